This is an optimization exercise on Yosys and OpenROAD, whose aim is a short achievable clock period and few clock cycles, not a production implementation.
The RTL was checked by simulation tests, not by an equivalence proof against the original design.
Order is by start time. A run may have started before the one above it ended, and the first run may already hold edits.
The series may have gaps, and a smaller design here may also do less where the tests do not look.

$ cat config.mk
export PLATFORM = sky130hd
export DESIGN_NAME = mc_core
export DESIGN_NICKNAME = mc_core
export VERILOG_FILES = /design/flow/design.v
export SDC_FILE = /design/flow/constraint.sdc
export NUM_CORES = 4
export LEC_CHECK = 0
export CAP_MARGIN = 20
export CORE_MARGIN = 2
export CORE_UTILIZATION = 30
export SLEW_MARGIN = 20
$ cat constraint.sdc
create_clock -name core_clock -period 7.0 [get_ports {clk}]
set_input_delay 1.4000 -clock core_clock [delete_from_list [all_inputs] [get_ports {clk}]]
set_output_delay 1.4000 -clock core_clock [all_outputs]
set_load 0.01 [all_outputs]
$ cat design.v
module mc_core #(
    parameter int              XLEN     = 32,
    parameter int              NREG     = 32,
    parameter logic [XLEN-1:0] RESET_PC = '0
) (
    input  logic            clk,
    input  logic            rst,
    output logic            mem_req,
    output logic            mem_we,
    output logic [XLEN-1:0] mem_addr,
    output logic [XLEN-1:0] mem_wdata,
    input  logic [XLEN-1:0] mem_rdata,
    input  logic            mem_ready,
    output logic            halted,
    output logic [XLEN-1:0] pc_out
    ,
    output logic [31:0]     instret
);
    localparam int RIDX = $clog2(NREG);
    localparam logic [5:0] OP_RTYPE = 6'h00, OP_J = 6'h02, OP_JAL = 6'h03, OP_BEQ = 6'h04,
                           OP_BNE = 6'h05, OP_ADDI = 6'h08, OP_LW = 6'h23, OP_SW = 6'h2B;
    localparam logic [5:0] FN_JR = 6'h08, FN_ADD = 6'h20, FN_SUB = 6'h22, FN_AND = 6'h24,
                           FN_OR = 6'h25, FN_SLT = 6'h2A;
    typedef enum logic [3:0] {
        FETCH, DECODE, EX_R, EX_I, MEM_ADDR, MEM_RD, MEM_WR, WB_MEM, WB_ALU, BRANCH, JUMP, HALT
    } stateT;
    stateT           state, nextState;
    logic [XLEN-1:0] pc, aluOut, regA, regB, mdr;
    logic [31:0]     ir;
    logic [XLEN-1:0] regFile [NREG];
    logic            fetchArmed;
    logic [5:0]      opcode, funct;
    logic [4:0]      rs, rt, rd;
    logic [XLEN-1:0] immExt, rRes, diff;
    logic            rFunctOk, retire, wrEn;
    logic [4:0]      wrIdx;
    logic [XLEN-1:0] wrData;
    assign opcode = ir[31:26];
    assign rs     = ir[25:21];
    assign rt     = ir[20:16];
    assign rd     = ir[15:11];
    assign funct  = ir[5:0];
    assign immExt = {{(XLEN-16){ir[15]}}, ir[15:0]};
    assign diff   = regA - regB;
    function automatic logic [XLEN-1:0] rdReg(input logic [4:0] idx);
        if (idx == 5'd0 || 32'(idx) >= NREG)
            rdReg = {XLEN{1'b0}};
        else
            rdReg = regFile[idx[RIDX-1:0]];
    endfunction
    always_comb begin
        rRes     = '0;
        rFunctOk = 1'b1;
        case (funct)
            FN_ADD:  rRes = regA + regB;
            FN_SUB:  rRes = diff;
            FN_AND:  rRes = regA & regB;
            FN_OR:   rRes = regA | regB;
            FN_SLT:  rRes = {{(XLEN-1){1'b0}}, $signed(regA) < $signed(regB)};
            default: rFunctOk = 1'b0;
        endcase
    end
    always_comb begin
        nextState = state;
        wrEn      = 1'b0;
        wrIdx     = rt;
        wrData    = aluOut;
        retire    = 1'b0;
        case (state)
            FETCH:    if (mem_req && mem_ready) nextState = DECODE;
            DECODE: begin
                case (opcode)
                    OP_RTYPE:     nextState = (funct == FN_JR) ? JUMP : (rFunctOk ? EX_R : HALT);
                    OP_ADDI:      nextState = EX_I;
                    OP_LW, OP_SW: nextState = MEM_ADDR;
                    OP_BEQ, OP_BNE: nextState = BRANCH;
                    OP_J, OP_JAL: nextState = JUMP;
                    default:      nextState = HALT;
                endcase
            end
            EX_R, EX_I: nextState = WB_ALU;
            MEM_ADDR:   nextState = (opcode == OP_LW) ? MEM_RD : MEM_WR;
            MEM_RD:     if (mem_ready) nextState = WB_MEM;
            MEM_WR: begin
                if (mem_ready) begin
                    nextState = FETCH;
                    retire    = 1'b1;
                end
            end
            WB_MEM: begin
                wrEn      = 1'b1;
                wrData    = mdr;
                retire    = 1'b1;
                nextState = FETCH;
            end
            WB_ALU: begin
                wrEn      = 1'b1;
                wrIdx     = (opcode == OP_RTYPE) ? rd : rt;
                retire    = 1'b1;
                nextState = FETCH;
            end
            BRANCH: begin
                retire    = 1'b1;
                nextState = FETCH;
            end
            JUMP: begin
                wrEn      = (opcode == OP_JAL);
                wrIdx     = 5'd31;
                wrData    = pc;
                retire    = 1'b1;
                nextState = FETCH;
            end
            default: nextState = state;
        endcase
    end
    always_ff @(posedge clk or negedge rst) begin
        if (!rst) begin
            state      <= FETCH;
            pc         <= RESET_PC;
            ir         <= '0;
            regA       <= '0;
            regB       <= '0;
            aluOut     <= '0;
            mdr        <= '0;
            fetchArmed <= 1'b0;
            for (int i = 0; i < NREG; i++) regFile[i] <= '0;
        end else begin
            state      <= nextState;
            fetchArmed <= 1'b1;
            case (state)
                FETCH: begin
                    if (mem_req && mem_ready) begin
                        ir <= mem_rdata[31:0];
                        pc <= pc + XLEN'(4);
                    end
                end
                DECODE: begin
                    regA   <= rdReg(rs);
                    regB   <= rdReg(rt);
                    aluOut <= pc + (immExt << 2);
                end
                EX_R:           aluOut <= rRes;
                EX_I, MEM_ADDR: aluOut <= regA + immExt;
                MEM_RD:         if (mem_ready) mdr <= mem_rdata;
                BRANCH:         if ((opcode == OP_BEQ) == (diff == '0)) pc <= aluOut;
                JUMP: begin
                    if (opcode == OP_RTYPE) pc <= regA;
                    else                    pc <= {pc[XLEN-1:28], ir[25:0], 2'b00};
                end
                default: ;
            endcase
            if (wrEn && wrIdx != 5'd0 && 32'(wrIdx) < NREG)
                regFile[wrIdx[RIDX-1:0]] <= wrData;
        end
    end
    always_ff @(posedge clk or negedge rst) begin
        if (!rst)        instret <= '0;
        else if (retire) instret <= instret + 32'd1;
    end
    assign mem_req   = (state == FETCH && fetchArmed) || state == MEM_RD || state == MEM_WR;
    assign mem_we    = (state == MEM_WR);
    assign mem_addr  = (state == FETCH) ? pc : aluOut;
    assign mem_wdata = regB;
    assign halted    = (state == HALT);
    assign pc_out    = pc;
endmodule
$ cat run.sh
#!/bin/bash
# synth_recipe.tcl (not shown) runs the flow's synth.tcl, then flattens the netlist and writes it again
# the make line also repeats each setting of config.mk as NAME=value (left out here)
make -C /OpenROAD-flow-scripts/flow DESIGN_CONFIG=/design/flow/config.mk WORK_HOME=/design/flow/orfs CLKGATE_MAP_FILE= SYNTH_SCRIPT=/design/flow/synth_recipe.tcl finish
==> results of run 1 <==
[worst register-to-register path, cell delays in order, from the launching register on]
cell and delay, ns:
dfrtp_1 0.46, inv_1 0.09, ha_1 0.67, nor2b_1 0.10
o211ai_1 0.53, nand2_1 0.09, a2111oi_0 0.86, o2111a_1 0.31
nand4_1 0.09, nor4_1 0.49, nand4_1 0.31, mux2i_4 0.43
or2b_1 0.64, buf_4 0.38, a21oi_1 0.08, o32a_1 0.18
[layout by cell type, fill, tap and decap left out, types with 27 or more instances in the layout]
cell             count
a211oi_1            45
a21o_1              41
a21oi_1            249
a21oi_2             27
a221oi_1           334
a22o_1             330
a22oi_1            359
a31oi_1             42
and3_1              29
buf_4              190
clkbuf_16          137
clkbuf_8            34
clkdlybuf4s50_1    164
dfrtp_1           1219
ha_1               159
inv_1              116
mux2_2              99
nand2_1           1252
nand2_4             32
nand2b_1            28
nand3_1            118
nand4_1            142
nor2_1             224
nor2_4              68
nor2b_1             32
nor3_1              68
o21ai_0           1138
o22ai_1             28
o31ai_1             77
xnor2_1             91
xor2_1              40
[path summary, 6_finish.rpt]
path / from / end / slack (ns) / depth (start not counted)
setup reg to reg: regA[11] / pc[17] / 1.12 / 15
hold reg to reg: instret[31] / instret[31] / 0.48 / 1
max in group asynchronous: rst / regFile[29][27] / 4.80 / 2
hold / removal: instret[31] / instret[31] / 0.48 / 1
setup / recovery: regA[11] / pc[17] / 1.12 / 15
min in group asynchronous: rst / fetchArmed / 0.53 / 1
[state kept, by name, summed over array words and instances (netlist names), 32 cells and up]
register / count
pc: 32
regA: 32
instret: 32
ir: 32
aluOut: 32
regFile: 992
regB: 32
mdr: 32
[through the flow]
stage	hold slack, ns	cells	setup WS (ns)	utilization, %
2_1_floorplan	0.4707	7327	3.122	-
3_3_place_gp	0.4654	9930	1.403	32.80
3_5_place_dp	0.4716	9932	1.352	32.83
4_1_cts	0.4792	10180	1.292	35.02
5_1_grt	0.4951	10186	0.8048	35.09
6_report	0.4812	10197	1.117	35.10
[cell type report]
cell class	instances	area [um^2]	share of cell area, %
Antenna cell	14	35.03	0.04591
Clock buffer	193	3979	5.214
Clock inverter	55	795.8	1.043
Inverter	119	446.7	0.5854
Multi-Input combinational cell	5364	33370	43.73
Sequential cell	1221	30560	40.05
Tap cell	2854	3571	4.680
Timing Repair Buffer	377	3551	4.654
[metal layers]
| metal | track usage (%) | up-vias | share of wire [%] |
|---|---|---|---|
| met2 | 42.02 | 5513 | 40 |
| met3 | 12.71 | 1638 | 15 |
| met4 | 16.92 | 35 | 7.4 |
| li1 | - | 26759 | - |
| met1 | 38.28 | 32089 | 38 |
| met5 | 0.8869 | - | 0.10 |
[cell families (layout without fill, tap and decap cells)]
family	count (synthesis)	in the layout	synth area share [%]
flops	1221	1221	46.52
buf+inv	742	744	4.307
simple gates	2127	2127	14.05
compound gates	2830	2830	28.31
fa+ha+maj	163	163	3.151
other cells	1	15	0.005709
xor+xnor	131	131	1.747
mux	112	112	1.916
==> results.toml, run 1 <==
[outcome]
status = "timing/DRC/antenna clean"

[worst_setup_path]
crit_chain = "inv_1 -> ha_1 -> nor2b_1 -> o211ai_1 -> nand2_1 -> a2111oi_0 -> o2111a_1 -> nand4_1 -> nor4_1 -> nand4_1 -> mux2i_4 -> or2b_1 -> buf_4 -> a21oi_1 -> o32a_1"
path_buf_inv = 2
cp_common_cell = "nand4_1"
slowest_stage = "a2111oi_0"
cp.required_ns = 7.65
crit_arrival_ns = 6.53
end_kind = "flop"
cp_slowest_stage_delay_ns = 0.86
critical_path_class = "flop to flop"
start_kind = "flop"
cp_top_family = "compound AO/OA/AOI/OAI gates"
cp_max_fo = 26

[yosys]
ys_warn_count = 2
ys_ff_latch = 1221
synth.area.top_cells = "dfrtp_1 47%, o21ai_0 8.7%, nand2_1 7.3%"
ys_seq_area_share_pct = 46.52
yosys.area.top_type = "dfrtp_1"
ys.flop_type = "dfrtp_1"
async_flop_share_pct = 100.0
ys_types = 93
synth_top_area_share_pct = 46.52
syn_inst = 7327
avgSynthCellArea_um2 = 8.965
syn_area_um2 = 65680
synth_edf_count = 0
synth.most_common_cell = "nand2_1"
synth_common_cells = "1284 x nand2_1, 1221 x dfrtp_1, 1139 x o21ai_0"

[clocking]
cts_hold_buffers = 0
h-tree-depth = 4
cts-buffers-inserted = 137
cts.clk_slew.worst_paths_ns = 0.06
clk_path_buf_depth = 3
clkSinkCount = 1221
cts_setup_buffers = 0
cts-root-buf = "clkbuf_16"
cts_resized = 0
insertion_delay_ns = 0.85
cts_tree = "built"

[global_route]
grt_overflow = 0
grt_pass1_wl_mm = 480.5
grt_pass1_vias = 61701
grt.total_usage_pct = 29.95
grt_max_degree = 168
antenna_found_initial = 22

[sta]
slew_viol_final = 0
slew_headroom_pct = 16.85
max_freq_mhz = 170.0
report.final.hold_viol_count = 0
clock_skew_ns = 0.08331
rsz0062_at_grt = "no"
final-setup-viol-count = 0
period_share_pct = 84.04
timing.final.crit_period_ns = 5.883
worstMarginPinSlew_ns = 1.247
finalSetupTns_ns = 0

[die]
pin_count = 166
die_height_um = 471.9
dieArea_um2 = 222700
coreArea_um2 = 217400
start_util_pct = 30.22
num_rows = 171
chipWidth_um = 471.9

[detailed_routing]
detail_route.first_pass.iterations = 12
drtIter0Drc = 12576
drtAntennaViolNets = 0
wl_per_cell_um = 33.73
vias_per_cell = 6.476
post-route-drc-count = 0
vias = 66034
drt-total-wl_mm = 343.9

[placed_design]
portBuffers = 165
placed_area_um2 = 71360
globalplace.congestion = 0.9734
hpwl_mm = 212.5

[cells_and_area]
syn2layout_area_growth_pct = 16.17
nFillCells = 21948
drive_gt1_share_pct = 10.12
nets = 7418
fin_area_um2 = 76300

[job]
cap_viol_max_count = 0

[min_path]
hp-class = "flop to flop"
Testbench counts, summed over its fixed seeds: cycles 154,816.
Power of run 1 is not shown: the default activity estimate is doubtful for this run.
==> run 2: changes to the inputs <==
==> design.v (replaced) <==
module mc_core #(
    parameter int              XLEN     = 32,
    parameter int              NREG     = 32,
    parameter logic [XLEN-1:0] RESET_PC = '0
) (
    input  logic            clk,
    input  logic            rst,
    output logic            mem_req,
    output logic            mem_we,
    output logic [XLEN-1:0] mem_addr,
    output logic [XLEN-1:0] mem_wdata,
    input  logic [XLEN-1:0] mem_rdata,
    input  logic            mem_ready,
    output logic            halted,
    output logic [XLEN-1:0] pc_out
    ,
    output logic [31:0]     instret
);
    localparam logic [5:0] OP_RTYPE = 6'h00, OP_J = 6'h02, OP_JAL = 6'h03, OP_BEQ = 6'h04,
                           OP_BNE = 6'h05, OP_ADDI = 6'h08, OP_LW = 6'h23, OP_SW = 6'h2B;
    localparam logic [5:0] FN_JR = 6'h08, FN_ADD = 6'h20, FN_SUB = 6'h22, FN_AND = 6'h24,
                           FN_OR = 6'h25, FN_SLT = 6'h2A;
    logic sFetch, sExec, sMem, sHalt;
    logic [XLEN-1:0] pc;       
    logic [XLEN-1:0] areg;     
    logic [31:0]     ir;
    logic [XLEN-1:0] regA, regB;
    logic [XLEN-1:0] rf [1:31];
    logic dAluR, dAddi, dLw, dSw, dBr, dBne, dJ, dJal, dJr, dHalt, dWr;
    logic dSub, dAnd, dOr, dSlt;
    logic [4:0] dWidx;
    logic [XLEN-1:0] immExt, opB, sum, aluRes, lsAddr, brT, jT, nextFetch, wbData;
    logic            eq, taken, dLs, dNf;
    assign dLs    = dLw | dSw;
    assign dNf    = ~dLs & ~dHalt;
    assign immExt = {{(XLEN-16){ir[15]}}, ir[15:0]};
    assign opB    = dAddi ? immExt : (dSub ? ~regB : regB);
    assign sum    = regA + opB + {{(XLEN-1){1'b0}}, dSub};
    always_comb begin
        if (dAnd)      aluRes = regA & regB;
        else if (dOr)  aluRes = regA | regB;
        else if (dSlt) aluRes = {{(XLEN-1){1'b0}},
                                 (regA[XLEN-1] ^ regB[XLEN-1]) ? regA[XLEN-1] : sum[XLEN-1]};
        else           aluRes = sum;
    end
    assign wbData = dJal ? pc : aluRes;
    assign lsAddr = regA + immExt;
    assign brT    = pc + {immExt[XLEN-3:0], 2'b00};
    assign jT     = {pc[XLEN-1:28], ir[25:0], 2'b00};
    assign eq     = (regA == regB);
    assign taken  = dBr & (eq ^ dBne);
    always_comb begin
        if (dJ)         nextFetch = jT;
        else if (dJr)   nextFetch = regA;
        else if (taken) nextFetch = brT;
        else            nextFetch = pc;
    end
    assign mem_req   = sFetch | sMem | (sExec & ~dHalt);
    assign mem_we    = dSw & (sExec | sMem);
    assign mem_addr  = sExec ? (dLs ? lsAddr : nextFetch) : areg;
    assign mem_wdata = regB;
    assign halted    = sHalt;
    assign pc_out    = pc;
    logic fetchDone, lsDone, retire;
    assign fetchDone = mem_ready & (sFetch | (sExec & dNf));
    assign lsDone    = mem_ready & dLs & (sExec | sMem);
    assign retire    = (sExec & dNf) | lsDone;
    logic            wen, bypEn;
    logic [4:0]      widx;
    logic [XLEN-1:0] wdata;
    assign bypEn = sExec & dWr;
    assign wen   = bypEn | (lsDone & dLw & dWidx != 5'd0);
    assign widx  = dWidx;
    assign wdata = dLw ? mem_rdata : wbData;
    function automatic logic [XLEN-1:0] rdReg(input logic [4:0] idx);
        if (bypEn && idx == dWidx) rdReg = wbData;
        else if (idx == 5'd0)      rdReg = {XLEN{1'b0}};
        else                       rdReg = rf[idx];
    endfunction
    always_ff @(posedge clk or negedge rst) begin
        if (!rst) begin
            for (int i = 1; i < 32; i++) rf[i] <= '0;
        end else if (wen) begin
            rf[widx] <= wdata;
        end
    end
    logic [5:0] nOp, nFn;
    logic nR, nAluR, nJr, nAddi, nLw, nSw, nBeq, nBne, nJ, nJal, nHalt;
    logic [4:0] nWidx;
    assign nOp   = mem_rdata[31:26];
    assign nFn   = mem_rdata[5:0];
    assign nR    = (nOp == OP_RTYPE);
    assign nAluR = nR & (nFn == FN_ADD || nFn == FN_SUB || nFn == FN_AND ||
                         nFn == FN_OR || nFn == FN_SLT);
    assign nJr   = nR & (nFn == FN_JR);
    assign nAddi = (nOp == OP_ADDI);
    assign nLw   = (nOp == OP_LW);
    assign nSw   = (nOp == OP_SW);
    assign nBeq  = (nOp == OP_BEQ);
    assign nBne  = (nOp == OP_BNE);
    assign nJ    = (nOp == OP_J) | (nOp == OP_JAL);
    assign nJal  = (nOp == OP_JAL);
    assign nHalt = ~(nAluR | nJr | nAddi | nLw | nSw | nBeq | nBne | nJ);
    assign nWidx = nR ? mem_rdata[15:11] : (nJal ? 5'd31 : mem_rdata[20:16]);
    always_ff @(posedge clk or negedge rst) begin
        if (!rst) begin
            sFetch <= 1'b0;
            sExec  <= 1'b0;
            sMem   <= 1'b0;
            sHalt  <= 1'b0;
            pc     <= RESET_PC;
            areg   <= RESET_PC;
            ir     <= '0;
            regA   <= '0;
            regB   <= '0;
            dAluR  <= 1'b0;
            dAddi  <= 1'b0;
            dLw    <= 1'b0;
            dSw    <= 1'b0;
            dBr    <= 1'b0;
            dBne   <= 1'b0;
            dJ     <= 1'b0;
            dJal   <= 1'b0;
            dJr    <= 1'b0;
            dHalt  <= 1'b0;
            dWr    <= 1'b0;
            dSub   <= 1'b0;
            dAnd   <= 1'b0;
            dOr    <= 1'b0;
            dSlt   <= 1'b0;
            dWidx  <= '0;
        end else begin
            if (!sFetch && !sExec && !sMem && !sHalt) sFetch <= 1'b1;
            if (fetchDone) begin
                sFetch <= 1'b0;
                sExec  <= 1'b1;
                sMem   <= 1'b0;
                pc     <= (sFetch ? areg : nextFetch) + XLEN'(4);
                ir     <= mem_rdata;
                regA   <= rdReg(mem_rdata[25:21]);
                regB   <= rdReg(mem_rdata[20:16]);
                dAluR  <= nAluR;
                dAddi  <= nAddi;
                dLw    <= nLw;
                dSw    <= nSw;
                dBr    <= nBeq | nBne;
                dBne   <= nBne;
                dJ     <= nJ;
                dJal   <= nJal;
                dJr    <= nJr;
                dHalt  <= nHalt;
                dWr    <= (nAluR | nAddi | nJal) & (nWidx != 5'd0);
                dSub   <= nR & (nFn == FN_SUB || nFn == FN_SLT);
                dAnd   <= nR & (nFn == FN_AND);
                dOr    <= nR & (nFn == FN_OR);
                dSlt   <= nR & (nFn == FN_SLT);
                dWidx  <= nWidx;
            end else if (sExec) begin
                sExec <= 1'b0;
                if (dHalt) begin
                    sHalt <= 1'b1;
                end else if (dLs) begin
                    if (mem_ready) begin
                        sFetch <= 1'b1;
                        areg   <= pc;
                    end else begin
                        sMem <= 1'b1;
                        areg <= lsAddr;
                    end
                end else begin
                    sFetch <= 1'b1;
                    areg   <= nextFetch;
                end
            end else if (sMem && mem_ready) begin
                sMem   <= 1'b0;
                sFetch <= 1'b1;
                areg   <= pc;
            end
        end
    end
    always_ff @(posedge clk or negedge rst) begin
        if (!rst)        instret <= '0;
        else if (retire) instret <= instret + 32'd1;
    end
endmodule
==> run 2 against run 1 <==
Critical endpoint is now mem_addr[27]. Count of clock-buffer cells in the layout is 3 higher. Synthesized area barely moved. Die area hardly changed. Non-clock buffer count is 74 higher. Still clean. Via count up 2.7%. Critical path type is now flop to output port. Final cell count grew 2.7%.
==> results.toml, run 2 <==
[yosys]
syn_inst = 7538
yosys.area.top_type = "dfrtp_1"
synth.most_common_cell = "nand2_1"
syn_area_um2 = 65670
ys_types = 89
synth_edf_count = 0
async_flop_share_pct = 100.0
ys.flop_type = "dfrtp_1"
ys_ff_latch = 1201
avgSynthCellArea_um2 = 8.712
ys_seq_area_share_pct = 45.76
synth_common_cells = "1272 x nand2_1, 1201 x dfrtp_1, 1132 x o21ai_0"
synth.area.top_cells = "dfrtp_1 46%, o21ai_0 8.6%, nand2_1 7.3%"
synth_top_area_share_pct = 45.76
ys_warn_count = 2

[clocking]
cts_tree = "built"
insertion_delay_ns = 0.87
cts-buffers-inserted = 144
clkSinkCount = 1201
clk_path_buf_depth = 3
cts.clk_slew.worst_paths_ns = 0.06
cts-root-buf = "clkbuf_16"
cts_setup_buffers = 0
h-tree-depth = 4

[worst_setup_path]
end_kind = "output port"
rr_startpoint = "regA[22]"
path_buf_inv = 3
cp_top_family = "simple AND/OR/NAND/NOR gates"
crit_chain = "inv_1 -> ha_1 -> nor4_1 -> and4_1 -> a21o_1 -> buf_4 -> nand2_2 -> a311oi_1 -> a21oi_1 -> o31ai_1 -> nand2_1 -> a31oi_1 -> clkdlybuf4s50_1"
start_kind = "flop"
critPathLaunch = "regA[22]"
cp_slowest_stage_delay_ns = 0.61
cp.required_ns = 5.60
worstSetupPathDepth = 13
crit_arrival_ns = 5.44
worstRegToRegCells = 13
critical_path_class = "flop to output port"
slowest_stage = "clkdlybuf4s50_1"
cp_max_fo = 12

[outcome]
status = "timing/DRC/antenna clean"

[job]
cap_viol_max_count = 0

[sta]
report.final.hold_viol_count = 0
slew_viol_final = 0
clock_skew_ns = 0.07409
worstMarginPinSlew_ns = 1.285
slew_headroom_pct = 14.15
max_freq_mhz = 146.1
timing.final.crit_period_ns = 6.843
finalSetupTns_ns = 0
final-setup-viol-count = 0
rsz0062_at_grt = "no"
period_share_pct = 97.76

[global_route]
grt.met2_usage_pct = 43.96
globalRouteMet3Util_pct = 12.36
use_met1_pct = 38.97
grt.total_usage_pct = 30.66
grt_busiest_layer = "met2"
grt_pass1_vias = 63093
grt_overflow = 0
antenna_found_initial = 22
grt_max_degree = 178
grt_pass1_wl_mm = 494.3

[detailed_routing]
post-route-drc-count = 0
detail_route.first_pass.iterations = 10
wl_per_cell_um = 33.63
drt-total-wl_mm = 352.1
vias_per_cell = 6.477
drtIter0Drc = 12424
vias = 67805
drtAntennaViolNets = 0

[placed_design]
hpwl_mm = 229.1
portBuffers = 165
globalplace.congestion = 0.9854

[die]
die_height_um = 471.9
chipWidth_um = 471.9
coreArea_um2 = 217400
dieArea_um2 = 222700
pin_count = 166
num_rows = 171
start_util_pct = 30.21

[min_path]
min_from = "instret[31]"
hp-class = "flop to flop"
holdPathStages = 1

[cells_and_area]
nets = 7680
layout_common_cells = "1244 x nand2_1, 1197 x dfrtp_1, 1128 x o21ai_0"
drive_gt1_share_pct = 9.503
nFillCells = 22139
final_common_cell = "nand2_1"
syn2layout_area_growth_pct = 17.26
largest_reg_flops = 992
top_register = "rf"
-- run 2: cell types whose count changed after synthesis, sizes merged, moves of 55 or more --
| cell | delta |
|---|---|
| nor2 | +177 |
| a221oi | -55 |
| mux2 | -93 |
| a21oi | +57 |
| a22o | -72 |
| a222oi | +60 |
-- run 2: per-stage QoR --
step | cells | utilization, % | hold slack [ns] | cell area [um^2] | worst slack, ns
after floorplan | 7538 | - | 0.4466 | 65670 | 1.945
after global placement | 10182 | 32.92 | 0.4624 | 71570 | 1.030
after detailed placement | 10187 | 32.98 | 0.4682 | 71690 | 1.068
after CTS | 10446 | 35.32 | 0.4775 | 76770 | 0.1810
after global routing | 10456 | 35.41 | 0.4996 | 76980 | 0.04234
final | 10469 | 35.43 | 0.4721 | 77010 | 0.1566
-- run 2: worst reg2reg max path: cells and delay by family (launching register included) --
| family | cells | cell delay [ns] |
|---|---|---|
| AO/OA/AOI/OAI | 3 | 0.99 |
| adder cells (fa/ha/maj) | 1 | 0.29 |
| buffers and inverters | 1 | 0.11 |
| flip-flops | 1 | 0.51 |
| multiplexers | 1 | 0.13 |
| AND/OR/NAND/NOR | 7 | 3.39 |
-- run 2: kinds of logic (layout without fill, tap and decap cells) --
group           count (synthesis)  in the layout  share of synthesized area [%]
mux                            56             56                         0.8669
xor+xnor                      142            142                          1.894
buf+inv                       765            825                          4.401
compound gates               2856           2856                          28.41
other cells                     0             17                              0
fa+ha+maj                     160            160                          3.094
flops                        1201           1201                          45.76
simple gates                 2358           2358                          15.57
-- run 2: what timing repair did --
item,CTS,global route
hold buffers,0,0
resized for setup,0,6
endpoints found under the setup margin,0,4
hold endpoints to repair,0,0
-- run 2: final timing paths --
check	to	slack, ns
setup reg to reg	pc[29]	1.49
min in group asynchronous	rf[12][21]	0.59
max in group asynchronous	sExec	4.72
hold reg to reg	instret[31]	0.47
hold / removal	instret[31]	0.47
setup / recovery	mem_addr[27]	0.16
-- run 2: layout make-up --
type                    count  area (um^2)  area share, %
well taps                2854         3571          4.637
multi-input cells        5572        33620          43.66
diodes                     17        42.54        0.05524
clock buffers             196         4111          5.339
clock inverters            63        973.4          1.264
flip-flops and latches   1201        30060          39.03
repair buffers            451         4199          5.453
inverters                 115        434.2         0.5638
-- run 2: routing by layer --
metal | up-vias | part of all wire [%]
met5 | - | 0.040
met4 | 22 | 6.6
met3 | 1466 | 15
met2 | 5651 | 41
met1 | 32988 | 38
li1 | 27678 | -
Testbench counts for the RTL of run 2, summed over its fixed seeds: cycles 69,668.
Power of run 2 is not shown: the default activity estimate is doubtful for this run.
==> run 3: changes to the inputs <==
--- a/config.mk
+++ b/config.mk
@@ -9,3 +9,4 @@
 export CORE_MARGIN = 2
 export CORE_UTILIZATION = 30
+export SETUP_SLACK_MARGIN = 3.2
 export SLEW_MARGIN = 20
==> run 3 against run 2 <==
The layout now fails its checks (max-capacitance violations, max-slew violations). Fmax rose by 23%. Final cell count is 5.4% higher. Via count is 9.3% higher. Flip-flop and latch count did not move. Synthesized area did not move. Count of clock-buffer cells in the layout shrank 3. Global-route usage up 2.2 points. Core utilization up 5.9 points. Sequential share of layout area fell by 5.5 points. Clock skew fell by 0.0042 ns. Critical path type unchanged.
==> results.toml, run 3 <==
[global_route]
grt_pass1_vias = 66395
antenna_found_initial = 32
grt_overflow = 0
grt_pass1_wl_mm = 526.2
grt_max_degree = 178
grt.total_usage_pct = 32.87

[detailed_routing]
vias_per_cell = 6.713
vias = 74083
detail_route.first_pass.iterations = 13
post-route-drc-count = 0
drt-total-wl_mm = 401.1
wl_per_cell_um = 36.34
drtIter0Drc = 13430
drtAntennaViolNets = 0

[yosys]
ys.flop_type = "dfrtp_1"
synth_edf_count = 0
ys_ff_latch = 1201
syn_inst = 7538
ys_seq_area_share_pct = 45.76
async_flop_share_pct = 100.0
ys_types = 89
synth.area.top_cells = "dfrtp_1 46%, o21ai_0 8.6%, nand2_1 7.3%"
yosys.area.top_type = "dfrtp_1"
synth.most_common_cell = "nand2_1"
syn_area_um2 = 65670
avgSynthCellArea_um2 = 8.712
ys_warn_count = 2
synth_top_area_share_pct = 45.76
synth_common_cells = "1272 x nand2_1, 1201 x dfrtp_1, 1132 x o21ai_0"

[die]
num_rows = 171
start_util_pct = 30.21
coreArea_um2 = 217400
pin_count = 166
die_height_um = 471.9
dieArea_um2 = 222700
chipWidth_um = 471.9

[worst_setup_path]
cp_common_cell = "nand2_1"
cp_slowest_stage_delay_ns = 0.57
start_kind = "flop"
slowest_stage = "dfrtp_4"
crit_arrival_ns = 4.14
path_buf_inv = 2
end_kind = "output port"
cp_top_family = "compound AO/OA/AOI/OAI gates"
cp.required_ns = 5.60
critical_path_class = "flop to output port"
crit_chain = "buf_12 -> ha_1 -> and3_1 -> and2_4 -> nand2_1 -> a21oi_4 -> o221ai_2 -> o21ai_2 -> a31oi_1 -> xnor2_1 -> nand2_1 -> a31oi_2 -> buf_2"
cp_max_fo = 8

[cells_and_area]
syn2layout_area_growth_pct = 36.82
largest_reg_flops = 992
drive_gt1_share_pct = 27.99
nets = 8253
regArea_um2 = 30140
top_register = "rf"
multi_input_area_um2 = 39640
layout_common_cells = "1224 x nand2_1, 1140 x dfrtp_1, 571 x o21ai_0"
nFillCells = 20838
final_common_cell = "nand2_1"

[sta]
clock_skew_ns = 0.06991
rsz0062_at_grt = "yes"
finalSetupTns_ns = 0
slew_viol_final = 14
final-setup-viol-count = 0
period_share_pct = 79.17
worstMarginPinSlew_ns = 2.274
slew_headroom_pct = -52.05
report.final.hold_viol_count = 0
max_freq_mhz = 180.4
timing.final.crit_period_ns = 5.542

[clocking]
clkSinkCount = 1201
cts-root-buf = "clkbuf_16"
insertion_delay_ns = 0.89
cts.clk_slew.worst_paths_ns = 0.06
cts_hold_buffers = 0
h-tree-depth = 4
cts_tree = "built"
clk_path_buf_depth = 3
cts-buffers-inserted = 140

[placed_design]
portBuffers = 165
hpwl_mm = 233.4
globalplace.congestion = 0.9912

[min_path]
hp-class = "flop to flop"

[outcome]
so.violations = "max-capacitance violations, max-slew violations"
status = "failed layout checks"

[job]
cap_viol_max_count = 1
[run 3: cell count changes in the layout (fill, tap and decap cells not counted), sizes merged, moves of 3 or more]
| cell | delta |
|---|---|
| buf | +545 |
| clkdlybuf4s15 | +9 |
| dlymetal6s2s | +3 |
| o31a | +3 |
| clkinv | -5 |
| nand2 | +3 |
| mux2i | +12 |
| nand3 | +4 |
| clkbuf | +30 |
| bufbuf | +6 |
| clkdlybuf4s50 | -45 |
[run 3: timing repair]
action,in CTS,in global routing
setup endpoints to repair,1062,1081
setup buffers,370,175
pin swaps,242,466
resized for setup,896,1250
cloned,32,53
[run 3: per-stage QoR]
step / hold WS [ns] / cell area, um^2 / utilization [%] / instances / setup WS, ns
2_1_floorplan: 0.4466 / 66220 / - / 7538 / 2.514
3_3_place_gp: 0.4650 / 71770 / 33.02 / 10132 / 1.132
3_5_place_dp: 0.4727 / 71890 / 33.07 / 10137 / 1.302
4_1_cts: 0.4813 / 83400 / 38.37 / 10789 / 1.526
5_1_grt: 0.4841 / 89840 / 41.33 / 11029 / 1.386
6_report: 0.4721 / 89860 / 41.34 / 11036 / 1.458
[run 3: routing by layer]
layer	part of all wire (%)	routed length (um)	track usage, %
met5	0.16	633	0.3028
met4	8.4	33730	19.85
met3	16	63420	13.61
met2	40	159300	46.98
met1	36	144000	41.05
[run 3: final timing paths]
check | end | cells past startpoint | slack [ns] | start
worst max-delay path | mem_addr[31] | 13 | 1.46 | ir[15]
worst min-delay path | instret[31] | 1 | 0.47 | instret[31]
worst max register to register | pc[23] | 36 | 1.72 | regA[16]
worst min register to register | instret[31] | 1 | 0.47 | instret[31]
max in group asynchronous | rf[19][4] | 2 | 4.75 | rst
min in group asynchronous | rf[7][30] | 1 | 0.54 | rst
[run 3: cell families (layout without fill, tap and decap cells)]
family                     Yosys count  in the layout  synth area share, %
AOI/OAI and AO/OA                 2856           2859                28.41
and+or+nand+nor                   2358           2367                15.57
DFF                               1201           1201                45.76
buffers and inverters              765           1369                4.401
adders and majority gates          160            160                3.094
xor gates and xnor gates           142            142                1.894
muxes                               56             68               0.8669
other                                0             16                    0
[run 3: area by class of cell]
| cell class | count | area share, % |
|---|---|---|
| timing repair buffer | 1004 | 12.39 |
| tap | 2854 | 3.974 |
| antenna | 16 | 0.04456 |
| sequential | 1201 | 33.54 |
| clock buffer | 193 | 4.468 |
| multi-input combinational | 5596 | 44.12 |
| inverter | 115 | 0.4929 |
| clock inverter | 57 | 0.9775 |
Power of run 3 is not shown: the default activity estimate is doubtful for this run.
==> run 4: changes to the inputs <==
==> design.v (replaced) <==
module mc_core #(
    parameter int              XLEN     = 32,
    parameter int              NREG     = 32,
    parameter logic [XLEN-1:0] RESET_PC = '0
) (
    input  logic            clk,
    input  logic            rst,
    output logic            mem_req,
    output logic            mem_we,
    output logic [XLEN-1:0] mem_addr,
    output logic [XLEN-1:0] mem_wdata,
    input  logic [XLEN-1:0] mem_rdata,
    input  logic            mem_ready,
    output logic            halted,
    output logic [XLEN-1:0] pc_out
    ,
    output logic [31:0]     instret
);
    localparam logic [5:0] OP_RTYPE = 6'h00, OP_J = 6'h02, OP_JAL = 6'h03, OP_BEQ = 6'h04,
                           OP_BNE = 6'h05, OP_ADDI = 6'h08, OP_LW = 6'h23, OP_SW = 6'h2B;
    localparam logic [5:0] FN_JR = 6'h08, FN_ADD = 6'h20, FN_SUB = 6'h22, FN_AND = 6'h24,
                           FN_OR = 6'h25, FN_SLT = 6'h2A;
    logic sFetch, sExec, sMem, sHalt;
    logic [31:0] pc;           
    logic [31:0] regA, regB;   
    logic [31:0] aluP, aluG, aluPx;    
    logic        aluAs, aluBs;         
    logic [31:0] brT;          
    logic [31:0] jT;           
    logic [31:0] rf [1:31];
    logic [7:0]  lsLo;
    logic        lsC8, lsCo0, lsCo1, lsNeg;
    logic [7:0]  lsMid0, lsMid1;
    logic [15:0] lsHiP, lsHiM;
    logic dLw, dSw, dHalt, dWr;
    logic rSum, rAnd, rOr, rSlt, rPc;   
    logic [4:0] dWidx;
    logic aLs, aJ, aJr, aBr, aPc;
    function automatic logic [31:0] addPP(input logic [31:0] a, input logic [31:0] b,
                                          input logic cin);
        logic [31:0] p, g;
        p = a ^ b;
        g = a & b;
        g[0] = g[0] | (p[0] & cin);
        addPP = p;
        for (int d = 1; d < 32; d = d * 2) begin
            for (int i = 31; i >= d; i--) begin
                g[i] = g[i] | (p[i] & g[i-d]);
                p[i] = p[i] & p[i-d];
            end
        end
        addPP[0] = addPP[0] ^ cin;
        for (int i = 1; i < 32; i++) addPP[i] = addPP[i] ^ g[i-1];
    endfunction
    logic [31:0] sum, carry, aluRes, lsAddr, pc4, regA4, brT4, jT4, newPc;
    logic        dNf, dLs, slt, lsC16;
    assign dLs  = dLw | dSw;
    assign dNf  = ~dLs & ~dHalt;
    always_comb begin
        logic [31:0] p, g;
        p = aluP;
        g = aluG;
        for (int d = 1; d < 32; d = d * 2) begin
            for (int i = 31; i >= d; i--) begin
                g[i] = g[i] | (p[i] & g[i-d]);
                p[i] = p[i] & p[i-d];
            end
        end
        carry = {g[30:0], 1'b0};
    end
    assign sum  = aluPx ^ carry;
    assign slt  = (aluAs ^ aluBs) ? aluAs : sum[31];
    assign aluRes = ({32{rSum}} & sum) | ({32{rAnd}} & aluG) |
                    ({32{rOr}} & (aluP | aluG)) | {31'd0, rSlt & slt} | ({32{rPc}} & pc);
    assign lsC16  = lsC8 ? lsCo1 : lsCo0;
    assign lsAddr[7:0]   = lsLo;
    assign lsAddr[15:8]  = lsC8 ? lsMid1 : lsMid0;
    assign lsAddr[31:16] = (lsC16 == lsNeg) ? regA[31:16] : (lsC16 ? lsHiP : lsHiM);
    assign pc4    = pc + 32'd4;
    assign regA4  = regA + 32'd4;
    assign brT4   = brT + 32'd4;
    assign jT4    = jT + 32'd4;
    assign mem_addr = ({32{aLs}} & lsAddr) | ({32{aJ}} & jT) | ({32{aJr}} & regA) |
                      ({32{aBr}} & brT) | ({32{aPc}} & pc);
    assign newPc    = ({32{aJ}} & jT4) | ({32{aJr}} & regA4) |
                      ({32{aBr}} & brT4) | ({32{aPc}} & pc4);
    assign mem_req   = sFetch | sMem | (sExec & ~dHalt);
    assign mem_we    = dSw & (sExec | sMem);
    assign mem_wdata = regB;
    assign halted    = sHalt;
    assign pc_out    = pc;
    logic fetchDone, lsDone, retire;
    assign fetchDone = mem_ready & (sFetch | (sExec & dNf));
    assign lsDone    = mem_ready & dLs & (sExec | sMem);
    assign retire    = (sExec & dNf) | lsDone;
    logic        wen, bypEn;
    logic [31:0] wdata;
    assign bypEn = sExec & dWr;
    assign wen   = bypEn | (lsDone & dLw & dWidx != 5'd0);
    assign wdata = dLw ? mem_rdata : aluRes;
    function automatic logic [31:0] rdReg(input logic [4:0] idx);
        if (bypEn && idx == dWidx) rdReg = aluRes;
        else if (idx == 5'd0)      rdReg = 32'd0;
        else                       rdReg = rf[idx];
    endfunction
    always_ff @(posedge clk or negedge rst) begin
        if (!rst) begin
            for (int i = 1; i < 32; i++) rf[i] <= '0;
        end else if (wen) begin
            rf[dWidx] <= wdata;
        end
    end
    logic [5:0]  nOp, nFn;
    logic        nR, nAluR, nJr, nAddi, nLw, nSw, nBeq, nBne, nJ, nJal, nHalt, nSub, nTaken;
    logic [4:0]  nWidx;
    logic [31:0] nA, nB, nImm, nBrT;
    assign nOp    = mem_rdata[31:26];
    assign nFn    = mem_rdata[5:0];
    assign nR     = (nOp == OP_RTYPE);
    assign nAluR  = nR & (nFn == FN_ADD || nFn == FN_SUB || nFn == FN_AND ||
                          nFn == FN_OR || nFn == FN_SLT);
    assign nJr    = nR & (nFn == FN_JR);
    assign nAddi  = (nOp == OP_ADDI);
    assign nLw    = (nOp == OP_LW);
    assign nSw    = (nOp == OP_SW);
    assign nBeq   = (nOp == OP_BEQ);
    assign nBne   = (nOp == OP_BNE);
    assign nJ     = (nOp == OP_J) | (nOp == OP_JAL);
    assign nJal   = (nOp == OP_JAL);
    assign nHalt  = ~(nAluR | nJr | nAddi | nLw | nSw | nBeq | nBne | nJ);
    assign nSub   = nR & (nFn == FN_SUB || nFn == FN_SLT);
    assign nWidx  = nR ? mem_rdata[15:11] : (nJal ? 5'd31 : mem_rdata[20:16]);
    assign nImm   = {{16{mem_rdata[15]}}, mem_rdata[15:0]};
    assign nA     = rdReg(mem_rdata[25:21]);
    assign nB     = rdReg(mem_rdata[20:16]);
    assign nTaken = (nBeq & (nA == nB)) | (nBne & (nA != nB));
    function automatic logic [31:0] addBr(input logic [31:0] base, input logic [31:0] imm);
        addBr = addPP({base[31:2], 2'b11}, {imm[29:0], 2'b01}, 1'b0);
        addBr[1:0] = base[1:0];
    endfunction
    assign nBrT   = ({32{aJ}} & addBr(jT, nImm)) | ({32{aJr}} & addBr(regA, nImm)) |
                    ({32{aBr}} & addBr(brT, nImm)) | ({32{aPc}} & addBr(pc, nImm));
    logic [31:0] nX, nY;
    assign nX = nSub ? ~nA : nA;
    assign nY = nAddi ? nImm : nB;
    logic [8:0] nLo, nMid0, nMid1;
    assign nLo   = {1'b0, nA[7:0]} + {1'b0, nImm[7:0]};
    assign nMid0 = {1'b0, nA[15:8]} + {1'b0, nImm[15:8]};
    assign nMid1 = {1'b0, nA[15:8]} + {1'b0, nImm[15:8]} + 9'd1;
    always_ff @(posedge clk or negedge rst) begin
        if (!rst) begin
            sFetch <= 1'b0;
            sExec  <= 1'b0;
            sMem   <= 1'b0;
            sHalt  <= 1'b0;
            pc     <= RESET_PC;
            regA   <= '0;
            regB   <= '0;
            aluP   <= '0;
            aluG   <= '0;
            aluPx  <= '0;
            aluAs  <= 1'b0;
            aluBs  <= 1'b0;
            brT    <= '0;
            jT     <= '0;
            lsLo   <= '0;
            lsC8   <= 1'b0;
            lsMid0 <= '0;
            lsMid1 <= '0;
            lsCo0  <= 1'b0;
            lsCo1  <= 1'b0;
            lsNeg  <= 1'b0;
            lsHiP  <= '0;
            lsHiM  <= '0;
            dLw    <= 1'b0;
            dSw    <= 1'b0;
            dHalt  <= 1'b0;
            dWr    <= 1'b0;
            rSum   <= 1'b0;
            rAnd   <= 1'b0;
            rOr    <= 1'b0;
            rSlt   <= 1'b0;
            rPc    <= 1'b0;
            dWidx  <= '0;
            aLs    <= 1'b0;
            aJ     <= 1'b0;
            aJr    <= 1'b0;
            aBr    <= 1'b0;
            aPc    <= 1'b1;
        end else begin
            if (!sFetch && !sExec && !sMem && !sHalt) sFetch <= 1'b1;
            if (fetchDone) begin
                sFetch <= 1'b0;
                sExec  <= 1'b1;
                sMem   <= 1'b0;
                pc     <= newPc;
                regA   <= nA;
                regB   <= nB;
                aluP   <= nX ^ nY;
                aluG   <= nX & nY;
                aluPx  <= nX ^ nY ^ {32{nSub}};
                aluAs  <= nA[31];
                aluBs  <= nB[31];
                brT    <= nBrT;
                jT     <= {newPc[31:28], mem_rdata[25:0], 2'b00};
                lsLo   <= nLo[7:0];
                lsC8   <= nLo[8];
                lsMid0 <= nMid0[7:0];
                lsMid1 <= nMid1[7:0];
                lsCo0  <= nMid0[8];
                lsCo1  <= nMid1[8];
                lsNeg  <= mem_rdata[15];
                lsHiP  <= nA[31:16] + 16'd1;
                lsHiM  <= nA[31:16] - 16'd1;
                dLw    <= nLw;
                dSw    <= nSw;
                dHalt  <= nHalt;
                dWr    <= (nAluR | nAddi | nJal) & (nWidx != 5'd0);
                rSum   <= nAddi | (nR & (nFn == FN_ADD || nFn == FN_SUB));
                rAnd   <= nR & (nFn == FN_AND);
                rOr    <= nR & (nFn == FN_OR);
                rSlt   <= nR & (nFn == FN_SLT);
                rPc    <= nJal;
                dWidx  <= nWidx;
                aLs    <= nLw | nSw;
                aJ     <= nJ;
                aJr    <= nJr;
                aBr    <= nTaken;
                aPc    <= ~(nLw | nSw | nJ | nJr | nTaken);
            end else if (sExec) begin
                sExec <= 1'b0;
                if (dHalt) begin
                    sHalt <= 1'b1;
                end else if (dLs) begin
                    if (mem_ready) begin
                        sFetch <= 1'b1;
                        aLs    <= 1'b0;
                        aPc    <= 1'b1;
                    end else begin
                        sMem <= 1'b1;
                    end
                end else begin
                    sFetch <= 1'b1;
                end
            end else if (sMem && mem_ready) begin
                sMem   <= 1'b0;
                sFetch <= 1'b1;
                aLs    <= 1'b0;
                aPc    <= 1'b1;
            end
        end
    end
    always_ff @(posedge clk or negedge rst) begin
        if (!rst)        instret <= '0;
        else if (retire) instret <= instret + 32'd1;
    end
endmodule
==> flow/run.sh (new file) <==
#!/bin/bash
# The standard layout (standard.sh), with one addition: after the
# timing repair at global route, a repair_design pass fixes any max-slew or
# max-capacitance violation that the timing repair (gate cloning) left.
export POST_GLOBAL_ROUTE_TCL="$PWD/flow/post_grt.tcl"
bash standard.sh > standard.log 2>&1
==> flow/post_grt.tcl (new file) <==
# Sourced by ORFS global_route.tcl (POST_GLOBAL_ROUTE_TCL) after its timing
# repair: repair max slew / max capacitance again, legalise, re-route the
# changed nets and rewrite the route guides.
puts "post_grt: repair_design after repair_timing"
report_check_types -max_slew -max_capacitance -violators
global_route -start_incremental
repair_design_helper
detailed_placement
global_route -end_incremental
estimate_parasitics -global_routing
report_check_types -max_slew -max_capacitance -violators
write_guides $::env(RESULTS_DIR)/route.guide
==> standard.sh (new file) <==
#!/bin/bash
# synth_recipe.tcl (not shown) runs the flow's synth.tcl, then flattens the netlist and writes it again
# the make line also repeats each setting of config.mk as NAME=value (left out here)
make -C /OpenROAD-flow-scripts/flow DESIGN_CONFIG=/design/flow/config.mk WORK_HOME=/design/flow/orfs CLKGATE_MAP_FILE= SYNTH_SCRIPT=/design/flow/synth_recipe.tcl "${@:-finish}"
--- a/config.mk
+++ b/config.mk
@@ -6,7 +6,7 @@
 export NUM_CORES = 4
 export LEC_CHECK = 0
-export CAP_MARGIN = 20
+export CAP_MARGIN = 30
 export CORE_MARGIN = 2
 export CORE_UTILIZATION = 30
-export SETUP_SLACK_MARGIN = 3.2
-export SLEW_MARGIN = 20
+export SETUP_SLACK_MARGIN = 3.0
+export SLEW_MARGIN = 30
removed: run.sh
==> run 4 against run 3 <==
Now clean on timing, DRC and antenna. Wire length is 15% higher. First-iteration DRC count is 0.78% higher. Core utilization is 2.7 points lower. Critical path depth is 4 higher. Synthesized area is 20% higher. Global-route usage is 0.51 points higher. Sequential share of layout area is 0.096 points lower. Critical path type is now input pin to flop.
==> results.toml, run 4 <==
[yosys]
synth_compound_area_share_pct = 23.78
async_flop_share_pct = 100.0
syn_area_um2 = 78890
synth_edf_count = 0
ys_warn_count = 2
syn_inst = 9380
synth_simple_gate_area_share_pct = 20.77
synth.area.top_cells = "dfrtp_1 43%, nand2_1 9.2%, o21ai_0 8.3%"
yosys.area_share.adder_pct = 2.795
avgSynthCellArea_um2 = 8.410
synth.most_common_cell = "nand2_1"
synth_common_cells = "1932 x nand2_1, 1352 x dfrtp_1, 1315 x o21ai_0"
synthXorXnorAreaFrac_pct = 4.019
yosys.area.top_type = "dfrtp_1"
ys.flop_type = "dfrtp_1"
synth_comb_area_leader = "compound AO/OA/AOI/OAI gates"
ys_types = 108
ys_seq_area_share_pct = 42.92
synthMuxAreaShare_pct = 1.098
synth_top_area_share_pct = 42.89
ys_ff_latch = 1353

[sta]
worstMarginPinSlew_ns = 1.098
final-setup-viol-count = 0
slew_headroom_pct = 26.83
slew_viol_final = 0
timing.final.crit_period_ns = 4.929
holdWs_ns = 0.4726
worst_slack_ns = 2.071
max_freq_mhz = 202.9
report.final.hold_viol_count = 0
period_share_pct = 70.41
clock_skew_ns = 0.05635
finalSetupTns_ns = 0

[min_path]
hp-class = "flop to flop"
holdPathStages = 2
min_from = "lsMid0[0]"
whs_endpoint = "lsMid0[0]"

[global_route]
grt_pass1_wl_mm = 632.9
antenna_found_initial = 29
grt_overflow = 0
grt_pass1_vias = 78997
grt.total_usage_pct = 33.38
grt_max_degree = 221

[worst_setup_path]
end_kind = "flop"
crit_arrival_ns = 5.66
cp_max_fo = 24
worstSetupPathDepth = 17
crit_chain = "buf_12 -> buf_16 -> nor3b_2 -> buf_4 -> and3_1 -> a2111oi_4 -> nand3_1 -> or4_4 -> a2bb2oi_4 -> xnor2_2 -> nand3_1 -> nor4_2 -> buf_4 -> nand4b_1 -> or4_4 -> mux2i_2 -> o211ai_1"
cp.required_ns = 7.73
rr_startpoint = "aluG[0]"
start_kind = "input pin"
worstRegToRegCells = 14
slowest_stage = "or4_4"
critical_path_class = "input pin to flop"
cp_slowest_stage_delay_ns = 0.57
cp_top_family = "simple AND/OR/NAND/NOR gates"
rrSetupSlack_ns = 2.39
path_buf_inv = 4
r2r-end = "aBr"

[placed_design]
globalplace.congestion = 1.064
portBuffers = 165
hpwl_mm = 309.2
post-place-ws_ns = 0.2729

[die]
dieArea_um2 = 267100
chipWidth_um = 516.8
start_util_pct = 30.10
die_height_um = 516.8
pin_count = 166
num_rows = 188
coreArea_um2 = 262000

[detailed_routing]
post-route-drc-count = 0
detail_route.first_pass.iterations = 12
vias = 84928
vias_per_cell = 6.292
wl_per_cell_um = 34.26
drt-total-wl_mm = 462.5
drtAntennaViolNets = 0
drtIter0Drc = 13535

[cells_and_area]
nFillCells = 26278
largest_reg_flops = 992
regArea_um2 = 33870
top_register = "rf"
drive_gt1_share_pct = 19.16
final_common_cell = "nand2_1"
nets = 10033
layout_common_cells = "1882 x nand2_1, 1343 x dfrtp_1, 1228 x o21ai_0"
multi_input_area_um2 = 45830
syn2layout_area_growth_pct = 28.39

[clocking]
clkSinkCount = 1353
cts_hold_buffers = 0
cts-buffers-inserted = 163
insertion_delay_ns = 0.89
clk_path_buf_depth = 3
cts_tree = "built"
cts_setup_buffers = 282
cts-root-buf = "clkbuf_16"
h-tree-depth = 4
cts_resized = 747
cts.clk_slew.worst_paths_ns = 0.06

[outcome]
status = "timing/DRC/antenna clean"

[job]
cap_viol_max_count = 0
-- run 4: worst max-delay path by stage --
stage	slack [ns]	from	to
finish	2.07	mem_rdata[16]	aBr
CTS	2.32	mem_rdata[17]	aBr
detailed placement	0.27	mem_rdata[22]	aBr
global placement	0.09	mem_rdata[24]	aBr
floorplan	2.27	mem_rdata[25]	lsMid1[7]
-- run 4: worst register-to-register path: stages, from the launching register on --
cell and delay (ns):
dfrtp_2 0.47, a211oi_1 0.46, o21bai_1 0.22, a21oi_2 0.46, xor2_1 0.23, o221ai_1 0.31
o211a_1 0.37, xnor2_1 0.16, nor3_2 0.22, nand4_1 0.27, buf_4 0.24, nand4b_1 0.17
or4_4 0.57, mux2i_2 0.21, o211ai_1 0.11
-- run 4: cell type report --
type | instances | share of cell area (%)
clock inverters | 63 | 0.6856
repair buffers | 1049 | 11.10
diodes | 21 | 0.05189
well taps | 3515 | 4.342
inverters | 94 | 0.3756
multi-input cells | 7162 | 45.25
clock buffers | 241 | 4.745
flip-flops and latches | 1353 | 33.44
-- run 4: cells by family (layout without fill, tap and decap cells) --
| group | after synthesis | count (layout) |
|---|---|---|
| simple gates | 3558 | 3564 |
| mux | 83 | 83 |
| fa+ha+maj | 175 | 175 |
| compound gates | 2978 | 2978 |
| xor+xnor | 362 | 362 |
| buf+inv | 871 | 1447 |
| other cells | 0 | 21 |
| flops | 1353 | 1353 |
-- run 4: per-stage QoR --
step,std cells,area [um^2],utilization [%]
2_1_floorplan,9380,79680,-
3_3_place_gp,12728,86530,33.02
3_5_place_dp,12735,86780,33.12
4_1_cts,13341,98080,37.43
6_report,13498,101300,38.65
-- run 4: metal layers --
metal / GRT usage [%] / routed length (um) / up-vias
li1: - / - / 34879
met1: 42.39 / 175100 / 41634
met2: 48.35 / 190800 / 6519
met3: 11.87 / 61090 / 1870
met4: 20.13 / 35260 / 26
met5: 0 / 230 / -
Testbench counts for the RTL of run 4, summed over its fixed seeds: cycles 69,668.
Power of run 4 is not shown: the default activity estimate is doubtful for this run.
==> run 5: changes to the inputs <==
==> run.sh (new file) <==
#!/bin/bash
# synth_recipe.tcl (not shown) runs the flow's synth.tcl, then flattens the netlist and writes it again
# the make line also repeats each setting of config.mk as NAME=value (left out here)
make -C /OpenROAD-flow-scripts/flow DESIGN_CONFIG=/design/flow/config.mk WORK_HOME=/design/flow/orfs CLKGATE_MAP_FILE= SYNTH_SCRIPT=/design/flow/synth_recipe.tcl finish
removed: flow/run.sh
removed: flow/post_grt.tcl
removed: standard.sh
==> run 5 against run 4 <==
Design area is essentially flat. Register-to-register slack lost 0.03 ns. Die area stayed put. Setup slack got worse by 0.019 ns. Final cell count barely moved. Critical path depth grew 3. Clock skew decreased by 0.0057 ns. Hold slack better by 0.00089 ns. Largest cell class unchanged. First-iteration DRC count rose by 2.2%.
==> results.toml, run 5 <==
[yosys]
synth_edf_count = 0
async_flop_share_pct = 100.0
ys_seq_area_share_pct = 42.92
synth_common_cells = "1932 x nand2_1, 1352 x dfrtp_1, 1315 x o21ai_0"
avgSynthCellArea_um2 = 8.410
syn_inst = 9380
ys_types = 108
ys_ff_latch = 1353
synth.most_common_cell = "nand2_1"
ys_warn_count = 2
syn_area_um2 = 78890
synth_top_area_share_pct = 42.89
yosys.area.top_type = "dfrtp_1"
synth.area.top_cells = "dfrtp_1 43%, nand2_1 9.2%, o21ai_0 8.3%"
ys.flop_type = "dfrtp_1"

[die]
chipWidth_um = 516.8
die_height_um = 516.8
pin_count = 166
start_util_pct = 30.10
coreArea_um2 = 262000
num_rows = 188
dieArea_um2 = 267100

[clocking]
cts_hold_buffers = 0
clk_path_buf_depth = 3
h-tree-depth = 4
cts-root-buf = "clkbuf_16"
cts-buffers-inserted = 163
clkSinkCount = 1353
cts_tree = "built"
insertion_delay_ns = 0.88
cts.clk_slew.worst_paths_ns = 0.06

[sta]
max_freq_mhz = 202.1
timing.final.crit_period_ns = 4.948
final-setup-viol-count = 0
report.final.hold_viol_count = 0
finalSetupTns_ns = 0
clock_skew_ns = 0.05060
period_share_pct = 70.68
worstMarginPinSlew_ns = 1.093
rsz0062_at_grt = "yes"
slew_headroom_pct = 27.16
slew_viol_final = 0

[global_route]
grt_pass1_vias = 78997
grt_pass1_wl_mm = 632.9
antenna_found_initial = 29
grt_overflow = 0
grt.total_usage_pct = 33.38
grt_max_degree = 221

[worst_setup_path]
end_kind = "flop"
crit_arrival_ns = 5.68
critPathLaunch = "mem_rdata[25]"
cp_max_fo = 9
worstSetupEndpoint = "aBr"
rr_startpoint = "dWidx[0]"
r2r-end = "aBr"
cp.required_ns = 7.73
rrSetupSlack_ns = 2.36
start_kind = "input pin"
critical_path_class = "input pin to flop"
worstRegToRegCells = 15

[placed_design]
placed_area_um2 = 86780
globalplace.congestion = 1.064
portBuffers = 165
hpwl_mm = 309.2

[detailed_routing]
drtIter0Drc = 13833
drt-total-wl_mm = 462.1
drtAntennaViolNets = 0
wl_per_cell_um = 34.24
vias_per_cell = 6.300
vias = 85022
detail_route.first_pass.iterations = 10
post-route-drc-count = 0

[cells_and_area]
top_register = "rf"
syn2layout_area_growth_pct = 28.35
fin_area_um2 = 101300
nFillCells = 26282
largest_reg_flops = 992
layout_common_cells = "1882 x nand2_1, 1343 x dfrtp_1, 1228 x o21ai_0"
nets = 10032
regArea_um2 = 33870
multi_input_area_um2 = 45830
drive_gt1_share_pct = 19.15
final_common_cell = "nand2_1"

[job]
cap_viol_max_count = 0

[min_path]
hp-class = "flop to flop"

[outcome]
status = "timing/DRC/antenna clean"
run 5: area by class of cell:
class / instances / area share (%)
diodes: 20 / 0.04943
repair buffers: 1048 / 11.08
multi-input cells: 7162 / 45.27
inverters: 94 / 0.3757
clock inverters: 63 / 0.6858
well taps: 3515 / 4.344
clock buffers: 241 / 4.747
flip-flops and latches: 1353 / 33.45
run 5: stage by stage:
stage / worst slack (ns) / std cells / hold WS (ns) / util (%)
after floorplan: 2.275 / 9380 / 0.4348 / -
after global placement: 0.09328 / 12728 / 0.4516 / 33.02
after detailed placement: 0.2729 / 12735 / 0.4609 / 33.12
after CTS: 2.324 / 13341 / 0.4776 / 37.43
after global routing: 2.115 / 13478 / 0.4967 / 38.62
final: 2.052 / 13496 / 0.4734 / 38.64
run 5: timing repair:
| item | in CTS | in global routing |
|---|---|---|
| gates resized for setup | 747 | 405 |
| setup endpoints to repair | 521 | 323 |
| pin swaps | 198 | 205 |
| setup buffers | 282 | 126 |
| cloned | 20 | 4 |
| hold endpoints to repair | 0 | 0 |
run 5: kinds of logic after synthesis:
| group | synth area share (%) |
|---|---|
| and+or+nand+nor | 20.77 |
| adders and majority gates | 2.795 |
| xor gates and xnor gates | 4.019 |
| AOI/OAI and AO/OA | 23.78 |
| DFF | 42.92 |
| muxes | 1.098 |
| buffers and inverters | 4.612 |
run 5: metal layers:
| layer | vias to the layer above | track usage, % | wire length (um) |
|---|---|---|---|
| met4 | 22 | 20.13 | 35000 |
| met3 | 1857 | 11.87 | 61480 |
| met5 | - | 0 | 179 |
| met2 | 6580 | 48.35 | 190800 |
| li1 | 34840 | - | - |
| met1 | 41723 | 42.39 | 174700 |
run 5: how the worst min path moves through the flow:
stage                          from        end  cells past startpoint
after floorplan           lsMid0[7]  lsMid0[7]                      2
after global placement     lsHiP[1]   lsHiP[1]                      2
after detailed placement  lsMid0[0]  lsMid0[0]                      2
after CTS                 lsMid0[0]  lsMid0[0]                      2
after global routing       aluG[31]   aluG[31]                      2
final                     lsMid0[0]  lsMid0[0]                      2
run 5: worst max-delay path: stages:
cell	delay (ns)
buf_12	0.10
buf_12	0.12
nand3b_4	0.21
nor2_4	0.54
buf_4	0.45
a22oi_1	0.11
nand3_1	0.13
nor4_2	0.05
buf_4	0.17
o22ai_2	0.16
buf_4	0.21
o32ai_1	0.11
a211oi_2	0.19
buf_4	0.14
nand4_1	0.24
buf_4	0.24
nand4b_1	0.17
or4_4	0.58
mux2i_2	0.22
o211ai_1	0.12
Power of run 5 is not shown: the default activity estimate is doubtful for this run.
==> run 6: changes to the inputs <==
--- a/design.v
+++ b/design.v
@@ -37,4 +37,6 @@
     logic [4:0] dWidx;
     logic aLs, aJ, aJr, aBr, aPc;
+    logic dBne;
+    logic [7:0] eqGrp;         
     function automatic logic [31:0] addPP(input logic [31:0] a, input logic [31:0] b,
                                           input logic cin);
@@ -54,5 +56,5 @@
     endfunction
     logic [31:0] sum, carry, aluRes, lsAddr, pc4, regA4, brT4, jT4, newPc;
-    logic        dNf, dLs, slt, lsC16;
+    logic        dNf, dLs, slt, lsC16, taken, tk, ntk;
     assign dLs  = dLw | dSw;
     assign dNf  = ~dLs & ~dHalt;
@@ -81,8 +83,11 @@
     assign brT4   = brT + 32'd4;
     assign jT4    = jT + 32'd4;
-    assign mem_addr = ({32{aLs}} & lsAddr) | ({32{aJ}} & jT) | ({32{aJr}} & regA) |
-                      ({32{aBr}} & brT) | ({32{aPc}} & pc);
+    assign taken  = (&eqGrp) ^ dBne;
+    assign tk     = aBr & taken;
+    assign ntk    = aPc | (aBr & ~taken);
+    assign mem_addr = tk ? brT : (({32{aLs}} & lsAddr) | ({32{aJ}} & jT) | ({32{aJr}} & regA) |
+                                  ({32{aPc | aBr}} & pc));
     assign newPc    = ({32{aJ}} & jT4) | ({32{aJr}} & regA4) |
-                      ({32{aBr}} & brT4) | ({32{aPc}} & pc4);
+                      ({32{tk}} & brT4) | ({32{ntk}} & pc4);
     assign mem_req   = sFetch | sMem | (sExec & ~dHalt);
     assign mem_we    = dSw & (sExec | sMem);
@@ -112,5 +117,5 @@
     end
     logic [5:0]  nOp, nFn;
-    logic        nR, nAluR, nJr, nAddi, nLw, nSw, nBeq, nBne, nJ, nJal, nHalt, nSub, nTaken;
+    logic        nR, nAluR, nJr, nAddi, nLw, nSw, nBeq, nBne, nJ, nJal, nHalt, nSub;
     logic [4:0]  nWidx;
     logic [31:0] nA, nB, nImm, nBrT;
@@ -134,5 +139,4 @@
     assign nA     = rdReg(mem_rdata[25:21]);
     assign nB     = rdReg(mem_rdata[20:16]);
-    assign nTaken = (nBeq & (nA == nB)) | (nBne & (nA != nB));
     function automatic logic [31:0] addBr(input logic [31:0] base, input logic [31:0] imm);
         addBr = addPP({base[31:2], 2'b11}, {imm[29:0], 2'b01}, 1'b0);
@@ -140,5 +144,5 @@
     endfunction
     assign nBrT   = ({32{aJ}} & addBr(jT, nImm)) | ({32{aJr}} & addBr(regA, nImm)) |
-                    ({32{aBr}} & addBr(brT, nImm)) | ({32{aPc}} & addBr(pc, nImm));
+                    ({32{tk}} & addBr(brT, nImm)) | ({32{ntk}} & addBr(pc, nImm));
     logic [31:0] nX, nY;
     assign nX = nSub ? ~nA : nA;
@@ -183,4 +187,6 @@
             rPc    <= 1'b0;
             dWidx  <= '0;
+            dBne   <= 1'b0;
+            eqGrp  <= '0;
             aLs    <= 1'b0;
             aJ     <= 1'b0;
@@ -226,6 +232,8 @@
                 aJ     <= nJ;
                 aJr    <= nJr;
-                aBr    <= nTaken;
-                aPc    <= ~(nLw | nSw | nJ | nJr | nTaken);
+                aBr    <= nBeq | nBne;
+                aPc    <= ~(nLw | nSw | nJ | nJr | nBeq | nBne);
+                dBne   <= nBne;
+                for (int k = 0; k < 8; k++) eqGrp[k] <= (nA[4*k +: 4] == nB[4*k +: 4]);
             end else if (sExec) begin
                 sExec <= 1'b0;
==> flow/run.sh (new file) <==
#!/bin/bash
# The standard layout (standard.sh), with one addition: after the
# timing repair at global route, a repair_design pass fixes any max-slew or
# max-capacitance violation that the timing repair (gate cloning) left.
export POST_GLOBAL_ROUTE_TCL="$PWD/flow/post_grt.tcl"
bash standard.sh > standard.log 2>&1
==> flow/post_grt.tcl (new file) <==
# Sourced by ORFS global_route.tcl (POST_GLOBAL_ROUTE_TCL) after its timing
# repair: repair max slew / max capacitance again, legalise, re-route the
# changed nets and rewrite the route guides.
puts "post_grt: repair_design after repair_timing"
report_check_types -max_slew -max_capacitance -violators
global_route -start_incremental
repair_design_helper
detailed_placement
global_route -end_incremental
estimate_parasitics -global_routing
report_check_types -max_slew -max_capacitance -violators
write_guides $::env(RESULTS_DIR)/route.guide
==> standard.sh (new file) <==
#!/bin/bash
# synth_recipe.tcl (not shown) runs the flow's synth.tcl, then flattens the netlist and writes it again
# the make line also repeats each setting of config.mk as NAME=value (left out here)
make -C /OpenROAD-flow-scripts/flow DESIGN_CONFIG=/design/flow/config.mk WORK_HOME=/design/flow/orfs CLKGATE_MAP_FILE= SYNTH_SCRIPT=/design/flow/synth_recipe.tcl "${@:-finish}"
removed: run.sh
==> run 6 against run 5 <==
Critical endpoint is now mem_addr[31]. Sequential share of layout area up 1.7 points. Still clean. Fmax up 9.2%. Die area down 2.2%. Wire length down 9.5%. Count of clock-buffer cells in the layout down 24. Final cell count down 4.0%. Synthesized cell count down 3.2%. Critical path depth down 12. First-iteration DRC count down 0.74%. Hold slack worse by 0.11 ns.
==> results.toml, run 6 <==
[yosys]
syn_inst = 9078
synth.most_common_cell = "nand2_1"
synth_top_area_share_pct = 44.17
async_flop_share_pct = 100.0
synth_edf_count = 0
ys.flop_type = "dfrtp_1"
synth_common_cells = "1938 x nand2_1, 1361 x dfrtp_1, 1321 x o21ai_0"
avgSynthCellArea_um2 = 8.493
synth.area.top_cells = "dfrtp_1 44%, nand2_1 9.4%, o21ai_0 8.6%"
syn_area_um2 = 77100
ys_types = 102
ys_warn_count = 2
ys_ff_latch = 1362
ys_seq_area_share_pct = 44.21
yosys.area.top_type = "dfrtp_1"

[worst_setup_path]
end_kind = "output port"
r2r-end = "lsC8"
slowest_stage = "a222oi_1"
cp.required_ns = 5.60
crit_arrival_ns = 3.13
path_buf_inv = 4
start_kind = "flop"
cp_top_family = "compound AO/OA/AOI/OAI gates"
critical_path_class = "flop to output port"
cp_max_fo = 5
rr_startpoint = "aluP[13]"
rrSetupSlack_ns = 2.63
cp_slowest_stage_delay_ns = 0.55
crit_chain = "mux2i_2 -> buf_6 -> buf_12 -> buf_4 -> mux2_2 -> a222oi_1 -> a21oi_2 -> buf_2"
worstRegToRegCells = 21

[cells_and_area]
multi_input_area_um2 = 43540
regArea_um2 = 34100
final_common_cell = "nand2_1"
top_register = "rf"
nets = 9636
final-instance-count-excl-fill = 12951
layout_common_cells = "1905 x nand2_1, 1352 x dfrtp_1, 1248 x o21ai_0"
syn2layout_area_growth_pct = 25.75
nFillCells = 25475
largest_reg_flops = 992
drive_gt1_share_pct = 17.21

[die]
die_height_um = 511.0
num_rows = 186
coreArea_um2 = 256200
dieArea_um2 = 261100
pin_count = 166
start_util_pct = 30.09
chipWidth_um = 511.0

[clocking]
cts-root-buf = "clkbuf_16"
h-tree-depth = 4
clk_path_buf_depth = 3
cts-buffers-inserted = 158
cts_hold_buffers = 0
cts_tree = "built"
insertion_delay_ns = 0.89
cts_setup_buffers = 300
cts.clk_slew.worst_paths_ns = 0.06
clkSinkCount = 1362
cts_resized = 627

[sta]
slew_headroom_pct = 30.34
worst_slack_ns = 2.470
final-setup-viol-count = 0
finalSetupTns_ns = 0
period_share_pct = 64.72
clock_skew_ns = 0.06651
timing.final.crit_period_ns = 4.531
max_freq_mhz = 220.7
holdWs_ns = 0.3639
slew_viol_final = 0
report.final.hold_viol_count = 0
worstMarginPinSlew_ns = 1.044

[min_path]
hp-class = "input pin to asynchronous set/reset pin"

[detailed_routing]
detail_route.first_pass.iterations = 12
vias = 80974
post-route-drc-count = 0
wl_per_cell_um = 32.28
drt-total-wl_mm = 418.1
drtAntennaViolNets = 0
drtIter0Drc = 13731
vias_per_cell = 6.252

[placed_design]
hpwl_mm = 269.5
post-place-cells = 12225
post-place-ws_ns = 0.7600
globalplace.congestion = 1.015
portBuffers = 165

[global_route]
antenna_found_initial = 31
grt_pass1_vias = 76575
grt_pass1_wl_mm = 584.2
grt.total_usage_pct = 30.74
grt_max_degree = 180
grt_overflow = 0

[outcome]
status = "timing/DRC/antenna clean"

[job]
cap_viol_max_count = 0
run 6: changes by cell type in the layout (fill, tap and decap cells not counted), sizes merged, moves of 29 or more:
cell     delta
a2111oi    -29
a21oi      +40
a222oi     +59
a22o       -39
a22oi     +164
and3      -136
buf       -131
mux2i      -31
nand3     -148
nor3       +30
o22ai      -30
run 6: worst max path at each step:
stage | end | depth (start not counted) | slack [ns] | startpoint
after floorplan | lsMid1[7] | 24 | 2.14 | mem_rdata[21]
after detailed placement | lsCo1 | 20 | 0.76 | mem_rdata[25]
after CTS | mem_addr[30] | 7 | 2.54 | lsC8
final | mem_addr[31] | 8 | 2.47 | lsC8
after global placement | lsMid1[7] | 21 | 0.78 | mem_rdata[25]
run 6: stage by stage:
step / util [%] / instance area (um^2)
after detailed placement: 32.84 / 84150
after CTS: 36.85 / 94430
final: 37.84 / 96950
after floorplan: - / 77980
after global placement: 32.76 / 83940
run 6: cell families after synthesis:
| kind of cell | after synthesis | share of synthesized area, % |
|---|---|---|
| simple gates | 3213 | 18.42 |
| compound gates | 3067 | 25.10 |
| flops | 1362 | 44.21 |
| buf+inv | 818 | 4.244 |
| xor+xnor | 386 | 4.385 |
| fa+ha+maj | 175 | 2.859 |
| mux | 57 | 0.7936 |
run 6: area by class of cell:
class	count	share of cell area, %
clock buffer	217	4.581
clock inverter	66	0.8840
tap	3384	4.367
antenna	18	0.04646
sequential	1362	35.17
multi-input combinational	6905	44.90
inverter	92	0.3872
timing repair buffer	907	9.663
run 6: layer usage:
metal  GRT usage, %  vias to the layer above  part of all wire (%)
met3          11.38                     1851                    13
met2          44.97                     6201                    42
met1          37.95                    39354                    37
li1               -                    33532                     -
met5         0.6027                        -                  0.12
met4          19.54                       36                   7.9
Testbench counts for the RTL of run 6, summed over its fixed seeds: cycles 69,668.
Power of run 6 is not shown: the default activity estimate is doubtful for this run.
==> run 7: changes to the inputs <==
--- a/design.v
+++ b/design.v
@@ -21,5 +21,7 @@
     localparam logic [5:0] FN_JR = 6'h08, FN_ADD = 6'h20, FN_SUB = 6'h22, FN_AND = 6'h24,
                            FN_OR = 6'h25, FN_SLT = 6'h2A;
-    logic sFetch, sExec, sMem, sHalt;
+    logic sFetch, sExec, sMem, sFix, sHalt;
+    logic [15:0] immL;         
+    logic        dBr, dBne;     
     logic [31:0] pc;           
     logic [31:0] regA, regB;   
@@ -35,8 +37,7 @@
     logic dLw, dSw, dHalt, dWr;
     logic rSum, rAnd, rOr, rSlt, rPc;   
+    logic rSub;                         
     logic [4:0] dWidx;
     logic aLs, aJ, aJr, aBr, aPc;
-    logic dBne;
-    logic [7:0] eqGrp;         
     function automatic logic [31:0] addPP(input logic [31:0] a, input logic [31:0] b,
                                           input logic cin);
@@ -56,5 +57,5 @@
     endfunction
     logic [31:0] sum, carry, aluRes, lsAddr, pc4, regA4, brT4, jT4, newPc;
-    logic        dNf, dLs, slt, lsC16, taken, tk, ntk;
+    logic        dNf, dLs, slt, lsC16;
     assign dLs  = dLw | dSw;
     assign dNf  = ~dLs & ~dHalt;
@@ -79,15 +80,16 @@
     assign lsAddr[15:8]  = lsC8 ? lsMid1 : lsMid0;
     assign lsAddr[31:16] = (lsC16 == lsNeg) ? regA[31:16] : (lsC16 ? lsHiP : lsHiM);
+    logic aluZero;
+    assign aluZero = (rSum & ~rSub & (aluP == {aluG[30:0] | aluP[30:0], 1'b0})) |
+                     (rSum & rSub & (~aluP == {aluG[30:0], 1'b0})) |
+                     (rAnd & ~|aluG) | (rOr & ~|(aluP | aluG)) | (rPc & ~|pc);
     assign pc4    = pc + 32'd4;
     assign regA4  = regA + 32'd4;
     assign brT4   = brT + 32'd4;
     assign jT4    = jT + 32'd4;
-    assign taken  = (&eqGrp) ^ dBne;
-    assign tk     = aBr & taken;
-    assign ntk    = aPc | (aBr & ~taken);
-    assign mem_addr = tk ? brT : (({32{aLs}} & lsAddr) | ({32{aJ}} & jT) | ({32{aJr}} & regA) |
-                                  ({32{aPc | aBr}} & pc));
+    assign mem_addr = ({32{aLs}} & lsAddr) | ({32{aJ}} & jT) | ({32{aJr}} & regA) |
+                      ({32{aBr}} & brT) | ({32{aPc}} & pc);
     assign newPc    = ({32{aJ}} & jT4) | ({32{aJr}} & regA4) |
-                      ({32{tk}} & brT4) | ({32{ntk}} & pc4);
+                      ({32{aBr}} & brT4) | ({32{aPc}} & pc4);
     assign mem_req   = sFetch | sMem | (sExec & ~dHalt);
     assign mem_we    = dSw & (sExec | sMem);
@@ -104,9 +106,18 @@
     assign wen   = bypEn | (lsDone & dLw & dWidx != 5'd0);
     assign wdata = dLw ? mem_rdata : aluRes;
-    function automatic logic [31:0] rdReg(input logic [4:0] idx);
-        if (bypEn && idx == dWidx) rdReg = aluRes;
-        else if (idx == 5'd0)      rdReg = 32'd0;
-        else                       rdReg = rf[idx];
-    endfunction
+    logic [31:0] wOH, rsOH, rtOH, rawA, rawB;
+    always_comb begin
+        for (int k = 0; k < 32; k++) begin
+            wOH[k]  = bypEn && dWidx == 5'(k);
+            rsOH[k] = mem_rdata[25:21] == 5'(k);
+            rtOH[k] = mem_rdata[20:16] == 5'(k);
+        end
+        rawA = '0;
+        rawB = '0;
+        for (int k = 1; k < 32; k++) begin
+            rawA = rawA | ({32{rsOH[k]}} & rf[k]);
+            rawB = rawB | ({32{rtOH[k]}} & rf[k]);
+        end
+    end
     always_ff @(posedge clk or negedge rst) begin
         if (!rst) begin
@@ -117,5 +128,5 @@
     end
     logic [5:0]  nOp, nFn;
-    logic        nR, nAluR, nJr, nAddi, nLw, nSw, nBeq, nBne, nJ, nJal, nHalt, nSub;
+    logic        nR, nAluR, nJr, nAddi, nLw, nSw, nBeq, nBne, nJ, nJal, nHalt, nSub, nTaken;
     logic [4:0]  nWidx;
     logic [31:0] nA, nB, nImm, nBrT;
@@ -137,6 +148,14 @@
     assign nWidx  = nR ? mem_rdata[15:11] : (nJal ? 5'd31 : mem_rdata[20:16]);
     assign nImm   = {{16{mem_rdata[15]}}, mem_rdata[15:0]};
-    assign nA     = rdReg(mem_rdata[25:21]);
-    assign nB     = rdReg(mem_rdata[20:16]);
+    assign nA     = |(rsOH & wOH) ? aluRes : rawA;
+    assign nB     = |(rtOH & wOH) ? aluRes : rawB;
+    logic bypA, bypB, zA, zB, nEq, nBrFix;
+    assign bypA   = |(rsOH & wOH);
+    assign bypB   = |(rtOH & wOH);
+    assign zA     = rsOH[0];
+    assign zB     = rtOH[0];
+    assign nEq    = ((bypA & zB) | (bypB & zA)) ? aluZero : (rawA == rawB);
+    assign nBrFix = (bypA & ~zB) | (bypB & ~zA) | ((bypA | bypB) & rSlt);
+    assign nTaken = (nBeq & nEq) | (nBne & ~nEq);
     function automatic logic [31:0] addBr(input logic [31:0] base, input logic [31:0] imm);
         addBr = addPP({base[31:2], 2'b11}, {imm[29:0], 2'b01}, 1'b0);
@@ -144,12 +163,20 @@
     endfunction
     assign nBrT   = ({32{aJ}} & addBr(jT, nImm)) | ({32{aJr}} & addBr(regA, nImm)) |
-                    ({32{tk}} & addBr(brT, nImm)) | ({32{ntk}} & addBr(pc, nImm));
+                    ({32{aBr}} & addBr(brT, nImm)) | ({32{aPc}} & addBr(pc, nImm));
     logic [31:0] nX, nY;
     assign nX = nSub ? ~nA : nA;
     assign nY = nAddi ? nImm : nB;
+    logic [31:0] nRaw;
+    logic        nFix;
+    assign nRaw = rawA;
+    assign nFix = ((nLw | nSw) & |(rsOH & wOH)) | ((nBeq | nBne) & nBrFix);
     logic [8:0] nLo, nMid0, nMid1;
-    assign nLo   = {1'b0, nA[7:0]} + {1'b0, nImm[7:0]};
-    assign nMid0 = {1'b0, nA[15:8]} + {1'b0, nImm[15:8]};
-    assign nMid1 = {1'b0, nA[15:8]} + {1'b0, nImm[15:8]} + 9'd1;
+    assign nLo   = {1'b0, nRaw[7:0]} + {1'b0, nImm[7:0]};
+    assign nMid0 = {1'b0, nRaw[15:8]} + {1'b0, nImm[15:8]};
+    assign nMid1 = {1'b0, nRaw[15:8]} + {1'b0, nImm[15:8]} + 9'd1;
+    logic [8:0] fLo, fMid0, fMid1;
+    assign fLo   = {1'b0, regA[7:0]} + {1'b0, immL[7:0]};
+    assign fMid0 = {1'b0, regA[15:8]} + {1'b0, immL[15:8]};
+    assign fMid1 = {1'b0, regA[15:8]} + {1'b0, immL[15:8]} + 9'd1;
     always_ff @(posedge clk or negedge rst) begin
         if (!rst) begin
@@ -157,5 +184,9 @@
             sExec  <= 1'b0;
             sMem   <= 1'b0;
+            sFix   <= 1'b0;
             sHalt  <= 1'b0;
+            immL   <= '0;
+            dBr    <= 1'b0;
+            dBne   <= 1'b0;
             pc     <= RESET_PC;
             regA   <= '0;
@@ -186,7 +217,6 @@
             rSlt   <= 1'b0;
             rPc    <= 1'b0;
+            rSub   <= 1'b0;
             dWidx  <= '0;
-            dBne   <= 1'b0;
-            eqGrp  <= '0;
             aLs    <= 1'b0;
             aJ     <= 1'b0;
@@ -195,9 +225,13 @@
             aPc    <= 1'b1;
         end else begin
-            if (!sFetch && !sExec && !sMem && !sHalt) sFetch <= 1'b1;
+            if (!sFetch && !sExec && !sMem && !sFix && !sHalt) sFetch <= 1'b1;
             if (fetchDone) begin
                 sFetch <= 1'b0;
-                sExec  <= 1'b1;
+                sExec  <= ~nFix;
+                sFix   <= nFix;
                 sMem   <= 1'b0;
+                immL   <= mem_rdata[15:0];
+                dBr    <= nBeq | nBne;
+                dBne   <= nBne;
                 pc     <= newPc;
                 regA   <= nA;
@@ -217,6 +251,6 @@
                 lsCo1  <= nMid1[8];
                 lsNeg  <= mem_rdata[15];
-                lsHiP  <= nA[31:16] + 16'd1;
-                lsHiM  <= nA[31:16] - 16'd1;
+                lsHiP  <= nRaw[31:16] + 16'd1;
+                lsHiM  <= nRaw[31:16] - 16'd1;
                 dLw    <= nLw;
                 dSw    <= nSw;
@@ -228,12 +262,26 @@
                 rSlt   <= nR & (nFn == FN_SLT);
                 rPc    <= nJal;
+                rSub   <= nR & (nFn == FN_SUB);
                 dWidx  <= nWidx;
                 aLs    <= nLw | nSw;
                 aJ     <= nJ;
                 aJr    <= nJr;
-                aBr    <= nBeq | nBne;
-                aPc    <= ~(nLw | nSw | nJ | nJr | nBeq | nBne);
-                dBne   <= nBne;
-                for (int k = 0; k < 8; k++) eqGrp[k] <= (nA[4*k +: 4] == nB[4*k +: 4]);
+                aBr    <= nTaken;
+                aPc    <= ~(nLw | nSw | nJ | nJr | nTaken);
+            end else if (sFix) begin
+                sFix   <= 1'b0;
+                sExec  <= 1'b1;
+                if (dBr) begin
+                    aBr <= (regA == regB) ^ dBne;
+                    aPc <= (regA != regB) ^ dBne;
+                end
+                lsLo   <= fLo[7:0];
+                lsC8   <= fLo[8];
+                lsMid0 <= fMid0[7:0];
+                lsMid1 <= fMid1[7:0];
+                lsCo0  <= fMid0[8];
+                lsCo1  <= fMid1[8];
+                lsHiP  <= regA[31:16] + 16'd1;
+                lsHiM  <= regA[31:16] - 16'd1;
             end else if (sExec) begin
                 sExec <= 1'b0;
==> run 7 against run 6 <==
Fmax up 1.9%. Critical path type is now input pin to flop. Still clean on timing, DRC and antenna. Design area rose by 8.4%. Register-to-register slack better by 0.17 ns. Core utilization rose by 1.4 points. Critical endpoint is now aBr. Largest cell class unchanged. Hold slack better by 0.071 ns. Critical path depth up 9. Sequential share of layout area shrank 2.8 points.
==> results.toml, run 7 <==
[global_route]
antenna_found_initial = 72
grt.total_usage_pct = 36.06
grt_max_degree = 208
grt_pass1_wl_mm = 690.4
grt_pass1_vias = 83003
grt_overflow = 0

[worst_setup_path]
end_kind = "flop"
cp.required_ns = 7.72
critical_path_class = "input pin to flop"
start_kind = "input pin"
crit_arrival_ns = 5.16
worstRegToRegCells = 17
cp_max_fo = 10

[detailed_routing]
post-route-drc-count = 0
drtIter0Drc = 15739
wl_per_cell_um = 37.33
drtAntennaViolNets = 0
vias = 90815
vias_per_cell = 6.599
detail_route.first_pass.iterations = 13
drt-total-wl_mm = 513.7

[yosys]
synth_common_cells = "1850 x nand2_1, 1356 x dfrtp_1, 1262 x o21ai_0"
synth_edf_count = 0
yosys.area.top_type = "dfrtp_1"
ys_warn_count = 2
avgSynthCellArea_um2 = 8.456
async_flop_share_pct = 100.0
ys_ff_latch = 1357
ys_types = 95
ys.flop_type = "dfrtp_1"
synth.most_common_cell = "nand2_1"
syn_inst = 9547
synth_top_area_share_pct = 42.03
ys_seq_area_share_pct = 42.07
syn_area_um2 = 80730
synth.area.top_cells = "dfrtp_1 42%, nand2_1 8.6%, o21ai_0 7.8%"

[cells_and_area]
largest_reg_flops = 992
regArea_um2 = 33990
top_register = "rf"
nets = 10253
drive_gt1_share_pct = 20.28
final_common_cell = "nand2_1"
nFillCells = 26542
multi_input_area_um2 = 48440
layout_common_cells = "1780 x nand2_1, 1340 x dfrtp_1, 1171 x o21ai_0"
syn2layout_area_growth_pct = 30.17

[sta]
clock_skew_ns = 0.1236
final-setup-viol-count = 0
slew_headroom_pct = 17.96
worstMarginPinSlew_ns = 1.225
slew_viol_final = 0
period_share_pct = 63.53
timing.final.crit_period_ns = 4.447
report.final.hold_viol_count = 0
finalSetupTns_ns = 0
worst_slack_ns = 2.553
max_freq_mhz = 224.9

[placed_design]
globalplace.congestion = 1.065
hpwl_mm = 327.2
portBuffers = 165
post-place-ws_ns = 0.6616

[clocking]
insertion_delay_ns = 0.95
cts_resized = 993
cts_tree = "built"
cts.clk_slew.worst_paths_ns = 0.06
cts-buffers-inserted = 170
cts-root-buf = "clkbuf_16"
clkSinkCount = 1357
cts_setup_buffers = 336
clk_path_buf_depth = 4
cts_hold_buffers = 0
h-tree-depth = 4

[die]
coreArea_um2 = 267900
num_rows = 190
chipWidth_um = 522.7
dieArea_um2 = 273300
start_util_pct = 30.13
pin_count = 166
die_height_um = 522.7

[min_path]
hp-class = "input pin to asynchronous set/reset pin"

[outcome]
status = "timing/DRC/antenna clean"

[job]
cap_viol_max_count = 0
## run 7: path summary, 6_finish.rpt
path | startpoint | to | slack [ns]
worst max-delay path | mem_rdata[19] | aBr | 2.55
worst min-delay path | rst | rf[29][25] | 0.44
worst max register to register | aluP[2] | aluPx[21] | 2.80
worst min register to register | lsHiP[1] | lsHiP[1] | 0.48
max in group asynchronous | rst | pc[2] | 4.74
min in group core_clock | lsHiP[1] | lsHiP[1] | 0.48
## run 7: final cells by class
class	instances	area share (%)
tap	3552	4.229
antenna	93	0.2215
multi-input combinational	7280	46.10
inverter	99	0.3893
clock buffer	235	4.665
timing repair buffer	1085	11.43
clock inverter	60	0.6310
sequential	1357	32.34
## run 7: kinds of logic after synthesis
family	after synthesis	synth area share (%)
compound gates	2867	22.59
xor+xnor	439	4.763
mux	145	1.903
fa+ha+maj	225	3.524
flops	1357	42.07
buf+inv	913	4.509
simple gates	3601	20.64
## run 7: routing by layer
metal  part of all wire, %  track usage [%]  vias up
met1                    36            43.64    43990
met2                    39            50.07     8325
met3                    15            15.81     2766
met5                  0.17            1.906        -
li1                      -                -    35696
met4                   9.8            26.80       38
## run 7: through the flow
step | hold slack, ns | util, % | cells | area (um^2)
floorplan | 0.4386 | - | 9547 | 81680
global placement | 0.4600 | 32.94 | 12848 | 88240
detailed placement | 0.4636 | 32.99 | 12851 | 88380
CTS | 0.4780 | 37.76 | 13508 | 101200
finish | 0.4350 | 39.22 | 13761 | 105100
## run 7: worst max-delay path, cell delays in order
cell and delay [ns]:
buf_16 0.15, or2_4 0.24, buf_4 0.14, buf_6 0.13, nor2_4 0.04, buf_6 0.18, buf_4 0.21, a222oi_1 0.31
nand3_1 0.16, or4_4 0.59, xor2_1 0.20, nor4_1 0.34, buf_4 0.20, nand4_1 0.17, o31a_1 0.33, nor4b_2 0.25
a211oi_2 0.07
Testbench counts for the RTL of run 7, summed over its fixed seeds: cycles 69,747.
Power of run 7 is not shown: the default activity estimate is doubtful for this run.
==> run 8: changes to the inputs <==
--- a/design.v
+++ b/design.v
@@ -32,5 +32,5 @@
     logic [31:0] rf [1:31];
     logic [7:0]  lsLo;
-    logic        lsC8, lsCo0, lsCo1, lsNeg;
+    logic        lsC8, s0P, s0M, s0Z, s1P, s1M, s1Z;
     logic [7:0]  lsMid0, lsMid1;
     logic [15:0] lsHiP, lsHiM;
@@ -76,8 +76,10 @@
     assign aluRes = ({32{rSum}} & sum) | ({32{rAnd}} & aluG) |
                     ({32{rOr}} & (aluP | aluG)) | {31'd0, rSlt & slt} | ({32{rPc}} & pc);
-    assign lsC16  = lsC8 ? lsCo1 : lsCo0;
     assign lsAddr[7:0]   = lsLo;
     assign lsAddr[15:8]  = lsC8 ? lsMid1 : lsMid0;
-    assign lsAddr[31:16] = (lsC16 == lsNeg) ? regA[31:16] : (lsC16 ? lsHiP : lsHiM);
+    logic [15:0] lsHi0, lsHi1;
+    assign lsHi0 = ({16{s0Z}} & regA[31:16]) | ({16{s0P}} & lsHiP) | ({16{s0M}} & lsHiM);
+    assign lsHi1 = ({16{s1Z}} & regA[31:16]) | ({16{s1P}} & lsHiP) | ({16{s1M}} & lsHiM);
+    assign lsAddr[31:16] = lsC8 ? lsHi1 : lsHi0;
     logic aluZero;
     assign aluZero = (rSum & ~rSub & (aluP == {aluG[30:0] | aluP[30:0], 1'b0})) |
@@ -106,18 +108,21 @@
     assign wen   = bypEn | (lsDone & dLw & dWidx != 5'd0);
     assign wdata = dLw ? mem_rdata : aluRes;
-    logic [31:0] wOH, rsOH, rtOH, rawA, rawB;
+    logic [31:0] rsOH, rtOH, rawA, rawB;
+    logic        bypA, bypB;       
     always_comb begin
         for (int k = 0; k < 32; k++) begin
-            wOH[k]  = bypEn && dWidx == 5'(k);
             rsOH[k] = mem_rdata[25:21] == 5'(k);
             rtOH[k] = mem_rdata[20:16] == 5'(k);
         end
-        rawA = '0;
-        rawB = '0;
-        for (int k = 1; k < 32; k++) begin
-            rawA = rawA | ({32{rsOH[k]}} & rf[k]);
-            rawB = rawB | ({32{rtOH[k]}} & rf[k]);
-        end
     end
+    assign bypA = bypEn && mem_rdata[25:21] == dWidx;
+    assign bypB = bypEn && mem_rdata[20:16] == dWidx;
+    logic [1023:0] rfFlat;
+    always_comb begin
+        rfFlat[31:0] = '0;
+        for (int k = 1; k < 32; k++) rfFlat[32*k +: 32] = rf[k];
+    end
+    mc_core_rd uRdA (.oh(rsOH), .r(rfFlat), .q(rawA));
+    mc_core_rd uRdB (.oh(rtOH), .r(rfFlat), .q(rawB));
     always_ff @(posedge clk or negedge rst) begin
         if (!rst) begin
@@ -148,9 +153,7 @@
     assign nWidx  = nR ? mem_rdata[15:11] : (nJal ? 5'd31 : mem_rdata[20:16]);
     assign nImm   = {{16{mem_rdata[15]}}, mem_rdata[15:0]};
-    assign nA     = |(rsOH & wOH) ? aluRes : rawA;
-    assign nB     = |(rtOH & wOH) ? aluRes : rawB;
-    logic bypA, bypB, zA, zB, nEq, nBrFix;
-    assign bypA   = |(rsOH & wOH);
-    assign bypB   = |(rtOH & wOH);
+    assign nA     = bypA ? aluRes : rawA;
+    assign nB     = bypB ? aluRes : rawB;
+    logic zA, zB, nEq, nBrFix;
     assign zA     = rsOH[0];
     assign zB     = rtOH[0];
@@ -162,6 +165,7 @@
         addBr[1:0] = base[1:0];
     endfunction
-    assign nBrT   = ({32{aJ}} & addBr(jT, nImm)) | ({32{aJr}} & addBr(regA, nImm)) |
-                    ({32{aBr}} & addBr(brT, nImm)) | ({32{aPc}} & addBr(pc, nImm));
+    logic [31:0] pcSrc;
+    assign pcSrc  = ({32{aJ}} & jT) | ({32{aJr}} & regA) | ({32{aBr}} & brT) | ({32{aPc}} & pc);
+    assign nBrT   = addBr(pcSrc, nImm);
     logic [31:0] nX, nY;
     assign nX = nSub ? ~nA : nA;
@@ -170,9 +174,9 @@
     logic        nFix;
     assign nRaw = rawA;
-    assign nFix = ((nLw | nSw) & |(rsOH & wOH)) | ((nBeq | nBne) & nBrFix);
+    assign nFix = ((nLw | nSw) & bypA) | ((nBeq | nBne) & nBrFix);
     logic [8:0] nLo, nMid0, nMid1;
-    assign nLo   = {1'b0, nRaw[7:0]} + {1'b0, nImm[7:0]};
-    assign nMid0 = {1'b0, nRaw[15:8]} + {1'b0, nImm[15:8]};
-    assign nMid1 = {1'b0, nRaw[15:8]} + {1'b0, nImm[15:8]} + 9'd1;
+    mc_core_add8 uLo   (.a(nRaw[7:0]),  .b(nImm[7:0]),  .cin(1'b0), .s(nLo));
+    mc_core_add8 uMid0 (.a(nRaw[15:8]), .b(nImm[15:8]), .cin(1'b0), .s(nMid0));
+    mc_core_add8 uMid1 (.a(nRaw[15:8]), .b(nImm[15:8]), .cin(1'b1), .s(nMid1));
     logic [8:0] fLo, fMid0, fMid1;
     assign fLo   = {1'b0, regA[7:0]} + {1'b0, immL[7:0]};
@@ -203,7 +207,10 @@
             lsMid0 <= '0;
             lsMid1 <= '0;
-            lsCo0  <= 1'b0;
-            lsCo1  <= 1'b0;
-            lsNeg  <= 1'b0;
+            s0P    <= 1'b0;
+            s0M    <= 1'b0;
+            s0Z    <= 1'b0;
+            s1P    <= 1'b0;
+            s1M    <= 1'b0;
+            s1Z    <= 1'b0;
             lsHiP  <= '0;
             lsHiM  <= '0;
@@ -248,7 +255,10 @@
                 lsMid0 <= nMid0[7:0];
                 lsMid1 <= nMid1[7:0];
-                lsCo0  <= nMid0[8];
-                lsCo1  <= nMid1[8];
-                lsNeg  <= mem_rdata[15];
+                s0P    <= nMid0[8] & ~mem_rdata[15];
+                s0M    <= ~nMid0[8] & mem_rdata[15];
+                s0Z    <= nMid0[8] == mem_rdata[15];
+                s1P    <= nMid1[8] & ~mem_rdata[15];
+                s1M    <= ~nMid1[8] & mem_rdata[15];
+                s1Z    <= nMid1[8] == mem_rdata[15];
                 lsHiP  <= nRaw[31:16] + 16'd1;
                 lsHiM  <= nRaw[31:16] - 16'd1;
@@ -280,6 +290,10 @@
                 lsMid0 <= fMid0[7:0];
                 lsMid1 <= fMid1[7:0];
-                lsCo0  <= fMid0[8];
-                lsCo1  <= fMid1[8];
+                s0P    <= fMid0[8] & ~immL[15];
+                s0M    <= ~fMid0[8] & immL[15];
+                s0Z    <= fMid0[8] == immL[15];
+                s1P    <= fMid1[8] & ~immL[15];
+                s1M    <= ~fMid1[8] & immL[15];
+                s1Z    <= fMid1[8] == immL[15];
                 lsHiP  <= regA[31:16] + 16'd1;
                 lsHiM  <= regA[31:16] - 16'd1;
@@ -312,2 +326,20 @@
     end
 endmodule
+module mc_core_add8 (
+    input  logic [7:0] a,
+    input  logic [7:0] b,
+    input  logic       cin,
+    output logic [8:0] s
+);
+    assign s = {1'b0, a} + {1'b0, b} + {8'd0, cin};
+endmodule
+module mc_core_rd (
+    input  logic [31:0] oh,
+    input  logic [1023:0] r,
+    output logic [31:0] q
+);
+    always_comb begin
+        q = '0;
+        for (int k = 1; k < 32; k++) q = q | ({32{oh[k]}} & r[32*k +: 32]);
+    end
+endmodule
==> flow/run.sh (replaced) <==
#!/bin/bash
# The standard layout (standard.sh), with two additions:
# - the port buffers that placement inserts are buf_4 cells (by default the
#   resizer picks its smallest buffer, a slow delay-type cell);
# - after the timing repair at global route, a repair_design pass fixes any
#   max-slew or max-capacitance violation that the timing repair left.
export BUFFER_PORTS_ARGS="-buffer_cell sky130_fd_sc_hd__buf_4"
export POST_GLOBAL_ROUTE_TCL="$PWD/flow/post_grt.tcl"
bash standard.sh > standard.log 2>&1
--- a/config.mk
+++ b/config.mk
@@ -11,2 +11,4 @@
 export SETUP_SLACK_MARGIN = 3.0
 export SLEW_MARGIN = 30
+export SYNTH_HIERARCHICAL = 1
+export SYNTH_MINIMUM_KEEP_SIZE = 0
==> run 8 against run 7 <==
Largest cell class unchanged. Hold slack improved by 0.033 ns. Clock skew shrank 0.051 ns. Die area shrank 7.8%. Setup slack worse by 0.023 ns. Critical path depth shrank 1.
==> results.toml, run 8 <==
[cells_and_area]
largest_reg_flops = 992
nets = 8673
final_common_cell = "nand2_1"
syn2layout_area_growth_pct = 21.69
top_register = "rf"
drive_gt1_share_pct = 17.86
layout_common_cells = "1662 x nand2_1, 1347 x dfrtp_1, 986 x o21ai_0"

[global_route]
grt.total_usage_pct = 25.54
grt_max_degree = 178
grt_overflow = 0
antenna_found_initial = 20
grt_pass1_vias = 65995
grt_pass1_wl_mm = 476.9

[clocking]
insertion_delay_ns = 0.86
cts-root-buf = "clkbuf_16"
h-tree-depth = 4
cts-buffers-inserted = 156
cts.clk_slew.worst_paths_ns = 0.06
cts_tree = "built"
cts_setup_buffers = 159
clk_path_buf_depth = 3
cts_hold_buffers = 0
clkSinkCount = 1361
cts_resized = 363

[job]
cap_viol_max_count = 0

[detailed_routing]
vias_per_cell = 5.969
drt-total-wl_mm = 333.6
drtAntennaViolNets = 0
post-route-drc-count = 0
drtIter0Drc = 10593
vias = 71189
wl_per_cell_um = 27.97
detail_route.first_pass.iterations = 12

[worst_setup_path]
end_kind = "flop"
crit_chain = "buf_8 -> nand3b_1 -> buf_4 -> nor2_4 -> buf_4 -> a22oi_1 -> nand4_1 -> or4_4 -> xnor2_2 -> nand4_1 -> nor4_4 -> a21oi_2 -> a21oi_2 -> xnor2_1 -> nor3_2 -> o31ai_2"
r2r-end = "aluPx[25]"
cp_top_family = "simple AND/OR/NAND/NOR gates"
worstRegToRegCells = 15
rrSetupSlack_ns = 2.97
path_buf_inv = 3
cp.required_ns = 7.75
cp_max_fo = 17
critical_path_class = "input pin to flop"
cp_slowest_stage_delay_ns = 0.68
rr_startpoint = "aluG[1]"
slowest_stage = "or4_4"
start_kind = "input pin"
crit_arrival_ns = 5.22

[min_path]
whs_endpoint = "instret[31]"
hp-class = "flop to flop"
holdPathStages = 1
min_from = "instret[31]"

[sta]
slew_headroom_pct = 29.72
clock_skew_ns = 0.07271
slew_viol_final = 0
max_freq_mhz = 223.7
finalSetupTns_ns = 0
worstMarginPinSlew_ns = 1.054
report.final.hold_viol_count = 0
period_share_pct = 63.85
timing.final.crit_period_ns = 4.470
final-setup-viol-count = 0

[placed_design]
hpwl_mm = 228.1
globalplace.congestion = 1.012
portBuffers = 165

[yosys]
avgSynthCellArea_um2 = 8.827
ys_warn_count = 9
syn_inst = 8423
syn_area_um2 = 74350

[outcome]
status = "timing/DRC/antenna clean"

[die]
dieArea_um2 = 251800
pin_count = 166
coreArea_um2 = 246200
num_rows = 182
start_util_pct = 30.20
chipWidth_um = 501.8
die_height_um = 501.8
[run 8: worst register-to-register path: stages (launching register included)]
cell	delay (ns)
dfrtp_2	0.44
ha_4	0.19
a311oi_4	0.35
a211oi_4	0.14
a22oi_2	0.33
o21ai_4	0.14
a311o_4	0.39
xor2_1	0.17
a221oi_2	0.24
buf_4	0.23
nor2_1	0.09
a21oi_2	0.33
xor2_1	0.12
ha_1	0.43
xor2_1	0.20
o21ai_1	0.15
[run 8: how the worst max path moves through the flow]
stage,end,cells past startpoint,from,slack (ns)
after floorplan,s0Z,15,mem_rdata[21],2.76
after global placement,aBr,17,mem_rdata[24],0.55
after detailed placement,aBr,17,mem_rdata[24],0.61
after CTS,aPc,18,mem_rdata[25],2.74
final,aPc,16,mem_rdata[20],2.53
[run 8: cell type report]
class | count | area [um^2]
antenna | 10 | 25.02
fill | 24497 | 155700
clock buffer | 219 | 4451
clock inverter | 60 | 972.2
multi-input combinational | 6230 | 40150
sequential | 1361 | 34090
tap | 3312 | 4144
inverter | 99 | 386.6
timing repair buffer | 636 | 6259
[run 8: per-layer routing]
metal  track usage [%]  up-vias  share of wire, %
met2             38.41     4428                44
met1             33.13    35064                39
met4             13.73       14               6.3
met3             7.106      993                11
met5            0.2894        -             0.075
li1                  -    30690                 -
[run 8: stage by stage]
stage	instance area, um^2	hold WS (ns)	util [%]	worst slack, ns	instances
final	90470	0.4684	36.75	2.530	11927
after CTS	88750	0.4773	36.05	2.738	11837
after detailed placement	79810	0.4699	32.42	0.6051	11387
after global placement	79650	0.4664	32.36	0.5505	11379
after floorplan	74960	0.4502	-	2.761	8424
Testbench counts for the RTL of run 8, summed over its fixed seeds: cycles 69,747.
Power of run 8 is not shown: the default activity estimate is doubtful for this run.
==> run 9: changes to the inputs <==
--- a/design.v
+++ b/design.v
@@ -123,6 +123,6 @@
         for (int k = 1; k < 32; k++) rfFlat[32*k +: 32] = rf[k];
     end
-    mc_core_rd uRdA (.oh(rsOH), .r(rfFlat), .q(rawA));
-    mc_core_rd uRdB (.oh(rtOH), .r(rfFlat), .q(rawB));
+    mc_core_rd uRdA (.sel(mem_rdata[25:21]), .r(rfFlat), .q(rawA));
+    mc_core_rd uRdB (.sel(mem_rdata[20:16]), .r(rfFlat), .q(rawB));
     always_ff @(posedge clk or negedge rst) begin
         if (!rst) begin
@@ -155,10 +155,19 @@
     assign nA     = bypA ? aluRes : rawA;
     assign nB     = bypB ? aluRes : rawB;
-    logic zA, zB, nEq, nBrFix;
+    logic zA, zB, nEq, nBrFix, rawEq;
     assign zA     = rsOH[0];
     assign zB     = rtOH[0];
-    assign nEq    = ((bypA & zB) | (bypB & zA)) ? aluZero : (rawA == rawB);
+    assign rawEq  = rawA == rawB;
+    assign nEq    = ((bypA & zB) | (bypB & zA)) ? aluZero : rawEq;
     assign nBrFix = (bypA & ~zB) | (bypB & ~zA) | ((bypA | bypB) & rSlt);
     assign nTaken = (nBeq & nEq) | (nBne & ~nEq);
+    logic zSel, brIfEq, brIfNe, pcIfEq, pcIfNe, nBrNext, nPcNext;
+    assign zSel    = (bypA & zB) | (bypB & zA);
+    assign brIfEq  = zSel ? ((nBeq & aluZero) | (nBne & ~aluZero)) : nBeq;
+    assign brIfNe  = zSel ? ((nBeq & aluZero) | (nBne & ~aluZero)) : nBne;
+    assign pcIfEq  = ~(nLw | nSw | nJ | nJr | brIfEq);
+    assign pcIfNe  = ~(nLw | nSw | nJ | nJr | brIfNe);
+    assign nBrNext = rawEq ? brIfEq : brIfNe;
+    assign nPcNext = rawEq ? pcIfEq : pcIfNe;
     function automatic logic [31:0] addBr(input logic [31:0] base, input logic [31:0] imm);
         addBr = addPP({base[31:2], 2'b11}, {imm[29:0], 2'b01}, 1'b0);
@@ -277,6 +286,6 @@
                 aJ     <= nJ;
                 aJr    <= nJr;
-                aBr    <= nTaken;
-                aPc    <= ~(nLw | nSw | nJ | nJr | nTaken);
+                aBr    <= nBrNext;
+                aPc    <= nPcNext;
             end else if (sFix) begin
                 sFix   <= 1'b0;
@@ -335,11 +344,14 @@
 endmodule
 module mc_core_rd (
-    input  logic [31:0] oh,
+    input  logic [4:0]    sel,
     input  logic [1023:0] r,
-    output logic [31:0] q
+    output logic [31:0]   q
 );
+    logic [31:0] m1 [8];
+    logic [31:0] m2 [2];
     always_comb begin
-        q = '0;
-        for (int k = 1; k < 32; k++) q = q | ({32{oh[k]}} & r[32*k +: 32]);
+        for (int j = 0; j < 8; j++) m1[j] = r[32*(4*j + sel[1:0]) +: 32];
+        for (int i = 0; i < 2; i++) m2[i] = m1[4*i + sel[3:2]];
+        q = m2[sel[4]];
     end
 endmodule
==> run 9 against run 8 <==
Still clean on timing, DRC and antenna. Fmax up 9.2%. Design area up 7.5%. Flip-flop and latch count is the same. First-iteration DRC count decreased by 8.0%. Count of clock-buffer cells in the layout increased by 11. Critical path depth shrank 1. Die area increased by 10%. Non-clock buffer count decreased by 22. Critical endpoint is now aBr.
==> results.toml, run 9 <==
[yosys]
yosys.area.top_type = "dfrtp_1"
synth.area.top_cells = "dfrtp_1 41%, mux2i_1 10%, nand2_1 8.4%"
syn_area_um2 = 82070
synth_common_cells = "1847 x nand2_1, 1360 x dfrtp_1, 1172 x o21ai_0"
synth.most_common_cell = "nand2_1"
ys_warn_count = 11
syn_inst = 9218
ys_ff_latch = 1361
ys_types = 107
async_flop_share_pct = 100.0
ys.flop_type = "dfrtp_1"
avgSynthCellArea_um2 = 8.904
synth_top_area_share_pct = 41.47
synth_edf_count = 0
ys_seq_area_share_pct = 41.50

[sta]
max_freq_mhz = 244.2
clock_skew_ns = 0.05618
worst_slack_ns = 2.906
worstMarginPinSlew_ns = 1.100
period_share_pct = 58.49
report.final.hold_viol_count = 0
slew_headroom_pct = 26.68
timing.final.crit_period_ns = 4.094
finalSetupTns_ns = 0
final-setup-viol-count = 0
slew_viol_final = 0

[worst_setup_path]
worstRegToRegCells = 13
r2r-end = "aluPx[31]"
critical_path_class = "input pin to flop"
start_kind = "input pin"
rr_startpoint = "aluP[20]"
end_kind = "flop"
slowest_stage = "nand4_1"
cp_max_fo = 29
rrSetupSlack_ns = 3.00
cp_slowest_stage_delay_ns = 0.35
crit_arrival_ns = 4.82
cp.required_ns = 7.72
path_buf_inv = 3
cp_top_family = "simple AND/OR/NAND/NOR gates"
crit_chain = "buf_16 -> nor2b_4 -> buf_12 -> buf_6 -> a22oi_1 -> nand3_1 -> nand4_1 -> xor2_1 -> nor4_4 -> nand4_1 -> nor2_1 -> mux2i_1 -> xnor2_1 -> nor2_1 -> a21o_1"

[detailed_routing]
drtAntennaViolNets = 0
drt-total-wl_mm = 358.7
post-route-drc-count = 0
detail_route.first_pass.iterations = 6
drtIter0Drc = 9745
wl_per_cell_um = 27.64
vias_per_cell = 5.868
vias = 76177

[cells_and_area]
final_common_cell = "nand2_1"
nets = 9445
drive_gt1_share_pct = 14.52
top_register = "rf"
nFillCells = 27382
syn2layout_area_growth_pct = 18.53
layout_common_cells = "1815 x nand2_1, 1348 x dfrtp_1, 1157 x o21ai_0"
largest_reg_flops = 992

[die]
num_rows = 192
die_height_um = 527.1
chipWidth_um = 527.1
coreArea_um2 = 272900
start_util_pct = 30.07
pin_count = 166
dieArea_um2 = 277800

[clocking]
cts_resized = 140
clk_path_buf_depth = 3
cts_setup_buffers = 102
cts.clk_slew.worst_paths_ns = 0.06
cts_tree = "built"
cts_hold_buffers = 0
cts-root-buf = "clkbuf_16"
cts-buffers-inserted = 161
h-tree-depth = 4
clkSinkCount = 1361
insertion_delay_ns = 0.87

[outcome]
status = "timing/DRC/antenna clean"

[placed_design]
globalplace.congestion = 0.9937
portBuffers = 165
post-place-ws_ns = 0.8561
hpwl_mm = 222.9

[global_route]
grt_pass1_wl_mm = 509.9
antenna_found_initial = 10
grt_pass1_vias = 71662
grt.total_usage_pct = 24.65
grt_overflow = 0
grt_max_degree = 181

[min_path]
hp-class = "input pin to asynchronous set/reset pin"

[job]
cap_viol_max_count = 0
[run 9: worst reg2reg max path, cell delays in order, from the launching register on]
cell and delay [ns]:
dfrtp_1 0.45, ha_1 0.22, or2_2 0.35, a311oi_4 0.41, nand2_1 0.18, o21ai_0 0.25, o211ai_2 0.21, xnor2_2 0.37
o221ai_4 0.24, mux2_2 0.39, xnor2_4 0.17, ha_1 0.34, xor2_1 0.16, o21ai_0 0.15
[run 9: how the worst max path moves through the flow]
stage / startpoint / endpoint / slack, ns / depth (start not counted)
finish: mem_rdata[16] / aBr / 2.91 / 15
floorplan: mem_rdata[23] / s0Z / 2.72 / 15
global placement: mem_rdata[24] / lsC8 / 0.97 / 13
CTS: mem_rdata[16] / aBr / 3.00 / 16
detailed placement: mem_rdata[24] / lsHiM[13] / 0.86 / 12
[run 9: area by class of cell]
| cell class | count | area [um^2] | area share, % |
|---|---|---|---|
| Sequential cell | 1361 | 34080 | 35.03 |
| Timing Repair Buffer | 614 | 6569 | 6.752 |
| Multi-Input combinational cell | 7045 | 46180 | 47.47 |
| Clock buffer | 230 | 4705 | 4.836 |
| Inverter | 73 | 275.3 | 0.2830 |
| Clock inverter | 66 | 978.4 | 1.006 |
| Antenna cell | 3 | 7.507 | 0.007717 |
| Tap cell | 3589 | 4491 | 4.616 |
[run 9: cells by family (layout without fill, tap and decap cells)]
kind of cell             Yosys count  in the layout  share of synthesized area (%)
AO/OA/AOI/OAI                   2376           2377                          17.34
XOR/XNOR                         373            373                          3.990
adder cells (fa/ha/maj)          154            154                          2.421
buffers and inverters            882            983                          4.479
flip-flops                      1361           1361                          41.50
multiplexers                    1055           1055                          14.28
other                              2             70                       0.009150
AND/OR/NAND/NOR                 3015           3019                          15.98
[run 9: through the flow]
step / hold slack [ns] / instance area (um^2) / utilization, % / cells
after detailed placement: 0.4791 / 87810 / 32.18 / 12461
final: 0.4839 / 97280 / 35.65 / 12981
after CTS: 0.4885 / 95790 / 35.10 / 12883
after floorplan: 0.4501 / 82450 / - / 9283
after global placement: 0.4670 / 87540 / 32.08 / 12454
[run 9: per-module statistics from Yosys (local to each module, per instance)]
module	copies in the design	flip-flops and latches	cells	cell area, um^2
mc_core_rd	2	0	1133	9082
mc_core_add8	3	0	42	331.6
mc_core	1	1361	6826	62920
[run 9: per-layer routing]
layer  track usage, %  share of wire [%]  vias up
li1                 -                  -    32867
met5                0              0.011        -
met4            14.69                7.0        8
met3            6.689                 11     1137
met1            31.99                 39    37433
met2            36.51                 42     4732
Testbench counts for the RTL of run 9, summed over its fixed seeds: cycles 69,747.
Power of run 9 is not shown: the default activity estimate is doubtful for this run.
==> run 10: changes to the inputs <==
--- a/design.v
+++ b/design.v
@@ -103,8 +103,7 @@
     assign lsDone    = mem_ready & dLs & (sExec | sMem);
     assign retire    = (sExec & dNf) | lsDone;
-    logic        wen, bypEn;
+    logic        bypEn;
     logic [31:0] wdata;
     assign bypEn = sExec & dWr;
-    assign wen   = bypEn | (lsDone & dLw & dWidx != 5'd0);
     assign wdata = dLw ? mem_rdata : aluRes;
     logic [31:0] rsOH, rtOH, rawA, rawB;
@@ -125,9 +124,18 @@
     mc_core_rd uRdA (.sel(mem_rdata[25:21]), .r(rfFlat), .q(rawA));
     mc_core_rd uRdB (.sel(mem_rdata[20:16]), .r(rfFlat), .q(rawB));
+    logic        lwW;
+    logic [31:0] wDec, wenK;
+    assign lwW = dLw & (sExec | sMem);
+    always_comb begin
+        for (int k = 0; k < 32; k++) begin
+            wDec[k] = dWidx == 5'(k);
+            wenK[k] = (wDec[k] & bypEn) | (wDec[k] & lwW & mem_ready);
+        end
+    end
     always_ff @(posedge clk or negedge rst) begin
         if (!rst) begin
             for (int i = 1; i < 32; i++) rf[i] <= '0;
-        end else if (wen) begin
-            rf[dWidx] <= wdata;
+        end else begin
+            for (int i = 1; i < 32; i++) if (wenK[i]) rf[i] <= wdata;
         end
     end
@@ -205,23 +213,6 @@
             regA   <= '0;
             regB   <= '0;
-            aluP   <= '0;
-            aluG   <= '0;
-            aluPx  <= '0;
-            aluAs  <= 1'b0;
-            aluBs  <= 1'b0;
             brT    <= '0;
             jT     <= '0;
-            lsLo   <= '0;
-            lsC8   <= 1'b0;
-            lsMid0 <= '0;
-            lsMid1 <= '0;
-            s0P    <= 1'b0;
-            s0M    <= 1'b0;
-            s0Z    <= 1'b0;
-            s1P    <= 1'b0;
-            s1M    <= 1'b0;
-            s1Z    <= 1'b0;
-            lsHiP  <= '0;
-            lsHiM  <= '0;
             dLw    <= 1'b0;
             dSw    <= 1'b0;
@@ -253,23 +244,6 @@
                 regA   <= nA;
                 regB   <= nB;
-                aluP   <= nX ^ nY;
-                aluG   <= nX & nY;
-                aluPx  <= nX ^ nY ^ {32{nSub}};
-                aluAs  <= nA[31];
-                aluBs  <= nB[31];
                 brT    <= nBrT;
                 jT     <= {newPc[31:28], mem_rdata[25:0], 2'b00};
-                lsLo   <= nLo[7:0];
-                lsC8   <= nLo[8];
-                lsMid0 <= nMid0[7:0];
-                lsMid1 <= nMid1[7:0];
-                s0P    <= nMid0[8] & ~mem_rdata[15];
-                s0M    <= ~nMid0[8] & mem_rdata[15];
-                s0Z    <= nMid0[8] == mem_rdata[15];
-                s1P    <= nMid1[8] & ~mem_rdata[15];
-                s1M    <= ~nMid1[8] & mem_rdata[15];
-                s1Z    <= nMid1[8] == mem_rdata[15];
-                lsHiP  <= nRaw[31:16] + 16'd1;
-                lsHiM  <= nRaw[31:16] - 16'd1;
                 dLw    <= nLw;
                 dSw    <= nSw;
@@ -295,16 +269,4 @@
                     aPc <= (regA != regB) ^ dBne;
                 end
-                lsLo   <= fLo[7:0];
-                lsC8   <= fLo[8];
-                lsMid0 <= fMid0[7:0];
-                lsMid1 <= fMid1[7:0];
-                s0P    <= fMid0[8] & ~immL[15];
-                s0M    <= ~fMid0[8] & immL[15];
-                s0Z    <= fMid0[8] == immL[15];
-                s1P    <= fMid1[8] & ~immL[15];
-                s1M    <= ~fMid1[8] & immL[15];
-                s1Z    <= fMid1[8] == immL[15];
-                lsHiP  <= regA[31:16] + 16'd1;
-                lsHiM  <= regA[31:16] - 16'd1;
             end else if (sExec) begin
                 sExec <= 1'b0;
@@ -330,4 +292,56 @@
         end
     end
+    always_ff @(posedge clk or negedge rst) begin
+        if (!rst) begin
+            aluP   <= '0;
+            aluG   <= '0;
+            aluPx  <= '0;
+            aluAs  <= 1'b0;
+            aluBs  <= 1'b0;
+            lsLo   <= '0;
+            lsC8   <= 1'b0;
+            lsMid0 <= '0;
+            lsMid1 <= '0;
+            s0P    <= 1'b0;
+            s0M    <= 1'b0;
+            s0Z    <= 1'b0;
+            s1P    <= 1'b0;
+            s1M    <= 1'b0;
+            s1Z    <= 1'b0;
+            lsHiP  <= '0;
+            lsHiM  <= '0;
+        end else if (sFix) begin
+            lsLo   <= fLo[7:0];
+            lsC8   <= fLo[8];
+            lsMid0 <= fMid0[7:0];
+            lsMid1 <= fMid1[7:0];
+            s0P    <= fMid0[8] & ~immL[15];
+            s0M    <= ~fMid0[8] & immL[15];
+            s0Z    <= fMid0[8] == immL[15];
+            s1P    <= fMid1[8] & ~immL[15];
+            s1M    <= ~fMid1[8] & immL[15];
+            s1Z    <= fMid1[8] == immL[15];
+            lsHiP  <= regA[31:16] + 16'd1;
+            lsHiM  <= regA[31:16] - 16'd1;
+        end else if (mem_ready) begin
+            aluP   <= nX ^ nY;
+            aluG   <= nX & nY;
+            aluPx  <= nX ^ nY ^ {32{nSub}};
+            aluAs  <= nA[31];
+            aluBs  <= nB[31];
+            lsLo   <= nLo[7:0];
+            lsC8   <= nLo[8];
+            lsMid0 <= nMid0[7:0];
+            lsMid1 <= nMid1[7:0];
+            s0P    <= nMid0[8] & ~mem_rdata[15];
+            s0M    <= ~nMid0[8] & mem_rdata[15];
+            s0Z    <= nMid0[8] == mem_rdata[15];
+            s1P    <= nMid1[8] & ~mem_rdata[15];
+            s1M    <= ~nMid1[8] & mem_rdata[15];
+            s1Z    <= nMid1[8] == mem_rdata[15];
+            lsHiP  <= nRaw[31:16] + 16'd1;
+            lsHiM  <= nRaw[31:16] - 16'd1;
+        end
+    end
     always_ff @(posedge clk or negedge rst) begin
         if (!rst)        instret <= '0;
==> run 10 against run 9 <==
Final cell count decreased by 2.2%. Setup slack worse by 0.015 ns. Hold slack got worse by 0.0037 ns. Flip-flop and latch count is 2 higher. Core utilization grew 0.068 points. Non-clock buffer count grew 1. Design area fell by 0.51%. First-iteration DRC count is 5.6% lower. Count of clock-buffer cells in the layout fell by 4.
==> results.toml, run 10 <==
[detailed_routing]
wl_per_cell_um = 27.24
drtIter0Drc = 9204
drt-total-wl_mm = 345.8
detail_route.first_pass.iterations = 7
drtAntennaViolNets = 0
post-route-drc-count = 0
vias_per_cell = 5.794
vias = 73561

[global_route]
grt_max_degree = 206
antenna_found_initial = 15
grt_pass1_wl_mm = 493.8
grt_pass1_vias = 70417
grt.total_usage_pct = 23.81
grt_overflow = 0

[sta]
clock_skew_ns = 0.06254
finalSetupTns_ns = 0
timing.final.crit_period_ns = 4.109
period_share_pct = 58.70
slew_headroom_pct = 29.00
holdWs_ns = 0.4801
report.final.hold_viol_count = 0
worstMarginPinSlew_ns = 1.065
final-setup-viol-count = 0
max_freq_mhz = 243.4
slew_viol_final = 0

[worst_setup_path]
cp_slowest_stage_delay_ns = 0.40
cp_top_family = "simple AND/OR/NAND/NOR gates"
crit_arrival_ns = 4.85
cp_max_fo = 26
slowest_stage = "nand4_1"
cp.required_ns = 7.74
critical_path_class = "input pin to flop"
path_buf_inv = 4
end_kind = "flop"
start_kind = "input pin"
crit_chain = "clkbuf_8 -> nor3b_4 -> buf_12 -> buf_4 -> buf_4 -> nand2_1 -> o311ai_1 -> nand4_1 -> xor2_1 -> nor4_2 -> nand4_1 -> nor2_4 -> mux2i_2 -> xnor2_1 -> nor2_1 -> a21o_1"

[clocking]
cts-root-buf = "clkbuf_16"
clkSinkCount = 1363
cts-buffers-inserted = 159
h-tree-depth = 4
cts_hold_buffers = 0
cts_resized = 122
insertion_delay_ns = 0.85
cts.clk_slew.worst_paths_ns = 0.06
cts_tree = "built"
clk_path_buf_depth = 3
cts_setup_buffers = 111

[yosys]
ys_seq_area_share_pct = 41.68
async_flop_share_pct = 100.0
ys_types = 88
yosys.area.top_type = "dfrtp_1"
synth_top_area_share_pct = 41.65
avgSynthCellArea_um2 = 9.170
synth.most_common_cell = "nand2_1"
ys.flop_type = "dfrtp_1"
synth_edf_count = 0
syn_area_um2 = 81840
syn_inst = 8925
synth_common_cells = "1521 x nand2_1, 1362 x dfrtp_1, 1250 x o21ai_0"
ys_ff_latch = 1363
ys_warn_count = 11
synth.area.top_cells = "dfrtp_1 42%, mux2i_1 11%, o21ai_0 7.6%"

[die]
die_height_um = 526.3
dieArea_um2 = 277000
pin_count = 166
chipWidth_um = 526.3
start_util_pct = 30.20
coreArea_um2 = 271000
num_rows = 191

[placed_design]
placed_area_um2 = 87570
portBuffers = 165
hpwl_mm = 221.4
globalplace.congestion = 0.9746
post-place-cells = 12177

[job]
cap_viol_max_count = 0

[min_path]
hp-class = "flop to flop"

[cells_and_area]
nets = 9182
largest_reg_flops = 992
final-instance-count-excl-fill = 12697
top_register = "rf"
layout_common_cells = "1495 x nand2_1, 1353 x dfrtp_1, 1239 x o21ai_0"
fin_area_um2 = 96790
syn2layout_area_growth_pct = 18.27
drive_gt1_share_pct = 16.50
final_common_cell = "nand2_1"

[outcome]
status = "timing/DRC/antenna clean"
## run 10: changes by cell type in the layout (fill, tap and decap cells not counted), moves of 30 or more
cell,before,now
o31ai_1,49,17
o21ai_1,161,11
mux2_2,97,262
o21ai_0,1157,1239
inv_1,66,96
nand2_1,1815,1495
## run 10: layout make-up
class,count,area [um^2]
Clock inverter,62,768.2
Inverter,103,396.6
Fill cell,27162,174200
Sequential cell,1363,34130
Clock buffer,226,4623
Antenna cell,7,17.52
Multi-Input combinational cell,6751,45820
Tap cell,3570,4467
Timing Repair Buffer,615,6564
## run 10: worst paths after layout
path                               startpoint           to  slack [ns]  cells past startpoint
worst max-delay path            mem_rdata[23]          aBr        2.89                     16
worst min-delay path              instret[31]  instret[31]        0.48                      1
worst max register to register        aluG[1]    aluPx[29]        3.07                     13
worst min register to register    instret[31]  instret[31]        0.48                      1
max in group asynchronous                 rst   rf[17][11]        4.81                      3
min in group asynchronous                 rst      lsLo[3]        0.52                      1
## run 10: per-stage QoR
step	setup slack, ns	util (%)
after floorplan	2.651	-
after global placement	0.7715	32.26
after detailed placement	0.9541	32.31
after CTS	2.918	35.06
final	2.891	35.72
## run 10: per-layer routing
metal	global-route usage, %	vias up	routed length, um
met5	0	-	53
met4	13.33	8	21480
met3	5.991	1026	37210
met2	36.29	4173	151400
met1	30.67	36451	135600
li1	-	31903	-
## run 10: logic make-up (layout without fill, tap and decap cells)
kind of cell,Yosys count,after routing,synth area share (%)
buffers and inverters,881,1006,4.480
XOR/XNOR,374,374,4.003
AND/OR/NAND/NOR,2675,2680,14.30
multiplexers,1245,1245,16.89
flip-flops,1363,1363,41.68
AO/OA/AOI/OAI,2231,2231,16.21
other,2,74,0.009177
adder cells (fa/ha/maj),154,154,2.428
## run 10: per-module statistics from Yosys (local to each module, per instance)
module        flops+latches  area, um^2  cells inside  copies in the design
mc_core_add8              0       331.6            42                     3
mc_core_rd                0        9082          1133                     2
mc_core                1363       62680          6533                     1
Testbench counts for the RTL of run 10, summed over its fixed seeds: cycles 69,747.
Power of run 10 is not shown: the default activity estimate is doubtful for this run.
==> run 11: changes to the inputs <==
--- a/design.v
+++ b/design.v
@@ -56,24 +56,12 @@
         for (int i = 1; i < 32; i++) addPP[i] = addPP[i] ^ g[i-1];
     endfunction
-    logic [31:0] sum, carry, aluRes, lsAddr, pc4, regA4, brT4, jT4, newPc;
-    logic        dNf, dLs, slt, lsC16;
+    logic [31:0] aluRes, lsAddr, pc4, regA4, brT4, jT4, newPc;
+    logic        dNf, dLs;
     assign dLs  = dLw | dSw;
     assign dNf  = ~dLs & ~dHalt;
-    always_comb begin
-        logic [31:0] p, g;
-        p = aluP;
-        g = aluG;
-        for (int d = 1; d < 32; d = d * 2) begin
-            for (int i = 31; i >= d; i--) begin
-                g[i] = g[i] | (p[i] & g[i-d]);
-                p[i] = p[i] & p[i-d];
-            end
-        end
-        carry = {g[30:0], 1'b0};
-    end
-    assign sum  = aluPx ^ carry;
-    assign slt  = (aluAs ^ aluBs) ? aluAs : sum[31];
-    assign aluRes = ({32{rSum}} & sum) | ({32{rAnd}} & aluG) |
-                    ({32{rOr}} & (aluP | aluG)) | {31'd0, rSlt & slt} | ({32{rPc}} & pc);
+    mc_core_alu uAlu (
+        .p(aluP), .g(aluG), .px(aluPx), .aS(aluAs), .bS(aluBs), .pc(pc),
+        .rSum(rSum), .rAnd(rAnd), .rOr(rOr), .rSlt(rSlt), .rPc(rPc), .res(aluRes)
+    );
     assign lsAddr[7:0]   = lsLo;
     assign lsAddr[15:8]  = lsC8 ? lsMid1 : lsMid0;
@@ -196,4 +184,6 @@
     mc_core_add8 uMid0 (.a(nRaw[15:8]), .b(nImm[15:8]), .cin(1'b0), .s(nMid0));
     mc_core_add8 uMid1 (.a(nRaw[15:8]), .b(nImm[15:8]), .cin(1'b1), .s(nMid1));
+    logic [15:0] nHiP, nHiM;
+    mc_core_incdec uHi (.a(nRaw[31:16]), .p(nHiP), .m(nHiM));
     logic [8:0] fLo, fMid0, fMid1;
     assign fLo   = {1'b0, regA[7:0]} + {1'b0, immL[7:0]};
@@ -340,6 +330,6 @@
             s1M    <= ~nMid1[8] & mem_rdata[15];
             s1Z    <= nMid1[8] == mem_rdata[15];
-            lsHiP  <= nRaw[31:16] + 16'd1;
-            lsHiM  <= nRaw[31:16] - 16'd1;
+            lsHiP  <= nHiP;
+            lsHiM  <= nHiM;
         end
     end
@@ -370,2 +360,43 @@
     end
 endmodule
+module mc_core_alu (
+    input  logic [31:0] p,
+    input  logic [31:0] g,
+    input  logic [31:0] px,
+    input  logic        aS,
+    input  logic        bS,
+    input  logic [31:0] pc,
+    input  logic        rSum,
+    input  logic        rAnd,
+    input  logic        rOr,
+    input  logic        rSlt,
+    input  logic        rPc,
+    output logic [31:0] res
+);
+    logic [31:0] carry, sum;
+    logic        slt;
+    always_comb begin
+        logic [31:0] pp, gg;
+        pp = p;
+        gg = g;
+        for (int d = 1; d < 32; d = d * 2) begin
+            for (int i = 31; i >= d; i--) begin
+                gg[i] = gg[i] | (pp[i] & gg[i-d]);
+                pp[i] = pp[i] & pp[i-d];
+            end
+        end
+        carry = {gg[30:0], 1'b0};
+    end
+    assign sum = px ^ carry;
+    assign slt = (aS ^ bS) ? aS : sum[31];
+    assign res = ({32{rSum}} & sum) | ({32{rAnd}} & g) | ({32{rOr}} & (p | g)) |
+                 {31'd0, rSlt & slt} | ({32{rPc}} & pc);
+endmodule
+module mc_core_incdec (
+    input  logic [15:0] a,
+    output logic [15:0] p,
+    output logic [15:0] m
+);
+    assign p = a + 16'd1;
+    assign m = a - 16'd1;
+endmodule
--- a/config.mk
+++ b/config.mk
@@ -9,5 +9,5 @@
 export CORE_MARGIN = 2
 export CORE_UTILIZATION = 30
-export SETUP_SLACK_MARGIN = 3.0
+export SETUP_SLACK_MARGIN = 3.4
 export SLEW_MARGIN = 30
 export SYNTH_HIERARCHICAL = 1
==> run 11 against run 10 <==
Largest cell class unchanged. Flip-flop and latch count increased by 1. Design area increased by 7.4%. Still clean on timing, DRC and antenna. Global-route usage increased by 2.3 points. Highest routed layer unchanged.
==> results.toml, run 11 <==
[outcome]
status = "timing/DRC/antenna clean"

[sta]
report.final.hold_viol_count = 0
slew_headroom_pct = 30.22
finalSetupTns_ns = 0
slew_viol_final = 0
clock_skew_ns = 0.05233
timing.final.crit_period_ns = 3.898
worstMarginPinSlew_ns = 1.047
max_freq_mhz = 256.5
period_share_pct = 55.69
final-setup-viol-count = 0
worst_slack_ns = 3.102

[worst_setup_path]
cp_common_cell = "or3_4"
rr_startpoint = "aluP[1]"
rrSetupSlack_ns = 3.32
critical_path_class = "input pin to flop"
r2r-end = "aluP[29]"
worstRegToRegCells = 13
crit_arrival_ns = 4.66
slowest_stage = "or4_4"
cp_max_fo = 8
cp_slowest_stage_delay_ns = 0.53
critPathLaunch = "mem_rdata[24]"
worstSetupEndpoint = "lsHiM[15]"
end_kind = "flop"
cp.required_ns = 7.76
crit_chain = "buf_16 -> or3_4 -> buf_12 -> buf_8 -> nor2_1 -> o311ai_2 -> nand4_1 -> buf_6 -> or3_4 -> or4_4 -> nor4_4 -> xor2_1 -> mux2i_1 -> o21ai_1"
start_kind = "input pin"

[cells_and_area]
nets = 9560
fin_area_um2 = 103900
final-instance-count-excl-fill = 13101
final_common_cell = "dfrtp_1"
top_register = "rf"
largest_reg_flops = 992
syn2layout_area_growth_pct = 26.71
layout_common_cells = "1311 x dfrtp_1, 969 x nand2_1, 852 x nor2_1"
drive_gt1_share_pct = 21.88

[global_route]
antenna_found_initial = 15
grt_overflow = 0
grt_max_degree = 193
grt.total_usage_pct = 26.06
grt_pass1_wl_mm = 533.7
grt_pass1_vias = 73216

[clocking]
h-tree-depth = 4
cts_resized = 499
clk_path_buf_depth = 3
cts-root-buf = "clkbuf_16"
cts_hold_buffers = 0
cts-buffers-inserted = 159
cts.clk_slew.worst_paths_ns = 0.07
insertion_delay_ns = 0.87
clkSinkCount = 1364
cts_tree = "built"
cts_setup_buffers = 302

[yosys]
ys_seq_area_share_pct = 41.61
ys_types = 104
syn_area_um2 = 82030
synth.area.top_cells = "dfrtp_1 42%, mux2i_1 11%, a21oi_1 5.2%"
synth.most_common_cell = "dfrtp_1"
synthMuxAreaShare_pct = 16.02
synth_common_cells = "1363 x dfrtp_1, 1005 x nand2_1, 935 x mux2i_1"
synth_simple_gate_area_share_pct = 14.74
avgSynthCellArea_um2 = 9.126
yosys.area_share.adder_pct = 1.995
synth_compound_area_share_pct = 16.68
ys_warn_count = 12
synthXorXnorAreaFrac_pct = 4.623
yosys.area.top_type = "dfrtp_1"
syn_inst = 8989
async_flop_share_pct = 100.0
synth_edf_count = 0
synth_comb_area_leader = "compound AO/OA/AOI/OAI gates"
ys.flop_type = "dfrtp_1"
ys_ff_latch = 1364
synth_top_area_share_pct = 41.58

[detailed_routing]
met3_length_mm = 48.28
wl_per_cell_um = 29.17
drtAntennaViolNets = 0
detail_route.first_pass.iterations = 19
vias = 78063
dr.max_layer_used = "met5"
wl_met2_mm = 159.6
wl_met1_mm = 145.9
drt-total-wl_mm = 382.2
drtIter0Drc = 11262
post-route-drc-count = 0
vias_per_cell = 5.959

[placed_design]
globalplace.congestion = 0.9857
post-place-cells = 12268
hpwl_mm = 231.6
post-place-ws_ns = 0.8190
portBuffers = 165
placed_area_um2 = 88160

[die]
dieArea_um2 = 277700
coreArea_um2 = 271500
chipWidth_um = 526.9
start_util_pct = 30.22
die_height_um = 526.9
num_rows = 191
pin_count = 166

[min_path]
hp-class = "input pin to asynchronous set/reset pin"

[job]
cap_viol_max_count = 0
-- run 11: cell count changes in the layout (fill, tap and decap cells not counted), moves of 65 or more --
cell,previous run,this run
buf_4,469,605
o21ai_1,11,506
nor2_1,317,852
mux2_2,262,134
xnor2_1,155,220
nand2_1,1495,969
buf_6,25,111
o21ai_0,1239,155
a21oi_1,201,816
-- run 11: cell families (layout without fill, tap and decap cells) --
logic type,count (synthesis),in the layout
and+or+nand+nor,2736,2745
AOI/OAI and AO/OA,2296,2296
DFF,1364,1364
muxes,1193,1193
buffers and inverters,839,1299
xor gates and xnor gates,433,433
adders and majority gates,126,126
other,2,75
-- run 11: Yosys stat by module (local to each module, per instance) --
module,copies in the design,cells,flops+latches
mc_core_alu,1,288,0
mc_core_add8,3,42,0
mc_core,1,6226,1364
mc_core_incdec,1,83,0
mc_core_rd,2,1133,0
-- run 11: worst min path at each step --
stage                        start  endpoint  slack, ns  cells after the start
after floorplan           aluPx[0]  aluPx[0]       0.46                      2
after CTS                 aluPx[0]  aluPx[0]       0.49                      2
after global placement    aluPx[0]  aluPx[0]       0.47                      2
after detailed placement  aluPx[0]  aluPx[0]       0.48                      2
final                          rst  aluPx[4]       0.49                      1
-- run 11: stage by stage --
stage	hold WS, ns	util (%)
floorplan	0.4552	-
global placement	0.4689	32.37
detailed placement	0.4816	32.47
CTS	0.4932	36.85
finish	0.4897	38.29
-- run 11: area by class of cell --
class | count | area, um^2
fillers | 26375 | 167500
multi-input cells | 6860 | 48600
flip-flops and latches | 1364 | 34220
repair buffers | 938 | 10890
clock buffers | 236 | 4740
well taps | 3570 | 4467
clock inverters | 49 | 706.9
inverters | 76 | 305.3
diodes | 8 | 20.02
-- run 11: worst max-delay path: cells and delay by family --
family / cells / cell delay, ns
AOI/OAI and AO/OA: 2 / 0.47
xor gates and xnor gates: 1 / 0.24
buffers and inverters: 4 / 0.75
muxes: 1 / 0.11
and+or+nand+nor: 6 / 1.65
-- run 11: metal layers --
metal  track usage (%)  vias to the layer above
li1                  -                    33021
met4             16.08                       12
met5                 0                        -
met1             33.92                    38510
met3             7.510                     1259
met2             37.91                     5261
Testbench counts for the RTL of run 11, summed over its fixed seeds: cycles 69,747.
Power of run 11 is not shown: the default activity estimate is doubtful for this run.
==> run 12: changes to the inputs <==
--- a/config.mk
+++ b/config.mk
@@ -9,5 +9,5 @@
 export CORE_MARGIN = 2
 export CORE_UTILIZATION = 30
-export SETUP_SLACK_MARGIN = 3.4
+export SETUP_SLACK_MARGIN = 3.7
 export SLEW_MARGIN = 30
 export SYNTH_HIERARCHICAL = 1
==> run 12 against run 11 <==
Non-clock buffer count rose by 88. Wire length rose by 3.0%. Via count rose by 0.98%. Flip-flop and latch count did not move. Final cell count rose by 0.63%. Register-to-register slack got worse by 0.07 ns. Fmax fell by 4.3%. Die area did not move.
==> results.toml, run 12 <==
[detailed_routing]
dr.max_layer_used = "met5"
wl_met2_mm = 163.8
detail_route.first_pass.iterations = 6
wl_per_cell_um = 29.87
post-route-drc-count = 0
drt-total-wl_mm = 393.8
met3_length_mm = 50.34
vias_per_cell = 5.979
vias = 78825
wl_met1_mm = 148.2
drtIter0Drc = 10635
drtAntennaViolNets = 0

[yosys]
synth_edf_count = 0
yosys.area.top_type = "dfrtp_1"
syn_inst = 8989
ys_types = 104
avgSynthCellArea_um2 = 9.126
ys_ff_latch = 1364
synth_top_area_share_pct = 41.58
syn_area_um2 = 82030
async_flop_share_pct = 100.0
ys_seq_area_share_pct = 41.61
synth.area.top_cells = "dfrtp_1 42%, mux2i_1 11%, a21oi_1 5.2%"
synth_common_cells = "1363 x dfrtp_1, 1005 x nand2_1, 935 x mux2i_1"
ys.flop_type = "dfrtp_1"
synth.most_common_cell = "dfrtp_1"
ys_warn_count = 12

[global_route]
grt_pass1_wl_mm = 544.2
grt_overflow = 0
grt.total_usage_pct = 26.71
grt_max_degree = 186
antenna_found_initial = 9
grt_pass1_vias = 73683

[clocking]
insertion_delay_ns = 0.85
clk_path_buf_depth = 3
cts-root-buf = "clkbuf_16"
cts_resized = 825
cts_setup_buffers = 343
cts_hold_buffers = 0
cts.clk_slew.worst_paths_ns = 0.06
h-tree-depth = 4
cts-buffers-inserted = 160
clkSinkCount = 1364
cts_tree = "built"

[worst_setup_path]
rrSetupSlack_ns = 3.25
start_kind = "input pin"
worstRegToRegCells = 12
r2r-end = "s1Z"
cp_slowest_stage_delay_ns = 0.55
crit_chain = "buf_16 -> buf_16 -> mux2_4 -> mux4_2 -> nand3_2 -> nand4_1 -> buf_6 -> or3_4 -> or4_4 -> nor3_4 -> xor2_2 -> mux2i_1 -> o21ai_1"
cp_max_fo = 8
end_kind = "flop"
cp_top_family = "simple AND/OR/NAND/NOR gates"
cp_common_cell = "buf_16"
slowest_stage = "or4_4"
critical_path_class = "input pin to flop"
rr_startpoint = "regA[8]"
path_buf_inv = 3
crit_arrival_ns = 4.85
cp.required_ns = 7.78

[cells_and_area]
syn2layout_area_growth_pct = 29.99
nets = 9652
final_common_cell = "dfrtp_1"
top_register = "rf"
drive_gt1_share_pct = 24.08
layout_common_cells = "1285 x dfrtp_1, 957 x nand2_1, 845 x nor2_1"
largest_reg_flops = 992

[sta]
worstMarginPinSlew_ns = 1.009
finalSetupTns_ns = 0
slew_viol_final = 0
report.final.hold_viol_count = 0
slew_headroom_pct = 32.20
final-setup-viol-count = 0
clock_skew_ns = 0.06181
period_share_pct = 58.18
max_freq_mhz = 245.5
timing.final.crit_period_ns = 4.073

[job]
cap_viol_max_count = 0

[die]
coreArea_um2 = 271500
start_util_pct = 30.22
pin_count = 166
dieArea_um2 = 277700
num_rows = 191
die_height_um = 526.9
chipWidth_um = 526.9

[min_path]
hp-class = "input pin to asynchronous set/reset pin"

[placed_design]
globalplace.congestion = 0.9764
hpwl_mm = 232.9
portBuffers = 165

[outcome]
status = "timing/DRC/antenna clean"
==> run 12: area by class of cell <==
| class | instances | area [um^2] |
|---|---|---|
| Tap cell | 3570 | 4467 |
| Inverter | 76 | 327.8 |
| Clock buffer | 232 | 4626 |
| Fill cell | 26217 | 164800 |
| Antenna cell | 6 | 15.01 |
| Clock inverter | 47 | 734.5 |
| Multi-Input combinational cell | 6863 | 50230 |
| Timing Repair Buffer | 1026 | 11980 |
| Sequential cell | 1364 | 34260 |
==> run 12: modules after synthesis, one instance, submodules excluded <==
module	times used	cells inside	cell area [um^2]
mc_core	1	6226	60560
mc_core_rd	2	1133	9082
mc_core_alu	1	288	1762
mc_core_incdec	1	83	555.5
mc_core_add8	3	42	331.6
==> run 12: metrics by stage <==
| stage | setup WS, ns | hold WS [ns] | utilization [%] | area (um^2) | std cells |
|---|---|---|---|---|---|
| 2_1_floorplan | 2.552 | 0.4552 | - | 82740 | 9054 |
| 3_3_place_gp | 0.9416 | 0.4753 | 32.34 | 87800 | 12243 |
| 3_5_place_dp | 0.8925 | 0.4844 | 32.45 | 88110 | 12255 |
| 4_1_cts | 3.141 | 0.4641 | 37.53 | 101900 | 12938 |
| 6_report | 2.927 | 0.4739 | 39.28 | 106600 | 13184 |
==> run 12: how the worst max path moves through the flow <==
stage	start	end	slack [ns]	depth (start not counted)
final	mem_rdata[23]	lsHiM[14]	2.93	13
after floorplan	mem_rdata[23]	lsHiM[15]	2.55	13
after detailed placement	mem_rdata[21]	s1Z	0.89	15
after CTS	mem_rdata[23]	s1Z	3.14	16
after global placement	mem_rdata[21]	s1Z	0.94	14
==> run 12: metal layers <==
| layer | vias up | global-route usage (%) |
|---|---|---|
| li1 | 33224 | - |
| met1 | 38841 | 33.75 |
| met2 | 5293 | 38.88 |
| met3 | 1457 | 8.804 |
| met4 | 10 | 17.27 |
| met5 | - | 0 |
==> run 12: logic make-up (layout without fill, tap and decap cells) <==
kind of cell,Yosys count,after routing,share of synthesized area [%]
multiplexers,1193,1194,16.02
AND/OR/NAND/NOR,2736,2746,14.74
AO/OA/AOI/OAI,2296,2297,16.68
flip-flops,1364,1364,41.61
XOR/XNOR,433,433,4.623
buffers and inverters,839,1381,4.324
other,2,73,0.009155
adder cells (fa/ha/maj),126,126,1.995
Power of run 12 is not shown: the default activity estimate is doubtful for this run.
==> run 13: changes to the inputs <==
--- a/design.v
+++ b/design.v
@@ -185,5 +185,12 @@
     mc_core_add8 uMid1 (.a(nRaw[15:8]), .b(nImm[15:8]), .cin(1'b1), .s(nMid1));
     logic [15:0] nHiP, nHiM;
-    mc_core_incdec uHi (.a(nRaw[31:16]), .p(nHiP), .m(nHiM));
+    logic [511:0] hiPFlat, hiMFlat;
+    assign hiPFlat[15:0] = 16'd1;
+    assign hiMFlat[15:0] = 16'hFFFF;
+    for (genvar k = 1; k < 32; k++) begin : gHi
+        mc_core_incdec uHiK (.a(rf[k][31:16]), .p(hiPFlat[16*k +: 16]), .m(hiMFlat[16*k +: 16]));
+    end
+    mc_core_rd16 uRdHiP (.sel(mem_rdata[25:21]), .r(hiPFlat), .q(nHiP));
+    mc_core_rd16 uRdHiM (.sel(mem_rdata[25:21]), .r(hiMFlat), .q(nHiM));
     logic [8:0] fLo, fMid0, fMid1;
     assign fLo   = {1'b0, regA[7:0]} + {1'b0, immL[7:0]};
@@ -401,2 +408,15 @@
     assign m = a - 16'd1;
 endmodule
+module mc_core_rd16 (
+    input  logic [4:0]   sel,
+    input  logic [511:0] r,
+    output logic [15:0]  q
+);
+    logic [15:0] m1 [8];
+    logic [15:0] m2 [2];
+    always_comb begin
+        for (int j = 0; j < 8; j++) m1[j] = r[16*(4*j + sel[1:0]) +: 16];
+        for (int i = 0; i < 2; i++) m2[i] = m1[4*i + sel[3:2]];
+        q = m2[sel[4]];
+    end
+endmodule
--- a/config.mk
+++ b/config.mk
@@ -9,5 +9,5 @@
 export CORE_MARGIN = 2
 export CORE_UTILIZATION = 30
-export SETUP_SLACK_MARGIN = 3.7
+export SETUP_SLACK_MARGIN = 3.4
 export SLEW_MARGIN = 30
 export SYNTH_HIERARCHICAL = 1
==> run 13 against run 12 <==
Critical path depth increased by 5. Global-route usage is 1.9 points higher. Die area is 32% higher. Design area rose by 23%.
==> results.toml, run 13 <==
[clocking]
insertion_delay_ns = 0.92
cts_tree = "built"
cts-buffers-inserted = 172
cts_setup_buffers = 286
cts_hold_buffers = 0
cts.clk_slew.worst_paths_ns = 0.06
clk_path_buf_depth = 4
cts-root-buf = "clkbuf_16"
h-tree-depth = 4
clkSinkCount = 1364
cts_resized = 642

[yosys]
syn_inst = 12627
ys_seq_area_share_pct = 31.52
ys_ff_latch = 1364
syn_area_um2 = 108300
yosys.area_share.adder_pct = 2.204
ys_types = 106
synth_simple_gate_area_share_pct = 19.37
async_flop_share_pct = 100.0
ys.flop_type = "dfrtp_1"
synth.most_common_cell = "nand2_1"
synth.area.top_cells = "dfrtp_1 31%, mux2i_1 12%, xor2_1 5.4%"
yosys.area.top_type = "dfrtp_1"
ys_warn_count = 16
synth_top_area_share_pct = 31.50
synthXorXnorAreaFrac_pct = 10.05
synthMuxAreaShare_pct = 17.18
synth_edf_count = 0
synth_compound_area_share_pct = 14.11
avgSynthCellArea_um2 = 8.576
synth_common_cells = "1369 x nand2_1, 1363 x dfrtp_1, 1319 x mux2i_1"
synth_comb_area_leader = "simple AND/OR/NAND/NOR gates"

[placed_design]
portBuffers = 165
hpwl_mm = 380.3
globalplace.congestion = 1.068
placed_area_um2 = 115400

[sta]
finalSetupTns_ns = 0
clock_skew_ns = 0.1117
max_freq_mhz = 247.9
report.final.hold_viol_count = 0
timing.final.crit_period_ns = 4.034
slew_viol_final = 0
worstMarginPinSlew_ns = 1.027
final-setup-viol-count = 0
slew_headroom_pct = 31.53
period_share_pct = 57.62

[die]
die_height_um = 604.8
start_util_pct = 30.15
pin_count = 166
dieArea_um2 = 365800
num_rows = 220
chipWidth_um = 604.8
coreArea_um2 = 359200

[min_path]
hp-class = "flop to flop"
min_from = "instret[8]"
holdPathStages = 1
whs_endpoint = "instret[8]"

[worst_setup_path]
cp_max_fo = 22
critical_path_class = "input pin to flop"
worstRegToRegCells = 6
start_kind = "input pin"
cp.required_ns = 7.77
rrSetupSlack_ns = 3.29
end_kind = "flop"
crit_arrival_ns = 4.80
r2r-end = "rf[12][19]"
rr_startpoint = "dLw"

[detailed_routing]
post-route-drc-count = 0
vias_per_cell = 5.966
drt-total-wl_mm = 550.5
vias = 105626
wl_per_cell_um = 31.09
drtAntennaViolNets = 0
detail_route.first_pass.iterations = 9
drtIter0Drc = 15762

[cells_and_area]
drive_gt1_share_pct = 19.47
top_register = "rf"
final_common_cell = "nand2_1"
fin_area_um2 = 130700
layout_common_cells = "1320 x nand2_1, 1237 x mux2i_1, 1235 x dfrtp_1"
nets = 13012
largest_reg_flops = 992
syn2layout_area_growth_pct = 20.73

[global_route]
grt.total_usage_pct = 28.59
grt_pass1_wl_mm = 757.1
grt_pass1_vias = 96816
grt_overflow = 0
antenna_found_initial = 33
grt_max_degree = 142

[job]
cap_viol_max_count = 0

[outcome]
status = "timing/DRC/antenna clean"
[run 13: area by class of cell]
type                    count  area, um^2
fillers                 36316      228500
multi-input cells       10068       73040
flip-flops and latches   1364       34310
repair buffers            989       11080
well taps                4773        5972
clock buffers             243        4893
inverters                 196       760.7
clock inverters            59       651.9
diodes                     14       35.03
[run 13: through the flow]
step           util, %  hold WS (ns)  setup WS, ns  cells
2_1_floorplan        -        0.4552         2.651  12724
3_3_place_gp     31.92        0.4624        0.9111  16883
3_5_place_dp     32.12        0.4815        0.9251  16915
4_1_cts          35.41        0.4937         3.053  17545
6_report         36.40        0.4869         2.966  17706
[run 13: layer usage]
metal	wire length [um]	share of wire [%]	GRT usage, %	up-vias
met1	216100	39	37.64	51734
met3	67820	12	8.298	1704
met4	43160	7.8	18.00	18
li1	-	-	-	45223
met2	222900	40	40.69	6947
met5	541	0.098	0.8884	-
[run 13: logic make-up after synthesis]
family,count (synthesis)
fa+ha+maj,186
other cells,2
compound gates,2520
flops,1364
buf+inv,1299
mux,1673
simple gates,4340
xor+xnor,1243
[run 13: critical path: stages]
cell	delay [ns]
clkbuf_16	0.22
nor2b_4	0.39
buf_4	0.20
buf_12	0.17
a22oi_1	0.11
nand3_1	0.11
nand4_1	0.10
buf_4	0.20
xnor2_4	0.27
buf_6	0.14
nand4_1	0.11
buf_4	0.17
nor4_2	0.26
buf_4	0.14
a21oi_1	0.10
a31oi_4	0.23
mux2i_2	0.27
a21o_1	0.11
[run 13: worst max-delay path by stage]
| stage | from | endpoint | slack [ns] | cells past startpoint |
|---|---|---|---|---|
| floorplan | mem_rdata[23] | s0Z | 2.65 | 15 |
| global placement | mem_rdata[23] | aPc | 0.91 | 14 |
| detailed placement | mem_rdata[23] | aPc | 0.93 | 14 |
| CTS | mem_rdata[17] | aPc | 3.05 | 16 |
| finish | mem_rdata[18] | aBr | 2.97 | 18 |
[run 13: per-module statistics from Yosys, one instance, submodules excluded]
module | cells | times used | area, um^2 | flip-flops and latches
mc_core_rd | 1133 | 2 | 9082 | 0
mc_core_rd16 | 574 | 2 | 4797 | 0
mc_core | 6226 | 1 | 60560 | 1364
mc_core_incdec | 83 | 31 | 555.5 | 0
mc_core_alu | 288 | 1 | 1762 | 0
mc_core_add8 | 42 | 3 | 331.6 | 0
Testbench counts for the RTL of run 13, summed over its fixed seeds: cycles 69,747.
Power of run 13 is not shown: the default activity estimate is doubtful for this run.
==> run 14: changes to the inputs <==
--- a/config.mk
+++ b/config.mk
@@ -9,5 +9,5 @@
 export CORE_MARGIN = 2
 export CORE_UTILIZATION = 30
-export SETUP_SLACK_MARGIN = 3.4
+export SETUP_SLACK_MARGIN = 3.2
 export SLEW_MARGIN = 30
 export SYNTH_HIERARCHICAL = 1
==> run 14 against run 13 <==
Hold slack got worse by 0.059 ns. Synthesized cell count unchanged. Synthesized area unchanged. Sequential share of layout area increased by 0.50 points. Count of clock-buffer cells in the layout decreased by 14. Largest cell class unchanged. Critical path type unchanged. Flip-flop and latch count unchanged. Design area decreased by 2.1%.
==> results.toml, run 14 <==
[cells_and_area]
utilization_pct = 35.64
top_register = "rf"
syn2layout_area_growth_pct = 18.23
drive_gt1_share_pct = 16.63
largest_reg_flops = 992
layout_common_cells = "1336 x nand2_1, 1284 x dfrtp_1, 1238 x mux2i_1"
nets = 12823
final_common_cell = "nand2_1"

[worst_setup_path]
r2r-end = "aluP[22]"
start_kind = "input pin"
cp_max_fo = 31
rrSetupSlack_ns = 3.01
critPathLaunch = "mem_rdata[24]"
worstSetupEndpoint = "aBr"
critical_path_class = "input pin to flop"
end_kind = "flop"
worstRegToRegCells = 13
crit_arrival_ns = 4.92
cp.required_ns = 7.86
rr_startpoint = "aluP[1]"

[die]
num_rows = 220
chipWidth_um = 604.8
start_util_pct = 30.15
coreArea_um2 = 359200
pin_count = 166
dieArea_um2 = 365800
die_height_um = 604.8

[clocking]
h-tree-depth = 4
cts_tree = "built"
cts_setup_buffers = 212
cts.clk_slew.worst_paths_ns = 0.06
cts_resized = 397
cts_hold_buffers = 0
insertion_delay_ns = 0.94
cts-root-buf = "clkbuf_16"
clk_path_buf_depth = 4
cts-buffers-inserted = 170
clkSinkCount = 1364

[sta]
final-setup-viol-count = 0
period_share_pct = 58.02
holdWs_ns = 0.4283
slew_viol_final = 0
finalSetupTns_ns = 0
clock_skew_ns = 0.1181
timing.final.crit_period_ns = 4.061
report.final.hold_viol_count = 0
worst_slack_ns = 2.939
slew_headroom_pct = 31.64
worstMarginPinSlew_ns = 1.023
max_freq_mhz = 246.2

[yosys]
avgSynthCellArea_um2 = 8.576
synth.most_common_cell = "nand2_1"
async_flop_share_pct = 100.0
syn_inst = 12627
ys_warn_count = 16
synth.area.top_cells = "dfrtp_1 31%, mux2i_1 12%, xor2_1 5.4%"
syn_area_um2 = 108300
synth_edf_count = 0
synth_common_cells = "1369 x nand2_1, 1363 x dfrtp_1, 1319 x mux2i_1"
ys_ff_latch = 1364
ys.flop_type = "dfrtp_1"
synth_top_area_share_pct = 31.50
ys_seq_area_share_pct = 31.52
ys_types = 106
yosys.area.top_type = "dfrtp_1"

[job]
cap_viol_max_count = 0

[outcome]
status = "timing/DRC/antenna clean"

[global_route]
grt_pass1_vias = 95994
antenna_found_initial = 47
grt_overflow = 0
grt_max_degree = 164
grt_pass1_wl_mm = 740.3
grt.total_usage_pct = 27.97

[detailed_routing]
drtIter0Drc = 13887
drt-total-wl_mm = 533.8
post-route-drc-count = 0
wl_per_cell_um = 30.44
vias_per_cell = 5.916
drtAntennaViolNets = 0
vias = 103760
detail_route.first_pass.iterations = 9

[placed_design]
globalplace.congestion = 1.069
hpwl_mm = 368.4
portBuffers = 165
post-place-ws_ns = 0.8207

[min_path]
hp-class = "input pin to asynchronous set/reset pin"
run 14: final cells by class:
| cell class | instances | area [um^2] |
|---|---|---|
| Fill cell | 36539 | 231200 |
| Tap cell | 4773 | 5972 |
| Timing Repair Buffer | 808 | 9477 |
| Antenna cell | 29 | 72.57 |
| Sequential cell | 1364 | 34240 |
| Inverter | 196 | 752.0 |
| Clock inverter | 78 | 1086 |
| Multi-Input combinational cell | 10062 | 71610 |
| Clock buffer | 229 | 4828 |
run 14: cell families after synthesis:
logic type | after synthesis | share of synthesized area [%]
and+or+nand+nor | 4340 | 19.37
AOI/OAI and AO/OA | 2520 | 14.11
muxes | 1673 | 17.18
DFF | 1364 | 31.52
buffers and inverters | 1299 | 5.552
xor gates and xnor gates | 1243 | 10.05
adders and majority gates | 186 | 2.204
other | 2 | 0.006935
run 14: routing by layer:
layer / share of wire, % / up-vias / track usage (%) / wire [um]
li1: - / 44862 / - / -
met1: 38 / 50737 / 35.59 / 204500
met2: 41 / 6490 / 40.36 / 221100
met3: 12 / 1657 / 7.857 / 62340
met4: 8.6 / 14 / 20.40 / 45790
met5: 0.023 / - / 0.07839 / 121
run 14: per-module statistics from Yosys, one instance, submodules excluded:
module          cell area (um^2)  times used  cells inside
mc_core_add8               331.6           3            42
mc_core_rd16                4797           2           574
mc_core_alu                 1762           1           288
mc_core_rd                  9082           2          1133
mc_core_incdec             555.5          31            83
mc_core                    60560           1          6226
run 14: worst min path at each step:
stage	startpoint	to	slack [ns]	cells after the start
finish	rst	regB[27]	0.43	1
detailed placement	instret[31]	instret[31]	0.46	1
CTS	rst	aluP[0]	0.47	1
floorplan	aluPx[0]	aluPx[0]	0.46	2
global placement	instret[31]	instret[31]	0.46	1
run 14: critical path, cell delays in order:
cell and delay [ns]:
buf_16 0.18, buf_4 0.24, buf_16 0.25, buf_12 0.26
mux2i_1 0.11, a22oi_1 0.29, nand3_2 0.30, nand4_1 0.20
buf_4 0.20, xnor2_4 0.16, nand4_1 0.17, nor4_4 0.35
a21oi_2 0.12, a31oi_4 0.21, mux2i_2 0.26, a21o_1 0.10
run 14: per-stage QoR:
stage	cell area, um^2	instances
2_1_floorplan	108800	12724
3_3_place_gp	114300	16843
3_5_place_dp	114800	16864
4_1_cts	125800	17429
6_report	128000	17539
Power of run 14 is not shown: the default activity estimate is doubtful for this run.

[separate check: timing with driven ports]
The results above use ideal ports. As a check the final layouts listed here were re-extracted and re-timed, cells and wires unchanged.
Step 1 (the two cells are an assumption about what drives the block):
set clk [get_ports {clk}]
set_driving_cell -lib_cell sky130_fd_sc_hd__clkbuf_16 $clk
set_driving_cell -lib_cell sky130_fd_sc_hd__buf_2 [delete_from_list [all_inputs] $clk]
Step 2 also shifts input and output timing later by t, the mid clock arrival at the registers, as if the neighbouring blocks saw the same clock.
Slacks: ideal ports / drivers / drivers and shift; pairs: ideal ports / drivers.
| run | t, ns | slack for setup (ns) | worst hold slack (ns) | slew at the worst register clock pin (ns) |
|---|---|---|---|---|
| run 1 | 0.900 | 1.117 / 1.117 / 1.117 | 0.481 / 0.481 / 0.481 | 0.07 / 0.07 |
| run 2 | 0.925 | 0.157 / 0.066 / 0.755 | 0.472 / 0.472 / 0.472 | 0.07 / 0.07 |
| run 3 | 0.941 | 1.458 / 1.368 / 1.369 | 0.472 / 0.472 / 0.472 | 0.08 / 0.08 |
| run 4 | 0.950 | 2.071 / 1.997 / 1.048 | 0.473 / 0.473 / 0.473 | 0.07 / 0.07 |
| run 5 | 0.943 | 2.052 / 1.973 / 1.030 | 0.473 / 0.473 / 0.473 | 0.07 / 0.07 |
| run 6 | 0.945 | 2.470 / 2.384 / 1.592 | 0.364 / 0.362 / 0.465 | 0.07 / 0.07 |
| run 7 | 0.982 | 2.553 / 2.430 / 1.448 | 0.435 / 0.419 / 0.483 | 0.07 / 0.07 |
| run 8 | 0.919 | 2.530 / 2.378 / 1.459 | 0.468 / 0.468 / 0.468 | 0.07 / 0.07 |
| run 9 | 0.931 | 2.906 / 2.706 / 1.775 | 0.484 / 0.473 / 0.491 | 0.07 / 0.07 |
| run 10 | 0.911 | 2.891 / 2.665 / 1.754 | 0.480 / 0.480 / 0.480 | 0.07 / 0.07 |
| run 11 | 0.938 | 3.102 / 2.715 / 1.777 | 0.490 / 0.479 / 0.494 | 0.07 / 0.07 |
| run 12 | 0.932 | 2.927 / 2.556 / 1.624 | 0.474 / 0.460 / 0.496 | 0.07 / 0.07 |
| run 13 | 0.956 | 2.966 / 2.492 / 1.537 | 0.487 / 0.487 / 0.487 | 0.07 / 0.07 |
| run 14 | 0.964 | 2.939 / 2.706 / 1.742 | 0.428 / 0.436 / 0.472 | 0.08 / 0.08 |
For run 13, which loses most, drivers alone change the setup slack by -0.474 ns; drivers and shift together by -1.429 ns.
